Background: an optimization exercise with open tools, aiming at small area. Do not read the settings as production practice.
Function was checked by simulation only, so behaviour that the tests miss may differ from the original.
Order is by start time. A run may have started before the one above it ended, and the first run may already hold edits.
Some runs may be left out. An edit can pass the tests and still lose a function that they never use.

==> flow/design.v <==
module param_memory #(
   parameter int WIDTH      = 32,
   parameter int DEPTH      = 48,
   parameter int ADDR_WIDTH = 6,
   parameter int RD_LATENCY = 2,
   parameter int RESET_MEM  = 1
) (
   input  logic                  clk_i,
   input  logic                  rst_i,
   input  logic                  valid_i,
   output logic                  ready_o,
   input  logic                  wr_rd_i,
   input  logic [ADDR_WIDTH-1:0] addr_i,
   input  logic [WIDTH-1:0]      wdata_i,
   input  logic [WIDTH/8-1:0]    wstrb_i,
   output logic                  rvalid_o,
   output logic [WIDTH-1:0]      rdata_o,
   output logic                  rerr_o,
   input  logic                  rready_i
);
   localparam int NBYTES = WIDTH / 8;
   typedef enum logic [1:0] {
      IDLE,
      RD_WAIT,
      RESP
   } state_t;
   state_t             state_q, state_d;
   logic               ready_q, ready_d;
   logic               rvalid_q, rvalid_d;
   logic               rerr_q, rerr_d;
   logic [WIDTH-1:0]   rdata_q, rdata_d;
   logic [WIDTH-1:0]   pend_data_q, pend_data_d;
   logic               pend_err_q, pend_err_d;
   logic [2:0]         cnt_q, cnt_d;
   logic [WIDTH-1:0]   mem_q [DEPTH];
   logic [WIDTH-1:0]   mem_d [DEPTH];
   logic               accept;
   logic               in_range;
   logic [WIDTH-1:0]   rd_word;
   always_comb begin
      in_range = 32'(addr_i) < DEPTH;
      rd_word  = '0;
      for (int i = 0; i < DEPTH; i++) begin
         if (addr_i == ADDR_WIDTH'(i)) begin
            rd_word = mem_q[i];
         end
      end
   end
   assign accept = valid_i && ready_q;
   always_comb begin
      state_d     = state_q;
      ready_d     = ready_q;
      rvalid_d    = rvalid_q;
      rerr_d      = rerr_q;
      rdata_d     = rdata_q;
      pend_data_d = pend_data_q;
      pend_err_d  = pend_err_q;
      cnt_d       = cnt_q;
      for (int i = 0; i < DEPTH; i++) begin
         mem_d[i] = mem_q[i];
      end
      case (state_q)
         IDLE: begin
            ready_d = 1'b1;
            if (accept) begin
               ready_d     = 1'b0;
               pend_err_d  = !in_range;
               pend_data_d = (!wr_rd_i && in_range) ? rd_word : '0;
               cnt_d       = '0;
               if (wr_rd_i) begin
                  state_d = RESP;
                  for (int i = 0; i < DEPTH; i++) begin
                     if (addr_i == ADDR_WIDTH'(i)) begin
                        for (int k = 0; k < NBYTES; k++) begin
                           if (wstrb_i[k]) begin
                              mem_d[i][8*k +: 8] = wdata_i[8*k +: 8];
                           end
                        end
                     end
                  end
               end else begin
                  state_d = (RD_LATENCY > 1) ? RD_WAIT : RESP;
               end
            end
         end
         RD_WAIT: begin
            cnt_d = cnt_q + 3'd1;
            if (cnt_q == 3'(RD_LATENCY - 2)) begin
               state_d = RESP;
            end
         end
         RESP: begin
            if (!rvalid_q) begin
               rvalid_d = 1'b1;
               rdata_d  = pend_data_q;
               rerr_d   = pend_err_q;
            end else if (rready_i) begin
               rvalid_d = 1'b0;
               rerr_d   = 1'b0;
               ready_d  = 1'b1;
               state_d  = IDLE;
            end
         end
         default: begin
            state_d = IDLE;
         end
      endcase
   end
   always_ff @(posedge clk_i) begin
      if (!rst_i) begin
         state_q     <= IDLE;
         ready_q     <= 1'b0;
         rvalid_q    <= 1'b0;
         rerr_q      <= 1'b0;
         rdata_q     <= '0;
         pend_data_q <= '0;
         pend_err_q  <= 1'b0;
         cnt_q       <= '0;
         if (RESET_MEM != 0) begin
            for (int i = 0; i < DEPTH; i++) begin
               mem_q[i] <= '0;
            end
         end
      end else begin
         state_q     <= state_d;
         ready_q     <= ready_d;
         rvalid_q    <= rvalid_d;
         rerr_q      <= rerr_d;
         rdata_q     <= rdata_d;
         pend_data_q <= pend_data_d;
         pend_err_q  <= pend_err_d;
         cnt_q       <= cnt_d;
         for (int i = 0; i < DEPTH; i++) begin
            mem_q[i] <= mem_d[i];
         end
      end
   end
   assign ready_o  = ready_q;
   assign rvalid_o = rvalid_q;
   assign rdata_o  = rdata_q;
   assign rerr_o   = rerr_q;
endmodule
==> flow/run.sh <==
#!/bin/bash
# synth_recipe.tcl (not shown) runs the flow's synth.tcl, then flattens the netlist and writes it again
# the make line also repeats each setting of config.mk as NAME=value (left out here)
make -C /OpenROAD-flow-scripts/flow DESIGN_CONFIG=/design/flow/config.mk WORK_HOME=/design/flow/orfs CLKGATE_MAP_FILE= SYNTH_SCRIPT=/design/flow/synth_recipe.tcl finish
==> flow/config.mk <==
export PLATFORM = sky130hd
export DESIGN_NAME = param_memory
export DESIGN_NICKNAME = param_memory
export VERILOG_FILES = /design/flow/design.v
export SDC_FILE = /design/flow/constraint.sdc
export NUM_CORES = 4
export LEC_CHECK = 0
export CAP_MARGIN = 20
export CORE_MARGIN = 2
export CORE_UTILIZATION = 40
export SLEW_MARGIN = 20
==> flow/constraint.sdc <==
create_clock -name core_clock -period 5.0 [get_ports {clk_i}]
set_input_delay 1.0000 -clock core_clock [delete_from_list [all_inputs] [get_ports {clk_i}]]
set_output_delay 1.0000 -clock core_clock [all_outputs]
set_load 0.01 [all_outputs]
==> out/summary.md, run 1 <==
The logs give 0.507 for the global-route met2 utilization and 185000 um^2 for the die area. The worst setup path is launched from a primary input. The worst setup skew after layout is 0.0382 ns, and the total global-route track usage is 0.338. Dividing the synthesized area by the synthesized cell count gives 7.81 um^2. The initial antenna violation count is 25. Routability-driven placement finished with a final weighted congestion of 0.986.

The synthesized design contains 0 enable-type register cells. Static timing analysis puts the maximum clock frequency at 230 MHz. After detailed routing, the number of remaining DRC violations is 0. Measured along the x axis, the die boundary spans 431 um. The required time of the critical path was 5.68 ns. Fraction of post-synthesis cell area in the top cell type by area: 0.443. After the first detailed-routing iteration, the DRC count stood at 9719.

After clock tree synthesis, the clock-pin slew on the worst setup and hold paths is 0.06 ns. The post-synthesis xor/xnor area fraction is 0. Across all setup checks in the final design, the least slack found is 0.650 ns. The synthesized netlist contains 93 unique library cells. The clock insertion delay at the later pin of the skew report is 0.84 ns, and the proportion of synthesized chip area in sequential cells is 0.443.

The multiplexer area fraction after synthesis came out at 0.0113. The filler cells instantiated in the layout total 17800. The post-detailed-route count of antenna-violating nets was 0; the worst setup timing slack at the placement stage was 0.0350 ns. The routed layout has 70800 vias. The final critical-path share of the clock period came out at 0.870.

The Yosys step of the flow raised 3 warnings. Detailed placement finished with a half-perimeter wire length of 222000 um. The clock net sink count was 1609; the met3 track demand over resource in global routing was 0.0683.

Number of setup violations in the final report: 0. The tools report the critical path data arrival time as 5.03 ns. TritonCTS built the clock tree. By count the netlist is led by nand2_1 (3554), dfxtp_1 (1609), a21boi_0 (1573). The worst hold path class is flop to flop. The area of the placeable core was 181000 um^2. The global-route met1 utilization is 0.450, and the iteration count of the initial detailed-routing pass is 7.

The tools report the number of endpoints with negative hold slack in the final report as 0. Synthesis produced a netlist whose cell count is 9320. The longest clock path from root to sink contains 3 buffers. Maximum fanout along the worst path: 19. By area the synthesized netlist is led by dfxtp_1 (44%), nand2_1 (18%), a21boi_0 (16%), a22oi_1 (3.1%), clkbuf_1 (2.0%). The first global-routing pass estimated 466000 um of wire. Relative to the synthesized area, the layout overhead comes to 12.8%. The mapped netlist covers 72800 um^2. Entering global routing, the biggest net connects 223 pins.

The most heavily used metal layer in global routing was met2. Post-CTS repair changed the size of 0 cells. Max-cap violations in this run came to 0. Endpoint type of the worst setup path: a flop.

After detailed routing, the average wire length per cell comes to 27.7 um. For this run, the number of standard cells in the final layout without fillers is 11800. Summed over all failing endpoints, the final setup total negative slack is 0 ns. At the end of the flow, the number of nets in the layout was 9289. Most common flop cell mapped by yosys: dfxtp_1.

Counting tap cells, the placed design contains a total of 11400 instances. Synthesis produced a netlist with a net count of 9369. Post-synthesis adder-cell area fraction: 0.000344. For the finished layout, the period the worst path requires is 4.35 ns.

Input and output buffers added on the ports amount to 81. Async set-reset flop share out of synthesis: 0. Leading cell type by number of instances after synthesis: nand2_1. The logs give 65400 for the via count of the first global-routing pass and 156 for the number of placement rows.

The largest area contributor in the netlist was dfxtp_1. Fraction of the core area covered by cells at the end of the flow: 0.454. Starting density of the core: 0.403.

The share of cells above drive strength 1 is 0.0811. After global routing the overflow that remains totals 0. The tools report the total routed wirelength as 326000 um.

The multi-input combinational cells in the finished layout cover a total of 37800 um^2. The number of top-level design ports is 82, and the maximum level of the CTS H-tree is 4. In the final layout, flip-flops and latches occupy 32200 um^2.

Number of max-slew violations in the final report: 0. The run gives 0.179 as the worst slew margin relative to its limit. The total CTS buffers is 178, and the synthesized flop and latch total is 1609.

Category of the most critical setup path: primary input to flop. Master cell of the clock root buffer: clkbuf_16. Buffers inserted to repair hold after CTS numbered 0. For the pin with the worst max-slew slack, the measured transition is 1.23 ns. After detailed routing, the number of vias per cell comes to 6.02.

After clock tree synthesis, the setup repair step added 0 buffers. The synthesized-area fraction occupied by ao, oa, aoi and oai cells was 0.270; the synthesized-area fraction occupied by and/or/nand/nor cells was 0.234. Setup repair after global routing left no endpoint under its margin. Largest family of logic cells by synthesized area: compound AO/OA/AOI/OAI gates.

The flow ran to the end and the layout has no timing, DRC or antenna violations. The height of the die came out at 431 um.
[cell usage in the layout (no fill, tap or decap), types with 11 or more instances in the layout]
master / n
nand2_1: 3550
dfxtp_1: 1609
a21boi_0: 1573
nor2_1: 350
buf_4: 302
a22oi_1: 301
o21ai_0: 214
a21oi_1: 202
clkbuf_16: 179
nand3_1: 93
clkbuf_1: 56
a221oi_1: 54
mux2i_1: 43
clkbuf_8: 43
o22ai_1: 42
clkdlybuf4s50_1: 42
o221ai_1: 39
nand4_1: 39
buf_2: 33
and3_1: 32
nor3_1: 32
o211ai_1: 32
a222oi_1: 31
a211oi_1: 27
a22o_1: 26
mux2_2: 25
nor2_4: 24
a221o_1: 22
clkinv_2: 22
buf_12: 21
nor2_2: 19
a2111oi_0: 18
nor4_1: 16
a31oi_1: 14
o2111ai_1: 12
diode_2: 11
o31ai_1: 11
[per-stage QoR]
| stage | area [um^2] | hold slack (ns) |
|---|---|---|
| 6_report | 82100 | 0.461 |
| 4_1_cts | 82100 | 0.463 |
| 3_3_place_gp | 76300 | 0.447 |
| 5_1_grt | 82100 | 0.477 |
| 3_5_place_dp | 76300 | 0.455 |
| 2_1_floorplan | 72800 | 0.425 |
[cell families (layout without fill, tap and decap cells)]
logic type	Yosys count	in the layout
and+or+nand+nor	4257	4257
adders and majority gates	2	2
muxes	73	73
DFF	1609	1609
AOI/OAI and AO/OA	2708	2708
other	0	11
buffers and inverters	671	731
[cell type report]
| class | instances | share of cell area |
|---|---|---|
| sequential | 1609 | 0.392 |
| multi-input combinational | 7040 | 0.460 |
| clock inverter | 43 | 0.00584 |
| clock buffer | 277 | 0.0642 |
| inverter | 8 | 0.000366 |
| timing repair buffer | 403 | 0.0409 |
| antenna | 11 | 0.000335 |
| tap | 2370 | 0.0361 |
[routing by layer]
layer,routed length (um),vias to the layer above
li1,-,31700
met1,132000,34100
met2,140000,4073
met3,33300,874
met4,20800,16
met5,125,-
[sequential cells by signal, indices dropped and copies added (netlist names)]
name	cells
cnt_q	3
mem_q	1536
pend_data_q	32
pend_err_q	1
rdata_q	32
ready_q	1
rerr_q	1
rvalid_q	1
state_q	2
[critical path: stages]
cell	delay (ns)
buf_2	0.31
buf_4	0.35
nand4bb_1	0.44
nor2_4	0.21
a22o_1	0.29
a211oi_1	0.38
nand2_1	0.39
or4_1	0.77
a31oi_1	0.69
o21ai_1	0.15
[path summary, 6_finish.rpt]
kind / startpoint / to / slack [ns] / depth (start not counted)
hold / removal: pend_data_q[17] / rdata_q[17] / 0.46 / 2
setup reg to reg: state_q[0] / mem_q[42][5] / 1.26 / 8
hold reg to reg: pend_data_q[17] / rdata_q[17] / 0.46 / 2
setup / recovery: addr_i[2] / pend_data_q[2] / 0.65 / 10
Power of run 1 is not shown: the default activity estimate is doubtful for this run.
==> run 2: changes to the inputs <==
==> flow/design.v (replaced) <==
module param_memory #(
   parameter int WIDTH      = 32,
   parameter int DEPTH      = 48,
   parameter int ADDR_WIDTH = 6,
   parameter int RD_LATENCY = 2,
   parameter int RESET_MEM  = 1
) (
   input  logic                  clk_i,
   input  logic                  rst_i,
   input  logic                  valid_i,
   output logic                  ready_o,
   input  logic                  wr_rd_i,
   input  logic [ADDR_WIDTH-1:0] addr_i,
   input  logic [WIDTH-1:0]      wdata_i,
   input  logic [WIDTH/8-1:0]    wstrb_i,
   output logic                  rvalid_o,
   output logic [WIDTH-1:0]      rdata_o,
   output logic                  rerr_o,
   input  logic                  rready_i
);
   localparam int NBYTES = WIDTH / 8;
   logic                  ready_q, rvalid_q, rerr_q;
   logic [1:0]            ph_q;
   logic [ADDR_WIDTH-1:0] addr_q;
   logic [WIDTH-1:0]      wdata_q;
   logic [NBYTES-1:0]     wstrb_q;
   logic                  pend_q;                 
   logic [5:0]            rot_q;
   logic [WIDTH-1:0]      rdata_q;
   logic [WIDTH-1:0]      slot_q [DEPTH];
   logic [DEPTH-1:0]      sval_q;
   logic busy, present, in_range;
   assign busy     = ~ready_q & ~rvalid_q;
   assign present  = busy & ph_q[1];
   assign in_range = addr_q < 6'(DEPTH);
   logic [6:0] sum;
   logic [5:0] pos;
   assign sum = {1'b0, addr_q} + {1'b0, rot_q};
   assign pos = (sum >= 7'(DEPTH)) ? 6'(sum - 7'(DEPTH)) : sum[5:0];
   logic [DEPTH-1:0] hit;
   logic [WIDTH-1:0] rd_word;
   logic             rd_val;
   always_comb begin
      rd_word = '0;
      rd_val  = 1'b0;
      for (int i = 0; i < DEPTH; i++) begin
         hit[i]  = (pos == 6'(i));
         rd_word = rd_word | (slot_q[i] & {WIDTH{hit[i]}});
         rd_val  = rd_val | (sval_q[i] & hit[i]);
      end
   end
   logic             commit;
   logic [WIDTH-1:0] wbus;
   logic [NBYTES-1:0] bsel;
   assign commit = pend_q & rst_i;
   always_comb begin
      for (int k = 0; k < NBYTES; k++) begin
         wbus[8*k +: 8] = wdata_q[8*k +: 8] & {8{wstrb_q[k]}};
         bsel[k]        = wstrb_q[k] | ~rd_val;
      end
   end
   always_ff @(posedge clk_i) begin
      for (int i = 0; i < DEPTH; i++) begin
         if (i % 3 == 0) begin
            for (int k = 0; k < NBYTES; k++) begin
               if (commit && hit[(i + DEPTH - 1) % DEPTH] && bsel[k]) begin
                  slot_q[i][8*k +: 8] <= wbus[8*k +: 8];
               end else begin
                  slot_q[i][8*k +: 8] <= slot_q[(i + DEPTH - 1) % DEPTH][8*k +: 8];
               end
            end
            sval_q[i] <= rst_i & (sval_q[(i + DEPTH - 1) % DEPTH] | (commit & hit[(i + DEPTH - 1) % DEPTH]));
         end else begin
            slot_q[i] <= slot_q[(i + DEPTH - 1) % DEPTH];
            sval_q[i] <= rst_i & sval_q[(i + DEPTH - 1) % DEPTH];
         end
      end
   end
   always_ff @(posedge clk_i) begin
      if (!rst_i) begin
         rot_q <= '0;
      end else begin
         rot_q <= (rot_q == 6'(DEPTH - 1)) ? '0 : rot_q + 6'd1;
      end
   end
   always_ff @(posedge clk_i) begin
      if (!rst_i) begin
         ready_q  <= 1'b0;
         rvalid_q <= 1'b0;
         rerr_q   <= 1'b0;
         rdata_q  <= '0;
         ph_q     <= 2'b00;
         pend_q   <= 1'b0;
      end else begin
         if (pend_q && pos % 3 == 2) pend_q <= 1'b0;
         if (ready_q) begin
            addr_q  <= addr_i;
            wdata_q <= wdata_i;
            wstrb_q <= wstrb_i;
            if (valid_i) begin
               ready_q <= 1'b0;
               ph_q    <= {wr_rd_i, 1'b1};
               pend_q  <= wr_rd_i & (addr_i < 6'(DEPTH));
            end
         end
         if (busy) begin
            if (!ph_q[1] && !ph_q[0]) ready_q <= 1'b1;
            if (ph_q[0] && !ph_q[1]) ph_q <= 2'b10;
            if (ph_q[1]) begin
               rvalid_q <= 1'b1;
               rerr_q   <= ~in_range;
               rdata_q  <= (!ph_q[0] && in_range && rd_val) ? rd_word : '0;
            end
         end
         if (rvalid_q && rready_i) begin
            rvalid_q <= 1'b0;
            rerr_q   <= 1'b0;
            ready_q  <= 1'b1;
         end
      end
   end
   assign ready_o  = ready_q;
   assign rvalid_o = rvalid_q;
   assign rdata_o  = rdata_q;
   assign rerr_o   = rerr_q;
endmodule
==> out/summary.md, run 2 <==
Most used cells in the layout excluding fill and tap cells: dfxtp_1 (1628), o2bb2ai_1 (513), a22oi_1 (409) (was nand2_1 (3550), dfxtp_1 (1609), a21boi_0 (1573)). The number of flops mapped to enable cells by yosys works out to 42 (was 0). The run gives 7119 (was 9719) as the violation count after the first detailed-route iteration. The total CTS buffers came out at 163 (was 178). The worst hold path class is flop to flop (unchanged). For the starting density of the core, the log shows 0.403 (about the same). The category of the most critical setup path was flop to flop (was primary input to flop). The tools report the startpoint type of the worst setup path as a flop (was a primary input). TritonCTS built the clock tree. The run gives -0.302 ns (was 0.0350 ns) as the worst setup timing slack at the placement stage. First-pass GRT wire length: 306000 um (was 466000 um). The synthesized flop and latch total came out at 1670 (was 1609). Initial antenna violation count: 7 (was 25). The final critical path time including I/O delays and setup is 5.13 ns (was 4.35 ns), and the final critical-path share of the clock period is 1.03 (was 0.870). The logs give -0.714 ns (was 0 ns) for the final setup TNS and 82 (unchanged) for the number of top-level design ports. The number of vias per cell came out at 6.70 (was 6.02). The number of flip-flops in the largest register is 1536 (unchanged).

The number of nets at the end of the flow was 4393 (was 9289). The logs give 5.68 ns (about the same) for the required time of the critical path and 127000 um (was 222000 um) for the post-detailed-placement half-perimeter wirelength. Total global-route track usage: 0.334 (was 0.338). The wire length per cell after detailed routing works out to 36.6 um (was 27.7 um). The worst setup skew after layout came out at 0.0323 ns (was 0.0382 ns).

The commonest non-fill, non-tap cell in the layout is dfxtp_1 (was nand2_1). The count of distinct cell types in the synthesized netlist is 81 (was 93). Top post-synthesis cells by area: dfxtp_1 (64%), o2bb2ai_1 (8.9%), a22oi_1 (6.1%), edfxtp_1 (2.5%), nand2_1 (1.8%) (was dfxtp_1 (44%), nand2_1 (18%), a21boi_0 (16%), a22oi_1 (3.1%), clkbuf_1 (2.0%)).

For the count of max-cap constraint violations, the log shows 0 (unchanged). The x dimension of the die is 359 um (was 431 um). The clock-pin slew reported for the worst setup and hold paths after clock tree synthesis is 0.06 ns (about the same), and the proportion of synthesized chip area in sequential cells is 0.670 (was 0.443). The routed via count is 41000 (was 70800).

Height of the die: 359 um (was 431 um). The tools report the total routed wirelength as 224000 um (was 326000 um). Largest area contributor in the netlist: dfxtp_1 (unchanged).

The master cell of the clock root buffer was clkbuf_16 (unchanged). The register with the most flip-flops was slot_q (was mem_q). The area growth from synthesis to layout works out to 22.3% (was 12.8%).

The tools report the maximum number of buffers from clock root to sink as 3 (unchanged). The layout checks failed on setup timing. The count of synthesis-stage warnings from yosys was 2 (was 3). The slew at the pin closest to its max-slew limit was 0.995 ns (was 1.23 ns).

The run finished, with violations left. The worst hold slack is 0.334 ns (was 0.461 ns), and the share of cells above drive strength 1 is 0.163 (was 0.0811). The logs give 0 (unchanged) for the post-detailed-route count of antenna-violating nets and 52 (was 223) for the maximum number of pins on one net before global-route repair. Leading cell type by number of instances after synthesis: dfxtp_1 (was nand2_1).

The tools report the cell count after synthesis as 4066 (was 9320). The die area came out at 129000 um^2 (was 185000 um^2). The number of max-slew violations in the final report was 0 (unchanged). The run gives 0 (unchanged) as the overall overflow remaining after global route. The port buffer count came out at 81 (unchanged). The run gives 130 (was 156) as the number of placement rows.

The most common flop cell mapped by yosys was dfxtp_1 (unchanged). Final weighted congestion in routability-driven placement: 0.916 (was 0.986). The worst slew margin relative to its limit is 0.337 (was 0.179).

The synthesized netlist net count came out at 4125 (was 9369). Per-instance average area after synthesis: 12.4 um^2 (was 7.81 um^2). The hold buffer count at CTS is 0 (unchanged), and the maximum fanout along the worst path is 5 (was 19). The run gives 10 (was 7) as the iteration count of the initial detailed-routing pass.

The run gives 0 (unchanged) as the post-route DRC violation count. The run gives 39600 (was 65400) as the via count of the first global-routing pass. The clock net sink count was 1670 (was 1609). Most frequent cells after synthesis: dfxtp_1 (1628), o2bb2ai_1 (513), a22oi_1 (409) (was nand2_1 (3554), dfxtp_1 (1609), a21boi_0 (1573)). For the fmax, the log shows 195 MHz (was 230 MHz). Largest registers: slot_q: 1536 flops, sval_q: 48 flops (was mem_q: 1536 flops, pend_data_q: 32 flops, rdata_q: 32 flops). The maximum level of the CTS H-tree came out at 4 (unchanged). The clock insertion delay at the later pin of the skew report came out at 0.81 ns (was 0.84 ns). The endpoint type of the worst setup path was a flop (unchanged). Setup repair after global routing could not meet its margin everywhere. The number of setup violations in the final report is 48 (was 0), and the area of the placeable core is 126000 um^2 (was 181000 um^2). The number of endpoints with negative hold slack in the final report was 0 (unchanged). Area of the mapped netlist: 50500 um^2 (was 72800 um^2). The worst path setup slack after routing is -0.130 ns (was 0.650 ns), and the async set-reset flop share out of synthesis is 0 (unchanged). The critical path data arrival time came out at 5.81 ns (was 5.03 ns).

The fraction of post-synthesis cell area in the top cell type by area works out to 0.645 (was 0.443).
## run 2: kinds of logic (layout without fill, tap and decap cells)
logic type / after synthesis / in the layout / synth area share
other: 0 / 9 / 0
adders and majority gates: 12 / 12 / 0.00312
AOI/OAI and AO/OA: 1404 / 1404 / 0.229
and+or+nand+nor: 669 / 669 / 0.0712
muxes: 2 / 2 / 0.000396
xor gates and xnor gates: 9 / 9 / 0.00156
buffers and inverters: 300 / 692 / 0.0248
DFF: 1670 / 1670 / 0.670
## run 2: worst max-delay path: stages (launching register included)
cell and delay [ns]:
edfxtp_1 0.37, ha_2 0.21, fa_2 0.34, a211o_1 0.28, and3_4 0.15, or2_4 0.26, inv_8 0.06, ha_4 0.12
nand3_4 0.06, a21o_4 0.22, a31oi_2 0.22, nor2_1 0.11, ha_4 0.29, inv_1 0.07, a2111oi_4 0.31, a211o_1 0.16
nor2_2 0.05, a21oi_2 0.12, ha_2 0.22, nor2_4 0.05, and3_4 0.15, and2_4 0.15, a221o_1 0.34, ha_4 0.19
inv_2 0.06, o2111ai_2 0.11, a211oi_2 0.25, a21oi_2 0.08
## run 2: layout make-up
type                    count  area (um^2)
diodes                      9         22.5
clock buffers             232         4720
clock inverters            57          676
fillers                 11000        63700
inverters                  13         56.3
multi-input cells        2096        16200
flip-flops and latches   1670        33900
well taps                1650         2060
repair buffers            390         4240
## run 2: stage by stage
stage	util	cell area (um^2)	cells
global placement	0.448	56200	5808
finish	0.492	61800	6117
global route	0.492	61800	6109
CTS	0.492	61800	6105
floorplan	-	50700	4066
detailed placement	0.448	56200	5808
## run 2: final timing paths
check	start	endpoint	slack [ns]	cells past startpoint
worst max-delay path	addr_q[0]	pend_q	-0.13	27
worst min-delay path	slot_q[43][17]	slot_q[44][17]	0.33	0
worst max register to register	addr_q[0]	pend_q	-0.13	27
worst min register to register	slot_q[43][17]	slot_q[44][17]	0.33	0
## run 2: per-layer routing
| metal | vias up | track usage | share of wire |
|---|---|---|---|
| met5 | - | 0 | 0.000067 |
| met4 | 2 | 0.200 | 0.065 |
| met3 | 941 | 0.104 | 0.13 |
| met2 | 3597 | 0.493 | 0.42 |
| met1 | 20200 | 0.427 | 0.38 |
| li1 | 16200 | - | - |
## run 2: what timing repair did
action,CTS,global route
pin swaps,18,8
setup buffers,8,3
endpoints found under the setup margin,545,545
resized for setup,14,6
Power of run 2 is not shown: the default activity estimate is doubtful for this run.
==> run 3: changes to the inputs <==
==> flow/design.v (replaced) <==
module param_memory #(
   parameter int WIDTH      = 32,
   parameter int DEPTH      = 48,
   parameter int ADDR_WIDTH = 6,
   parameter int RD_LATENCY = 2,
   parameter int RESET_MEM  = 1
) (
   input  logic                  clk_i,
   input  logic                  rst_i,
   input  logic                  valid_i,
   output logic                  ready_o,
   input  logic                  wr_rd_i,
   input  logic [ADDR_WIDTH-1:0] addr_i,
   input  logic [WIDTH-1:0]      wdata_i,
   input  logic [WIDTH/8-1:0]    wstrb_i,
   output logic                  rvalid_o,
   output logic [WIDTH-1:0]      rdata_o,
   output logic                  rerr_o,
   input  logic                  rready_i
);
   localparam int NBYTES = WIDTH / 8;
   localparam int NPORT  = DEPTH / 3;
   logic                  ready_q, rvalid_q, rerr_q;
   logic [1:0]            ph_q;
   logic [ADDR_WIDTH-1:0] addr_q;
   logic [WIDTH-1:0]      data_q;                 
   logic [NBYTES-1:0]     wstrb_q;
   logic                  pend_q;                 
   logic [3:0]            rot16_q;
   logic [1:0]            rot3_q;
   logic [WIDTH-1:0]      rdata_q;
   logic [WIDTH-1:0]      slot_q [DEPTH];
   logic [DEPTH-1:0]      sval_q;
   logic busy, present, rd_wait, q_ok;
   assign q_ok    = addr_q < 6'(DEPTH);
   assign busy    = ~ready_q & ~rvalid_q;
   assign present = busy & ph_q[1];
   assign rd_wait = busy & ~ph_q[1] & ph_q[0];
   function automatic logic [1:0] mod3_add(input logic [5:0] a, input logic [1:0] r);
      logic [2:0] m;
      m = 3'(a % 6'd3) + 3'(r);
      if (m >= 3'd3) m = m - 3'd3;
      mod3_add = m[1:0];
   endfunction
   logic [5:0]       ra;
   logic [3:0]       rp16;
   logic [1:0]       rp3;
   logic             r_ok;
   logic             r_tap;
   logic [WIDTH-1:0] tap_word;
   assign ra   = ready_q ? addr_i : addr_q;
   assign r_ok = ra < 6'(DEPTH);
   assign rp16 = ra[3:0] + rot16_q;
   assign rp3  = mod3_add(ra, rot3_q);
   always_comb begin
      r_tap    = 1'b0;
      tap_word = '0;
      for (int j = 0; j < NPORT; j++) begin
         logic h;
         h        = r_ok & (rp3 == 2'd0) & (rp16 == 4'((3 * j) % 16));
         r_tap    = r_tap | h;
         tap_word = tap_word | (slot_q[3 * j] & {WIDTH{h & sval_q[3 * j]}});
      end
   end
   logic [3:0]        wp16;
   logic              wp_pre;
   logic [NPORT-1:0]  whit;
   logic              wval;
   logic [WIDTH-1:0]  wbus;
   logic [NBYTES-1:0] bsel;
   assign wp16   = addr_q[3:0] + rot16_q;
   assign wp_pre = mod3_add(addr_q, rot3_q) == 2'd2;
   always_comb begin
      wval = 1'b0;
      for (int j = 0; j < NPORT; j++) begin
         whit[j] = pend_q & rst_i & wp_pre & (wp16 == 4'((3 * j + DEPTH - 1) % 16));
         wval    = wval | (sval_q[(3 * j + DEPTH - 1) % DEPTH] & whit[j]);
      end
      for (int k = 0; k < NBYTES; k++) begin
         wbus[8*k +: 8] = data_q[8*k +: 8] & {8{wstrb_q[k]}};
         bsel[k]        = wstrb_q[k] | ~wval;
      end
   end
   always_ff @(posedge clk_i) begin
      for (int i = 0; i < DEPTH; i++) begin
         if (i % 3 == 0) begin
            for (int k = 0; k < NBYTES; k++) begin
               if (whit[i / 3] && bsel[k]) begin
                  slot_q[i][8*k +: 8] <= wbus[8*k +: 8];
               end else begin
                  slot_q[i][8*k +: 8] <= slot_q[(i + DEPTH - 1) % DEPTH][8*k +: 8];
               end
            end
            sval_q[i] <= rst_i & (sval_q[(i + DEPTH - 1) % DEPTH] | whit[i / 3]);
         end else begin
            slot_q[i] <= slot_q[(i + DEPTH - 1) % DEPTH];
            sval_q[i] <= rst_i & sval_q[(i + DEPTH - 1) % DEPTH];
         end
      end
   end
   always_ff @(posedge clk_i) begin
      if (!rst_i) begin
         rot16_q <= '0;
         rot3_q  <= '0;
      end else begin
         rot16_q <= rot16_q + 4'd1;
         rot3_q  <= (rot3_q == 2'd2) ? 2'd0 : rot3_q + 2'd1;
      end
   end
   always_ff @(posedge clk_i) begin
      if (ready_q) begin
         addr_q  <= addr_i;
         data_q  <= wdata_i;
         wstrb_q <= wstrb_i;
      end
      if (r_tap && ((ready_q && valid_i && !wr_rd_i) || rd_wait)) begin
         data_q <= tap_word;
      end
   end
   always_ff @(posedge clk_i) begin
      if (!rst_i) begin
         ready_q  <= 1'b0;
         rvalid_q <= 1'b0;
         rerr_q   <= 1'b0;
         rdata_q  <= '0;
         ph_q     <= 2'b00;
         pend_q   <= 1'b0;
      end else begin
         if (|whit) pend_q <= 1'b0;
         if (ready_q && valid_i) begin
            ready_q <= 1'b0;
            ph_q    <= {wr_rd_i, 1'b1};
            pend_q  <= wr_rd_i & (addr_i < 6'(DEPTH));
         end
         if (busy) begin
            if (!ph_q[1] && !ph_q[0]) ready_q <= 1'b1;
            if (ph_q[0] && !ph_q[1]) ph_q <= 2'b10;
            if (ph_q[1]) begin
               rvalid_q <= 1'b1;
               rerr_q   <= ~q_ok;
               rdata_q  <= (ph_q[0] || !q_ok) ? '0 : (r_tap ? tap_word : data_q);
            end
         end
         if (rvalid_q && rready_i) begin
            rvalid_q <= 1'b0;
            rerr_q   <= 1'b0;
            ready_q  <= 1'b1;
         end
      end
   end
   assign ready_o  = ready_q;
   assign rvalid_o = rvalid_q;
   assign rdata_o  = rdata_q;
   assign rerr_o   = rerr_q;
endmodule
==> out/summary.md, run 3 <==
The synthesized netlist net count was 3509 (was 4125); the worst path setup slack after routing was -0.421 ns (was -0.130 ns). The height of the die is 344 um (was 359 um), and the routed length on met2 is 69300 um (was 94600 um). The starting density of the core came out at 0.404 (was 0.403). The number of flops mapped to enable cells by yosys is 36 (was 42). The endpoint of the worst hold path is slot_q[41][0] (was slot_q[44][17]).

The area of the mapped netlist is 46200 um^2 (was 50500 um^2), and the number of flip-flops in the largest register is 1536 (unchanged). Violated Checks: setup timing (unchanged). The run gives 217000 um (was 306000 um) as the first-pass GRT wire length. Largest registers: slot_q: 1536 flops, sval_q: 48 flops (unchanged). For the clock net sink count, the log shows 1670 (unchanged).

Worst hold path class: flop to flop (unchanged). The total routed wirelength was 157000 um (was 224000 um); the length in cells of the worst reg-to-reg path was 24 (was 27). The most common flop cell mapped by yosys is dfxtp_1 (unchanged). The synthesized flop and latch total came out at 1670 (unchanged). Largest stage delay on the critical path: 0.52 ns (was 0.37 ns). Critical path data arrival time: 5.89 ns (was 5.81 ns). The run gives 5.47 ns (was 5.68 ns) as the required time of the critical path.

Most used cells in the layout excluding fill and tap cells: dfxtp_1 (1630), o2bb2ai_1 (482), buf_4 (182) (was dfxtp_1 (1628), o2bb2ai_1 (513), a22oi_1 (409)). The number of vias per cell was 5.71 (was 6.70). For the met3 wire length, the log shows 13200 um (was 29900 um). The clock-pin slew reported for the worst setup and hold paths after clock tree synthesis is 0.06 ns (about the same), and the final critical path time including I/O delays and setup is 5.42 ns (was 5.13 ns).

The tools report the startpoint type of the worst setup path as a primary input (was a flop). The iteration count of the initial detailed-routing pass was 8 (was 10); the number of top-level design ports was 82 (unchanged). The x dimension of the die came out at 344 um (was 359 um). Category of the most critical setup path: primary input to flop (was flop to flop).

The number of endpoints with negative hold slack in the final report was 0 (unchanged). The area growth from synthesis to layout came out at 25.9% (was 22.3%). Count of max-cap constraint violations: 0 (unchanged). The final setup TNS was -30.98 ns (was -0.714 ns); the share of cells above drive strength 1 was 0.190 (was 0.163).

The critical path's top delay family is buffers and inverters (was compound AO/OA/AOI/OAI gates). The number of placement rows was 124 (was 130). Most frequent cells after synthesis: dfxtp_1 (1634), o2bb2ai_1 (482), clkbuf_1 (208) (was dfxtp_1 (1628), o2bb2ai_1 (513), a22oi_1 (409)).

The tools report the maximum number of pins on one net before global-route repair as 65 (was 52). Maximum level of the CTS H-tree: 4 (unchanged). The tools report the placed cell count as 5084 (was 5808). The slew at the pin closest to its max-slew limit is 0.992 ns (was 0.995 ns), and the post-route DRC violation count is 0 (unchanged).

The sum of buffers and inverters on the critical path works out to 8 (was 3). Wire length per cell after detailed routing: 29.0 um (was 36.6 um). Setup repair after global routing could not meet its margin everywhere.

The run gives 0.0302 ns (was 0.0323 ns) as the worst setup skew after layout. The cell depth of the worst hold path was 0 (unchanged); the via count of the first global-routing pass was 30200 (was 39600). The launch point of the worst hold path was slot_q[40][0] (was slot_q[43][17]).

The area taken by multi-input logic gates was 12300 um^2 (was 16200 um^2). Commonest non-fill, non-tap cell in the layout: dfxtp_1 (unchanged). The die area was 118000 um^2 (was 129000 um^2). For the number of setup violations in the final report, the log shows 96 (was 48). The tools report the number of max-slew violations in the final report as 0 (unchanged). The maximum fanout along the worst path works out to 6 (was 5). The tools report the fill cell total of the finished layout as 9840 (was 11000).

The clock insertion delay at the later pin of the skew report was 0.78 ns (was 0.81 ns). The largest area contributor in the netlist is dfxtp_1 (unchanged). For the final cell count without fillers, the log shows 5409 (was 6117). Number of nets at the end of the flow: 3846 (was 4393). The source of the worst register-to-register timing path was ready_q (was addr_q[0]). The register-to-register setup slack came out at -0.40 ns (was -0.13 ns). The post-detailed-route count of antenna-violating nets is 0 (unchanged). Leading cell type by number of instances after synthesis: dfxtp_1 (unchanged). Maximum number of buffers from clock root to sink: 3 (unchanged).

The run gives 2 (unchanged) as the count of synthesis-stage warnings from yosys. Total global-route track usage: 0.258 (was 0.334). The register with the most flip-flops was slot_q (unchanged). Top post-synthesis cells by area: dfxtp_1 (71%), o2bb2ai_1 (9.1%), edfxtp_1 (2.3%), a221o_1 (2.1%), clkbuf_1 (1.7%) (was dfxtp_1 (64%), o2bb2ai_1 (8.9%), a22oi_1 (6.1%), edfxtp_1 (2.5%), nand2_1 (1.8%)). Met1 wire length: 66900 um (was 84600 um). The endpoint of the worst-slack reg-to-reg timing path is data_q[30] (was pend_q). The total CTS buffers was 154 (was 163); the post-detailed-placement half-perimeter wirelength was 95600 um (was 127000 um). The flow ran to the end, but the layout failed its checks. The routed via count is 30900 (was 41000), and the async set-reset flop share out of synthesis is 0 (unchanged).

The logs give 0.333 (was 0.337) for the worst slew margin relative to its limit and 33800 um^2 (was 33900 um^2) for the sequential cell area. The port buffer count was 81 (unchanged). Cell seen most often among critical-path stages: buf_6 (was ha_4). TritonCTS built the clock tree. The master cell of the clock root buffer was clkbuf_16 (unchanged). The top layer reached by signal wires was met4 (was met5).

The proportion of synthesized chip area in sequential cells was 0.731 (was 0.670). The initial antenna violation count came out at 0 (was 7). The fraction of post-synthesis cell area in the top cell type by area was 0.708 (was 0.645); the final critical-path share of the clock period was 1.08 (was 1.03). The per-instance average area after synthesis came out at 13.4 um^2 (was 12.4 um^2). The library cell contributing the largest single delay on the critical path was or4b_4 (was edfxtp_1). The endpoint type of the worst setup path was a flop (unchanged). The run gives 0 (unchanged) as the overall overflow remaining after global route. The cell count after synthesis is 3442 (was 4066), and the violation count after the first detailed-route iteration is 3600 (was 7119). The fmax is 184 MHz (was 195 MHz). The tools report the count of distinct cell types in the synthesized netlist as 66 (was 81). The logs give 0.870 (was 0.916) for the final weighted congestion in routability-driven placement and 115000 um^2 (was 126000 um^2) for the area of the placeable core.
==> run 3: what timing repair did <==
action,4_1_cts,5_1_grt
gates resized for setup,86,108
setup buffers,19,19
setup endpoints to repair,320,622
pin swaps,20,38
cloned,5,10
hold buffers,0,0
==> run 3: layer usage <==
layer / GRT usage / up-vias
met5: 0 / -
met4: 0.123 / 0
met3: 0.0507 / 352
met2: 0.397 / 1590
met1: 0.350 / 15500
li1: - / 13500
==> run 3: final cells by class <==
cell class	count	area share
Clock inverter	55	0.0104
Clock buffer	218	0.0768
Multi-Input combinational cell	1522	0.212
Tap cell	1512	0.0325
Timing Repair Buffer	415	0.0863
Antenna cell	1	0.0000430
Sequential cell	1670	0.581
Inverter	16	0.00103
==> run 3: worst max path at each step <==
stage                          from     endpoint  depth (start not counted)  slack [ns]
after floorplan           addr_i[4]    data_q[0]                         22       -1.28
after global placement    addr_i[4]  rdata_q[31]                         22       -1.56
after detailed placement  addr_i[5]  rdata_q[24]                         21       -1.62
after CTS                   ready_q   data_q[30]                         23       -0.28
after global routing      addr_i[5]   data_q[30]                         24       -0.59
final                     addr_i[2]   data_q[30]                         25       -0.42
==> run 3: cell families (layout without fill, tap and decap cells) <==
group / count (synthesis) / in the layout / synth area share
simple gates: 448 / 449 / 0.0492
compound gates: 1016 / 1016 / 0.183
fa+ha+maj: 21 / 21 / 0.00628
buf+inv: 251 / 704 / 0.0215
mux: 20 / 20 / 0.00596
other cells: 0 / 1 / 0
flops: 1670 / 1670 / 0.731
xor+xnor: 16 / 16 / 0.00303
==> run 3: metrics by stage <==
step	cell area (um^2)	hold WS, ns	setup WS [ns]	util
3_3_place_gp	51600	0.310	-1.56	0.450
3_5_place_dp	51600	0.312	-1.62	0.450
4_1_cts	57300	0.301	-0.283	0.501
5_1_grt	58200	0.307	-0.586	0.508
6_report	58200	0.297	-0.421	0.508
2_1_floorplan	46300	0.310	-1.28	-
Power of run 3 is not shown: the default activity estimate is doubtful for this run.
==> run 4: changes to the inputs <==
--- a/flow/config.mk
+++ b/flow/config.mk
@@ -7,5 +7,7 @@
 export LEC_CHECK = 0
 export CAP_MARGIN = 20
 export CORE_MARGIN = 2
-export CORE_UTILIZATION = 40
+export CORE_UTILIZATION = 65
+export CTS_BUF_LIST = sky130_fd_sc_hd__clkbuf_8
+export CTS_CLUSTER_SIZE = 24
 export SLEW_MARGIN = 20
==> out/summary.md, run 4 <==
The number of placement rows was 97 (was 124). Count of synthesis-stage warnings from yosys: 2 (unchanged). The number of max-slew violations in the final report was 0 (unchanged); the area growth from synthesis to layout was 25.2% (was 25.9%).

The source of the worst register-to-register timing path is ready_q (unchanged). The slew at the pin closest to its max-slew limit came out at 1.22 ns (was 0.992 ns). The worst path setup slack after routing was -0.384 ns (was -0.421 ns); the height of the die was 271 um (was 344 um). The tools report the cell count after synthesis as 3442 (unchanged). Most frequent cells after synthesis: dfxtp_1 (1634), o2bb2ai_1 (482), clkbuf_1 (208) (unchanged). Cell seen most often among critical-path stages: buf_12 (was buf_6). The flow ran to the end, but the layout failed its checks.

The worst setup timing slack at the placement stage is -1.76 ns (was -1.62 ns), and the violation count after the first detailed-route iteration is 4558 (was 3600). The final design area excluding fillers was 57900 um^2 (was 58200 um^2); the required time of the critical path was 5.74 ns (was 5.47 ns). The logs give 157000 um (about the same) for the total routed wirelength and 3 (was 0) for the initial antenna violation count. The clock net sink count was 1670 (unchanged); the via count of the first global-routing pass was 33200 (was 30200). The worst slew margin relative to its limit was 0.183 (was 0.333). The proportion of synthesized chip area in sequential cells is 0.731 (unchanged), and the number of flops mapped to enable cells by yosys is 36 (unchanged).

The total global-route track usage is 0.417 (was 0.258), and the synthesized netlist net count is 3509 (unchanged). The cell depth of the worst hold path is 0 (unchanged), and the port buffer count is 81 (unchanged). The tools report the hold buffer count at CTS as 0 (unchanged).

Most used cells in the layout excluding fill and tap cells: dfxtp_1 (1631), o2bb2ai_1 (446), clkbuf_8 (292) (was dfxtp_1 (1630), o2bb2ai_1 (482), buf_4 (182)). The logs give 12 (was 8) for the iteration count of the initial detailed-routing pass and 0.0556 ns (was 0.0302 ns) for the worst setup skew after layout. The final critical-path share of the clock period is 1.08 (about the same), and the number of top-level design ports is 82 (unchanged).

Commonest non-fill, non-tap cell in the layout: dfxtp_1 (unchanged). Endpoint of the worst-slack reg-to-reg timing path: rdata_q[13] (was data_q[30]). The run gives 50400 um^2 (was 51600 um^2) as the placed standard-cell area. The register with the most flip-flops was slot_q (unchanged). The maximum number of buffers from clock root to sink was 3 (unchanged). The area of the mapped netlist came out at 46200 um^2 (unchanged).

The wire length per cell after detailed routing was 31.5 um (was 29.0 um). Number of vias per cell: 6.58 (was 5.71). The first-pass GRT wire length is 220000 um (was 217000 um). The routed via count was 32900 (was 30900). For the final setup TNS, the log shows -31.62 ns (was -30.98 ns). The total CTS buffers came out at 228 (was 154). Largest registers: slot_q: 1536 flops, sval_q: 48 flops (unchanged).

The final weighted congestion in routability-driven placement was 0.932 (was 0.870). The post-detailed-route count of antenna-violating nets came out at 0 (unchanged). The tools report the endpoint of the worst hold path as slot_q[11][31] (was slot_q[41][0]).

The share of cells above drive strength 1 was 0.231 (was 0.190); the fmax was 186 MHz (was 184 MHz). The number of setup violations in the final report was 96 (unchanged). The fill cell total of the finished layout was 3794 (was 9840).

The leading cell type by number of instances after synthesis was dfxtp_1 (unchanged). The synthesized flop and latch total came out at 1670 (unchanged). The die area came out at 73200 um^2 (was 118000 um^2). Count of max-cap constraint violations: 0 (unchanged). Violated Checks: setup timing (unchanged).

Largest stage delay on the critical path: 0.53 ns (was 0.52 ns). Startpoint type of the worst setup path: a primary input (unchanged). The final critical path time including I/O delays and setup is 5.38 ns (was 5.42 ns). The tools report the master cell of the clock root buffer as clkbuf_8 (was clkbuf_16). Number of flip-flops in the largest register: 1536 (unchanged). The endpoint type of the worst setup path was a flop (unchanged).

The category of the most critical setup path was primary input to flop (unchanged). Post-detailed-placement half-perimeter wirelength: 90600 um (was 95600 um). The clock-pin slew reported for the worst setup and hold paths after clock tree synthesis was 0.06 ns (about the same). The run gives 0 (unchanged) as the post-route DRC violation count. For the register-to-register setup slack, the log shows -0.36 ns (was -0.40 ns).

The library cell contributing the largest single delay on the critical path was or4b_4 (unchanged). The tools report the area of the placeable core as 70100 um^2 (was 115000 um^2). The count of distinct cell types in the synthesized netlist was 66 (unchanged); the async set-reset flop share out of synthesis was 0 (unchanged). For the starting density of the core, the log shows 0.659 (was 0.404). Setup repair after global routing could not meet its margin everywhere.

The tools report the overall overflow remaining after global route as 0 (unchanged). Maximum fanout along the worst path: 9 (was 6). Top post-synthesis cells by area: dfxtp_1 (71%), o2bb2ai_1 (9.1%), edfxtp_1 (2.3%), a221o_1 (2.1%), clkbuf_1 (1.7%) (unchanged). Per-instance average area after synthesis: 13.4 um^2 (unchanged). The worst hold path class was flop to flop (unchanged). The critical path data arrival time is 6.12 ns (was 5.89 ns). The largest area contributor in the netlist was dfxtp_1 (unchanged). The tools report the clock insertion delay at the later pin of the skew report as 0.89 ns (was 0.78 ns). TritonCTS built the clock tree. The run gives 0 (unchanged) as the number of endpoints with negative hold slack in the final report. The launch point of the worst hold path is slot_q[10][31] (was slot_q[40][0]). The most common flop cell mapped by yosys was dfxtp_1 (unchanged).

The number of nets at the end of the flow was 3933 (was 3846). The maximum number of pins on one net before global-route repair is 65 (unchanged), and the fraction of the core area covered by cells at the end of the flow is 0.825 (was 0.508). The x dimension of the die is 271 um (was 344 um), and the fraction of post-synthesis cell area in the top cell type by area is 0.708 (unchanged).

Length in cells of the worst reg-to-reg path: 25 (was 24). The maximum level of the CTS H-tree came out at 4 (unchanged).
run 4: cell counts after synthesis:
Identical to the previous run, type by type.
run 4: cell type report:
cell class | instances | area, um^2 | share of cell area
Sequential cell | 1670 | 33800 | 0.584
Clock inverter | 131 | 980 | 0.0169
Clock buffer | 292 | 4020 | 0.0695
Tap cell | 940 | 1180 | 0.0203
Timing Repair Buffer | 428 | 4940 | 0.0853
Antenna cell | 1 | 2.50 | 0.0000432
Inverter | 16 | 60.1 | 0.00104
Multi-Input combinational cell | 1522 | 12900 | 0.223
run 4: worst max-delay path by stage:
stage,from,endpoint,cells past startpoint
detailed placement,addr_i[4],rdata_q[15],22
CTS,ready_q,data_q[7],23
global route,ready_q,data_q[15],23
finish,addr_i[3],rdata_q[13],25
floorplan,addr_i[4],data_q[0],22
global placement,addr_i[4],rdata_q[4],22
run 4: layer usage:
layer	track usage	routed length, um	vias up
met2	0.616	68000	2494
met5	0	11	-
li1	-	-	13700
met4	0.243	9230	2
met3	0.113	20400	577
met1	0.553	59600	16100
run 4: kinds of logic (layout without fill, tap and decap cells):
| family | after synthesis | in the layout | share of synthesized area |
|---|---|---|---|
| adders and majority gates | 21 | 21 | 0.00628 |
| AOI/OAI and AO/OA | 1016 | 1016 | 0.183 |
| other | 0 | 1 | 0 |
| buffers and inverters | 251 | 867 | 0.0215 |
| and+or+nand+nor | 448 | 449 | 0.0492 |
| xor gates and xnor gates | 16 | 16 | 0.00303 |
| muxes | 20 | 20 | 0.00596 |
| DFF | 1670 | 1670 | 0.731 |
run 4: what timing repair did:
item,in CTS,in global routing
pin swaps,24,42
setup endpoints to repair,609,624
setup buffers,25,21
gates resized for setup,93,257
gates cloned,9,7
run 4: metrics by stage:
step / hold slack [ns] / std cells
finish: 0.298 / 5000
global route: 0.299 / 5000
CTS: 0.282 / 4975
detailed placement: 0.312 / 4518
global placement: 0.310 / 4518
floorplan: 0.310 / 3442
run 4: worst max-delay path: cells and delay by family:
kind / cells / cell delay [ns]
mux: 2 / 0.43
fa+ha+maj: 4 / 1.06
buf+inv: 10 / 1.68
simple gates: 3 / 0.67
xor+xnor: 1 / 0.13
compound gates: 5 / 1.13
Power of run 4 is not shown: the default activity estimate is doubtful for this run.
==> run 5: changes to the inputs <==
==> flow/design.v (replaced) <==
module param_memory #(
   parameter int WIDTH      = 32,
   parameter int DEPTH      = 48,
   parameter int ADDR_WIDTH = 6,
   parameter int RD_LATENCY = 2,
   parameter int RESET_MEM  = 1
) (
   input  logic                  clk_i,
   input  logic                  rst_i,
   input  logic                  valid_i,
   output logic                  ready_o,
   input  logic                  wr_rd_i,
   input  logic [ADDR_WIDTH-1:0] addr_i,
   input  logic [WIDTH-1:0]      wdata_i,
   input  logic [WIDTH/8-1:0]    wstrb_i,
   output logic                  rvalid_o,
   output logic [WIDTH-1:0]      rdata_o,
   output logic                  rerr_o,
   input  logic                  rready_i
);
   localparam int NBYTES = WIDTH / 8;
   localparam int NRING  = 16;
   localparam int NSLOT  = 3;
   logic                  ready_q, rvalid_q, rerr_q;
   logic [1:0]            ph_q;
   logic [ADDR_WIDTH-1:0] addr_q;
   logic [WIDTH-1:0]      data_q;                 
   logic [NBYTES-1:0]     wstrb_q;
   logic                  pend_q;                 
   logic [1:0]            nrot_q;
   logic [WIDTH-1:0]      rdata_q;
   logic [WIDTH-1:0]      slot_q [NRING][NSLOT];
   logic                  sval_q [NRING][NSLOT];
   logic busy, rd_wait, q_ok;
   assign busy    = ~ready_q & ~rvalid_q;
   assign rd_wait = busy & ~ph_q[1] & ph_q[0];
   assign q_ok    = addr_q < 6'(DEPTH);
   logic [1:0] nrot_pre;
   assign nrot_pre = (nrot_q == 2'd0) ? 2'd2 : nrot_q - 2'd1;
   logic [5:0]       ra;
   logic             r_tap;
   logic [WIDTH-1:0] tap_word;
   assign ra    = ready_q ? addr_i : addr_q;
   assign r_tap = (ra < 6'(DEPTH)) & (ra[5:4] == nrot_q);
   always_comb begin
      tap_word = '0;
      for (int j = 0; j < NRING; j++) begin
         tap_word = tap_word | (slot_q[j][0] & {WIDTH{sval_q[j][0] && ra[3:0] == 4'(j)}});
      end
   end
   logic [NRING-1:0]  whit;
   logic              wval;
   logic [WIDTH-1:0]  wbus;
   logic [NBYTES-1:0] bsel;
   always_comb begin
      wval = 1'b0;
      for (int j = 0; j < NRING; j++) begin
         whit[j] = pend_q & rst_i & (addr_q[5:4] == nrot_pre) & (addr_q[3:0] == 4'(j));
         wval    = wval | (sval_q[j][2] & whit[j]);
      end
      for (int k = 0; k < NBYTES; k++) begin
         wbus[8*k +: 8] = data_q[8*k +: 8] & {8{wstrb_q[k]}};
         bsel[k]        = wstrb_q[k] | ~wval;
      end
   end
   always_ff @(posedge clk_i) begin
      for (int j = 0; j < NRING; j++) begin
         for (int k = 0; k < NBYTES; k++) begin
            if (whit[j] && bsel[k]) begin
               slot_q[j][0][8*k +: 8] <= wbus[8*k +: 8];
            end else begin
               slot_q[j][0][8*k +: 8] <= slot_q[j][2][8*k +: 8];
            end
         end
         slot_q[j][1] <= slot_q[j][0];
         slot_q[j][2] <= slot_q[j][1];
         sval_q[j][0] <= rst_i & (sval_q[j][2] | whit[j]);
         sval_q[j][1] <= rst_i & sval_q[j][0];
         sval_q[j][2] <= rst_i & sval_q[j][1];
      end
   end
   always_ff @(posedge clk_i) begin
      if (!rst_i) begin
         nrot_q <= '0;
      end else begin
         nrot_q <= nrot_pre;
      end
   end
   always_ff @(posedge clk_i) begin
      if (ready_q) begin
         addr_q  <= addr_i;
         data_q  <= wdata_i;
         wstrb_q <= wstrb_i;
      end
      if (r_tap && ((ready_q && valid_i && !wr_rd_i) || rd_wait)) begin
         data_q <= tap_word;
      end
   end
   always_ff @(posedge clk_i) begin
      if (!rst_i) begin
         ready_q  <= 1'b0;
         rvalid_q <= 1'b0;
         rerr_q   <= 1'b0;
         rdata_q  <= '0;
         ph_q     <= 2'b00;
         pend_q   <= 1'b0;
      end else begin
         if (|whit) pend_q <= 1'b0;
         if (ready_q && valid_i) begin
            ready_q <= 1'b0;
            ph_q    <= {wr_rd_i, 1'b1};
            pend_q  <= wr_rd_i & (addr_i < 6'(DEPTH));
         end
         if (busy) begin
            if (!ph_q[1] && !ph_q[0]) ready_q <= 1'b1;
            if (ph_q[0] && !ph_q[1]) ph_q <= 2'b10;
            if (ph_q[1]) begin
               rvalid_q <= 1'b1;
               rerr_q   <= ~q_ok;
               rdata_q  <= (ph_q[0] || !q_ok) ? '0 : (r_tap ? tap_word : data_q);
            end
         end
         if (rvalid_q && rready_i) begin
            rvalid_q <= 1'b0;
            rerr_q   <= 1'b0;
            ready_q  <= 1'b1;
         end
      end
   end
   assign ready_o  = ready_q;
   assign rvalid_o = rvalid_q;
   assign rdata_o  = rdata_q;
   assign rerr_o   = rerr_q;
endmodule
--- a/flow/config.mk
+++ b/flow/config.mk
@@ -7,7 +7,5 @@
 export LEC_CHECK = 0
 export CAP_MARGIN = 20
 export CORE_MARGIN = 2
-export CORE_UTILIZATION = 65
-export CTS_BUF_LIST = sky130_fd_sc_hd__clkbuf_8
-export CTS_CLUSTER_SIZE = 24
+export CORE_UTILIZATION = 40
 export SLEW_MARGIN = 20
==> out/summary.md, run 5 <==
Critical path's top delay family: simple AND/OR/NAND/NOR gates (was buffers and inverters). The multiplexer area fraction after synthesis was 0.0110 (was 0.00596). The library cell contributing the largest single delay on the critical path is dfxtp_2 (was or4b_4). The length in cells of the worst reg-to-reg path came out at 7 (was 25). The clock-pin slew reported for the worst setup and hold paths after clock tree synthesis was 0.06 ns (about the same); the number of nets at the end of the flow was 3409 (was 3933).

The endpoint type of the worst setup path is a flop (unchanged). The run gives 82 (unchanged) as the number of top-level design ports. Most frequent cells after synthesis: dfxtp_1 (1630), o2bb2ai_1 (512), clkbuf_1 (161) (was dfxtp_1 (1634), o2bb2ai_1 (482), clkbuf_1 (208)). Most used cells in the layout excluding fill and tap cells: dfxtp_1 (1628), o2bb2ai_1 (512), clkbuf_16 (156) (was dfxtp_1 (1631), o2bb2ai_1 (446), clkbuf_8 (292)). Endpoint of the worst hold path: slot_q[5][8] (was slot_q[11][31]).

The largest family of logic cells by synthesized area was compound AO/OA/AOI/OAI gates (unchanged). The post-detailed-route count of antenna-violating nets was 0 (unchanged). The number of vias per cell was 5.61 (was 6.58). Setup repair after global routing left no endpoint under its margin.

The tools report the overall overflow remaining after global route as 0 (unchanged). The synthesized netlist net count was 3278 (was 3509); the final weighted congestion in routability-driven placement was 0.918 (was 0.932). The count of synthesis-stage warnings from yosys was 3 (was 2); the x dimension of the die was 339 um (was 271 um). Fmax: 256 MHz (was 186 MHz). The sum of buffers and inverters on the critical path is 1 (was 10). Final critical-path share of the clock period: 0.781 (was 1.08).

For the via count of the first global-routing pass, the log shows 27000 (was 33200). The tools report the source of the worst register-to-register timing path as ready_q (unchanged). For the routed via count, the log shows 27900 (was 32900).

The most common flop cell mapped by yosys was dfxtp_1 (unchanged). TritonCTS built the clock tree. The total CTS buffers came out at 151 (was 228).

The height of the die was 339 um (was 271 um); the worst slew margin relative to its limit was 0.162 (was 0.183). The slew at the pin closest to its max-slew limit was 1.26 ns (was 1.22 ns). The worst hold path class was flop to flop (unchanged). Post-synthesis adder-cell area fraction: 0.000279 (was 0.00628).

The register with the most flip-flops was slot_q (unchanged). For the maximum number of pins on one net before global-route repair, the log shows 38 (was 65). The number of placement rows is 122 (was 97). Launch point of the worst hold path: slot_q[4][8] (was slot_q[10][31]).

The total global-route track usage is 0.242 (was 0.417). The largest stage delay on the critical path was 0.84 ns (was 0.53 ns). The cell count after synthesis was 3230 (was 3442). The cell depth of the worst hold path came out at 0 (unchanged). The tools report the quantity of gates resized following cts as 0 (was 93). The worst setup skew after layout was 0.0202 ns (was 0.0556 ns). The category of the most critical setup path was flop to flop (was primary input to flop). The master cell of the clock root buffer was clkbuf_16 (was clkbuf_8).

The run gives 5.51 ns (was 5.74 ns) as the required time of the critical path. The logs give 1666 (was 1670) for the clock net sink count and 0.405 (was 0.659) for the starting density of the core. The tools report the startpoint type of the worst setup path as a flop (was a primary input).

Count of distinct cell types in the synthesized netlist: 69 (was 66). The clock insertion delay at the later pin of the skew report was 0.76 ns (was 0.89 ns); the area of the mapped netlist was 44900 um^2 (was 46200 um^2). Number of flops mapped to enable cells by yosys: 36 (unchanged).

The proportion of synthesized chip area in sequential cells was 0.751 (was 0.731). The tools report the maximum level of the CTS H-tree as 4 (unchanged). The initial antenna violation count was 5 (was 3).

The fraction of post-synthesis cell area in the top cell type by area is 0.727 (was 0.708). Largest registers: slot_q: 1536 flops, sval_q: 48 flops (unchanged). For the total routed wirelength, the log shows 142000 um (was 157000 um). Commonest non-fill, non-tap cell in the layout: dfxtp_1 (unchanged). The maximum fanout along the worst path was 34 (was 9); the number of max-slew violations in the final report was 0 (unchanged). The post-CTS setup buffer count is 0 (was 25).

The synthesized-area fraction occupied by and/or/nand/nor cells came out at 0.0445 (was 0.0492). The critical path data arrival time was 4.41 ns (was 6.12 ns); the synthesized flop and latch total was 1666 (was 1670). The tools report the endpoint of the worst-slack reg-to-reg timing path as data_q[25] (was rdata_q[13]). The final critical path time including I/O delays and setup was 3.90 ns (was 5.38 ns); the register-to-register setup slack was 1.10 ns (was -0.36 ns). The number of flip-flops in the largest register is 1536 (unchanged), and the area growth from synthesis to layout is 17.6% (was 25.2%). The run gives 115000 um^2 (was 73200 um^2) as the die area. Post-route DRC violation count: 0 (unchanged).

Largest area contributor in the netlist: dfxtp_1 (unchanged). Per-instance average area after synthesis: 13.9 um^2 (was 13.4 um^2). The run gives 111000 um^2 (was 70100 um^2) as the area of the placeable core.

The share of cells above drive strength 1 came out at 0.125 (was 0.231). Top post-synthesis cells by area: dfxtp_1 (73%), o2bb2ai_1 (10%), edfxtp_1 (2.4%), a22oi_1 (2.0%), a32oi_1 (1.3%) (was dfxtp_1 (71%), o2bb2ai_1 (9.1%), edfxtp_1 (2.3%), a221o_1 (2.1%), clkbuf_1 (1.7%)). The flow ran to the end and the layout has no timing, DRC or antenna violations. Iteration count of the initial detailed-routing pass: 8 (was 12). The synthesized-area fraction occupied by ao, oa, aoi and oai cells was 0.174 (was 0.183). The number of setup violations in the final report came out at 0 (was 96). The port buffer count works out to 81 (unchanged).

The count of max-cap constraint violations is 0 (unchanged). Maximum number of buffers from clock root to sink: 3 (unchanged). The post-detailed-placement half-perimeter wirelength was 88600 um (was 90600 um). The first-pass GRT wire length is 202000 um (was 220000 um). The signal on the critical path passes through buf_4, nor4bb_1, or2_1, a2111oi_0, o211ai_1, or3_1, mux2_2.

The hold buffer count at CTS is 0 (unchanged), and the final setup TNS is 0 ns (was -31.62 ns). The wire length per cell after detailed routing was 28.6 um (was 31.5 um); the violation count after the first detailed-route iteration was 3016 (was 4558). For the number of endpoints with negative hold slack in the final report, the log shows 0 (unchanged). The async set-reset flop share out of synthesis was 0 (unchanged); the post-synthesis xor/xnor area fraction was 0.000585 (was 0.00303).

The leading cell type by number of instances after synthesis is dfxtp_1 (unchanged).
run 5: cell count changes after synthesis, moves of 34 or more:
| cell | change |
|---|---|
| a211oi_1 | -35 |
| a21oi_1 | -43 |
| a221o_1 | -88 |
| a221oi_1 | -65 |
| a22o_1 | +34 |
| a22oi_1 | +81 |
| a32oi_1 | +68 |
| and2_1 | -34 |
| clkbuf_1 | -47 |
| nand3_1 | -39 |
| o21ai_1 | -42 |
| o22ai_1 | +46 |
run 5: stage by stage:
stage               cell area, um^2  setup slack (ns)  instances  hold slack [ns]  utilization
detailed placement            47600             0.557       4696            0.312        0.429
floorplan                     44900              1.84       3230            0.310            -
CTS                           52800              1.17       4973            0.312        0.475
global route                  52800              1.00       4973            0.316        0.476
global placement              47600             0.579       4695            0.310        0.429
finish                        52800              1.10       4974            0.315        0.476
run 5: final cells by class:
class / count / area, um^2
clock inverter: 57 / 668
clock buffer: 220 / 4470
fill: 9707 / 58200
sequential: 1666 / 33700
antenna: 1 / 2.50
tap: 1488 / 1860
multi-input combinational: 1358 / 10500
timing repair buffer: 174 / 1560
inverter: 10 / 37.5
run 5: kinds of logic (layout without fill, tap and decap cells):
kind of cell	count (synthesis)	count (layout)
DFF	1666	1666
AOI/OAI and AO/OA	948	948
and+or+nand+nor	366	366
buffers and inverters	206	461
muxes	40	40
xor gates and xnor gates	3	3
adders and majority gates	1	1
other	0	1
run 5: worst max-delay path by stage:
stage          startpoint  cells after the start          to  slack (ns)
2_1_floorplan   addr_i[2]                      9  data_q[21]        1.84
3_3_place_gp    addr_i[3]                      7  data_q[25]        0.58
3_5_place_dp    addr_i[3]                      7  data_q[25]        0.56
4_1_cts           ready_q                      7  data_q[15]        1.17
5_1_grt           ready_q                      7  data_q[25]        1.00
6_report          ready_q                      7  data_q[25]        1.10
run 5: metal layers:
layer  GRT usage  part of all wire  vias up
met5           0           0.00016        -
met4      0.0896             0.035        6
met3      0.0486             0.084      279
met2       0.360              0.43     1390
met1       0.346              0.45    14000
li1            -                 -    12300
Power of run 5 is not shown: the default activity estimate is doubtful for this run.
==> run 6: changes to the inputs <==
==> flow/flow/run.sh (new file) <==
#!/bin/bash
# The standard layout, with a leaner clock tree (small clock buffers, larger
# sink clusters, no dummy loads) and single-drive port buffers.
set -euo pipefail
bash standard.sh finish \
  "CTS_ARGS=-sink_clustering_enable -repair_clock_nets -dont_use_dummy_load -buf_list {sky130_fd_sc_hd__clkbuf_2 sky130_fd_sc_hd__clkbuf_4 sky130_fd_sc_hd__clkbuf_8} -sink_clustering_size 16 -sink_clustering_max_diameter 40" \
  "BUFFER_PORTS_ARGS=-buffer_cell sky130_fd_sc_hd__buf_1" > standard.log 2>&1
==> flow/standard.sh (new file) <==
#!/bin/bash
# synth_recipe.tcl (not shown) runs the flow's synth.tcl, then flattens the netlist and writes it again
# the make line also repeats each setting of config.mk as NAME=value (left out here)
make -C /OpenROAD-flow-scripts/flow DESIGN_CONFIG=/design/flow/config.mk WORK_HOME=/design/flow/orfs CLKGATE_MAP_FILE= SYNTH_SCRIPT=/design/flow/synth_recipe.tcl "${@:-finish}"
removed: flow/run.sh
==> out/summary.md, run 6 <==
The tools report the number of placement rows as 122 (unchanged). The number of flip-flops in the largest register came out at 1536 (unchanged). The largest stage delay on the critical path was 0.93 ns (was 0.84 ns). The hold buffer count at CTS came out at 0 (unchanged). The most common flop cell mapped by yosys was dfxtp_1 (unchanged).

The count of distinct cell types in the synthesized netlist came out at 69 (unchanged). Die area: 115000 um^2 (unchanged). For the number of nets at the end of the flow, the log shows 3390 (was 3409). Clock net sink count: 1666 (unchanged). The worst slew margin relative to its limit is 0.185 (was 0.162), and the fraction of post-synthesis cell area in the top cell type by area is 0.727 (unchanged). The area of the mapped netlist is 44900 um^2 (unchanged). The tools report the register-to-register setup slack as 1.04 ns (was 1.10 ns).

The initial antenna violation count is 4 (was 5). Top post-synthesis cells by area: dfxtp_1 (73%), o2bb2ai_1 (10%), edfxtp_1 (2.4%), a22oi_1 (2.0%), a32oi_1 (1.3%) (unchanged). The cell depth of the worst hold path is 0 (unchanged). The run gives 27200 (was 27900) as the routed via count. The final critical-path share of the clock period is 0.792 (was 0.781).

The maximum number of pins on one net before global-route repair is 47 (was 38), and the sum of buffers and inverters on the critical path is 0 (was 1). The tools report the total routed wirelength as 138000 um (was 142000 um). The master cell of the clock root buffer was clkbuf_8 (was clkbuf_16). The post-CTS setup buffer count is 0 (unchanged), and the x dimension of the die is 339 um (unchanged).

The post-synthesis adder-cell area fraction was 0.000279 (unchanged); the synthesized-area fraction occupied by ao, oa, aoi and oai cells was 0.174 (unchanged). The total CTS buffers was 152 (was 151). The tools report the number of endpoints with negative hold slack in the final report as 0 (unchanged). The tools report the starting density of the core as 0.405 (unchanged).

The number of max-slew violations in the final report was 0 (unchanged); the async set-reset flop share out of synthesis was 0 (unchanged). The tools report the endpoint type of the worst setup path as a flop (unchanged). The flow ran to the end and the layout has no timing, DRC or antenna violations. Final weighted congestion in routability-driven placement: 0.919 (was 0.918). Cells traversed along the worst timing path: nor2b_1, a32o_4, a222oi_1, a21boi_0, or4b_1, mux2_2 (was buf_4, nor4bb_1, or2_1, a2111oi_0, o211ai_1, or3_1, mux2_2). The endpoint of the worst-slack reg-to-reg timing path is data_q[28] (was data_q[25]). The share of cells above drive strength 1 came out at 0.0976 (was 0.125). The number of top-level design ports is 82 (unchanged). The library cell contributing the largest single delay on the critical path was dfxtp_1 (was dfxtp_2). The instance count on the critical path came out at 6 (was 7). Most used cells in the layout excluding fill and tap cells: dfxtp_1 (1628), o2bb2ai_1 (512), clkbuf_8 (152) (was dfxtp_1 (1628), o2bb2ai_1 (512), clkbuf_16 (156)). The clock-pin slew reported for the worst setup and hold paths after clock tree synthesis was 0.09 ns (was 0.06 ns). The maximum number of buffers from clock root to sink came out at 3 (unchanged). The fmax was 253 MHz (was 256 MHz).

Register with the most flip-flops: slot_q (unchanged). The clock insertion delay at the later pin of the skew report was 0.86 ns (was 0.76 ns). The worst hold slack came out at 0.253 ns (was 0.315 ns). The port buffer count came out at 81 (unchanged).

The number of vias per cell was 5.63 (was 5.61); the violation count after the first detailed-route iteration was 3199 (was 3016). The quantity of gates resized following cts is 0 (unchanged), and the per-instance average area after synthesis is 13.9 um^2 (unchanged). Height of the die: 339 um (unchanged). The run gives 0.115 ns (was 0.0202 ns) as the worst setup skew after layout.

The synthesized-area fraction occupied by and/or/nand/nor cells works out to 0.0445 (unchanged). TritonCTS built the clock tree. The post-synthesis xor/xnor area fraction was 0.000585 (unchanged); the post-detailed-route count of antenna-violating nets was 0 (unchanged). The tools report the launch point of the critical path as addr_q[3] (was ready_q).

Largest registers: slot_q: 1536 flops, sval_q: 48 flops (unchanged). The largest area contributor in the netlist was dfxtp_1 (unchanged). Number of setup violations in the final report: 0 (unchanged).

The launch point of the worst hold path was slot_q[46][26] (was slot_q[4][8]). The post-route DRC violation count is 0 (unchanged), and the maximum fanout along the worst path is 32 (was 34). The run gives 3 (unchanged) as the count of synthesis-stage warnings from yosys. The worst hold path class is flop to flop (unchanged). For the count of max-cap constraint violations, the log shows 0 (unchanged). Length in cells of the worst reg-to-reg path: 6 (was 7). The wire length per cell after detailed routing was 28.7 um (was 28.6 um); the maximum level of the CTS H-tree was 4 (unchanged). The source of the worst register-to-register timing path is addr_q[3] (was ready_q). The run gives 3230 (unchanged) as the cell count after synthesis.

The leading cell type by number of instances after synthesis was dfxtp_1 (unchanged). Setup repair after global routing left no endpoint under its margin. The tools report the startpoint type of the worst setup path as a flop (unchanged).

The area of the placeable core is 111000 um^2 (unchanged). The area growth from synthesis to layout was 9.30% (was 17.6%); the first-pass GRT wire length was 196000 um (was 202000 um). The multiplexer area fraction after synthesis works out to 0.0110 (unchanged). Commonest non-fill, non-tap cell in the layout: dfxtp_1 (unchanged). The synthesized netlist net count came out at 3278 (unchanged).

Slew at the pin closest to its max-slew limit: 1.22 ns (was 1.26 ns). Critical path data arrival time: 4.54 ns (was 4.41 ns). The proportion of synthesized chip area in sequential cells is 0.751 (unchanged), and the synthesized flop and latch total is 1666 (unchanged).

Most frequent cells after synthesis: dfxtp_1 (1630), o2bb2ai_1 (512), clkbuf_1 (161) (unchanged). The run gives 7 (was 8) as the iteration count of the initial detailed-routing pass. The number of flops mapped to enable cells by yosys was 36 (unchanged). The via count of the first global-routing pass came out at 27000 (about the same). The run gives 0 ns (unchanged) as the final setup TNS. For the total global-route track usage, the log shows 0.236 (was 0.242). Post-detailed-placement half-perimeter wirelength: 88300 um (was 88600 um).

The tools report the overall overflow remaining after global route as 0 (unchanged). Critical path's top delay family: compound AO/OA/AOI/OAI gates (was simple AND/OR/NAND/NOR gates). The category of the most critical setup path is flop to flop (unchanged).

The required time of the critical path is 5.58 ns (was 5.51 ns), and the final critical path time including I/O delays and setup is 3.96 ns (was 3.90 ns). The endpoint of the worst hold path was slot_q[47][26] (was slot_q[5][8]). The largest family of logic cells by synthesized area was compound AO/OA/AOI/OAI gates (unchanged).
run 6: worst max path at each step:
stage	slack [ns]	end
floorplan	1.84	data_q[21]
global placement	0.51	data_q[28]
finish	1.04	data_q[28]
global route	0.98	slot_q[42][17]
detailed placement	0.63	data_q[28]
CTS	1.06	data_q[28]
run 6: through the flow:
stage / utilization / cell area [um^2] / std cells / setup slack [ns]
after floorplan: - / 44900 / 3230 / 1.84
after global placement: 0.423 / 46900 / 4675 / 0.509
after detailed placement: 0.423 / 47000 / 4676 / 0.633
after CTS: 0.442 / 49000 / 4828 / 1.06
after global routing: 0.442 / 49100 / 4829 / 0.976
final: 0.442 / 49100 / 4830 / 1.04
run 6: area by class of cell:
type                            instances  area (um^2)
Multi-Input combinational cell       1358        10500
Sequential cell                      1666        33700
Fill cell                           10100        61900
Timing Repair Buffer                  154          881
Tap cell                             1488         1860
Inverter                               10         37.5
Clock buffer                          152         2090
Antenna cell                            2         5.00
run 6: cells by family after synthesis:
| family | after synthesis |
|---|---|
| buf+inv | 206 |
| compound gates | 948 |
| flops | 1666 |
| xor+xnor | 3 |
| mux | 40 |
| simple gates | 366 |
| fa+ha+maj | 1 |
run 6: per-layer routing:
metal,GRT usage,part of all wire,up-vias
li1,-,-,12000
met1,0.328,0.44,13600
met2,0.353,0.43,1302
met3,0.0534,0.087,279
met4,0.101,0.040,0
met5,0,0,-
Power of run 6 is not shown: the default activity estimate is doubtful for this run.
==> run 7: changes to the inputs <==
==> flow/flow/run.sh (replaced) <==
#!/bin/bash
# The standard layout, with a leaner clock tree (small clock buffers, larger
# sink clusters, no dummy loads) and single-drive port buffers.
set -euo pipefail
bash standard.sh finish \
  "CTS_ARGS=-sink_clustering_enable -repair_clock_nets -dont_use_dummy_load -buf_list {sky130_fd_sc_hd__clkbuf_8 sky130_fd_sc_hd__clkbuf_16} -sink_clustering_size 30 -sink_clustering_max_diameter 50" \
  "BUFFER_PORTS_ARGS=-buffer_cell sky130_fd_sc_hd__buf_1" > standard.log 2>&1
--- a/flow/config.mk
+++ b/flow/config.mk
@@ -7,5 +7,5 @@
 export LEC_CHECK = 0
 export CAP_MARGIN = 20
 export CORE_MARGIN = 2
-export CORE_UTILIZATION = 40
+export CORE_UTILIZATION = 65
 export SLEW_MARGIN = 20
==> out/summary.md, run 7 <==
The share of cells above drive strength 1 was 0.0870 (was 0.0976); the total routed wirelength was 137000 um (was 138000 um). The slew at the pin closest to its max-slew limit was 1.28 ns (was 1.22 ns). The fraction of post-synthesis cell area in the top cell type by area was 0.727 (unchanged); the clock net sink count was 1666 (unchanged). For the via count of the first global-routing pass, the log shows 28100 (was 27000). The proportion of synthesized chip area in sequential cells came out at 0.751 (unchanged). The logs give 60400 um (was 59600 um) for the routed length on met2 and 0 (unchanged) for the number of max-slew violations in the final report. The category of the most critical setup path is flop to flop (unchanged).

The flow ran to the end and the layout has no timing, DRC or antenna violations. The tools report the master cell of the clock root buffer as clkbuf_16 (was clkbuf_8). Fill cell total of the finished layout: 4678 (was 10100).

Fraction of the core area covered by cells at the end of the flow: 0.717 (was 0.442). The tools report the endpoint of the worst hold path as slot_q[2][31] (was slot_q[47][26]). The initial antenna violation count came out at 3 (was 4). The maximum fanout along the worst path is 31 (was 32), and the worst slew margin relative to its limit is 0.146 (was 0.185).

For the fmax, the log shows 258 MHz (was 253 MHz). The async set-reset flop share out of synthesis was 0 (unchanged). Most frequent cells after synthesis: dfxtp_1 (1630), o2bb2ai_1 (512), clkbuf_1 (161) (unchanged). The largest area contributor in the netlist is dfxtp_1 (unchanged).

The x dimension of the die is 267 um (was 339 um). TritonCTS built the clock tree. The maximum number of buffers from clock root to sink was 3 (unchanged); the clock-pin slew reported for the worst setup and hold paths after clock tree synthesis was 0.10 ns (was 0.09 ns).

The tools report the met1 wire length as 55800 um (was 61200 um). The logs give 0 (unchanged) for the count of max-cap constraint violations and 3382 (was 3199) for the violation count after the first detailed-route iteration. Synthesized flop and latch total: 1666 (unchanged). For the cell count after synthesis, the log shows 3230 (unchanged). The run gives 71200 um^2 (was 115000 um^2) as the die area.

The number of flip-flops in the largest register was 1536 (unchanged). Number of endpoints with negative hold slack in the final report: 0 (unchanged). Most used cells in the layout excluding fill and tap cells: dfxtp_1 (1629), o2bb2ai_1 (512), a22oi_1 (117) (was dfxtp_1 (1628), o2bb2ai_1 (512), clkbuf_8 (152)).

The length in cells of the worst reg-to-reg path was 8 (was 6). The number of vias per cell came out at 6.72 (was 5.63). Most common flop cell mapped by yosys: dfxtp_1 (unchanged). The iteration count of the initial detailed-routing pass is 8 (was 7), and the final weighted congestion in routability-driven placement is 0.946 (was 0.919). For the worst setup timing slack at the placement stage, the log shows 0.899 ns (was 0.633 ns). The run gives 3 (was 4) as the maximum level of the CTS H-tree.

Top post-synthesis cells by area: dfxtp_1 (73%), o2bb2ai_1 (10%), edfxtp_1 (2.4%), a22oi_1 (2.0%), a32oi_1 (1.3%) (unchanged). The number of nets at the end of the flow came out at 3359 (was 3390). The height of the die works out to 267 um (was 339 um). For the maximum number of pins on one net before global-route repair, the log shows 38 (was 47). Endpoint of the worst-slack reg-to-reg timing path: data_q[25] (was data_q[28]). The overall overflow remaining after global route was 0 (unchanged); the port buffer count was 81 (unchanged).

The per-instance average area after synthesis was 13.9 um^2 (unchanged). For the post-detailed-placement half-perimeter wirelength, the log shows 85000 um (was 88300 um). The cell depth of the worst hold path is 0 (unchanged). The source of the worst register-to-register timing path is ready_q (was addr_q[3]).

The total CTS buffers is 113 (was 152). The count of synthesis-stage warnings from yosys came out at 3 (unchanged). The first-pass GRT wire length came out at 195000 um (was 196000 um). The register-to-register setup slack is 1.13 ns (was 1.04 ns). The post-detailed-route count of antenna-violating nets is 0 (unchanged), and the quantity of gates resized following cts is 0 (unchanged). Worst path setup slack after routing: 1.13 ns (was 1.04 ns).

For the met3 wire length, the log shows 11900 um (was 12000 um). The area of the placeable core is 68500 um^2 (was 111000 um^2). The logs give 96 (was 122) for the number of placement rows and 44900 um^2 (unchanged) for the area of the mapped netlist. The total global-route track usage is 0.381 (was 0.236), and the required time of the critical path is 5.39 ns (was 5.58 ns).

The post-CTS setup buffer count is 0 (unchanged). The area growth from synthesis to layout works out to 9.28% (was 9.30%). The run gives 0.656 (was 0.405) as the starting density of the core. The run gives 28200 (was 27200) as the routed via count. The critical path data arrival time is 4.26 ns (was 4.54 ns), and the worst setup skew after layout is 0.0864 ns (was 0.115 ns). The startpoint type of the worst setup path was a flop (unchanged).

The run gives 0 (unchanged) as the hold buffer count at CTS. The wire length per cell after detailed routing works out to 32.6 um (was 28.7 um). Commonest non-fill, non-tap cell in the layout: dfxtp_1 (unchanged).

The logs give 82 (unchanged) for the number of top-level design ports and 0 (unchanged) for the post-route DRC violation count. The register with the most flip-flops is slot_q (unchanged). The worst hold path class was flop to flop (unchanged). Largest registers: slot_q: 1536 flops, sval_q: 48 flops (unchanged). Top layer reached by signal wires: met5 (was met4).

The count of distinct cell types in the synthesized netlist came out at 69 (unchanged). Setup repair after global routing left no endpoint under its margin. The run gives 0.71 ns (was 0.86 ns) as the clock insertion delay at the later pin of the skew report. The leading cell type by number of instances after synthesis is dfxtp_1 (unchanged).

The run gives 3278 (unchanged) as the synthesized netlist net count. The final critical-path share of the clock period is 0.774 (was 0.792). Number of flops mapped to enable cells by yosys: 36 (unchanged).

The tools report the launch point of the worst hold path as slot_q[1][31] (was slot_q[46][26]). The logs give 0 (unchanged) for the number of setup violations in the final report and 0 ns (unchanged) for the final setup TNS. The endpoint type of the worst setup path was a flop (unchanged). The final critical path time including I/O delays and setup is 3.87 ns (was 3.96 ns).
run 7: cell counts after synthesis:
Identical to the previous run, type by type.
run 7: critical path, cell delays in order (launching register included):
cell and delay, ns:
dfxtp_2 0.66, buf_4 0.49, nor4bb_1 0.13, or2_1 0.41, buf_4 0.32, a2111oi_0 0.74, o211ai_1 0.16, or3_1 0.37
mux2_2 0.28
run 7: kinds of logic after synthesis:
kind of cell,count (synthesis),synth area share
xor gates and xnor gates,3,0.000585
AOI/OAI and AO/OA,948,0.174
buffers and inverters,206,0.0183
muxes,40,0.0110
adders and majority gates,1,0.000279
and+or+nand+nor,366,0.0445
DFF,1666,0.751
run 7: cell type report:
class | instances | area [um^2] | area share
Tap cell | 882 | 1100 | 0.0225
Sequential cell | 1666 | 33700 | 0.687
Multi-Input combinational cell | 1358 | 10400 | 0.213
Clock buffer | 113 | 2830 | 0.0576
Timing Repair Buffer | 162 | 937 | 0.0191
Inverter | 10 | 37.5 | 0.000765
Antenna cell | 2 | 5.00 | 0.000102
run 7: metrics by stage:
| step | area [um^2] | hold WS (ns) | std cells |
|---|---|---|---|
| finish | 49100 | 0.254 | 4193 |
| global route | 49100 | 0.270 | 4191 |
| CTS | 49100 | 0.245 | 4191 |
| detailed placement | 46200 | 0.312 | 4078 |
| global placement | 46200 | 0.310 | 4078 |
| floorplan | 44900 | 0.310 | 3230 |
run 7: how the worst max path moves through the flow:
| stage | start | endpoint | slack (ns) | cells past startpoint |
|---|---|---|---|---|
| after floorplan | addr_i[2] | data_q[21] | 1.84 | 9 |
| after global placement | addr_i[2] | data_q[23] | 0.81 | 9 |
| after detailed placement | addr_i[3] | data_q[31] | 0.90 | 8 |
| after CTS | addr_q[2] | slot_q[36][18] | 1.24 | 5 |
| after global routing | ready_q | data_q[25] | 0.97 | 8 |
| final | ready_q | data_q[25] | 1.13 | 8 |
run 7: layer usage:
metal  track usage  up-vias
met5             0        -
met3        0.0668      419
met1         0.515    14100
li1              -    12000
met2         0.592     1639
met4         0.201        6
Power of run 7 is not shown: the default activity estimate is doubtful for this run.
==> run 8: changes to the inputs <==
==> flow/flow/run.sh (replaced) <==
#!/bin/bash
# The standard layout, with a leaner clock tree (small clock buffers, larger
# sink clusters, no dummy loads) and single-drive port buffers.
set -euo pipefail
bash standard.sh finish \
  "CTS_ARGS=-sink_clustering_enable -repair_clock_nets -dont_use_dummy_load -buf_list {sky130_fd_sc_hd__clkbuf_4 sky130_fd_sc_hd__clkbuf_8} -sink_clustering_size 20 -sink_clustering_max_diameter 40" \
  "BUFFER_PORTS_ARGS=-buffer_cell sky130_fd_sc_hd__buf_1" > standard.log 2>&1
==> out/summary.md, run 8 <==
The run finished with no timing, DRC or antenna violations. Most frequent cells after synthesis: dfxtp_1 (1630), o2bb2ai_1 (512), clkbuf_1 (161) (unchanged). The area of the mapped netlist is 44900 um^2 (unchanged). Largest registers: slot_q: 1536 flops, sval_q: 48 flops (unchanged).

The height of the die works out to 267 um (unchanged). The logs give 3389 (was 3359) for the number of nets at the end of the flow and 38 (unchanged) for the maximum number of pins on one net before global-route repair. The x dimension of the die came out at 267 um (unchanged).

Final setup TNS: 0 ns (unchanged). The iteration count of the initial detailed-routing pass is 8 (unchanged), and the via count of the first global-routing pass is 28200 (was 28100). The per-instance average area after synthesis is 13.9 um^2 (unchanged). The count of distinct cell types in the synthesized netlist is 69 (unchanged). The maximum number of buffers from clock root to sink was 3 (unchanged); the placed cell count was 4078 (unchanged). The top layer reached by signal wires was met4 (was met5). Initial antenna violation count: 3 (unchanged).

The number of vias per cell is 6.67 (was 6.72), and the clock insertion delay at the later pin of the skew report is 0.84 ns (was 0.71 ns). The area growth from synthesis to layout is 7.37% (was 9.28%). Worst setup timing slack at the placement stage: 0.899 ns (unchanged).

The largest area contributor in the netlist was dfxtp_1 (unchanged). The count of synthesis-stage warnings from yosys is 3 (unchanged). The fmax is 259 MHz (was 258 MHz).

The total global-route track usage was 0.382 (was 0.381). The count of max-cap constraint violations is 0 (unchanged). The worst path setup slack after routing was 1.13 ns (about the same); the final cell count without fillers was 4224 (was 4193). The logs give 0 (unchanged) for the number of max-slew violations in the final report and 3230 (unchanged) for the cell count after synthesis. Synthesized flop and latch total: 1666 (unchanged). Worst hold path class: flop to flop (unchanged).

The tools report the startpoint type of the worst setup path as a flop (unchanged). The master cell of the clock root buffer was clkbuf_8 (was clkbuf_16). The met1 wire length was 56400 um (was 55800 um). The launch point of the worst hold path is slot_q[22][9] (was slot_q[1][31]). The register with the most flip-flops is slot_q (unchanged).

The post-detailed-placement half-perimeter wirelength is 85000 um (unchanged), and the number of endpoints with negative hold slack in the final report is 0 (unchanged). The required time of the critical path is 5.53 ns (was 5.39 ns), and the slew at the pin closest to its max-slew limit is 1.25 ns (was 1.28 ns). The number of flip-flops in the largest register came out at 1536 (unchanged).

Most used cells in the layout excluding fill and tap cells: dfxtp_1 (1629), o2bb2ai_1 (512), clkbuf_8 (143) (was dfxtp_1 (1629), o2bb2ai_1 (512), a22oi_1 (117)). The final weighted congestion in routability-driven placement is 0.946 (unchanged). The number of flops mapped to enable cells by yosys is 36 (unchanged), and the quantity of gates resized following cts is 0 (unchanged).

Post-detailed-route count of antenna-violating nets: 0 (unchanged). The worst setup skew after layout was 0.0986 ns (was 0.0864 ns). Commonest non-fill, non-tap cell in the layout: dfxtp_1 (unchanged). The clock net sink count is 1666 (unchanged). The logs give 3063 (was 3382) for the violation count after the first detailed-route iteration and 0 (unchanged) for the number of setup violations in the final report. For the synthesized netlist net count, the log shows 3278 (unchanged). The first-pass GRT wire length was 195000 um (about the same); the critical path data arrival time was 4.40 ns (was 4.26 ns). The post-route DRC violation count is 0 (unchanged), and the async set-reset flop share out of synthesis is 0 (unchanged). The wire length per cell after detailed routing was 32.3 um (was 32.6 um); the hold buffer count at CTS was 0 (unchanged). The number of top-level design ports was 82 (unchanged).

The tools report the source of the worst register-to-register timing path as ready_q (unchanged). The run gives 0 (unchanged) as the overall overflow remaining after global route. The fraction of post-synthesis cell area in the top cell type by area was 0.727 (unchanged).

The final critical path time including I/O delays and setup works out to 3.87 ns (about the same). The maximum fanout along the worst path is 31 (unchanged), and the port buffer count is 81 (unchanged). The logs give 0.656 (unchanged) for the starting density of the core and 68500 um^2 (unchanged) for the area of the placeable core.

The tools report the endpoint type of the worst setup path as a flop (unchanged). The logs give 4 (was 3) for the maximum level of the CTS H-tree and 136000 um (was 137000 um) for the total routed wirelength. The routed via count was 28200 (about the same).

Top post-synthesis cells by area: dfxtp_1 (73%), o2bb2ai_1 (10%), edfxtp_1 (2.4%), a22oi_1 (2.0%), a32oi_1 (1.3%) (unchanged). The clock-pin slew reported for the worst setup and hold paths after clock tree synthesis works out to 0.09 ns (was 0.10 ns). The most common flop cell mapped by yosys was dfxtp_1 (unchanged). Category of the most critical setup path: flop to flop (unchanged).

The worst slew margin relative to its limit is 0.164 (was 0.146). Routed length on met2: 60500 um (was 60400 um). Setup repair after global routing left no endpoint under its margin.

Total CTS buffers: 143 (was 113). The met3 wire length is 11600 um (was 11900 um). The launch point of the critical path is ready_q (unchanged). The final critical-path share of the clock period works out to 0.773 (was 0.774). The proportion of synthesized chip area in sequential cells came out at 0.751 (unchanged).

TritonCTS built the clock tree. The post-CTS setup buffer count was 0 (unchanged); the share of cells above drive strength 1 was 0.0952 (was 0.0870). The die area came out at 71200 um^2 (unchanged). The number of placement rows was 96 (unchanged).

The leading cell type by number of instances after synthesis was dfxtp_1 (unchanged).
## run 8: changes by cell type in the layout (fill, tap and decap cells not counted)
| cell | delta |
|---|---|
| clkbuf_8 | +143 |
| clkbuf_16 | -113 |
| diode_2 | +1 |
## run 8: critical path, cell delays in order (launching register included)
cell and delay [ns]:
dfxtp_2 0.65, buf_4 0.49, nor4bb_1 0.13, or2_1 0.41
buf_4 0.34, a2111oi_0 0.77, o211ai_1 0.16, or3_1 0.36
mux2_2 0.27
## run 8: final timing paths
kind,end,slack (ns),depth (start not counted)
worst max-delay path,data_q[25],1.13,8
worst max register to register,data_q[25],1.13,8
worst min-delay path,slot_q[23][9],0.27,0
worst min register to register,slot_q[23][9],0.27,0
## run 8: logic make-up after synthesis
family | after synthesis | share of synthesized area
AO/OA/AOI/OAI | 948 | 0.174
XOR/XNOR | 3 | 0.000585
adder cells (fa/ha/maj) | 1 | 0.000279
buffers and inverters | 206 | 0.0183
flip-flops | 1666 | 0.751
multiplexers | 40 | 0.0110
AND/OR/NAND/NOR | 366 | 0.0445
## run 8: cell type report
| type | count | area [um^2] |
|---|---|---|
| Sequential cell | 1666 | 33700 |
| Fill cell | 4831 | 20300 |
| Multi-Input combinational cell | 1358 | 10400 |
| Clock buffer | 143 | 1970 |
| Tap cell | 882 | 1100 |
| Timing Repair Buffer | 162 | 937 |
| Inverter | 10 | 37.5 |
| Antenna cell | 3 | 7.51 |
## run 8: metal layers
layer / track usage / vias up
li1: - / 12100
met1: 0.515 / 14200
met2: 0.587 / 1561
met3: 0.0717 / 380
met4: 0.209 / 0
met5: 0 / -
## run 8: metrics by stage
step / utilization / hold slack (ns) / instance area (um^2)
final: 0.704 / 0.274 / 48200
after CTS: 0.704 / 0.267 / 48200
after floorplan: - / 0.310 / 44900
after global routing: 0.704 / 0.274 / 48200
after detailed placement: 0.675 / 0.312 / 46200
after global placement: 0.675 / 0.310 / 46200
Power of run 8 is not shown: the default activity estimate is doubtful for this run.
==> run 9: changes to the inputs <==
--- a/flow/design.v
+++ b/flow/design.v
@@ -29,12 +29,13 @@
    logic                  pend_q;                 
    logic [1:0]            nrot_q;
    logic [WIDTH-1:0]      rdata_q;
+   logic [1:0]            clr_q;                  
    logic [WIDTH-1:0]      slot_q [NRING][NSLOT];
-   logic                  sval_q [NRING][NSLOT];
-   logic busy, rd_wait, q_ok;
+   logic busy, rd_wait, q_ok, clear;
    assign busy    = ~ready_q & ~rvalid_q;
    assign rd_wait = busy & ~ph_q[1] & ph_q[0];
    assign q_ok    = addr_q < 6'(DEPTH);
+   assign clear   = (busy & (ph_q == 2'b00)) | (|clr_q);
    logic [1:0] nrot_pre;
    assign nrot_pre = (nrot_q == 2'd0) ? 2'd2 : nrot_q - 2'd1;
    logic [5:0]       ra;
@@ -45,45 +46,34 @@
    always_comb begin
       tap_word = '0;
       for (int j = 0; j < NRING; j++) begin
-         tap_word = tap_word | (slot_q[j][0] & {WIDTH{sval_q[j][0] && ra[3:0] == 4'(j)}});
+         tap_word = tap_word | (slot_q[j][0] & {WIDTH{ra[3:0] == 4'(j)}});
       end
    end
    logic [NRING-1:0]  whit;
-   logic              wval;
-   logic [WIDTH-1:0]  wbus;
-   logic [NBYTES-1:0] bsel;
    always_comb begin
-      wval = 1'b0;
       for (int j = 0; j < NRING; j++) begin
-         whit[j] = pend_q & rst_i & (addr_q[5:4] == nrot_pre) & (addr_q[3:0] == 4'(j));
-         wval    = wval | (sval_q[j][2] & whit[j]);
-      end
-      for (int k = 0; k < NBYTES; k++) begin
-         wbus[8*k +: 8] = data_q[8*k +: 8] & {8{wstrb_q[k]}};
-         bsel[k]        = wstrb_q[k] | ~wval;
+         whit[j] = pend_q & (addr_q[5:4] == nrot_pre) & (addr_q[3:0] == 4'(j));
       end
    end
    always_ff @(posedge clk_i) begin
       for (int j = 0; j < NRING; j++) begin
          for (int k = 0; k < NBYTES; k++) begin
-            if (whit[j] && bsel[k]) begin
-               slot_q[j][0][8*k +: 8] <= wbus[8*k +: 8];
-            end else begin
-               slot_q[j][0][8*k +: 8] <= slot_q[j][2][8*k +: 8];
-            end
+            logic load, keep;
+            load = whit[j] & wstrb_q[k];
+            keep = ~load & ~clear;
+            slot_q[j][0][8*k +: 8] <= (data_q[8*k +: 8] & {8{load}}) | (slot_q[j][2][8*k +: 8] & {8{keep}});
          end
          slot_q[j][1] <= slot_q[j][0];
          slot_q[j][2] <= slot_q[j][1];
-         sval_q[j][0] <= rst_i & (sval_q[j][2] | whit[j]);
-         sval_q[j][1] <= rst_i & sval_q[j][0];
-         sval_q[j][2] <= rst_i & sval_q[j][1];
       end
    end
    always_ff @(posedge clk_i) begin
       if (!rst_i) begin
          nrot_q <= '0;
+         clr_q  <= 2'b00;
       end else begin
          nrot_q <= nrot_pre;
+         clr_q  <= {clr_q[0], busy & (ph_q == 2'b00)};
       end
    end
    always_ff @(posedge clk_i) begin
==> out/summary.md, run 9 <==
The run finished with no timing, DRC or antenna violations. Commonest non-fill, non-tap cell in the layout: dfxtp_1 (unchanged). For the final weighted congestion in routability-driven placement, the log shows 0.854 (was 0.946). The run gives 0 (unchanged) as the number of max-slew violations in the final report. Sequential cell area: 32800 um^2 (was 33700 um^2). Routed via count: 29800 (was 28200). Leading cell type by number of instances after synthesis: dfxtp_1 (unchanged).

The number of vias per cell came out at 6.20 (was 6.67). Setup repair after global routing left no endpoint under its margin. The tools report the count of synthesis-stage warnings from yosys as 2 (was 3).

The height of the die works out to 267 um (about the same). The hold buffer count at CTS was 0 (unchanged); the post-CTS setup buffer count was 0 (unchanged). For the via count of the first global-routing pass, the log shows 28800 (was 28200). Category of the most critical setup path: flop to flop (unchanged). The cell depth of the worst hold path was 0 (unchanged).

The total CTS buffers was 143 (unchanged). The register with the most flip-flops is slot_q (unchanged). The placed cell count was 4660 (was 4078).

Die area: 71100 um^2 (was 71200 um^2). TritonCTS built the clock tree. The wire length per cell after detailed routing was 24.7 um (was 32.3 um).

The worst slew margin relative to its limit is 0.239 (was 0.164). The area taken by multi-input logic gates is 10900 um^2 (was 10400 um^2), and the number of setup violations in the final report is 0 (unchanged). The synthesized netlist net count was 3955 (was 3278); the worst path setup slack after routing was 1.10 ns (was 1.13 ns). The overall overflow remaining after global route came out at 0 (unchanged). The final critical-path share of the clock period was 0.780 (was 0.773); the area of the placeable core was 68500 um^2 (unchanged). The iteration count of the initial detailed-routing pass was 8 (unchanged); the port buffer count was 81 (unchanged). The final critical path time including I/O delays and setup is 3.90 ns (was 3.87 ns). The count of distinct cell types in the synthesized netlist was 56 (was 69).

The run gives 44900 um^2 (about the same) as the area of the mapped netlist. Largest area contributor in the netlist: dfxtp_1 (unchanged). The worst setup skew after layout came out at 0.0782 ns (was 0.0986 ns). The area growth from synthesis to layout came out at 6.87% (was 7.37%). The total routed wirelength is 119000 um (was 136000 um). Top post-synthesis cells by area: dfxtp_1 (71%), o21ai_0 (7.8%), nand3_1 (5.8%), edfxtp_1 (2.4%), clkbuf_1 (2.0%) (was dfxtp_1 (73%), o2bb2ai_1 (10%), edfxtp_1 (2.4%), a22oi_1 (2.0%), a32oi_1 (1.3%)).

The critical path data arrival time is 4.44 ns (was 4.40 ns). Share of cells above drive strength 1: 0.0709 (was 0.0952). The number of top-level design ports came out at 82 (unchanged). The maximum fanout along the worst path is 28 (was 31).

The most common flop cell mapped by yosys was dfxtp_1 (unchanged). The number of nets at the end of the flow is 3971 (was 3389), and the clock insertion delay at the later pin of the skew report is 0.84 ns (about the same). The length in cells of the worst reg-to-reg path is 9 (was 8). For the count of max-cap constraint violations, the log shows 0 (unchanged). Number of flip-flops in the largest register: 1536 (unchanged). The violation count after the first detailed-route iteration was 2663 (was 3063). Cells traversed along the worst timing path: buf_4, mux2i_4, inv_2, nand2_1, buf_4, o22ai_1, a21oi_1, nand4_1, mux2_2 (was buf_4, nor4bb_1, or2_1, buf_4, a2111oi_0, o211ai_1, or3_1, mux2_2). The fmax is 256 MHz (was 259 MHz). The endpoint type of the worst setup path is a flop (unchanged). The slew at the pin closest to its max-slew limit is 1.13 ns (was 1.25 ns). The cell seen most often among critical-path stages was buf_4 (unchanged). Total global-route track usage: 0.331 (was 0.382). The startpoint type of the worst setup path is a flop (unchanged).

The instance count on the critical path was 9 (was 8). Maximum number of buffers from clock root to sink: 3 (unchanged). The proportion of synthesized chip area in sequential cells came out at 0.731 (was 0.751). The number of placement rows was 96 (unchanged).

X dimension of the die: 267 um (about the same). The tools report the maximum number of pins on one net before global-route repair as 153 (was 38). The clock-pin slew reported for the worst setup and hold paths after clock tree synthesis was 0.11 ns (was 0.09 ns). The number of flops mapped to enable cells by yosys works out to 36 (unchanged). The sum of buffers and inverters on the critical path was 3 (was 2); the initial antenna violation count was 2 (was 3).

Most used cells in the layout excluding fill and tap cells: dfxtp_1 (1583), o21ai_0 (699), nand3_1 (518) (was dfxtp_1 (1629), o2bb2ai_1 (512), clkbuf_8 (143)). The run gives 4 (unchanged) as the maximum level of the CTS H-tree. The library cell contributing the largest single delay on the critical path was nand2_1 (was a2111oi_0). The per-instance average area after synthesis works out to 11.5 um^2 (was 13.9 um^2). Worst hold path class: flop to flop (unchanged). The quantity of gates resized following cts came out at 0 (unchanged). The final cell count without fillers is 4805 (was 4224). First-pass GRT wire length: 177000 um (was 195000 um). The required time of the critical path was 5.54 ns (was 5.53 ns); the post-detailed-placement half-perimeter wirelength was 72500 um (was 85000 um). The largest stage delay on the critical path was 0.73 ns (was 0.77 ns); the clock net sink count was 1620 (was 1666). The async set-reset flop share out of synthesis is 0 (unchanged), and the post-route DRC violation count is 0 (unchanged). The fraction of post-synthesis cell area in the top cell type by area was 0.707 (was 0.727); the worst setup timing slack at the placement stage was 0.944 ns (was 0.899 ns). For the fill cell total of the finished layout, the log shows 4983 (was 4831). The final setup TNS came out at 0 ns (unchanged). The cell count after synthesis was 3907 (was 3230). Largest registers: slot_q: 1536 flops, data_q: 32 flops, rdata_q: 32 flops (was slot_q: 1536 flops, sval_q: 48 flops). Critical path's top delay family: buffers and inverters (was compound AO/OA/AOI/OAI gates). The starting density of the core is 0.655 (was 0.656), and the number of endpoints with negative hold slack in the final report is 0 (unchanged). Most frequent cells after synthesis: dfxtp_1 (1584), o21ai_0 (700), nand3_1 (518) (was dfxtp_1 (1630), o2bb2ai_1 (512), clkbuf_1 (161)). The synthesized flop and latch total came out at 1620 (was 1666). The post-detailed-route count of antenna-violating nets came out at 0 (unchanged).

The master cell of the clock root buffer is clkbuf_8 (unchanged).
[run 9: cell types whose count changed after synthesis, sizes merged, moves of 45 or more]
cell / delta
nand3: +502
o2bb2ai: -512
inv: +59
nand2: +70
clkbuf: +74
o21ai: +679
a221oi: +61
o22ai: +45
a32oi: -68
dfxtp: -46
a22oi: -111
[run 9: logic make-up after synthesis]
group / after synthesis / share of synthesized area
compound gates: 1011 / 0.129
xor+xnor: 3 / 0.000586
flops: 1620 / 0.731
mux: 70 / 0.0167
buf+inv: 347 / 0.0303
simple gates: 855 / 0.0920
fa+ha+maj: 1 / 0.000279
[run 9: cell type report]
type,instances,share of cell area
Antenna cell,2,0.000104
Clock buffer,143,0.0411
Inverter,69,0.00543
Multi-Input combinational cell,1940,0.227
Sequential cell,1620,0.684
Tap cell,882,0.0230
Timing Repair Buffer,149,0.0193
[run 9: worst paths after layout]
check,from,endpoint,slack (ns)
max,ready_q,data_q[20],1.10
min,slot_q[46][3],slot_q[47][3],0.28
max reg2reg,ready_q,data_q[20],1.10
min reg2reg,slot_q[46][3],slot_q[47][3],0.28
[run 9: per-layer routing]
layer  vias to the layer above  global-route usage  wire [um]  share of wire
li1                      13600                   -          -              -
met1                     14600               0.471      52400           0.44
met2                      1347               0.504      52300           0.44
met3                       240              0.0692      10400          0.088
met4                         0               0.118       3700          0.031
met5                         -                   0          0              0
[run 9: through the flow]
step | instance area (um^2) | hold WS (ns) | util
after floorplan | 44900 | 0.310 | -
after global placement | 45900 | 0.310 | 0.671
after detailed placement | 46000 | 0.312 | 0.671
after CTS | 47900 | 0.288 | 0.700
after global routing | 47900 | 0.285 | 0.700
final | 47900 | 0.281 | 0.700
Power of run 9 is not shown: the default activity estimate is doubtful for this run.
==> run 10: changes to the inputs <==
--- a/flow/config.mk
+++ b/flow/config.mk
@@ -7,5 +7,6 @@
 export LEC_CHECK = 0
 export CAP_MARGIN = 20
 export CORE_MARGIN = 2
-export CORE_UTILIZATION = 65
+export CORE_UTILIZATION = 80
+export PLACE_DENSITY = 0.85
 export SLEW_MARGIN = 20
==> out/summary.md, run 10 <==
The flow ran to the end and the layout has no timing, DRC or antenna violations. The synthesized-area fraction occupied by and/or/nand/nor cells is 0.0920 (unchanged). For the violation count after the first detailed-route iteration, the log shows 4204 (was 2663). The x dimension of the die works out to 241 um (was 267 um). The post-synthesis adder-cell area fraction is 0.000279 (unchanged). The largest family of logic cells by synthesized area is compound AO/OA/AOI/OAI gates (unchanged). For the fill cell total of the finished layout, the log shows 2894 (was 4983).

The multiplexer area fraction after synthesis was 0.0167 (unchanged). The total CTS buffers is 139 (was 143), and the number of placement rows is 86 (was 96). The port buffer count is 81 (unchanged).

Commonest non-fill, non-tap cell in the layout: dfxtp_1 (unchanged). The master cell of the clock root buffer was clkbuf_8 (unchanged). The slew at the pin closest to its max-slew limit came out at 1.13 ns (about the same). For the required time of the critical path, the log shows 5.58 ns (was 5.54 ns). Number of top-level design ports: 82 (unchanged). The final setup TNS was 0 ns (unchanged). Async set-reset flop share out of synthesis: 0 (unchanged). The overall overflow remaining after global route was 0 (unchanged).

Clock-pin slew reported for the worst setup and hold paths after clock tree synthesis: 0.08 ns (was 0.11 ns). The tools report the initial antenna violation count as 3 (was 2). The total global-route track usage was 0.414 (was 0.331); the synthesized flop and latch total was 1620 (unchanged). The tools report the worst setup skew after layout as 0.0671 ns (was 0.0782 ns). The final critical path time including I/O delays and setup is 4.07 ns (was 3.90 ns), and the maximum level of the CTS H-tree is 4 (unchanged).

The count of max-cap constraint violations is 0 (unchanged). The number of flops mapped to enable cells by yosys is 36 (unchanged), and the share of cells above drive strength 1 is 0.0691 (was 0.0709). The cell count after synthesis came out at 3907 (unchanged).

Most frequent cells after synthesis: dfxtp_1 (1584), o21ai_0 (700), nand3_1 (518) (unchanged). Top post-synthesis cells by area: dfxtp_1 (71%), o21ai_0 (7.8%), nand3_1 (5.8%), edfxtp_1 (2.4%), clkbuf_1 (2.0%) (unchanged). The tools report the critical path data arrival time as 4.65 ns (was 4.44 ns). The run gives 0 (unchanged) as the quantity of gates resized following cts.

The most common flop cell mapped by yosys was dfxtp_1 (unchanged). The run gives 58000 um^2 (was 71100 um^2) as the die area. The clock net sink count came out at 1620 (unchanged).

The worst hold path class was flop to flop (unchanged). The wire length per cell after detailed routing works out to 25.8 um (was 24.7 um). The post-detailed-route count of antenna-violating nets came out at 0 (unchanged).

The number of setup violations in the final report came out at 0 (unchanged). The logs give 55300 um^2 (was 68500 um^2) for the area of the placeable core and 246 MHz (was 256 MHz) for the fmax. The tools report the iteration count of the initial detailed-routing pass as 5 (was 8).

The area growth from synthesis to layout was 6.15% (was 6.87%). The synthesized netlist net count came out at 3955 (unchanged). Largest area contributor in the netlist: dfxtp_1 (unchanged). The number of max-slew violations in the final report came out at 0 (unchanged).

The worst slew margin relative to its limit was 0.240 (was 0.239). The register with the most flip-flops is slot_q (unchanged). For the post-CTS setup buffer count, the log shows 0 (unchanged). The synthesized-area fraction occupied by ao, oa, aoi and oai cells works out to 0.129 (unchanged). The post-detailed-placement half-perimeter wirelength is 73100 um (was 72500 um). The number of nets at the end of the flow came out at 3959 (was 3971). TritonCTS built the clock tree. The final weighted congestion in routability-driven placement was 0.904 (was 0.854); the clock insertion delay at the later pin of the skew report was 0.83 ns (was 0.84 ns). The logs give 180000 um (was 177000 um) for the first-pass GRT wire length and 0 (unchanged) for the post-route DRC violation count. The starting density of the core came out at 0.811 (was 0.655).

For the maximum number of buffers from clock root to sink, the log shows 3 (unchanged). The category of the most critical setup path was flop to flop (unchanged). Setup repair after global routing left no endpoint under its margin. The number of flip-flops in the largest register is 1536 (unchanged), and the post-synthesis xor/xnor area fraction is 0.000586 (unchanged).

Largest registers: slot_q: 1536 flops, data_q: 32 flops, rdata_q: 32 flops (unchanged). The count of distinct cell types in the synthesized netlist is 56 (unchanged). Most used cells in the layout excluding fill and tap cells: dfxtp_1 (1583), o21ai_0 (699), nand3_1 (518) (unchanged).

Per-instance average area after synthesis: 11.5 um^2 (unchanged). The total routed wirelength is 120000 um (was 119000 um), and the routed via count is 31300 (was 29800). The fraction of post-synthesis cell area in the top cell type by area works out to 0.707 (unchanged). The leading cell type by number of instances after synthesis is dfxtp_1 (unchanged). The maximum number of pins on one net before global-route repair was 102 (was 153). The endpoint type of the worst setup path is a flop (unchanged). The count of synthesis-stage warnings from yosys is 2 (unchanged). Number of endpoints with negative hold slack in the final report: 0 (unchanged).

The via count of the first global-routing pass was 31300 (was 28800); the proportion of synthesized chip area in sequential cells was 0.731 (unchanged). The number of vias per cell is 6.71 (was 6.20). The maximum fanout along the worst path works out to 33 (was 28).

For the hold buffer count at CTS, the log shows 0 (unchanged). The final critical-path share of the clock period was 0.814 (was 0.780). Startpoint type of the worst setup path: a flop (unchanged). The height of the die was 241 um (was 267 um); the area of the mapped netlist was 44900 um^2 (unchanged).
-- run 10: cell count changes in the layout (fill, tap and decap cells not counted), sizes merged --
cell / change
buf: -8
clkbuf: -4
-- run 10: logic make-up (layout without fill, tap and decap cells) --
family,count (synthesis),count (layout)
xor+xnor,3,3
mux,70,70
fa+ha+maj,1,1
other cells,0,2
simple gates,855,855
flops,1620,1620
compound gates,1011,1011
buf+inv,347,349
-- run 10: path summary, 6_finish.rpt --
| kind | from | end | slack [ns] | cells after the start |
|---|---|---|---|---|
| hold reg to reg | slot_q[10][29] | slot_q[11][29] | 0.29 | 0 |
| hold / removal | slot_q[10][29] | slot_q[11][29] | 0.29 | 0 |
| setup / recovery | ready_q | data_q[22] | 0.93 | 8 |
| setup reg to reg | ready_q | data_q[22] | 0.93 | 8 |
-- run 10: per-stage QoR --
stage	std cells	area [um^2]	utilization	setup WS (ns)	hold WS, ns
floorplan	3907	44900	-	2.00	0.310
global placement	4517	45700	0.826	1.11	0.310
detailed placement	4518	45700	0.826	0.976	0.312
CTS	4657	47600	0.861	1.20	0.286
global route	4657	47600	0.861	1.01	0.290
finish	4659	47600	0.861	0.930	0.286
-- run 10: layout make-up --
class                           count  area (um^2)  share of cell area
Inverter                           69          260             0.00547
Sequential cell                  1620        32800               0.689
Clock buffer                      139         1910              0.0402
Multi-Input combinational cell   1940        10900               0.228
Antenna cell                        2         5.00            0.000105
Tap cell                          748          936              0.0197
Timing Repair Buffer              141          838              0.0176
-- run 10: metal layers --
metal | routed length (um) | up-vias | part of all wire | track usage
li1 | - | 13600 | - | -
met1 | 46300 | 15200 | 0.39 | 0.538
met2 | 53500 | 2054 | 0.44 | 0.630
met3 | 14000 | 484 | 0.12 | 0.121
met4 | 6340 | 8 | 0.053 | 0.227
met5 | 87 | - | 0.00072 | 0.00842
-- run 10: worst max-delay path, stage by stage (launching register included) --
cell	delay [ns]
dfxtp_2	0.80
mux2i_4	0.84
inv_2	0.28
nand2_1	0.12
buf_4	0.57
a21oi_1	0.14
a221oi_1	0.48
nand4_1	0.22
mux2_2	0.32
Power of run 10 is not shown: the default activity estimate is doubtful for this run.
==> run 11: changes to the inputs <==
==> flow/flow/run.sh (replaced) <==
#!/bin/bash
# The standard layout, with a leaner clock tree (small clock buffers, larger
# sink clusters, no dummy loads) and single-drive port buffers.
set -euo pipefail
bash standard.sh finish \
  "CTS_ARGS=-sink_clustering_enable -repair_clock_nets -dont_use_dummy_load -buf_list {sky130_fd_sc_hd__clkbuf_4} -sink_clustering_size 10 -sink_clustering_max_diameter 30" \
  "BUFFER_PORTS_ARGS=-buffer_cell sky130_fd_sc_hd__buf_1" > standard.log 2>&1
--- a/flow/config.mk
+++ b/flow/config.mk
@@ -7,6 +7,5 @@
 export LEC_CHECK = 0
 export CAP_MARGIN = 20
 export CORE_MARGIN = 2
-export CORE_UTILIZATION = 80
-export PLACE_DENSITY = 0.85
+export CORE_UTILIZATION = 65
 export SLEW_MARGIN = 20
==> out/summary.md, run 11 <==
The routed via count is 30200 (was 31300), and the number of flip-flops in the largest register is 1536 (unchanged). The required time of the critical path is 5.85 ns (was 5.58 ns), and the largest stage delay on the critical path is 0.73 ns (was 0.84 ns). Number of vias per cell: 6.19 (was 6.71).

The startpoint type of the worst setup path is a flop (unchanged). The logs give 0.239 (was 0.240) for the worst slew margin relative to its limit and 71100 um^2 (was 58000 um^2) for the die area. Leading cell type by number of instances after synthesis: dfxtp_1 (unchanged). Number of placement rows: 96 (was 86). Length in cells of the worst reg-to-reg path: 9 (was 8). The total CTS buffers was 213 (was 139); the post-detailed-route count of antenna-violating nets was 0 (unchanged). The number of flops mapped to enable cells by yosys is 36 (unchanged), and the x dimension of the die is 267 um (was 241 um).

The logs give 2 (unchanged) for the count of synthesis-stage warnings from yosys and 0.655 (was 0.811) for the starting density of the core. The maximum number of pins on one net before global-route repair is 153 (was 102). Most used cells in the layout excluding fill and tap cells: dfxtp_1 (1583), o21ai_0 (699), nand3_1 (518) (unchanged). The run gives 0.333 (was 0.414) as the total global-route track usage.

For the final weighted congestion in routability-driven placement, the log shows 0.854 (was 0.904). The logs give 0 (unchanged) for the quantity of gates resized following cts and 5083 (was 2894) for the fill cell total of the finished layout. The share of cells above drive strength 1 came out at 0.0872 (was 0.0691). The clock net sink count is 1620 (unchanged), and the maximum number of buffers from clock root to sink is 3 (unchanged).

Iteration count of the initial detailed-routing pass: 6 (was 5). The worst setup skew after layout is 0.132 ns (was 0.0671 ns), and the total routed wirelength is 119000 um (was 120000 um). The hold buffer count at CTS came out at 0 (unchanged). The number of endpoints with negative hold slack in the final report was 0 (unchanged); the wire length per cell after detailed routing was 24.5 um (was 25.8 um). The overall overflow remaining after global route was 0 (unchanged); the per-instance average area after synthesis was 11.5 um^2 (unchanged). The via count of the first global-routing pass was 29500 (was 31300). The tools report the post-route DRC violation count as 0 (unchanged). Most frequent cells after synthesis: dfxtp_1 (1584), o21ai_0 (700), nand3_1 (518) (unchanged). The final critical path time including I/O delays and setup was 3.96 ns (was 4.07 ns); the maximum fanout along the worst path was 28 (was 33). For the area of the placeable core, the log shows 68500 um^2 (was 55300 um^2). The master cell of the clock root buffer was clkbuf_4 (was clkbuf_8).

The count of max-cap constraint violations is 0 (unchanged). The port buffer count works out to 81 (unchanged). The tools report the final setup TNS as 0 ns (unchanged).

The run gives 2806 (was 4204) as the violation count after the first detailed-route iteration. Worst hold path class: primary input to flop (was flop to flop). Largest registers: slot_q: 1536 flops, data_q: 32 flops, rdata_q: 32 flops (unchanged). The logs give 82 (unchanged) for the number of top-level design ports and 72500 um (was 73100 um) for the post-detailed-placement half-perimeter wirelength. The async set-reset flop share out of synthesis is 0 (unchanged). Maximum level of the CTS H-tree: 4 (unchanged). The final critical-path share of the clock period works out to 0.793 (was 0.814).

The number of setup violations in the final report was 0 (unchanged). Proportion of synthesized chip area in sequential cells: 0.731 (unchanged). The library cell contributing the largest single delay on the critical path was nand2_1 (was mux2i_4).

Synthesized netlist net count: 3955 (unchanged). The clock-pin slew reported for the worst setup and hold paths after clock tree synthesis came out at 0.08 ns (about the same). Cell seen most often among critical-path stages: buf_4.

The initial antenna violation count was 3 (unchanged). Cells traversed along the worst timing path: buf_4, mux2i_4, inv_2, nand2_1, buf_4, o22ai_1, a21oi_1, nand4_1, mux2_2 (was mux2i_4, inv_2, nand2_1, buf_4, a21oi_1, a221oi_1, nand4_1, mux2_2). The synthesized flop and latch total came out at 1620 (unchanged). The number of nets at the end of the flow is 4041 (was 3959), and the slew at the pin closest to its max-slew limit is 1.13 ns (about the same).

The tools report the area of the mapped netlist as 44900 um^2 (unchanged). The cell count after synthesis is 3907 (unchanged). Critical path data arrival time: 4.81 ns (was 4.65 ns). The flow ran to the end and the layout has no timing, DRC or antenna violations. Top post-synthesis cells by area: dfxtp_1 (71%), o21ai_0 (7.8%), nand3_1 (5.8%), edfxtp_1 (2.4%), clkbuf_1 (2.0%) (unchanged). The height of the die came out at 267 um (was 241 um). The most common flop cell mapped by yosys was dfxtp_1 (unchanged). Commonest non-fill, non-tap cell in the layout: dfxtp_1 (unchanged). The category of the most critical setup path was flop to flop (unchanged). Setup repair after global routing left no endpoint under its margin.

TritonCTS built the clock tree. The logs give 179000 um (was 180000 um) for the first-pass GRT wire length and 252 MHz (was 246 MHz) for the fmax. Endpoint type of the worst setup path: a flop (unchanged). The tools report the clock insertion delay at the later pin of the skew report as 1.15 ns (was 0.83 ns).

The number of max-slew violations in the final report is 0 (unchanged). The run gives 0 (unchanged) as the post-CTS setup buffer count. The area growth from synthesis to layout is 6.08% (was 6.15%).

The count of distinct cell types in the synthesized netlist was 56 (unchanged); the fraction of post-synthesis cell area in the top cell type by area was 0.707 (unchanged). The largest area contributor in the netlist was dfxtp_1 (unchanged). The register with the most flip-flops is slot_q (unchanged). The cell depth of the worst hold path was 1 (was 0).
run 11: changes by cell type in the layout (fill, tap and decap cells not counted), moves of 2 or more:
cell and change:
buf_4 +7, clkbuf_8 -139, clkbuf_4 +213, diode_2 +6, and3b_1 +2, and3b_2 -2
run 11: layer usage:
layer | wire length, um | GRT usage | up-vias | share of wire
li1 | - | - | 13800 | -
met1 | 53100 | 0.473 | 14800 | 0.44
met2 | 52300 | 0.506 | 1337 | 0.44
met3 | 10200 | 0.0702 | 266 | 0.085
met4 | 3850 | 0.126 | 0 | 0.032
met5 | 0 | 0 | - | 0
run 11: layout make-up:
class	count	area (um^2)	area share
timing repair buffer	149	923	0.0194
multi-input combinational	1940	10900	0.229
clock buffer	213	1600	0.0336
sequential	1620	32800	0.689
antenna	8	20.0	0.000421
tap	882	1100	0.0232
inverter	69	260	0.00547
run 11: cells by family (layout without fill, tap and decap cells):
kind of cell,count (synthesis),after routing,share of synthesized area
XOR/XNOR,3,3,0.000586
buffers and inverters,347,431,0.0303
AND/OR/NAND/NOR,855,855,0.0920
adder cells (fa/ha/maj),1,1,0.000279
other,0,8,0
AO/OA/AOI/OAI,1011,1011,0.129
flip-flops,1620,1620,0.731
multiplexers,70,70,0.0167
run 11: critical path, delay by kind of cell (launching register included):
family                 cells  cell delay, ns
AO/OA/AOI/OAI              2            0.48
buffers and inverters      3            1.07
AND/OR/NAND/NOR            2            0.94
flip-flops                 1            0.61
multiplexers               2            0.62
run 11: path summary, 6_finish.rpt:
path	from	end	slack (ns)
setup reg to reg	ready_q	data_q[23]	1.04
hold / removal	wstrb_i[2]	wstrb_q[2]	0.08
hold reg to reg	slot_q[10][28]	slot_q[11][28]	0.23
setup / recovery	ready_q	data_q[23]	1.04
run 11: per-stage QoR:
| step | utilization | setup WS [ns] | hold WS (ns) | instances | cell area (um^2) |
|---|---|---|---|---|---|
| floorplan | - | 2.00 | 0.310 | 3907 | 44900 |
| global placement | 0.671 | 1.04 | 0.310 | 4659 | 45900 |
| detailed placement | 0.671 | 0.944 | 0.312 | 4660 | 46000 |
| CTS | 0.695 | 1.30 | 0.0243 | 4873 | 47600 |
| global route | 0.695 | 0.992 | 0.0470 | 4875 | 47600 |
| finish | 0.695 | 1.04 | 0.0812 | 4881 | 47600 |
Power of run 11 is not shown: the default activity estimate is doubtful for this run.
==> run 12: changes to the inputs <==
==> flow/flow/run.sh (replaced) <==
#!/bin/bash
# The standard layout, with a leaner clock tree (small clock buffers, larger
# sink clusters, no dummy loads) and single-drive port buffers.
set -euo pipefail
bash standard.sh finish \
  "CTS_ARGS=-sink_clustering_enable -repair_clock_nets -dont_use_dummy_load -buf_list {sky130_fd_sc_hd__clkbuf_4} -sink_clustering_size 12 -sink_clustering_max_diameter 30" \
  "BUFFER_PORTS_ARGS=-buffer_cell sky130_fd_sc_hd__buf_1" > standard.log 2>&1
--- a/flow/config.mk
+++ b/flow/config.mk
@@ -7,5 +7,6 @@
 export LEC_CHECK = 0
 export CAP_MARGIN = 20
 export CORE_MARGIN = 2
-export CORE_UTILIZATION = 65
+export CORE_UTILIZATION = 80
+export PLACE_DENSITY = 0.85
 export SLEW_MARGIN = 20
==> out/summary.md, run 12 <==
The run finished with no timing, DRC or antenna violations. The number of flip-flops in the largest register was 1536 (unchanged). The maximum number of buffers from clock root to sink was 3 (unchanged). The x dimension of the die is 241 um (was 267 um). The maximum fanout along the worst path is 28 (unchanged).

The height of the die was 241 um (was 267 um). The leading cell type by number of instances after synthesis was dfxtp_1 (unchanged). Total routed wirelength: 119000 um (about the same). Largest area contributor in the netlist: dfxtp_1 (unchanged). The launch point of the worst hold path is wstrb_i[2] (unchanged).

Most frequent cells after synthesis: dfxtp_1 (1584), o21ai_0 (700), nand3_1 (518) (unchanged). The port buffer count was 81 (unchanged). The run gives 183 (was 213) as the total CTS buffers.

The tools report the number of max-slew violations in the final report as 0 (unchanged). Largest registers: slot_q: 1536 flops, data_q: 32 flops, rdata_q: 32 flops (unchanged). The number of top-level design ports is 82 (unchanged), and the number of flops mapped to enable cells by yosys is 36 (unchanged). The run gives 31200 (was 29500) as the via count of the first global-routing pass. Most common flop cell mapped by yosys: dfxtp_1 (unchanged). The final weighted congestion in routability-driven placement was 0.904 (was 0.854); the share of cells above drive strength 1 was 0.0794 (was 0.0872). The initial antenna violation count was 2 (was 3); the slew at the pin closest to its max-slew limit was 1.26 ns (was 1.13 ns). The final critical path time including I/O delays and setup came out at 3.92 ns (was 3.96 ns). Cells traversed along the worst timing path: mux2i_4, inv_2, buf_4, nor2_1, o211ai_1, and4b_1, or4_1, mux2_2 (was buf_4, mux2i_4, inv_2, nand2_1, buf_4, o22ai_1, a21oi_1, nand4_1, mux2_2). The run gives 1620 (unchanged) as the clock net sink count.

The quantity of gates resized following cts is 0 (unchanged), and the largest stage delay on the critical path is 0.84 ns (was 0.73 ns). Endpoint of the worst-slack reg-to-reg timing path: data_q[29] (was data_q[23]). Final setup TNS: 0 ns (unchanged).

The post-CTS setup buffer count was 0 (unchanged); the per-instance average area after synthesis was 11.5 um^2 (unchanged). Source of the worst register-to-register timing path: ready_q (unchanged). The worst hold path class is primary input to flop (unchanged). The async set-reset flop share out of synthesis is 0 (unchanged), and the routed via count is 31400 (was 30200). The required time of the critical path is 5.86 ns (was 5.85 ns), and the area growth from synthesis to layout is 4.99% (was 6.08%). The number of vias per cell was 6.66 (was 6.19); the worst slew margin relative to its limit was 0.156 (was 0.239). Cell depth of the worst hold path: 1 (unchanged). Category of the most critical setup path: flop to flop (unchanged). Setup repair after global routing left no endpoint under its margin. The area of the placeable core came out at 55300 um^2 (was 68500 um^2).

Top post-synthesis cells by area: dfxtp_1 (71%), o21ai_0 (7.8%), nand3_1 (5.8%), edfxtp_1 (2.4%), clkbuf_1 (2.0%) (unchanged). The run gives 0.409 (was 0.333) as the total global-route track usage. The area of the mapped netlist was 44900 um^2 (unchanged). Startpoint type of the worst setup path: a flop (unchanged). The commonest non-fill, non-tap cell in the layout was dfxtp_1 (unchanged). The run gives 58000 um^2 (was 71100 um^2) as the die area. The maximum number of pins on one net before global-route repair was 102 (was 153); the fill cell total of the finished layout was 3029 (was 5083). The worst setup skew after layout came out at 0.0858 ns (was 0.132 ns). Post-detailed-route count of antenna-violating nets: 0 (unchanged).

TritonCTS built the clock tree. For the starting density of the core, the log shows 0.811 (was 0.655). The wire length per cell after detailed routing was 25.2 um (was 24.5 um). The clock insertion delay at the later pin of the skew report is 1.15 ns (about the same), and the first-pass GRT wire length is 178000 um (was 179000 um).

The iteration count of the initial detailed-routing pass was 9 (was 6). The violation count after the first detailed-route iteration came out at 3782 (was 2806). The count of distinct cell types in the synthesized netlist is 56 (unchanged), and the register-to-register setup slack is 1.08 ns (was 1.04 ns). The tools report the number of endpoints with negative hold slack in the final report as 0 (unchanged).

Endpoint type of the worst setup path: a flop (unchanged). The fraction of post-synthesis cell area in the top cell type by area was 0.707 (unchanged); the clock-pin slew reported for the worst setup and hold paths after clock tree synthesis was 0.11 ns (was 0.08 ns). The number of nets at the end of the flow is 4003 (was 4041), and the fmax is 255 MHz (was 252 MHz). The proportion of synthesized chip area in sequential cells was 0.731 (unchanged); the number of setup violations in the final report was 0 (unchanged). The synthesized flop and latch total is 1620 (unchanged), and the hold buffer count at CTS is 0 (unchanged). The endpoint of the worst hold path is wstrb_q[2] (unchanged). Most used cells in the layout excluding fill and tap cells: dfxtp_1 (1583), o21ai_0 (699), nand3_1 (518) (unchanged). The length in cells of the worst reg-to-reg path came out at 8 (was 9). The maximum level of the CTS H-tree is 4 (unchanged). The register with the most flip-flops is slot_q (unchanged). The critical path data arrival time is 4.78 ns (was 4.81 ns), and the overall overflow remaining after global route is 0 (unchanged).

For the post-route DRC violation count, the log shows 0 (unchanged). The library cell contributing the largest single delay on the critical path was mux2i_4 (was nand2_1). For the number of placement rows, the log shows 86 (was 96). The run gives 2 (unchanged) as the count of synthesis-stage warnings from yosys. The master cell of the clock root buffer is clkbuf_4 (unchanged).

The tools report the synthesized netlist net count as 3955 (unchanged). The count of max-cap constraint violations is 0 (unchanged), and the post-detailed-placement half-perimeter wirelength is 73100 um (was 72500 um). The final critical-path share of the clock period came out at 0.785 (was 0.793). The tools report the cell count after synthesis as 3907 (unchanged).
## run 12: cell counts after synthesis
No cell type changed its count.
## run 12: how the worst max path moves through the flow
stage	cells after the start	slack, ns	endpoint	start
after floorplan	7	2.00	data_q[29]	addr_i[0]
after global placement	9	1.11	data_q[9]	addr_i[1]
after detailed placement	9	0.98	data_q[22]	addr_i[2]
after CTS	9	1.25	slot_q[0][16]	nrot_q[0]
after global routing	9	1.05	data_q[19]	ready_q
final	8	1.08	data_q[29]	ready_q
## run 12: cell type report
cell class,instances,area [um^2],area share
Inverter,69,260,0.00553
Tap cell,748,936,0.0199
Clock buffer,183,1370,0.0292
Multi-Input combinational cell,1940,10900,0.231
Antenna cell,9,22.5,0.000478
Timing Repair Buffer,141,838,0.0178
Sequential cell,1620,32800,0.696
## run 12: kinds of logic after synthesis
group	Yosys count	synth area share
flip-flops	1620	0.731
AO/OA/AOI/OAI	1011	0.129
AND/OR/NAND/NOR	855	0.0920
buffers and inverters	347	0.0303
multiplexers	70	0.0167
XOR/XNOR	3	0.000586
adder cells (fa/ha/maj)	1	0.000279
## run 12: metrics by stage
step           utilization  area (um^2)  std cells  hold slack [ns]  setup WS [ns]
3_5_place_dp         0.826        45700       4518            0.312          0.976
6_report             0.851        47100       4710           0.0640           1.08
2_1_floorplan            -        44900       3907            0.310           2.00
3_3_place_gp         0.826        45700       4517            0.310           1.11
5_1_grt              0.851        47100       4709           0.0397           1.05
4_1_cts              0.851        47100       4701           0.0359           1.25
## run 12: routing by layer
layer | GRT usage | part of all wire | up-vias | wire length, um
li1 | - | - | 13700 | -
met1 | 0.542 | 0.39 | 15100 | 46000
met2 | 0.619 | 0.44 | 2137 | 52500
met3 | 0.119 | 0.12 | 466 | 14100
met4 | 0.210 | 0.049 | 4 | 5780
met5 | 0 | 0.0016 | - | 187
## run 12: critical path, delay by kind of cell (launching register included)
kind	cells	cell delay (ns)
multiplexers	2	1.15
AO/OA/AOI/OAI	1	0.12
buffers and inverters	2	0.67
AND/OR/NAND/NOR	3	0.94
flip-flops	1	0.78
Power of run 12 is not shown: the default activity estimate is doubtful for this run.
==> run 13: changes to the inputs <==
==> flow/flow/run.sh (replaced) <==
#!/bin/bash
# The standard layout, with a leaner clock tree (small clock buffers, larger
# sink clusters, no dummy loads) and single-drive port buffers.
set -euo pipefail
bash standard.sh finish \
  "CTS_ARGS=-sink_clustering_enable -repair_clock_nets -dont_use_dummy_load -buf_list {sky130_fd_sc_hd__clkbuf_4} -sink_clustering_size 10 -sink_clustering_max_diameter 30" \
  "BUFFER_PORTS_ARGS=-buffer_cell sky130_fd_sc_hd__buf_1" > standard.log 2>&1
==> out/summary.md, run 13 <==
The count of distinct cell types in the synthesized netlist is 56 (unchanged), and the fraction of the core area covered by cells at the end of the flow is 0.853 (was 0.851). The overall overflow remaining after global route is 0 (unchanged), and the clock-pin slew reported for the worst setup and hold paths after clock tree synthesis is 0.10 ns (was 0.11 ns). The tools report the cell count after synthesis as 3907 (unchanged). Most common flop cell mapped by yosys: dfxtp_1 (unchanged). The tools report the post-detailed-route count of antenna-violating nets as 0 (unchanged).

For the worst slew margin relative to its limit, the log shows 0.169 (was 0.156). The final critical-path share of the clock period works out to 0.800 (was 0.785). Leading cell type by number of instances after synthesis: dfxtp_1 (unchanged).

The area growth from synthesis to layout is 5.24% (was 4.99%). Largest area contributor in the netlist: dfxtp_1 (unchanged). The proportion of synthesized chip area in sequential cells was 0.731 (unchanged); the maximum number of buffers from clock root to sink was 3 (unchanged). The run gives 1.0 ns (was 1.08 ns) as the register-to-register setup slack.

The slew at the pin closest to its max-slew limit is 1.24 ns (was 1.26 ns). The x dimension of the die was 241 um (unchanged); the violation count after the first detailed-route iteration was 3802 (was 3782). The number of vias per cell was 6.64 (was 6.66); the total routed wirelength was 119000 um (about the same). Total global-route track usage: 0.409 (about the same).

The tools report the synthesized netlist net count as 3955 (unchanged). The async set-reset flop share out of synthesis was 0 (unchanged); the final setup TNS was 0 ns (unchanged). The final critical path time including I/O delays and setup is 4.00 ns (was 3.92 ns), and the area of the placeable core is 55300 um^2 (unchanged).

The number of nets at the end of the flow was 4017 (was 4003); the maximum fanout along the worst path was 33 (was 28). The largest stage delay on the critical path came out at 0.85 ns (was 0.84 ns). The number of endpoints with negative hold slack in the final report was 0 (unchanged). The run finished with no timing, DRC or antenna violations.

The number of max-slew violations in the final report was 0 (unchanged). The area of the mapped netlist was 44900 um^2 (unchanged); the via count of the first global-routing pass was 31300 (was 31200). The worst setup skew after layout is 0.0777 ns (was 0.0858 ns). Iteration count of the initial detailed-routing pass: 6 (was 9).

The library cell contributing the largest single delay on the critical path was mux2i_4 (unchanged). Cells traversed along the worst timing path: mux2i_4, inv_2, nand2_1, buf_4, a21oi_1, a221oi_1, nand4_1, mux2_2 (was mux2i_4, inv_2, buf_4, nor2_1, o211ai_1, and4b_1, or4_1, mux2_2). The share of cells above drive strength 1 was 0.0827 (was 0.0794). Most used cells in the layout excluding fill and tap cells: dfxtp_1 (1583), o21ai_0 (699), nand3_1 (518) (unchanged). The length in cells of the worst reg-to-reg path works out to 8 (unchanged).

Critical path's top delay family: multiplexers (unchanged). TritonCTS built the clock tree. The number of setup violations in the final report is 0 (unchanged), and the post-CTS setup buffer count is 0 (unchanged). Most frequent cells after synthesis: dfxtp_1 (1584), o21ai_0 (700), nand3_1 (518) (unchanged). The critical path data arrival time was 4.87 ns (was 4.78 ns); the required time of the critical path was 5.87 ns (was 5.86 ns). The run gives 250 MHz (was 255 MHz) as the fmax. The tools report the startpoint type of the worst setup path as a flop (unchanged).

The master cell of the clock root buffer is clkbuf_4 (unchanged). The final weighted congestion in routability-driven placement is 0.904 (unchanged). The run gives 178000 um (about the same) as the first-pass GRT wire length.

The cell depth of the worst hold path is 1 (unchanged). The height of the die was 241 um (unchanged). The maximum level of the CTS H-tree came out at 4 (unchanged). The fill cell total of the finished layout was 3004 (was 3029). Maximum number of pins on one net before global-route repair: 102 (unchanged). The number of flip-flops in the largest register works out to 1536 (unchanged).

The run gives 0 (unchanged) as the quantity of gates resized following cts. Category of the most critical setup path: flop to flop (unchanged). The worst hold slack came out at 0.0610 ns (was 0.0640 ns). Setup repair after global routing left no endpoint under its margin.

The tools report the endpoint type of the worst setup path as a flop (unchanged). The commonest non-fill, non-tap cell in the layout is dfxtp_1 (unchanged). The post-route DRC violation count is 0 (unchanged). The run gives 47200 um^2 (was 47100 um^2) as the final design area excluding fillers. The sum of buffers and inverters on the critical path works out to 2 (unchanged). Largest registers: slot_q: 1536 flops, data_q: 32 flops, rdata_q: 32 flops (unchanged). The synthesized flop and latch total is 1620 (unchanged). The per-instance average area after synthesis is 11.5 um^2 (unchanged). The run gives 2 (unchanged) as the initial antenna violation count.

For the die area, the log shows 58000 um^2 (unchanged). The run gives 86 (unchanged) as the number of placement rows. Top post-synthesis cells by area: dfxtp_1 (71%), o21ai_0 (7.8%), nand3_1 (5.8%), edfxtp_1 (2.4%), clkbuf_1 (2.0%) (unchanged). The post-detailed-placement half-perimeter wirelength came out at 73100 um (unchanged). The tools report the starting density of the core as 0.811 (unchanged). The instance count on the critical path came out at 8 (unchanged). The number of top-level design ports is 82 (unchanged). The worst hold path class is primary input to flop (unchanged). The fraction of post-synthesis cell area in the top cell type by area works out to 0.707 (unchanged). The run gives 197 (was 183) as the total CTS buffers. The logs give 31400 (about the same) for the routed via count and 45700 um^2 (unchanged) for the placed standard-cell area. The number of flops mapped to enable cells by yosys came out at 36 (unchanged).

The logs give 1.16 ns (was 1.15 ns) for the clock insertion delay at the later pin of the skew report and 0 (unchanged) for the count of max-cap constraint violations. The count of synthesis-stage warnings from yosys came out at 2 (unchanged). The wire length per cell after detailed routing was 25.1 um (was 25.2 um). Register with the most flip-flops: slot_q (unchanged). The clock net sink count came out at 1620 (unchanged).

The port buffer count is 81 (unchanged). The hold buffer count at CTS came out at 0 (unchanged).
[run 13: layout make-up]
cell class              instances  area, um^2  share of cell area
flip-flops and latches       1620       32800               0.695
clock buffers                 197        1480              0.0313
multi-input cells            1940       10900               0.230
repair buffers                141         838              0.0178
well taps                     748         936              0.0198
inverters                      69         260             0.00551
diodes                         12        30.0            0.000636
[run 13: worst paths after layout]
check,from,endpoint
hold / removal,wstrb_i[1],wstrb_q[1]
hold reg to reg,slot_q[10][30],slot_q[11][30]
setup reg to reg,ready_q,data_q[22]
setup / recovery,ready_q,data_q[22]
[run 13: kinds of logic after synthesis]
| group | share of synthesized area |
|---|---|
| DFF | 0.731 |
| AOI/OAI and AO/OA | 0.129 |
| and+or+nand+nor | 0.0920 |
| buffers and inverters | 0.0303 |
| muxes | 0.0167 |
| xor gates and xnor gates | 0.000586 |
| adders and majority gates | 0.000279 |
[run 13: metal layers]
metal | GRT usage | part of all wire
met4 | 0.211 | 0.045
met1 | 0.539 | 0.39
met5 | 0 | 0
met3 | 0.120 | 0.12
met2 | 0.618 | 0.44
[run 13: per-stage QoR]
step	cells	setup WS [ns]
after floorplan	3907	2.00
after global placement	4517	1.11
after detailed placement	4518	0.976
after CTS	4715	1.25
after global routing	4717	1.08
final	4727	0.999
Power of run 13 is not shown: the default activity estimate is doubtful for this run.
==> run 14: changes to the inputs <==
==> flow/flow/run.sh (replaced) <==
#!/bin/bash
# The standard layout, with a leaner clock tree (small clock buffers, larger
# sink clusters, no dummy loads) and single-drive port buffers.
set -euo pipefail
bash standard.sh finish \
  "CTS_ARGS=-sink_clustering_enable -repair_clock_nets -dont_use_dummy_load -buf_list {sky130_fd_sc_hd__clkbuf_4} -sink_clustering_size 12 -sink_clustering_max_diameter 25" \
  "BUFFER_PORTS_ARGS=-buffer_cell sky130_fd_sc_hd__buf_1" > standard.log 2>&1
--- a/flow/config.mk
+++ b/flow/config.mk
@@ -7,6 +7,6 @@
 export LEC_CHECK = 0
 export CAP_MARGIN = 20
 export CORE_MARGIN = 2
-export CORE_UTILIZATION = 80
-export PLACE_DENSITY = 0.85
+export CORE_UTILIZATION = 85
+export PLACE_DENSITY = 0.9
 export SLEW_MARGIN = 20
==> out/summary.md, run 14 <==
The number of flip-flops in the largest register was 1536 (unchanged); the area of the placeable core was 52300 um^2 (was 55300 um^2). The logs give 84 (was 86) for the number of placement rows and 4 (unchanged) for the maximum level of the CTS H-tree. Total CTS buffers: 221 (was 197). Most used cells in the layout excluding fill and tap cells: dfxtp_1 (1583), o21ai_0 (699), nand3_1 (518) (unchanged). The clock-pin slew reported for the worst setup and hold paths after clock tree synthesis came out at 0.08 ns (was 0.10 ns).

The largest area contributor in the netlist is dfxtp_1 (unchanged). The maximum number of buffers from clock root to sink came out at 3 (unchanged). The area growth from synthesis to layout was 5.30% (was 5.24%). The post-route DRC violation count was 0 (unchanged); the maximum fanout along the worst path was 30 (was 33). The final setup TNS came out at 0 ns (unchanged). Top post-synthesis cells by area: dfxtp_1 (71%), o21ai_0 (7.8%), nand3_1 (5.8%), edfxtp_1 (2.4%), clkbuf_1 (2.0%) (unchanged). The flow ran to the end and the layout has no timing, DRC or antenna violations. The tools report the routed via count as 32400 (was 31400).

X dimension of the die: 234 um (was 241 um). Most common flop cell mapped by yosys: dfxtp_1 (unchanged). Number of endpoints with negative hold slack in the final report: 0 (unchanged).

The run gives 32800 um^2 (unchanged) as the sequential cell area. The height of the die is 234 um (was 241 um). The tools report the number of max-slew violations in the final report as 0 (unchanged). Count of synthesis-stage warnings from yosys: 2 (unchanged). Global-route met2 utilization: 0.669 (was 0.618). The run gives 161 (was 102) as the maximum number of pins on one net before global-route repair. The via count of the first global-routing pass is 32200 (was 31300). Most heavily used metal layer in global routing: met2 (unchanged). The first-pass GRT wire length was 182000 um (was 178000 um); the number of flops mapped to enable cells by yosys was 36 (unchanged). Worst hold path class: primary input to flop (unchanged). The violation count after the first detailed-route iteration came out at 4540 (was 3802). Commonest non-fill, non-tap cell in the layout: dfxtp_1 (unchanged).

The startpoint type of the worst setup path was a flop (unchanged). The overall overflow remaining after global route is 0 (unchanged). The leading cell type by number of instances after synthesis was dfxtp_1 (unchanged). The tools report the die area as 54600 um^2 (was 58000 um^2). The fill cell total of the finished layout is 2276 (was 3004), and the number of top-level design ports is 82 (unchanged). Setup repair after global routing left no endpoint under its margin. The met3 track demand over resource in global routing was 0.113 (was 0.120); the number of vias per cell was 6.92 (was 6.64).

The worst setup skew after layout was 0.0856 ns (was 0.0777 ns). The final weighted congestion in routability-driven placement was 0.913 (was 0.904); the clock net sink count was 1620 (unchanged). The placed cell count was 4450 (was 4518); the required time of the critical path was 5.88 ns (was 5.87 ns). The tools report the total global-route track usage as 0.445 (was 0.409). The tools report the fmax as 251 MHz (was 250 MHz). The post-detailed-placement half-perimeter wirelength was 74300 um (was 73100 um). The count of max-cap constraint violations was 0 (unchanged).

The post-detailed-route count of antenna-violating nets was 0 (unchanged). Largest registers: slot_q: 1536 flops, data_q: 32 flops, rdata_q: 32 flops (unchanged). The port buffer count is 81 (unchanged), and the share of cells above drive strength 1 is 0.0864 (was 0.0827). The endpoint type of the worst setup path is a flop (unchanged). The final critical-path share of the clock period works out to 0.797 (was 0.800).

The final critical path time including I/O delays and setup works out to 3.98 ns (was 4.00 ns). Proportion of synthesized chip area in sequential cells: 0.731 (unchanged). The async set-reset flop share out of synthesis is 0 (unchanged), and the synthesized netlist net count is 3955 (unchanged). TritonCTS built the clock tree. For the clock insertion delay at the later pin of the skew report, the log shows 1.14 ns (was 1.16 ns). The fraction of post-synthesis cell area in the top cell type by area is 0.707 (unchanged), and the starting density of the core is 0.857 (was 0.811). The final cell count without fillers came out at 4677 (was 4727). The tools report the total routed wirelength as 122000 um (was 119000 um). Category of the most critical setup path: flop to flop (unchanged).

The master cell of the clock root buffer is clkbuf_4 (unchanged). The per-instance average area after synthesis was 11.5 um^2 (unchanged). The logs give 3 (was 2) for the initial antenna violation count and 0.583 (was 0.539) for the global-route met1 utilization. Slew at the pin closest to its max-slew limit: 1.13 ns (was 1.24 ns).

The run gives 0 (unchanged) as the post-CTS setup buffer count. The tools report the area taken by multi-input logic gates as 10900 um^2 (about the same). Most frequent cells after synthesis: dfxtp_1 (1584), o21ai_0 (700), nand3_1 (518) (unchanged).

Worst slew margin relative to its limit: 0.240 (was 0.169). The count of distinct cell types in the synthesized netlist is 56 (unchanged). The register with the most flip-flops is slot_q (unchanged). The number of nets at the end of the flow came out at 4033 (was 4017). The tools report the area of the mapped netlist as 44900 um^2 (unchanged). The number of setup violations in the final report is 0 (unchanged), and the synthesized flop and latch total is 1620 (unchanged). The critical path data arrival time was 4.86 ns (was 4.87 ns); the wire length per cell after detailed routing was 26.1 um (was 25.1 um). The tools report the cell count after synthesis as 3907 (unchanged). The logs give 10 (was 6) for the iteration count of the initial detailed-routing pass and 0 (unchanged) for the quantity of gates resized following cts. The run gives 0 (unchanged) as the hold buffer count at CTS.
run 14: changes by cell type in the layout (fill, tap and decap cells not counted), sizes merged:
| cell | delta |
|---|---|
| diode | -6 |
| clkbuf | +24 |
| buf | -8 |
run 14: area by class of cell:
class / instances / area share
antenna: 6 / 0.000318
inverter: 69 / 0.00551
multi-input combinational: 1940 / 0.230
sequential: 1620 / 0.694
timing repair buffer: 133 / 0.0162
tap: 688 / 0.0182
clock buffer: 221 / 0.0351
run 14: final timing paths:
kind	to	depth (start not counted)	slack, ns	from
max	data_q[4]	9	1.02	ready_q
min	wstrb_q[0]	1	0.06	wstrb_i[0]
max reg2reg	data_q[4]	9	1.02	ready_q
min reg2reg	slot_q[38][3]	0	0.25	slot_q[37][3]
run 14: kinds of logic (layout without fill, tap and decap cells):
group | count (synthesis) | count (layout) | share of synthesized area
simple gates | 855 | 855 | 0.0920
xor+xnor | 3 | 3 | 0.000586
fa+ha+maj | 1 | 1 | 0.000279
compound gates | 1011 | 1011 | 0.129
other cells | 0 | 6 | 0
mux | 70 | 70 | 0.0167
buf+inv | 347 | 423 | 0.0303
flops | 1620 | 1620 | 0.731
run 14: worst max-delay path, stage by stage, from the launching register on:
cell     delay (ns)
dfxtp_2        0.85
buf_4          0.32
nor3b_2        0.07
buf_4          0.24
nor2_2         0.65
buf_4          0.41
o22ai_1        0.11
o21ai_0        0.50
nand4_1        0.24
mux2_2         0.32
run 14: per-layer routing:
metal,part of all wire,vias to the layer above
met2,0.44,2608
met4,0.062,0
met3,0.13,585
li1,-,13800
met1,0.37,15400
met5,0,-
run 14: through the flow:
| step | hold WS, ns | cell area (um^2) | util | setup slack, ns |
|---|---|---|---|---|
| final | 0.0589 | 47200 | 0.902 | 1.02 |
| after detailed placement | 0.312 | 45500 | 0.870 | 1.08 |
| after floorplan | 0.310 | 44900 | - | 2.00 |
| after CTS | 0.0348 | 47200 | 0.902 | 1.29 |
| after global routing | 0.0403 | 47200 | 0.902 | 0.926 |
| after global placement | 0.310 | 45500 | 0.870 | 1.25 |
Power of run 14 is not shown: the default activity estimate is doubtful for this run.
==> run 15: changes to the inputs <==
==> flow/flow/run.sh (replaced) <==
#!/bin/bash
# The standard layout, with a leaner clock tree (small clock buffers, larger
# sink clusters, no dummy loads) and single-drive port buffers.
set -euo pipefail
bash standard.sh finish \
  "CTS_ARGS=-sink_clustering_enable -repair_clock_nets -dont_use_dummy_load -buf_list {sky130_fd_sc_hd__clkbuf_4} -sink_clustering_size 10 -sink_clustering_max_diameter 30" \
  "BUFFER_PORTS_ARGS=-buffer_cell sky130_fd_sc_hd__buf_1" > standard.log 2>&1
--- a/flow/config.mk
+++ b/flow/config.mk
@@ -7,6 +7,6 @@
 export LEC_CHECK = 0
 export CAP_MARGIN = 20
 export CORE_MARGIN = 2
-export CORE_UTILIZATION = 85
-export PLACE_DENSITY = 0.9
+export CORE_UTILIZATION = 75
+export PLACE_DENSITY = 0.8
 export SLEW_MARGIN = 20
==> out/summary.md, run 15 <==
For the number of setup violations in the final report, the log shows 0 (unchanged). The length in cells of the worst reg-to-reg path is 8 (was 9). The height of the die was 249 um (was 234 um). The commonest non-fill, non-tap cell in the layout is dfxtp_1 (unchanged). Library cell contributing the largest single delay on the critical path: nor4_1 (was dfxtp_2). The run gives 0 (unchanged) as the number of max-slew violations in the final report. Cells traversed along the worst timing path: inv_1, ha_1, xnor2_1, nand3_1, nor4_1, nand2_1, nand3_1, o21ai_0 (was buf_4, nor3b_2, buf_4, nor2_2, buf_4, o22ai_1, o21ai_0, nand4_1, mux2_2).

Quantity of gates resized following cts: 0 (unchanged). The tools report the proportion of synthesized chip area in sequential cells as 0.731 (unchanged). The tools report the starting density of the core as 0.760 (was 0.857).

Source of the worst register-to-register timing path: nrot_q[0] (was ready_q). The per-instance average area after synthesis came out at 11.5 um^2 (unchanged). Setup repair after global routing left no endpoint under its margin.

Synthesized flop and latch total: 1620 (unchanged). Maximum number of buffers from clock root to sink: 3 (unchanged). The share of cells above drive strength 1 is 0.0824 (was 0.0864). The largest area contributor in the netlist was dfxtp_1 (unchanged).

The maximum fanout along the worst path was 16 (was 30); the number of top-level design ports was 82 (unchanged). The run gives 0 (unchanged) as the count of max-cap constraint violations. The fraction of post-synthesis cell area in the top cell type by area came out at 0.707 (unchanged). The critical path data arrival time is 4.63 ns (was 4.86 ns), and the worst path setup slack after routing is 1.26 ns (was 1.02 ns).

The tools report the clock net sink count as 1620 (unchanged). The worst slew margin relative to its limit is 0.244 (was 0.240), and the async set-reset flop share out of synthesis is 0 (unchanged). The first-pass GRT wire length is 176000 um (was 182000 um), and the fmax is 267 MHz (was 251 MHz). Endpoint type of the worst setup path: a flop (unchanged). Most common flop cell mapped by yosys: dfxtp_1 (unchanged). The tools report the synthesized netlist net count as 3955 (unchanged). The tools report the startpoint type of the worst setup path as a flop (unchanged). The category of the most critical setup path is flop to flop (unchanged). The post-detailed-placement half-perimeter wirelength came out at 70200 um (was 74300 um). The final critical-path share of the clock period is 0.748 (was 0.797), and the number of vias per cell is 6.48 (was 6.92).

The run gives 4 (was 3) as the initial antenna violation count. The largest stage delay on the critical path came out at 0.87 ns (was 0.85 ns). Cell seen most often among critical-path stages: nand3_1 (was buf_4). The run gives 0.799 (was 0.902) as the fraction of the core area covered by cells at the end of the flow. The final critical path time including I/O delays and setup was 3.74 ns (was 3.98 ns); the area of the mapped netlist was 44900 um^2 (unchanged).

TritonCTS built the clock tree. The run gives 3280 (was 4540) as the violation count after the first detailed-route iteration. The placed standard-cell area is 45700 um^2 (was 45500 um^2), and the port buffer count is 81 (unchanged). The worst setup timing slack at the placement stage is 0.867 ns (was 1.08 ns), and the count of distinct cell types in the synthesized netlist is 56 (unchanged). The final setup TNS is 0 ns (unchanged), and the clock-pin slew reported for the worst setup and hold paths after clock tree synthesis is 0.08 ns (about the same). The cell depth of the worst hold path came out at 1 (unchanged).

Most frequent cells after synthesis: dfxtp_1 (1584), o21ai_0 (700), nand3_1 (518) (unchanged). Slew at the pin closest to its max-slew limit: 1.13 ns (about the same). The critical path's top delay family is simple AND/OR/NAND/NOR gates (was buffers and inverters). Largest registers: slot_q: 1536 flops, data_q: 32 flops, rdata_q: 32 flops (unchanged). Routed via count: 30800 (was 32400).

For the die area, the log shows 61800 um^2 (was 54600 um^2). The run finished with no timing, DRC or antenna violations. The area growth from synthesis to layout is 5.14% (was 5.30%), and the clock insertion delay at the later pin of the skew report is 1.09 ns (was 1.14 ns). The run gives 4 (unchanged) as the maximum level of the CTS H-tree. The number of flip-flops in the largest register came out at 1536 (unchanged). The iteration count of the initial detailed-routing pass came out at 6 (was 10). The count of synthesis-stage warnings from yosys was 2 (unchanged).

The run gives 115000 um (was 122000 um) as the total routed wirelength. The master cell of the clock root buffer is clkbuf_4 (unchanged). The sum of buffers and inverters on the critical path was 1 (was 3); the number of flops mapped to enable cells by yosys was 36 (unchanged). The leading cell type by number of instances after synthesis was dfxtp_1 (unchanged). The x dimension of the die is 249 um (was 234 um), and the hold buffer count at CTS is 0 (unchanged). Post-CTS setup buffer count: 0 (unchanged). Most used cells in the layout excluding fill and tap cells: dfxtp_1 (1583), o21ai_0 (699), nand3_1 (518) (unchanged). The register with the most flip-flops is slot_q (unchanged). The tools report the overall overflow remaining after global route as 0 (unchanged). The fill cell total of the finished layout was 3661 (was 2276). Number of endpoints with negative hold slack in the final report: 0 (unchanged). The logs give 4017 (was 4033) for the number of nets at the end of the flow and 163 (was 161) for the maximum number of pins on one net before global-route repair. The run gives 0 (unchanged) as the post-detailed-route count of antenna-violating nets. The final weighted congestion in routability-driven placement came out at 0.877 (was 0.913). The run gives 199 (was 221) as the total CTS buffers. The area of the placeable core came out at 59000 um^2 (was 52300 um^2). The endpoint of the worst-slack reg-to-reg timing path was slot_q[6][26] (was data_q[4]). The number of placement rows came out at 89 (was 84). The run gives 5.88 ns (about the same) as the required time of the critical path. Top post-synthesis cells by area: dfxtp_1 (71%), o21ai_0 (7.8%), nand3_1 (5.8%), edfxtp_1 (2.4%), clkbuf_1 (2.0%) (unchanged). Launch point of the worst hold path: wstrb_i[0] (unchanged). The post-route DRC violation count was 0 (unchanged).

The final design area excluding fillers was 47200 um^2 (about the same); the total global-route track usage was 0.368 (was 0.445). The wire length per cell after detailed routing was 24.3 um (was 26.1 um); the cell count after synthesis was 3907 (unchanged). The run gives 30800 (was 32200) as the via count of the first global-routing pass. The register-to-register setup slack was 1.26 ns (was 1.02 ns). The worst hold path class was primary input to flop (unchanged). The tools report the worst setup skew after layout as 0.0951 ns (was 0.0856 ns).

Endpoint of the worst hold path: wstrb_q[0] (unchanged).
-- run 15: how the worst max path moves through the flow --
stage	start	end	depth (start not counted)	slack, ns
CTS	nrot_q[0]	slot_q[6][16]	8	1.34
finish	nrot_q[0]	slot_q[6][26]	8	1.26
detailed placement	addr_i[1]	data_q[9]	9	0.87
global placement	addr_i[1]	data_q[23]	8	0.93
floorplan	addr_i[0]	data_q[29]	7	2.00
global route	nrot_q[0]	slot_q[6][26]	8	1.15
-- run 15: layout make-up --
class | count | area (um^2) | share of cell area
antenna | 3 | 7.51 | 0.000159
clock buffer | 199 | 1490 | 0.0317
inverter | 69 | 260 | 0.00552
multi-input combinational | 1940 | 10900 | 0.230
sequential | 1620 | 32800 | 0.695
tap | 773 | 967 | 0.0205
timing repair buffer | 139 | 769 | 0.0163
-- run 15: per-layer routing --
layer	share of wire	vias to the layer above	wire length, um	global-route usage
met4	0.038	0	4420	0.167
met3	0.10	302	11700	0.0787
li1	-	13700	-	-
met5	0	-	0	0
met1	0.41	14900	47400	0.511
met2	0.45	1796	51700	0.559
-- run 15: cells by family after synthesis --
group / count (synthesis) / synth area share
and+or+nand+nor: 855 / 0.0920
xor gates and xnor gates: 3 / 0.000586
buffers and inverters: 347 / 0.0303
muxes: 70 / 0.0167
AOI/OAI and AO/OA: 1011 / 0.129
adders and majority gates: 1 / 0.000279
DFF: 1620 / 0.731
-- run 15: worst reg2reg max path, delay by kind of cell (launching register included) --
kind,cells,cell delay (ns)
DFF,1,0.40
AOI/OAI and AO/OA,1,0.11
and+or+nand+nor,4,2.26
adders and majority gates,1,0.31
buffers and inverters,1,0.06
xor gates and xnor gates,1,0.45
-- run 15: per-stage QoR --
stage               hold slack [ns]  cells
floorplan                     0.310   3907
global placement              0.310   4540
detailed placement            0.312   4541
CTS                          0.0922   4740
global route                  0.110   4742
finish                        0.155   4743
Power of run 15 is not shown: the default activity estimate is doubtful for this run.

-- port drivers added, routing unchanged --
The results above use ideal ports. As a check the final layouts listed here were re-extracted and re-timed, cells and wires unchanged. Step 1 assumes that a clkbuf_16 drives the clock port and a buf_2 every other input. Step 2, shift: input delay + t, output delay - t, t = (earliest + latest rising clock arrival at the registers) / 2. This alone moves slack from input paths to output paths. Three values: no drivers, after step 1, after step 2; two values: the first two.
| run | t, ns | setup slack, ns | worst setup path at the end | pins driven straight from the clock port |
|---|---|---|---|---|
| run 1 | 0.909 | 0.650 / 0.583 / -0.325 | input to register | 1 |
| run 2 | 0.874 | -0.130 / -0.130 / -0.130 | register to register | 1 |
| run 3 | 0.831 | -0.421 / -0.404 / -1.201 | input to register | 1 |
| run 4 | 0.930 | -0.384 / -0.360 / -1.272 | input to register | 1 |
| run 5 | 0.816 | 1.097 / 1.097 / 0.365 | input to register | 1 |
| run 6 | 0.877 | 1.042 / 1.042 / 0.461 | input to register | 1 |
| run 7 | 0.738 | 1.129 / 1.129 / 0.785 | input to register | 1 |
| run 8 | 0.858 | 1.133 / 1.133 / 0.735 | input to register | 1 |
| run 9 | 0.865 | 1.100 / 1.100 / 0.803 | input to register | 1 |
| run 10 | 0.861 | 0.930 / 0.930 / 0.727 | input to register | 1 |
| run 11 | 1.146 | 1.037 / 1.037 / 0.834 | input to register | 1 |
| run 12 | 1.162 | 1.076 / 1.076 / 0.770 | input to register | 1 |
| run 13 | 1.176 | 0.999 / 0.999 / 0.770 | input to register | 1 |
| run 14 | 1.173 | 1.016 / 1.016 / 0.794 | input to register | 1 |
| run 15 | 1.104 | 1.258 / 1.258 / 0.687 | input to register | 1 |
Met with ideal ports but missed after step 2: setup timing in run 1. For run 1, which loses most, drivers alone change the setup slack by -0.067 ns; drivers and shift together by -0.975 ns.
